Context: an optimization exercise on an open-source flow, tuned for small area, a short achievable clock period and few clock cycles per item. The choices shown serve that exercise and are no tape-out recipe. Where RTL was checked, it was by simulation tests only, not by an equivalence proof against the original. Order is by start time. A run may have started before the one above it ended, and the first run may already hold edits. The series may have gaps, and a smaller design here may also do less where the tests do not look. Only the layout flow was run in runs 2 to 4, 7 to 11, 15 and 20; the RTL was not checked for function there.

`flow/config.mk`:
```
export PLATFORM = sky130hd
export DESIGN_NAME = idct_t_stage
export DESIGN_NICKNAME = idct_t_stage
export VERILOG_FILES = /design/flow/design.v
export SDC_FILE = /design/flow/constraint.sdc
export NUM_CORES = 4
export LEC_CHECK = 0
export CAP_MARGIN = 20
export CORE_MARGIN = 2
export CORE_UTILIZATION = 40
export SLEW_MARGIN = 20
```
`flow/constraint.sdc`:
```
create_clock -name core_clock -period 10.0 [get_ports {CLOCK_50_I}]
set_input_delay 2.0000 -clock core_clock [delete_from_list [all_inputs] [get_ports {CLOCK_50_I}]]
set_output_delay 2.0000 -clock core_clock [all_outputs]
set_load 0.01 [all_outputs]
```
`flow/design.v`:
```
package idct_pkg;
	typedef logic [17:0] sram_addr_t;
	typedef logic [15:0] sram_data_t;
	typedef logic signed [15:0] sample_t;
	typedef logic signed [15:0] coeff_t;
	typedef logic signed [31:0] acc_t;
	typedef logic [4:0] pair_addr_t;
	typedef logic [5:0] block_idx_t;
	typedef struct packed {
		sram_addr_t address;
		sram_data_t write_data;
		logic we_n;
	} sram_port_t;
	typedef struct packed {
		pair_addr_t addr;
		sample_t [1:0] data;
		logic we;
	} pair_write_t;
	typedef struct packed {
		acc_t [3:0] values;
		logic [2:0] row;
		logic col_half;
		logic last;
		logic valid;
	} t_group_t;
	typedef enum logic [1:0] {ctrl_idle, ctrl_fetch, ctrl_compute, ctrl_ack} ctrl_state_t;
	localparam int plane_width = 320;
	function automatic coeff_t cos_half(input logic [1:0] k, input logic [2:0] j);
		coeff_t c;
		case ({k, j})
			5'd0: c = 16'sd1448;
			5'd1: c = 16'sd2008;
			5'd2: c = 16'sd1892;
			5'd3: c = 16'sd1702;
			5'd4: c = 16'sd1448;
			5'd5: c = 16'sd1137;
			5'd6: c = 16'sd783;
			5'd7: c = 16'sd399;
			5'd8: c = 16'sd1448;
			5'd9: c = 16'sd1702;
			5'd10: c = 16'sd783;
			5'd11: c = -16'sd399;
			5'd12: c = -16'sd1448;
			5'd13: c = -16'sd2008;
			5'd14: c = -16'sd1892;
			5'd15: c = -16'sd1137;
			5'd16: c = 16'sd1448;
			5'd17: c = 16'sd1137;
			5'd18: c = -16'sd783;
			5'd19: c = -16'sd2008;
			5'd20: c = -16'sd1448;
			5'd21: c = 16'sd399;
			5'd22: c = 16'sd1892;
			5'd23: c = 16'sd1702;
			5'd24: c = 16'sd1448;
			5'd25: c = 16'sd399;
			5'd26: c = -16'sd1892;
			5'd27: c = -16'sd1137;
			5'd28: c = 16'sd1448;
			5'd29: c = 16'sd1702;
			5'd30: c = -16'sd783;
			default: c = -16'sd2008;
		endcase
		cos_half = c;
	endfunction
	function automatic coeff_t cos_coeff(input logic [2:0] k, input logic [2:0] j);
		logic [1:0] k_fold;
		coeff_t c;
		k_fold = k[2] ? ~k[1:0] : k[1:0];
		c = cos_half(k_fold, j);
		if (k[2] && j[0]) begin
			c = -c;
		end
		cos_coeff = c;
	endfunction
endpackage
`timescale 1ns/1ps
module block_fetch #(
	parameter idct_pkg::sram_addr_t pre_idct_base = 18'd76800,
	parameter int sram_read_latency = 3
) (
	input logic CLOCK_50_I,
	input logic Resetn,
	input logic fetch_start,
	input idct_pkg::block_idx_t block_row,
	input idct_pkg::block_idx_t block_col,
	input idct_pkg::sram_data_t sram_read_data,
	output idct_pkg::sram_port_t fetch_cmd,
	output idct_pkg::pair_write_t pair_wr,
	output logic fetch_done
);
	logic issuing;
	logic issue;
	logic [5:0] sample_cnt;
	idct_pkg::block_idx_t row_q;
	idct_pkg::block_idx_t col_q;
	idct_pkg::block_idx_t row_sel;
	idct_pkg::block_idx_t col_sel;
	logic [8:0] row_abs;
	logic [8:0] col_abs;
	idct_pkg::sram_addr_t next_addr;
	idct_pkg::sram_addr_t rd_addr_q;
	logic rd_issue;
	logic [sram_read_latency-1:0] ret_vld;
	logic ret_valid;
	logic ret_odd;
	idct_pkg::pair_addr_t pair_cnt;
	idct_pkg::sample_t even_q;
	logic pair_we_q;
	idct_pkg::pair_addr_t pair_addr_q;
	idct_pkg::sample_t [1:0] pair_data_q;
	logic done_q;
	assign issue = fetch_start | issuing;
	assign row_sel = fetch_start ? block_row : row_q;
	assign col_sel = fetch_start ? block_col : col_q;
	assign row_abs = {row_sel, sample_cnt[5:3]};
	assign col_abs = {col_sel, sample_cnt[2:0]};
	assign next_addr = pre_idct_base
		+ idct_pkg::sram_addr_t'(idct_pkg::plane_width) * idct_pkg::sram_addr_t'(row_abs)
		+ idct_pkg::sram_addr_t'(col_abs);
	assign ret_valid = ret_vld[sram_read_latency-1];
	always_ff @(posedge CLOCK_50_I or negedge Resetn) begin
		if (!Resetn) begin
			issuing <= 1'b0;
			sample_cnt <= 6'd0;
			rd_issue <= 1'b0;
			ret_vld <= '0;
			ret_odd <= 1'b0;
			pair_cnt <= '0;
			pair_we_q <= 1'b0;
			done_q <= 1'b0;
		end else begin
			rd_issue <= issue;
			if (issue) begin
				sample_cnt <= sample_cnt + 6'd1;
				issuing <= (sample_cnt != 6'd63);
			end
			ret_vld[0] <= rd_issue;
			for (int i = 1; i < sram_read_latency; i++) begin
				ret_vld[i] <= ret_vld[i-1];
			end
			if (ret_valid) begin
				ret_odd <= ~ret_odd;
				if (ret_odd) begin
					pair_cnt <= pair_cnt + 5'd1;
				end
			end
			pair_we_q <= ret_valid & ret_odd;
			done_q <= pair_we_q & (&pair_addr_q);
		end
	end
	always_ff @(posedge CLOCK_50_I) begin
		if (fetch_start) begin
			row_q <= block_row;
			col_q <= block_col;
		end
		if (issue) begin
			rd_addr_q <= next_addr;
		end
		if (ret_valid) begin
			if (!ret_odd) begin
				even_q <= idct_pkg::sample_t'(sram_read_data);
			end else begin
				pair_addr_q <= pair_cnt;
				pair_data_q <= {even_q, idct_pkg::sample_t'(sram_read_data)};
			end
		end
	end
	assign fetch_cmd = {rd_addr_q, 16'd0, 1'b1};
	assign pair_wr = {pair_addr_q, pair_data_q, pair_we_q};
	assign fetch_done = done_q;
endmodule
`timescale 1ns/1ps
module sample_buffer (
	input logic CLOCK_50_I,
	input idct_pkg::pair_write_t pair_wr,
	input idct_pkg::pair_addr_t rd_addr,
	output idct_pkg::sample_t [1:0] rd_data
);
	localparam int depth = 32;
	idct_pkg::sample_t [1:0] mem [0:depth-1];
	always_ff @(posedge CLOCK_50_I) begin
		if (pair_wr.we) begin
			mem[pair_wr.addr] <= pair_wr.data;
		end
	end
	always_ff @(posedge CLOCK_50_I) begin
		rd_data <= mem[rd_addr];
	end
endmodule
`timescale 1ns/1ps
module t_product_mac (
	input logic CLOCK_50_I,
	input logic Resetn,
	input logic mac_start,
	output idct_pkg::pair_addr_t rd_addr,
	input idct_pkg::sample_t [1:0] rd_data,
	output idct_pkg::t_group_t t_group
);
	logic running;
	logic [3:0] pass_cnt;
	logic [2:0] cyc_cnt;
	logic act_d;
	logic [3:0] pass_d;
	logic [2:0] cyc_d;
	idct_pkg::sample_t sample_sel;
	idct_pkg::coeff_t coeff [4];
	idct_pkg::acc_t prod [4];
	idct_pkg::acc_t acc [4];
	idct_pkg::acc_t [3:0] grp_values;
	logic [2:0] grp_row;
	logic grp_half;
	logic grp_last;
	logic grp_valid;
	assign rd_addr = {pass_cnt[3:1], cyc_cnt[2:1]};
	always_ff @(posedge CLOCK_50_I or negedge Resetn) begin
		if (!Resetn) begin
			running <= 1'b0;
			pass_cnt <= 4'd0;
			cyc_cnt <= 3'd0;
			act_d <= 1'b0;
			pass_d <= 4'd0;
			cyc_d <= 3'd0;
			grp_valid <= 1'b0;
		end else begin
			if (mac_start) begin
				running <= 1'b1;
				pass_cnt <= 4'd0;
				cyc_cnt <= 3'd0;
			end else if (running) begin
				cyc_cnt <= cyc_cnt + 3'd1;
				if (cyc_cnt == 3'd7) begin
					pass_cnt <= pass_cnt + 4'd1;
					if (pass_cnt == 4'd15) begin
						running <= 1'b0;
					end
				end
			end
			act_d <= running;
			pass_d <= pass_cnt;
			cyc_d <= cyc_cnt;
			grp_valid <= act_d & (&cyc_d);
		end
	end
	always_comb begin
		sample_sel = cyc_d[0] ? rd_data[0] : rd_data[1];
		for (int l = 0; l < 4; l++) begin
			coeff[l] = idct_pkg::cos_coeff(cyc_d, {pass_d[0], 2'(l)});
			prod[l] = idct_pkg::acc_t'(sample_sel) * idct_pkg::acc_t'(coeff[l]);
		end
	end
	always_ff @(posedge CLOCK_50_I) begin
		if (act_d) begin
			for (int l = 0; l < 4; l++) begin
				acc[l] <= (cyc_d == 3'd0) ? prod[l] : acc[l] + prod[l];
			end
			if (cyc_d == 3'd7) begin
				for (int l = 0; l < 4; l++) begin
					grp_values[l] <= acc[l] + prod[l];
				end
				grp_row <= pass_d[3:1];
				grp_half <= pass_d[0];
				grp_last <= &pass_d;
			end
		end
	end
	assign t_group = {grp_values, grp_row, grp_half, grp_last, grp_valid};
endmodule
`timescale 1ns/1ps
module t_result_writer #(
	parameter idct_pkg::sram_addr_t t_base = 18'd146944
) (
	input logic CLOCK_50_I,
	input logic Resetn,
	input idct_pkg::t_group_t t_group,
	output idct_pkg::sram_port_t write_cmd,
	output logic write_done
);
	logic busy;
	logic [1:0] lane;
	idct_pkg::acc_t values_q [4];
	logic [2:0] row_q;
	logic half_q;
	logic last_q;
	idct_pkg::acc_t scaled;
	logic we_n_q;
	idct_pkg::sram_addr_t wr_addr_q;
	idct_pkg::sram_data_t wr_data_q;
	logic done_q;
	assign scaled = values_q[lane] >>> 8;
	always_ff @(posedge CLOCK_50_I or negedge Resetn) begin
		if (!Resetn) begin
			busy <= 1'b0;
			lane <= 2'd0;
			we_n_q <= 1'b1;
			done_q <= 1'b0;
		end else begin
			if (t_group.valid) begin
				busy <= 1'b1;
				lane <= 2'd0;
			end else if (busy) begin
				lane <= lane + 2'd1;
				if (lane == 2'd3) begin
					busy <= 1'b0;
				end
			end
			we_n_q <= ~busy;
			done_q <= busy & (lane == 2'd3) & last_q;
		end
	end
	always_ff @(posedge CLOCK_50_I) begin
		if (t_group.valid) begin
			for (int l = 0; l < 4; l++) begin
				values_q[l] <= t_group.values[l];
			end
			row_q <= t_group.row;
			half_q <= t_group.col_half;
			last_q <= t_group.last;
		end
		if (busy) begin
			wr_addr_q <= t_base + idct_pkg::sram_addr_t'({row_q, half_q, lane});
			wr_data_q <= idct_pkg::sram_data_t'(scaled);
		end
	end
	assign write_cmd = {wr_addr_q, wr_data_q, we_n_q};
	assign write_done = done_q;
endmodule
`timescale 1ns/1ps
module idct_controller (
	input logic CLOCK_50_I,
	input logic Resetn,
	input logic req,
	output logic ack,
	output logic fetch_start,
	output logic mac_start,
	input logic fetch_done,
	input logic write_done,
	input idct_pkg::sram_port_t fetch_cmd,
	input idct_pkg::sram_port_t write_cmd,
	output idct_pkg::sram_port_t sram_cmd
);
	idct_pkg::ctrl_state_t state;
	always_ff @(posedge CLOCK_50_I or negedge Resetn) begin
		if (!Resetn) begin
			state <= idct_pkg::ctrl_idle;
		end else begin
			case (state)
				idct_pkg::ctrl_idle: begin
					if (req) begin
						state <= idct_pkg::ctrl_fetch;
					end
				end
				idct_pkg::ctrl_fetch: begin
					if (fetch_done) begin
						state <= idct_pkg::ctrl_compute;
					end
				end
				idct_pkg::ctrl_compute: begin
					if (write_done) begin
						state <= idct_pkg::ctrl_ack;
					end
				end
				idct_pkg::ctrl_ack: begin
					if (!req) begin
						state <= idct_pkg::ctrl_idle;
					end
				end
				default: begin
					state <= idct_pkg::ctrl_idle;
				end
			endcase
		end
	end
	assign fetch_start = (state == idct_pkg::ctrl_idle) & req;
	assign mac_start = (state == idct_pkg::ctrl_fetch) & fetch_done;
	assign ack = (state == idct_pkg::ctrl_ack);
	always_comb begin
		sram_cmd = {18'd0, 16'd0, 1'b1};
		case (state)
			idct_pkg::ctrl_fetch: sram_cmd = fetch_cmd;
			idct_pkg::ctrl_compute: if (!write_cmd.we_n) sram_cmd = write_cmd;
			default: ;
		endcase
	end
endmodule
`timescale 1ns/1ps
module idct_t_stage #(
	parameter idct_pkg::sram_addr_t pre_idct_base = 18'd76800,
	parameter idct_pkg::sram_addr_t t_base = 18'd146944,
	parameter int sram_read_latency = 3
) (
	input logic CLOCK_50_I,
	input logic Resetn,
	input logic req,
	output logic ack,
	input logic [5:0] block_row,
	input logic [5:0] block_col,
	input logic [15:0] sram_read_data,
	output logic [17:0] sram_address,
	output logic [15:0] sram_write_data,
	output logic sram_we_n
);
	idct_pkg::sram_port_t sram_cmd;
	assign sram_address = sram_cmd.address;
	assign sram_write_data = sram_cmd.write_data;
	assign sram_we_n = sram_cmd.we_n;
	logic fetch_start;
	logic fetch_done;
	logic mac_start;
	logic write_done;
	idct_pkg::sram_port_t fetch_cmd;
	idct_pkg::sram_port_t write_cmd;
	idct_pkg::pair_write_t pair_wr;
	idct_pkg::pair_addr_t rd_addr;
	idct_pkg::sample_t [1:0] rd_data;
	idct_pkg::t_group_t t_group;
	idct_controller u_controller (
		.CLOCK_50_I(CLOCK_50_I),
		.Resetn(Resetn),
		.req(req),
		.ack(ack),
		.fetch_start(fetch_start),
		.mac_start(mac_start),
		.fetch_done(fetch_done),
		.write_done(write_done),
		.fetch_cmd(fetch_cmd),
		.write_cmd(write_cmd),
		.sram_cmd(sram_cmd)
	);
	block_fetch #(
		.pre_idct_base(pre_idct_base),
		.sram_read_latency(sram_read_latency)
	) u_fetch (
		.CLOCK_50_I(CLOCK_50_I),
		.Resetn(Resetn),
		.fetch_start(fetch_start),
		.block_row(block_row),
		.block_col(block_col),
		.sram_read_data(sram_read_data),
		.fetch_cmd(fetch_cmd),
		.pair_wr(pair_wr),
		.fetch_done(fetch_done)
	);
	sample_buffer u_buffer (
		.CLOCK_50_I(CLOCK_50_I),
		.pair_wr(pair_wr),
		.rd_addr(rd_addr),
		.rd_data(rd_data)
	);
	t_product_mac u_mac (
		.CLOCK_50_I(CLOCK_50_I),
		.Resetn(Resetn),
		.mac_start(mac_start),
		.rd_addr(rd_addr),
		.rd_data(rd_data),
		.t_group(t_group)
	);
	t_result_writer #(
		.t_base(t_base)
	) u_writer (
		.CLOCK_50_I(CLOCK_50_I),
		.Resetn(Resetn),
		.t_group(t_group),
		.write_cmd(write_cmd),
		.write_done(write_done)
	);
endmodule
```
`flow/run.sh`:
```
#!/bin/bash
# synth_recipe.tcl (not shown) runs the flow's synth.tcl, then flattens the netlist and writes it again
# the make line also repeats each setting of config.mk as NAME=value (left out here)
make -C /OpenROAD-flow-scripts/flow DESIGN_CONFIG=/design/flow/config.mk WORK_HOME=/design/flow/orfs CLKGATE_MAP_FILE= SYNTH_SCRIPT=/design/flow/synth_recipe.tcl finish
```
==> results of run 1 <==
-- cell usage in the layout (no fill, tap or decap), types with 24 or more instances in the layout --
master           count
edfxtp_1          1348
inv_1              946
fa_1               670
nand2_1            470
ha_1               431
nor2_1             409
mux4_2             320
xnor2_1            196
clkbuf_16          146
a21oi_1            137
buf_4              127
o21ai_0             91
clkdlybuf4s50_1     65
mux2_2              64
a21o_1              57
xor2_1              56
dfxtp_1             44
clkbuf_1            36
dfrtp_1             34
nor2_4              33
and2_1              32
clkinv_1            30
o21a_1              28
o21bai_1            28
nand2b_1            27
nor3_1              24
-- area by class of cell --
type / count / area share (%)
sequential: 1435 / 45.3
multi-input combinational: 3397 / 40.2
clock buffer: 190 / 4.16
inverter: 960 / 3.85
tap: 2805 / 3.74
timing repair buffer: 196 / 1.78
clock inverter: 71 / 0.966
-- per-stage QoR --
stage          worst slack [ps]  area [µm²]
2_1_floorplan               857       84100
3_3_place_gp                569       88900
3_5_place_dp                512       88900
4_1_cts                     491       93700
5_1_grt                   -4.20       93700
6_report                    548       93700
-- kinds of logic after synthesis --
kind of cell / synth area share (%)
other: 0.00446
buffers and inverters: 5.23
and+or+nand+nor: 5.62
muxes: 9.88
DFF: 50.5
xor gates and xnor gates: 2.70
AOI/OAI and AO/OA: 3.74
adders and majority gates: 22.4
-- repair_timing --
action                     CTS  global route
setup endpoints to repair    0             3
setup buffers                0             3
hold buffers                 0             0
resized for setup            0             6
-- worst reg2reg max path, delay by kind of cell (launching register included) --
family          cells  cell delay (ps)
fa+ha+maj           9             3890
compound gates     10             1940
flops               1              530
simple gates        5             1200
xor+xnor            5             1280
buf+inv             5              370
-- worst max path at each step --
stage / endpoint / from / depth (start not counted) / slack [ps]
2_1_floorplan: u_mac.acc[1][23]$_DFFE_PP_ / u_mac.pass_d[0]$_DFF_PN0_ / 35 / 860
6_report: u_mac.acc[1][23]$_DFFE_PP_ / u_mac.cyc_d[1]$_DFF_PN0_ / 34 / 550
5_1_grt: u_mac.acc[3][23]$_DFFE_PP_ / u_mac.cyc_d[2]$_DFF_PN0_ / 40 / -4
3_3_place_gp: u_mac.acc[3][23]$_DFFE_PP_ / u_mac.cyc_d[1]$_DFF_PN0_ / 40 / 570
4_1_cts: u_mac.acc[3][23]$_DFFE_PP_ / u_mac.cyc_d[1]$_DFF_PN0_ / 40 / 490
3_5_place_dp: u_mac.acc[3][23]$_DFFE_PP_ / u_mac.cyc_d[1]$_DFF_PN0_ / 40 / 510
-- per-layer routing --
layer / up-vias / track usage, % / wire (µm)
li1: 21000 / - / -
met1: 24700 / 26.4 / 88500
met2: 1390 / 33.4 / 104000
met3: 264 / 2.87 / 11600
met4: 2 / 3.99 / 4090
met5: - / 0 / 13
-- sequential cells by signal (all words and copies together) (netlist names), 5 cells and up --
name and cells:
u_fetch.pair_data_q 32, u_mac.grp_values 64, u_fetch.even_q 16, u_writer.values_q 64, u_writer.wr_data_q 16, u_writer.wr_addr_q 6
u_fetch.col_q 6, u_fetch.rd_addr_q 18, u_fetch.sample_cnt 6, u_buffer.rd_data 32, u_fetch.pair_cnt 5, u_mac.acc 93
u_buffer.mem 1024, u_fetch.pair_addr_q 5, u_fetch.row_q 6
==> qor.yml, run 1 <==
cts_tree: "built"
vias_per_cell: 5.23
path_common_cell: "fa_1"
slowest_stage: "fa_1"
synth_top_area_share_pct: 48.1
clk_latency_ps: 810
clockRootBuffer: "clkbuf_16"
instances_no_fill: 9054
cts_buffers: 144
cp.arrival_ps: 10000
hp-class: "reg -> reg"
synth_seq_cells: 1435
dieArea_um2: 214000
hold_viol: 0
holdPathStages: 0
max_freq_ghz: 0.106
finClkSkew_ps: 71.3
grt_pass1_vias: 49700
slew_violations: 0
crit_buf_inv: 5
cts.sinks: 1435
clk_pin_slew_worst_paths_ps: 70
start_util_pct: 40.2
hold_slack_ps: 365
cp-start-kind: "register"
cp_top_family: "adder cells"
finalWirelength_mm: 208
syn_inst: 5998
ant_nets: 0
relSlewSlack_pct: 29.3
hpwl_mm: 140
multi_input_area_um2: 37700
diodes: 0
cts_buffer_depth: 3
syn_avg_cell_area_um2: 14.0
period_needed_ps: 9450
min_from: "u_fetch.ret_vld[1]$_DFF_PN0_"
die_x_um: 463
drtPass1Iterations: 7
grt_max_degree: 126
core_um2: 209000
holdPathEnd: "u_fetch.ret_vld[2]$_DFF_PN0_"
nets: 7266
synth_edf_count: 1348
placedCellCount: 8790
synthFlopType: "edfxtp_1"
r2r_slack_ps: 550
nFillCells: 18700
io_pins: 67
finalCoreUtilization_pct: 44.8
synth_cell_type_count: 78
drc_errors: 0
required_ps: 10550
syn_area_um2: 84100
async_reset_ff_share_pct: 3.00
overflow: 0
synthTopCellsByArea: "edfxtp_1 48%, fa_1 16%, mux4_2 8.6%, ha_1 6.4%, inv_1 4.2%"
synth.most_common_cell: "edfxtp_1"
r2r_cells: 34
drive_gt1_share_pct: 13.1
io_buffers: 66
slowest_delay_ps: 580
worst_pin_slew_ps: 1060
num_vias: 47300
fin_tns_setup_ps: 0
grt_first_pass_wirelength_mm: 315
area.sequential_um2: 42500
grt_usage_pct: 19.5
gp_congestion: 0.879
rr_startpoint: "u_mac.cyc_d[1]$_DFF_PN0_"
yosysWarnings: 9
drtIter0Drc: 4143
path_class: "reg -> reg"
ys_seq_area_share_pct: 50.5
cp_max_fo: 9
antenna_found_initial: 2
worstReg2RegEnd: "u_mac.acc[1][23]$_DFFE_PP_"
cts_max_level: 4
routedWlPerCell_um: 23.0
status: "complete, no violations"
end_kind: "register"
die_y_um: 463
drv_cap: 0
syn_to_final_growth_pct: 11.5
yosysTopAreaCell: "edfxtp_1"
period_share_pct: 94.5
rows: 168
yosys-top-cells-count: "1348 x edfxtp_1, 946 x inv_1, 670 x fa_1, 471 x nand2_1, 442 x nor2_1"
setup_viol: 0
Testbench counts, summed over its fixed seeds: cycles 39,920, blocks 192.
Power of run 1 is left out: the tool's default activity adds up to more than one toggle a clock period on the data nets, which glitch-free logic cannot reach.
==> run 2: changes to the inputs <==
==> flow/design.v (replaced) <==
package idct_pkg;
	localparam int plane_width = 320;
endpackage
`timescale 1ns/1ps
module idct_t_stage (
	input logic CLOCK_50_I,
	input logic Resetn,
	input logic req,
	output logic ack,
	input logic [5:0] block_row,
	input logic [5:0] block_col,
	input logic [15:0] sram_read_data,
	output logic [17:0] sram_address,
	output logic [15:0] sram_write_data,
	output logic sram_we_n
);
	localparam logic [7:0] LAST_T = 8'd151;
	logic running;
	logic ack_q;
	logic [7:0] cnt;
	logic [14:0] rb;           
	logic [14:0] rb_start;
	logic [17:0] addr_q;
	logic [15:0] wdata_q;
	logic we_n_q;
	assign rb_start = {9'(5 * block_row + 9'd150), block_col};
	always_ff @(posedge CLOCK_50_I or negedge Resetn) begin
		if (!Resetn) begin
			running <= 1'b0;
			ack_q <= 1'b0;
			we_n_q <= 1'b1;
		end else begin
			if (!running && !ack_q) begin
				running <= req;
			end else if (running) begin
				if (cnt == LAST_T) begin
					running <= 1'b0;
					ack_q <= 1'b1;
				end
			end else begin
				ack_q <= req;
			end
			we_n_q <= ~(running && !cnt[0] && cnt >= 8'd24 && cnt <= 8'd150);
		end
	end
	logic [7:0] nxt;
	assign nxt = cnt + 8'd1;
	logic [2:0] rd_col;
	assign rd_col = nxt[1] ? ~{1'b0, nxt[3:2]} : {1'b0, nxt[3:2]};
	logic [7:0] wr_u;
	logic [2:0] wr_row;
	logic [2:0] wr_col;
	assign wr_u = cnt - 8'd24;
	assign wr_row = wr_u[6:4];
	assign wr_col = {cnt[2:1], cnt[3]};
	always_ff @(posedge CLOCK_50_I) begin
		if (!running) begin
			cnt <= 8'd0;
			rb <= rb_start;
			addr_q <= {rb_start, 3'd0};
		end else begin
			cnt <= nxt;
			if (cnt[3:0] == 4'd14) begin
				rb <= rb + 15'd40;
			end
			if (!cnt[0]) begin
				addr_q <= {9'h11f, 3'd0, wr_row, wr_col};
			end else begin
				addr_q <= {rb, rd_col};
			end
		end
	end
	logic [15:0] din;
	logic [15:0] hold;
	logic signed [16:0] xo;      
	logic signed [18:0] xo3;
	logic signed [16:0] f1;
	logic signed [16:0] f2;
	logic signed [16:0] xe;      
	logic signed [18:0] xe3;
	logic signed [18:0] hold_w;
	logic signed [18:0] din_w;
	assign hold_w = 19'(signed'(hold));
	assign din_w = 19'(signed'(din));
	always_ff @(posedge CLOCK_50_I) begin
		din <= sram_read_data;
		if (cnt[1:0] == 2'd0) begin
			hold <= din;
		end
		if (cnt[1:0] == 2'd2) begin
			xo <= 17'(hold_w - din_w);
			xo3 <= hold_w + (hold_w <<< 1) - din_w - (din_w <<< 1);
			f1 <= 17'(hold_w + din_w);
			f2 <= f1;
			xe <= f2;
			xe3 <= 19'(signed'(f2)) + (19'(signed'(f2)) <<< 1);
		end
	end
	logic [3:0] ph;
	assign ph = nxt[3:0];
	logic [1:0] k_o;
	logic [1:0] k_e;
	logic [1:0] p_col;
	assign p_col = ph[1:0];
	assign k_e = ph[3:2];
	assign k_o = {~ph[3], ph[2]};
	function automatic logic [2:0] odd_sel(input logic [1:0] k, input logic [1:0] p);
		case ({k, p})
			4'h0: odd_sel = {1'b0, 2'd0};
			4'h1: odd_sel = {1'b0, 2'd1};
			4'h2: odd_sel = {1'b0, 2'd2};
			4'h3: odd_sel = {1'b0, 2'd3};
			4'h4: odd_sel = {1'b0, 2'd1};
			4'h5: odd_sel = {1'b1, 2'd3};
			4'h6: odd_sel = {1'b1, 2'd0};
			4'h7: odd_sel = {1'b1, 2'd2};
			4'h8: odd_sel = {1'b0, 2'd2};
			4'h9: odd_sel = {1'b1, 2'd0};
			4'ha: odd_sel = {1'b0, 2'd3};
			4'hb: odd_sel = {1'b0, 2'd1};
			4'hc: odd_sel = {1'b0, 2'd3};
			4'hd: odd_sel = {1'b1, 2'd2};
			4'he: odd_sel = {1'b0, 2'd1};
			default: odd_sel = {1'b1, 2'd0};
		endcase
	endfunction
	function automatic logic [2:0] even_sel(input logic [1:0] k, input logic [1:0] p);
		case ({k, p})
			4'h0: even_sel = {1'b0, 2'd0};
			4'h1: even_sel = {1'b0, 2'd1};
			4'h2: even_sel = {1'b0, 2'd0};
			4'h3: even_sel = {1'b0, 2'd2};
			4'h4: even_sel = {1'b0, 2'd0};
			4'h5: even_sel = {1'b0, 2'd2};
			4'h6: even_sel = {1'b1, 2'd0};
			4'h7: even_sel = {1'b1, 2'd1};
			4'h8: even_sel = {1'b0, 2'd0};
			4'h9: even_sel = {1'b1, 2'd2};
			4'ha: even_sel = {1'b1, 2'd0};
			4'hb: even_sel = {1'b0, 2'd1};
			4'hc: even_sel = {1'b0, 2'd0};
			4'hd: even_sel = {1'b1, 2'd1};
			4'he: even_sel = {1'b0, 2'd0};
			default: even_sel = {1'b1, 2'd2};
		endcase
	endfunction
	logic [2:0] so;
	logic [2:0] se;
	assign so = odd_sel(k_o, p_col);
	assign se = even_sel(k_e, p_col);
	logic [23:0] ox;
	logic [23:0] oy;
	logic [23:0] ex;
	logic [23:0] ey;
	assign ox = 24'(xo);
	assign oy = 24'(xo3);
	assign ex = 24'(xe);
	assign ey = 24'(xe3);
	logic [23:0] or1, or2, or3, or4;
	logic [1:0] o_inj;
	always_comb begin
		case (so[1:0])
			2'd0: begin  
				or1 = ox << 11; or2 = ~(ox << 5); or3 = ~(ox << 3); or4 = 24'd0; o_inj = 2'b11;
			end
			2'd1: begin  
				or1 = ox << 11; or2 = ~(oy << 7); or3 = ox << 5; or4 = oy << 1; o_inj = 2'b01;
			end
			2'd2: begin  
				or1 = oy << 8; or2 = ~(ox << 4); or3 = ox; or4 = oy << 7; o_inj = 2'b01;
			end
			default: begin  
				or1 = oy << 7; or2 = ox << 4; or3 = ~ox; or4 = 24'd0; o_inj = 2'b01;
			end
		endcase
	end
	logic [23:0] er1, er2, er3, er4;
	logic [1:0] e_inj;
	always_comb begin
		case (se[1:0])
			2'd0: begin  
				er1 = ey << 9; er2 = ~(ey << 5); er3 = ex << 3; er4 = 24'd0; e_inj = 2'b01;
			end
			2'd1: begin  
				er1 = ex << 11; er2 = ~(ex << 7); er3 = ~(ex << 5); er4 = ex << 2; e_inj = 2'b11;
			end
			default: begin  
				er1 = ey << 8; er2 = ex << 4; er3 = ~ex; er4 = 24'd0; e_inj = 2'b01;
			end
		endcase
	end
	logic [23:0] os1, oc1, os2, oc2;
	logic [23:0] es1, ec1, es2, ec2;
	assign os1 = or1 ^ or2 ^ or3;
	assign oc1 = {((or1 & or2) | (or1 & or3) | (or2 & or3)), o_inj[0]} ;
	assign os2 = os1 ^ oc1 ^ or4;
	assign oc2 = {((os1 & oc1) | (os1 & or4) | (oc1 & or4)), o_inj[1]};
	assign es1 = er1 ^ er2 ^ er3;
	assign ec1 = {((er1 & er2) | (er1 & er3) | (er2 & er3)), e_inj[0]};
	assign es2 = es1 ^ ec1 ^ er4;
	assign ec2 = {((es1 & ec1) | (es1 & er4) | (ec1 & er4)), e_inj[1]};
	logic [23:0] o_s, o_c, e_s, e_c;
	logic o_neg, o_rs, e_neg, e_rs;
	always_ff @(posedge CLOCK_50_I) begin
		o_s <= os2;
		o_c <= oc2;
		o_neg <= so[2];
		o_rs <= (k_o == 2'd0);
		e_s <= es2;
		e_c <= ec2;
		e_neg <= se[2];
		e_rs <= (k_e == 2'd0);
	end
	logic [23:0] ro0, ro1, ro2, ro3;
	logic [23:0] re0, re1, re2, re3;
	function automatic logic [23:0] acc_add(input logic [23:0] acc, input logic [23:0] s,
			input logic [23:0] c, input logic neg);
		logic [23:0] sx, cx, t_s, t_c;
		logic [24:0] sum;
		sx = s ^ {24{neg}};
		cx = c ^ {24{neg}};
		t_s = acc ^ sx ^ cx;
		t_c = {((acc & sx) | (acc & cx) | (sx & cx)), neg};
		sum = {t_s, 1'b1} + {t_c, neg};
		acc_add = sum[24:1];
	endfunction
	always_ff @(posedge CLOCK_50_I) begin
		ro0 <= acc_add(o_rs ? 24'd0 : ro3, o_s, o_c, o_neg);
		ro1 <= ro0;
		ro2 <= ro1;
		ro3 <= ro2;
		re0 <= acc_add(e_rs ? 24'd0 : re3, e_s, e_c, e_neg);
		re1 <= re0;
		re2 <= re1;
		re3 <= re2;
	end
	logic [15:0] ring_out;
	logic [15:0] e1;
	logic [15:0] e2;
	assign ring_out = cnt[3] ? ro3[23:8] : re3[23:8];
	always_ff @(posedge CLOCK_50_I) begin
		if (cnt[2:0] == 3'd1 || cnt[2:0] == 3'd3) begin
			e1 <= ring_out;
		end
		if (cnt[2:0] == 3'd2) begin
			e2 <= ring_out;
		end
		case (cnt[2:1])
			2'd0: wdata_q <= ring_out;
			2'd2: wdata_q <= e2;
			default: wdata_q <= e1;
		endcase
	end
	assign ack = ack_q;
	assign sram_address = addr_q;
	assign sram_write_data = wdata_q;
	assign sram_we_n = we_n_q;
endmodule
==> run 2 against run 1 <==
Against the previous run:
- synthesized cell count down 59%
- critical path depth down 21
- core utilization up 0.79 points
- area after synthesis down 68%
- routed wire length down 73%
- non-clock buffer count down 118
==> qor.yml, run 2 <==
post_cts_resized: 0
synth_edf_count: 165
yosys-top-cells-count: "350 x dfxtp_1, 294 x inv_1, 172 x xnor2_1, 165 x edfxtp_1, 155 x fa_1"
synthTopCellsByArea: "dfxtp_1 26%, edfxtp_1 19%, fa_1 12%, ha_1 7.2%, xnor2_1 5.6%"
synth_cell_type_count: 83
grt_first_pass_wirelength_mm: 92.1
finalInstanceArea_um2: 30000
clk_pin_slew_worst_paths_ps: 60
routedWlPerCell_um: 16.5
syn_area_um2: 26700
cp.arrival_ps: 6890
yosys.area_share.simple_pct: 9.01
antenna_found_initial: 2
hold_viol: 0
synth_top_area_share_pct: 26.3
required_ps: 10510
cts_tree: "built"
hold_buffers: 0
nets: 2868
grt_max_degree: 66
rows: 94
cts.sinks: 518
num_vias: 17000
gp_congestion: 0.900
max_freq_ghz: 0.157
grt_usage_pct: 16.5
synth_seq_cells: 518
grt_pass1_vias: 17000
yosysWarnings: 1
cts_buffers: 55
finalCoreUtilization_pct: 45.6
cp_max_fo: 58
layout_common_cells: "347 x dfxtp_1, 294 x inv_1, 172 x xnor2_1"
drive_gt1_share_pct: 5.80
hpwl_mm: 42.7
cp-start-kind: "register"
synth-xor-area-share_pct: 7.22
hp-class: "reg -> reg"
drtIter0Drc: 1071
drc_errors: 0
cts_buffer_depth: 3
setup_viol: 0
post_cts_buffers: 0
vias_per_cell: 4.96
synth_compound_area_share_pct: 12.6
dieArea_um2: 68800
start_util_pct: 40.5
die_x_um: 262
fin_tns_setup_ps: 0
status: "complete, no violations"
post_dp_cell_area_um2: 28200
overflow: 0
syn_to_final_growth_pct: 12.4
synthFlopType: "dfxtp_1"
nFillCells: 6106
rsz0062_at_grt: "false"
io_pins: 67
finClkSkew_ps: 34.3
synth_comb_area_leader: "adder cells"
drv_cap: 0
period_needed_ps: 6380
synthAdderAreaFrac_pct: 18.8
ys_seq_area_share_pct: 45.1
worst_pin_slew_ps: 1050
layout_commonest_cell: "dfxtp_1"
end_kind: "register"
clockRootBuffer: "clkbuf_16"
yosysTopAreaCell: "dfxtp_1"
relSlewSlack_pct: 29.7
slew_violations: 0
syn_inst: 2485
period_share_pct: 63.8
drtPass1Iterations: 5
synth.most_common_cell: "dfxtp_1"
die_y_um: 262
io_buffers: 66
ant_nets: 0
path_class: "reg -> reg"
async_reset_ff_share_pct: 0.579
clk_latency_ps: 620
core_um2: 65900
finalWirelength_mm: 56.7
cts_max_level: 2
syn_avg_cell_area_um2: 10.7
synthMuxAreaShare_pct: 1.72
## run 2: cell types whose count changed after synthesis, sizes merged, moves of 28 or more
| cell | before | now |
|---|---|---|
| dfxtp | 44 | 350 |
| dfrtp | 42 | 2 |
| clkbuf | 157 | 68 |
| nand2b | 27 | 65 |
| nor2 | 442 | 99 |
| inv | 952 | 296 |
| buf | 51 | 23 |
| ha | 431 | 153 |
| edfxtp | 1348 | 165 |
| fa | 670 | 155 |
| mux2 | 64 | 20 |
| mux4 | 320 | 0 |
| xnor2 | 202 | 173 |
| nand2 | 471 | 153 |
## run 2: worst max-delay path: stages (launching register included)
cell	delay, ps
dfxtp_2	1010
clkinv_1	920
ha_1	650
nand2_1	90
o21ai_0	70
o21ai_0	450
inv_1	170
ha_1	240
buf_4	300
inv_1	820
o21ai_0	340
fa_1	560
fa_1	540
inv_1	30
## run 2: cell families (layout without fill, tap and decap cells)
kind of cell | count (synthesis) | in the layout
DFF | 518 | 518
AOI/OAI and AO/OA | 513 | 513
and+or+nand+nor | 494 | 494
buffers and inverters | 391 | 477
adders and majority gates | 308 | 308
xor gates and xnor gates | 218 | 218
muxes | 43 | 43
other | 0 | 1
## run 2: cell type report
cell class | instances | area (µm²) | area share, %
clock inverters | 24 | 241 | 0.805
inverters | 300 | 1130 | 3.76
clock buffers | 75 | 1580 | 5.28
flip-flops and latches | 518 | 12000 | 40.1
diodes | 1 | 2.50 | 0.00834
repair buffers | 78 | 754 | 2.51
well taps | 864 | 1080 | 3.60
multi-input cells | 1576 | 13200 | 43.9
## run 2: through the flow
| stage | instances | setup WS [ps] | hold WS, ps |
|---|---|---|---|
| after floorplan | 2485 | 4090 | 310 |
| after global placement | 3335 | 3840 | 310 |
| after detailed placement | 3335 | 3710 | 312 |
| after CTS | 3434 | 3680 | 312 |
| after global routing | 3435 | 3030 | 312 |
| final | 3436 | 3620 | 312 |
## run 2: final timing paths
kind                                         from           endpoint  slack, ps  cells after the start
worst max-delay path            cnt[0]$_SDFF_PN0_    o_s[15]$_DFF_P_       3620                     13
worst min register to register     ro1[1]$_DFF_P_     ro2[1]$_DFF_P_        310                      0
min in group asynchronous                  Resetn  ack_q$_DFFE_PN0P_       1570                      1
worst min-delay path               ro1[1]$_DFF_P_     ro2[1]$_DFF_P_        310                      0
max in group asynchronous                  Resetn   we_n_q$_DFF_PN1_       8200                      1
worst max register to register  cnt[0]$_SDFF_PN0_    o_s[15]$_DFF_P_       3620                     13
## run 2: per-layer routing
layer / GRT usage (%) / vias up / share of wire (%)
li1: - / 8511 / -
met4: 5.87 / 0 / 3.1
met2: 24.5 / 413 / 42
met1: 24.3 / 8023 / 50
met5: 0 / - / 0
met3: 2.49 / 82 / 4.7
Power of run 2 is not shown: the default activity estimate is doubtful for this run.
==> run 3: changes to the inputs <==
--- a/flow/design.v
+++ b/flow/design.v
@@ -16,6 +16,7 @@
 );
-	localparam logic [7:0] LAST_T = 8'd151;
+	localparam logic [7:0] LAST_T = 8'd145;
 	logic running;
 	logic ack_q;
-	logic [7:0] cnt;
+	logic [7:0] cnt;           
+	logic [7:0] tn;            
 	logic [14:0] rb;           
@@ -26,2 +27,7 @@
 	assign rb_start = {9'(5 * block_row + 9'd150), block_col};
+	assign tn = running ? cnt + 8'd1 : 8'd0;
+	function automatic logic is_write(input logic [7:0] t);
+		is_write = (t[0] && t >= 8'd25 && t <= 8'd135) || (t >= 8'd137 && t <= 8'd140)
+			|| (t >= 8'd142 && t <= 8'd145);
+	endfunction
 	always_ff @(posedge CLOCK_50_I or negedge Resetn) begin
@@ -42,9 +48,7 @@
 			end
-			we_n_q <= ~(running && !cnt[0] && cnt >= 8'd24 && cnt <= 8'd150);
-		end
-	end
-	logic [7:0] nxt;
-	assign nxt = cnt + 8'd1;
+			we_n_q <= ~(running && is_write(tn));
+		end
+	end
 	logic [2:0] rd_col;
-	assign rd_col = nxt[1] ? ~{1'b0, nxt[3:2]} : {1'b0, nxt[3:2]};
+	assign rd_col = tn[1] ? ~{1'b0, tn[3:2]} : {1'b0, tn[3:2]};
 	logic [7:0] wr_u;
@@ -52,5 +56,15 @@
 	logic [2:0] wr_col;
-	assign wr_u = cnt - 8'd24;
-	assign wr_row = wr_u[6:4];
-	assign wr_col = {cnt[2:1], cnt[3]};
+	always_comb begin
+		wr_u = tn - 8'd25;
+		if (tn >= 8'd142) begin
+			wr_row = 3'd7;
+			wr_col = {2'(tn - 8'd142), 1'b0};
+		end else if (tn >= 8'd137) begin
+			wr_row = 3'd7;
+			wr_col = {2'(tn - 8'd137), 1'b1};
+		end else begin
+			wr_row = wr_u[6:4];
+			wr_col = {wr_u[2:1], ~wr_u[3]};
+		end
+	end
 	always_ff @(posedge CLOCK_50_I) begin
@@ -61,3 +75,3 @@
 		end else begin
-			cnt <= nxt;
+			cnt <= tn;
 			if (cnt[3:0] == 4'd14) begin
@@ -65,3 +79,3 @@
 			end
-			if (!cnt[0]) begin
+			if (tn[0] || tn >= 8'd128) begin
 				addr_q <= {9'h11f, 3'd0, wr_row, wr_col};
@@ -71,2 +85,16 @@
 		end
+	end
+	logic hold_en;
+	logic x_en;
+	logic [3:0] ph_n;      
+	logic [1:0] k_o_n;
+	logic [1:0] k_e_n;
+	logic [2:0] so_n;
+	logic [2:0] se_n;
+	assign ph_n = tn[3:0] + 4'd1;
+	assign k_e_n = ph_n[3:2];
+	assign k_o_n = {~ph_n[3], ph_n[2]};
+	always_ff @(posedge CLOCK_50_I) begin
+		hold_en <= (tn[1:0] == 2'd0);
+		x_en <= (tn[1:0] == 2'd2);
 	end
@@ -86,6 +114,6 @@
 		din <= sram_read_data;
-		if (cnt[1:0] == 2'd0) begin
+		if (hold_en) begin
 			hold <= din;
 		end
-		if (cnt[1:0] == 2'd2) begin
+		if (x_en) begin
 			xo <= 17'(hold_w - din_w);
@@ -98,10 +126,2 @@
 	end
-	logic [3:0] ph;
-	assign ph = nxt[3:0];
-	logic [1:0] k_o;
-	logic [1:0] k_e;
-	logic [1:0] p_col;
-	assign p_col = ph[1:0];
-	assign k_e = ph[3:2];
-	assign k_o = {~ph[3], ph[2]};
 	function automatic logic [2:0] odd_sel(input logic [1:0] k, input logic [1:0] p);
@@ -146,6 +166,15 @@
 	endfunction
-	logic [2:0] so;
-	logic [2:0] se;
-	assign so = odd_sel(k_o, p_col);
-	assign se = even_sel(k_e, p_col);
+	assign so_n = odd_sel(k_o_n, ph_n[1:0]);
+	assign se_n = even_sel(k_e_n, ph_n[1:0]);
+	logic [3:0] om;
+	logic [2:0] em;
+	logic o_neg1, o_rs1, e_neg1, e_rs1;
+	always_ff @(posedge CLOCK_50_I) begin
+		om <= 4'b0001 << so_n[1:0];
+		em <= 3'b001 << se_n[1:0];
+		o_neg1 <= so_n[2];
+		o_rs1 <= (k_o_n == 2'd0);
+		e_neg1 <= se_n[2];
+		e_rs1 <= (k_e_n == 2'd0);
+	end
 	logic [23:0] ox;
@@ -160,33 +189,16 @@
 	logic [1:0] o_inj;
-	always_comb begin
-		case (so[1:0])
-			2'd0: begin  
-				or1 = ox << 11; or2 = ~(ox << 5); or3 = ~(ox << 3); or4 = 24'd0; o_inj = 2'b11;
-			end
-			2'd1: begin  
-				or1 = ox << 11; or2 = ~(oy << 7); or3 = ox << 5; or4 = oy << 1; o_inj = 2'b01;
-			end
-			2'd2: begin  
-				or1 = oy << 8; or2 = ~(ox << 4); or3 = ox; or4 = oy << 7; o_inj = 2'b01;
-			end
-			default: begin  
-				or1 = oy << 7; or2 = ox << 4; or3 = ~ox; or4 = 24'd0; o_inj = 2'b01;
-			end
-		endcase
-	end
+	assign or1 = ({24{om[0] | om[1]}} & (ox << 11)) | ({24{om[2]}} & (oy << 8)) | ({24{om[3]}} & (oy << 7));
+	assign or2 = ({24{om[0]}} & ~(ox << 5)) | ({24{om[1]}} & ~(oy << 7)) | ({24{om[2]}} & ~(ox << 4))
+		| ({24{om[3]}} & (ox << 4));
+	assign or3 = ({24{om[0]}} & ~(ox << 3)) | ({24{om[1]}} & (ox << 5)) | ({24{om[2]}} & ox)
+		| ({24{om[3]}} & ~ox);
+	assign or4 = ({24{om[1]}} & (oy << 1)) | ({24{om[2]}} & (oy << 7));
+	assign o_inj = {om[0], 1'b1};
 	logic [23:0] er1, er2, er3, er4;
 	logic [1:0] e_inj;
-	always_comb begin
-		case (se[1:0])
-			2'd0: begin  
-				er1 = ey << 9; er2 = ~(ey << 5); er3 = ex << 3; er4 = 24'd0; e_inj = 2'b01;
-			end
-			2'd1: begin  
-				er1 = ex << 11; er2 = ~(ex << 7); er3 = ~(ex << 5); er4 = ex << 2; e_inj = 2'b11;
-			end
-			default: begin  
-				er1 = ey << 8; er2 = ex << 4; er3 = ~ex; er4 = 24'd0; e_inj = 2'b01;
-			end
-		endcase
-	end
+	assign er1 = ({24{em[0]}} & (ey << 9)) | ({24{em[1]}} & (ex << 11)) | ({24{em[2]}} & (ey << 8));
+	assign er2 = ({24{em[0]}} & ~(ey << 5)) | ({24{em[1]}} & ~(ex << 7)) | ({24{em[2]}} & (ex << 4));
+	assign er3 = ({24{em[0]}} & (ex << 3)) | ({24{em[1]}} & ~(ex << 5)) | ({24{em[2]}} & ~ex);
+	assign er4 = {24{em[1]}} & (ex << 2);
+	assign e_inj = {em[1], 1'b1};
 	logic [23:0] os1, oc1, os2, oc2;
@@ -206,8 +218,8 @@
 		o_c <= oc2;
-		o_neg <= so[2];
-		o_rs <= (k_o == 2'd0);
+		o_neg <= o_neg1;
+		o_rs <= o_rs1;
 		e_s <= es2;
 		e_c <= ec2;
-		e_neg <= se[2];
-		e_rs <= (k_e == 2'd0);
+		e_neg <= e_neg1;
+		e_rs <= e_rs1;
 	end
@@ -239,14 +251,34 @@
 	logic [15:0] e2;
-	assign ring_out = cnt[3] ? ro3[23:8] : re3[23:8];
-	always_ff @(posedge CLOCK_50_I) begin
-		if (cnt[2:0] == 3'd1 || cnt[2:0] == 3'd3) begin
+	logic ring_odd;
+	logic e1_en, e2_en;
+	logic [1:0] wsrc;      
+	assign ring_out = ring_odd ? ro3[23:8] : re3[23:8];
+	always_ff @(posedge CLOCK_50_I) begin
+		ring_odd <= tn[3];
+		e1_en <= (tn[2:0] == 3'd1 || tn[2:0] == 3'd3);
+		e2_en <= (tn[2:0] == 3'd2);
+		if (tn >= 8'd141) begin
+			wsrc <= 2'd3;
+		end else if (tn >= 8'd136) begin
+			wsrc <= 2'd0;
+		end else begin
+			case (tn[2:1])
+				2'd0: wsrc <= 2'd0;
+				2'd2: wsrc <= 2'd2;
+				default: wsrc <= 2'd1;
+			endcase
+		end
+	end
+	always_ff @(posedge CLOCK_50_I) begin
+		if (e1_en) begin
 			e1 <= ring_out;
 		end
-		if (cnt[2:0] == 3'd2) begin
+		if (e2_en) begin
 			e2 <= ring_out;
 		end
-		case (cnt[2:1])
+		case (wsrc)
 			2'd0: wdata_q <= ring_out;
+			2'd1: wdata_q <= e1;
 			2'd2: wdata_q <= e2;
-			default: wdata_q <= e1;
+			default: wdata_q <= re0[23:8];
 		endcase
--- a/flow/config.mk
+++ b/flow/config.mk
@@ -7,2 +7,3 @@
 export LEC_CHECK = 0
+export ABC_CLOCK_PERIOD_IN_PS = 3000
 export CAP_MARGIN = 20
==> run 3 against run 2 <==
Against the previous run:
- still clean on timing, DRC and antenna
- worst setup slack improved by 2300 ps
- register-to-register slack improved by 2400 ps
- worst hold slack improved by 9.6 ps
- final area increased by 1.9%
- non-clock buffer count unchanged
- core utilization increased by 0.061 points
- critical path depth decreased by 2
- sequential share of layout area increased by 0.43 points
- clock-buffer cell count decreased by 1
- largest cell class unchanged
==> qor.yml, run 3 <==
status: "complete, no violations"
slowest_stage: "fa_1"
holdPathStages: 0
syn_area_um2: 27000
end_kind: "register"
antenna_found_initial: 0
period_needed_ps: 4130
cts_max_level: 2
grt_first_pass_wirelength_mm: 90.5
period_share_pct: 41.3
fin_tns_setup_ps: 0
worst_pin_slew_ps: 1020
die_y_um: 264
hold_viol: 0
rr_startpoint: "o_neg$_DFF_P_"
rows: 95
start_util_pct: 40.3
drc_errors: 0
synthFlopType: "dfxtp_1"
gp_congestion: 0.855
worstReg2RegEnd: "ro0[13]$_DFF_P_"
cts_tree: "built"
holdPathEnd: "ro2[14]$_DFF_P_"
r2r_slack_ps: 6020
io_pins: 67
cp_top_family: "adder cells"
timing.final.ws_setup_ps: 5870
cp-start-kind: "input port"
overflow: 0
pre_cts_slack_ps: 5210
rsz0062_at_grt: "false"
yosysTopAreaCell: "dfxtp_1"
syn_avg_cell_area_um2: 11.1
path_common_cell: "a21oi_1"
slew_violations: 0
core_um2: 67000
ant_nets: 0
clk_latency_ps: 640
post_cts_buffers: 0
drtPass1Iterations: 8
grt_pass1_vias: 17200
syn_to_final_growth_pct: 13.2
clk_pin_slew_worst_paths_ps: 60
drive_gt1_share_pct: 7.20
hold_slack_ps: 322
crit_buf_inv: 1
finClkSkew_ps: 46.3
post_cts_resized: 0
cp.arrival_ps: 4490
async_reset_ff_share_pct: 0.560
hpwl_mm: 41.3
die_x_um: 264
synth_top_area_share_pct: 27.3
finalWirelength_mm: 55.5
nets: 2823
synth.most_common_cell: "dfxtp_1"
yosysWarnings: 1
cts_buffer_depth: 3
dieArea_um2: 69600
cts.sinks: 536
layout_commonest_cell: "dfxtp_1"
path_class: "in -> reg"
synthTopCellsByArea: "dfxtp_1 27%, edfxtp_1 18%, fa_1 11%, ha_1 7.3%, xnor2_1 5.7%"
drv_cap: 0
slowest_delay_ps: 480
hp-class: "reg -> reg"
relSlewSlack_pct: 31.6
vias_per_cell: 5.02
num_vias: 17100
drtIter0Drc: 1256
crit_chain: "clkdlybuf4s50_1 > ha_1 > ha_1 > fa_1 > a21o_1 > a21oi_1 > o21bai_1 > a21oi_1 > xnor2_1 > nor2_1 > a21oi_1"
synth_edf_count: 165
clockRootBuffer: "clkbuf_16"
io_buffers: 66
max_freq_ghz: 0.242
r2r_cells: 12
grt_max_degree: 69
routedWlPerCell_um: 16.3
synth_cell_type_count: 80
cp_max_fo: 3
min_from: "ro1[14]$_DFF_P_"
setup_viol: 0
yosys-top-cells-count: "368 x dfxtp_1, 288 x inv_1, 176 x xnor2_1, 165 x edfxtp_1, 158 x ha_1"
syn_inst: 2435
cts_buffers: 58
grt_usage_pct: 16.0
synth_seq_cells: 536
required_ps: 10360
hold_buffers: 0
layout_common_cells: "364 x dfxtp_1, 287 x inv_1, 176 x xnor2_1"
ys_seq_area_share_pct: 45.9
==> run 3: worst max-delay path by stage <==
stage	startpoint	end	slack (ps)	cells after the start
CTS	block_row[1]	rb[14]$_DFFE_PN_	5900	11
global placement	block_row[1]	rb[14]$_DFFE_PN_	5260	11
detailed placement	block_row[1]	rb[14]$_DFFE_PN_	5210	11
finish	block_row[1]	rb[14]$_DFFE_PN_	5870	11
global route	o_neg$_DFF_P_	ro0[13]$_DFF_P_	5660	12
floorplan	block_row[1]	rb[14]$_DFFE_PN_	5880	10
==> run 3: layout make-up <==
| class | instances | area, µm² |
|---|---|---|
| inverter | 291 | 1090 |
| tap | 873 | 1090 |
| clock inverter | 35 | 448 |
| sequential | 536 | 12400 |
| antenna | 1 | 2.50 |
| timing repair buffer | 78 | 751 |
| clock buffer | 74 | 1630 |
| fill | 6153 | 36500 |
| multi-input combinational | 1515 | 13200 |
==> run 3: metrics by stage <==
step / util (%) / instance area, µm² / std cells
floorplan: - / 27000 / 2435
global placement: 42.5 / 28500 / 3293
detailed placement: 42.5 / 28500 / 3293
CTS: 45.6 / 30600 / 3402
global route: 45.6 / 30600 / 3402
finish: 45.6 / 30600 / 3403
==> run 3: per-layer routing <==
layer	GRT usage, %	wire, µm	part of all wire (%)	vias to the layer above
li1	-	-	-	8363
met3	2.27	2180	3.9	92
met1	21.9	26100	47	8269
met5	0	0	0	-
met2	26.0	25900	47	363
met4	5.37	1340	2.4	0
==> run 3: cells by family (layout without fill, tap and decap cells) <==
| kind of cell | after synthesis | count (layout) | synth area share (%) |
|---|---|---|---|
| other | 0 | 1 | 0 |
| buffers and inverters | 384 | 478 | 5.38 |
| muxes | 53 | 53 | 2.81 |
| xor gates and xnor gates | 232 | 232 | 7.55 |
| adders and majority gates | 312 | 312 | 18.7 |
| AOI/OAI and AO/OA | 467 | 467 | 11.6 |
| DFF | 536 | 536 | 45.9 |
| and+or+nand+nor | 451 | 451 | 8.08 |
Power of run 3 is not shown: default switching activity piles up to over one toggle a cycle in this logic, so the estimate is an artifact.
==> run 4: changes to the inputs <==
--- a/flow/config.mk
+++ b/flow/config.mk
@@ -7,3 +7,2 @@
 export LEC_CHECK = 0
-export ABC_CLOCK_PERIOD_IN_PS = 3000
 export CAP_MARGIN = 20
==> run 4 against run 3 <==
Against the previous run:
- still clean on timing, DRC and antenna
- sequential share of layout area unchanged
- clock-buffer cell count did not move
- global-route usage did not move
- largest cell class unchanged
- highest routed layer unchanged
==> qor.yml, run 4 <==
synth.most_common_cell: "dfxtp_1"
core_um2: 67000
use_met1_pct: 21.9
io_pins: 67
period_share_pct: 41.3
hold_viol: 0
drv_cap: 0
syn_inst: 2435
yosysWarnings: 1
slew_violations: 0
clk_pin_slew_worst_paths_ps: 60
fin_tns_setup_ps: 0
post_cts_resized: 0
rows: 95
drtIter0Drc: 1256
rr_startpoint: "o_neg$_DFF_P_"
vias_per_cell: 5.02
ys_seq_area_share_pct: 45.9
layout_commonest_cell: "dfxtp_1"
async_reset_ff_share_pct: 0.560
pre_cts_slack_ps: 5210
max_freq_ghz: 0.242
cp_max_fo: 3
die_x_um: 264
finalWirelength_mm: 55.5
status: "complete, no violations"
setup_viol: 0
synthFlopType: "dfxtp_1"
grt_usage_pct: 16.0
routedWlPerCell_um: 16.3
drive_gt1_share_pct: 7.20
grtUsageMet2_pct: 26.0
cts.sinks: 536
dieArea_um2: 69600
busiest_layer: "met2"
hold_buffers: 0
synth_top_area_share_pct: 27.3
path_class: "in -> reg"
gp_congestion: 0.855
cp.arrival_ps: 4490
syn_avg_cell_area_um2: 11.1
clockRootBuffer: "clkbuf_16"
start_util_pct: 40.3
cts_buffers: 58
finClkSkew_ps: 46.3
relSlewSlack_pct: 31.6
synth_seq_cells: 536
synthTopCellsByArea: "dfxtp_1 27%, edfxtp_1 18%, fa_1 11%, ha_1 7.3%, xnor2_1 5.7%"
num_vias: 17100
worst_pin_slew_ps: 1020
grt_max_degree: 69
hold_slack_ps: 322
layout_common_cells: "364 x dfxtp_1, 287 x inv_1, 176 x xnor2_1"
required_ps: 10360
grt_first_pass_wirelength_mm: 90.5
end_kind: "register"
hp-class: "reg -> reg"
synth_cell_type_count: 80
antenna_found_initial: 0
grtUsageMet3_pct: 2.27
startpoint: "block_row[1]"
cp-start-kind: "input port"
drc_errors: 0
cts_max_level: 2
cts_buffer_depth: 3
drtPass1Iterations: 8
clk_latency_ps: 640
syn_to_final_growth_pct: 13.2
synth_edf_count: 165
yosys-top-cells-count: "368 x dfxtp_1, 288 x inv_1, 176 x xnor2_1, 165 x edfxtp_1, 158 x ha_1"
rsz0062_at_grt: "false"
grt_pass1_vias: 17200
die_y_um: 264
io_buffers: 66
nets: 2823
period_needed_ps: 4130
syn_area_um2: 27000
post_cts_buffers: 0
ant_nets: 0
yosysTopAreaCell: "dfxtp_1"
hpwl_mm: 41.3
timing.final.ws_setup_ps: 5870
overflow: 0
min_from: "ro1[14]$_DFF_P_"
cts_tree: "built"
==> run 4: cell counts after synthesis <==
Identical to the previous run, type by type.
==> run 4: logic make-up (layout without fill, tap and decap cells) <==
group / after synthesis / after routing / share of synthesized area [%]
buffers and inverters: 384 / 478 / 5.38
adder cells (fa/ha/maj): 312 / 312 / 18.7
other: 0 / 1 / 0
flip-flops: 536 / 536 / 45.9
XOR/XNOR: 232 / 232 / 7.55
AND/OR/NAND/NOR: 451 / 451 / 8.08
AO/OA/AOI/OAI: 467 / 467 / 11.6
multiplexers: 53 / 53 / 2.81
==> run 4: critical path: stages <==
cell             delay (ps)
clkdlybuf4s50_1         450
ha_1                    320
ha_1                    320
fa_1                    480
a21o_1                  170
a21oi_1                 220
o21bai_1                 90
a21oi_1                 170
xnor2_1                  80
nor2_1                  130
a21oi_1                  50
==> run 4: worst paths after layout <==
| check | to | slack, ps | cells past startpoint |
|---|---|---|---|
| max | rb[14]$_DFFE_PN_ | 5870 | 11 |
| max reg2reg | ro0[13]$_DFF_P_ | 6020 | 12 |
| max in group asynchronous | we_n_q$_DFF_PN1_ | 8250 | 1 |
| min reg2reg | ro2[14]$_DFF_P_ | 320 | 0 |
| min | ro2[14]$_DFF_P_ | 320 | 0 |
| min in group asynchronous | ack_q$_DFFE_PN0P_ | 1530 | 1 |
==> run 4: per-stage QoR <==
| stage | util (%) | cell area [µm²] | instances |
|---|---|---|---|
| 2_1_floorplan | - | 27000 | 2435 |
| 3_3_place_gp | 42.5 | 28500 | 3293 |
| 3_5_place_dp | 42.5 | 28500 | 3293 |
| 4_1_cts | 45.6 | 30600 | 3402 |
| 5_1_grt | 45.6 | 30600 | 3402 |
| 6_report | 45.6 | 30600 | 3403 |
==> run 4: layer usage <==
| metal | wire (µm) | vias up |
|---|---|---|
| met4 | 1340 | 0 |
| met5 | 0 | - |
| met2 | 25900 | 363 |
| met1 | 26100 | 8269 |
| met3 | 2180 | 92 |
| li1 | - | 8363 |
==> run 4: area by class of cell <==
class / instances / area (µm²)
Antenna cell: 1 / 2.50
Clock buffer: 74 / 1630
Clock inverter: 35 / 448
Fill cell: 6153 / 36500
Inverter: 291 / 1090
Multi-Input combinational cell: 1515 / 13200
Sequential cell: 536 / 12400
Tap cell: 873 / 1090
Timing Repair Buffer: 78 / 751
Power of run 4 is left out for the same reason.
==> run 5: changes to the inputs <==
--- a/flow/design.v
+++ b/flow/design.v
@@ -25,4 +25,72 @@
 	logic [15:0] wdata_q;
-	logic we_n_q;
-	assign rb_start = {9'(5 * block_row + 9'd150), block_col};
+	logic we_q;
+	function automatic logic [8:0] row_base(input logic [5:0] r);
+		case (r)
+			6'd0: row_base = 9'd150;
+			6'd1: row_base = 9'd155;
+			6'd2: row_base = 9'd160;
+			6'd3: row_base = 9'd165;
+			6'd4: row_base = 9'd170;
+			6'd5: row_base = 9'd175;
+			6'd6: row_base = 9'd180;
+			6'd7: row_base = 9'd185;
+			6'd8: row_base = 9'd190;
+			6'd9: row_base = 9'd195;
+			6'd10: row_base = 9'd200;
+			6'd11: row_base = 9'd205;
+			6'd12: row_base = 9'd210;
+			6'd13: row_base = 9'd215;
+			6'd14: row_base = 9'd220;
+			6'd15: row_base = 9'd225;
+			6'd16: row_base = 9'd230;
+			6'd17: row_base = 9'd235;
+			6'd18: row_base = 9'd240;
+			6'd19: row_base = 9'd245;
+			6'd20: row_base = 9'd250;
+			6'd21: row_base = 9'd255;
+			6'd22: row_base = 9'd260;
+			6'd23: row_base = 9'd265;
+			6'd24: row_base = 9'd270;
+			6'd25: row_base = 9'd275;
+			6'd26: row_base = 9'd280;
+			6'd27: row_base = 9'd285;
+			6'd28: row_base = 9'd290;
+			6'd29: row_base = 9'd295;
+			6'd30: row_base = 9'd300;
+			6'd31: row_base = 9'd305;
+			6'd32: row_base = 9'd310;
+			6'd33: row_base = 9'd315;
+			6'd34: row_base = 9'd320;
+			6'd35: row_base = 9'd325;
+			6'd36: row_base = 9'd330;
+			6'd37: row_base = 9'd335;
+			6'd38: row_base = 9'd340;
+			6'd39: row_base = 9'd345;
+			6'd40: row_base = 9'd350;
+			6'd41: row_base = 9'd355;
+			6'd42: row_base = 9'd360;
+			6'd43: row_base = 9'd365;
+			6'd44: row_base = 9'd370;
+			6'd45: row_base = 9'd375;
+			6'd46: row_base = 9'd380;
+			6'd47: row_base = 9'd385;
+			6'd48: row_base = 9'd390;
+			6'd49: row_base = 9'd395;
+			6'd50: row_base = 9'd400;
+			6'd51: row_base = 9'd405;
+			6'd52: row_base = 9'd410;
+			6'd53: row_base = 9'd415;
+			6'd54: row_base = 9'd420;
+			6'd55: row_base = 9'd425;
+			6'd56: row_base = 9'd430;
+			6'd57: row_base = 9'd435;
+			6'd58: row_base = 9'd440;
+			6'd59: row_base = 9'd445;
+			6'd60: row_base = 9'd450;
+			6'd61: row_base = 9'd455;
+			6'd62: row_base = 9'd460;
+			6'd63: row_base = 9'd465;
+		endcase
+	endfunction
+	assign rb_start = {row_base(block_row), block_col};
 	assign tn = running ? cnt + 8'd1 : 8'd0;
@@ -36,3 +104,3 @@
 			ack_q <= 1'b0;
-			we_n_q <= 1'b1;
+			we_q <= 1'b0;
 		end else begin
@@ -48,3 +116,3 @@
 			end
-			we_n_q <= ~(running && is_write(tn));
+			we_q <= running && is_write(tn);
 		end
@@ -102,2 +170,3 @@
 	logic [15:0] hold;
+	logic signed [17:0] hold3;   
 	logic signed [16:0] xo;      
@@ -116,2 +185,3 @@
 			hold <= din;
+			hold3 <= 18'(din_w + (din_w <<< 1));
 		end
@@ -119,3 +189,3 @@
 			xo <= 17'(hold_w - din_w);
-			xo3 <= hold_w + (hold_w <<< 1) - din_w - (din_w <<< 1);
+			xo3 <= 19'(signed'(hold3)) - din_w - (din_w <<< 1);
 			f1 <= 17'(hold_w + din_w);
@@ -203,4 +273,10 @@
 	assign e_inj = {em[1], 1'b1};
-	logic [23:0] os1, oc1, os2, oc2;
-	logic [23:0] es1, ec1, es2, ec2;
+	logic [23:0] ro0, ro1, ro2;
+	logic [23:0] re0, re1, re2;
+	logic [15:0] ro3, re3;      
+	logic [23:0] oa, ea;
+	assign oa = (o_rs1 ? 24'd0 : ro2) ^ {24{o_neg1}};
+	assign ea = (e_rs1 ? 24'd0 : re2) ^ {24{e_neg1}};
+	logic [23:0] os1, oc1, os2, oc2, os3, oc3;
+	logic [23:0] es1, ec1, es2, ec2, es3, ec3;
 	assign os1 = or1 ^ or2 ^ or3;
@@ -209,2 +285,4 @@
 	assign oc2 = {((os1 & oc1) | (os1 & or4) | (oc1 & or4)), o_inj[1]};
+	assign os3 = os2 ^ oc2 ^ oa;
+	assign oc3 = {((os2 & oc2) | (os2 & oa) | (oc2 & oa)), 1'b0};
 	assign es1 = er1 ^ er2 ^ er3;
@@ -213,36 +291,23 @@
 	assign ec2 = {((es1 & ec1) | (es1 & er4) | (ec1 & er4)), e_inj[1]};
+	assign es3 = es2 ^ ec2 ^ ea;
+	assign ec3 = {((es2 & ec2) | (es2 & ea) | (ec2 & ea)), 1'b0};
 	logic [23:0] o_s, o_c, e_s, e_c;
-	logic o_neg, o_rs, e_neg, e_rs;
+	logic o_neg, e_neg;
 	always_ff @(posedge CLOCK_50_I) begin
-		o_s <= os2;
-		o_c <= oc2;
+		o_s <= os3;
+		o_c <= oc3;
 		o_neg <= o_neg1;
-		o_rs <= o_rs1;
-		e_s <= es2;
-		e_c <= ec2;
+		e_s <= es3;
+		e_c <= ec3;
 		e_neg <= e_neg1;
-		e_rs <= e_rs1;
 	end
-	logic [23:0] ro0, ro1, ro2, ro3;
-	logic [23:0] re0, re1, re2, re3;
-	function automatic logic [23:0] acc_add(input logic [23:0] acc, input logic [23:0] s,
-			input logic [23:0] c, input logic neg);
-		logic [23:0] sx, cx, t_s, t_c;
-		logic [24:0] sum;
-		sx = s ^ {24{neg}};
-		cx = c ^ {24{neg}};
-		t_s = acc ^ sx ^ cx;
-		t_c = {((acc & sx) | (acc & cx) | (sx & cx)), neg};
-		sum = {t_s, 1'b1} + {t_c, neg};
-		acc_add = sum[24:1];
-	endfunction
 	always_ff @(posedge CLOCK_50_I) begin
-		ro0 <= acc_add(o_rs ? 24'd0 : ro3, o_s, o_c, o_neg);
+		ro0 <= (o_s + o_c) ^ {24{o_neg}};
 		ro1 <= ro0;
 		ro2 <= ro1;
-		ro3 <= ro2;
-		re0 <= acc_add(e_rs ? 24'd0 : re3, e_s, e_c, e_neg);
+		ro3 <= ro2[23:8];
+		re0 <= (e_s + e_c) ^ {24{e_neg}};
 		re1 <= re0;
 		re2 <= re1;
-		re3 <= re2;
+		re3 <= re2[23:8];
 	end
@@ -254,3 +319,3 @@
 	logic [1:0] wsrc;      
-	assign ring_out = ring_odd ? ro3[23:8] : re3[23:8];
+	assign ring_out = ring_odd ? ro3 : re3;
 	always_ff @(posedge CLOCK_50_I) begin
@@ -288,3 +353,3 @@
 	assign sram_write_data = wdata_q;
-	assign sram_we_n = we_n_q;
+	assign sram_we_n = ~we_q;
 endmodule
==> run 5 against run 4 <==
Against the previous run:
- core utilization down 0.15 points
- routed wire length up 13%
- final area up 1.6%
- clock-buffer cell count down 1
- critical endpoint is now o_s[23]$_DFF_P_
==> qor.yml, run 5 <==
status: "complete, no violations"
cts_buffers: 57
worst_pin_slew_ps: 938
gp_congestion: 0.874
period_share_pct: 40.6
synth.most_common_cell: "dfxtp_1"
grt_usage_pct: 17.8
yosys-top-cells-count: "348 x dfxtp_1, 196 x inv_1, 181 x edfxtp_1, 179 x ha_1, 176 x xnor2_1"
layout_common_cells: "345 x dfxtp_1, 196 x inv_1, 181 x edfxtp_1"
yosysWarnings: 1
rsz0062_at_grt: "false"
yosysTopAreaCell: "dfxtp_1"
grt_pass1_vias: 18400
path_common_cell: "xnor2_1"
start_util_pct: 40.3
hold_viol: 0
period_needed_ps: 4060
nets: 2858
cp-start-kind: "register"
synth_top_area_share_pct: 25.3
core_um2: 68300
overflow: 0
async_reset_ff_share_pct: 0.564
crit_chain: "inv_1 > nand2_1 > a222oi_1 > inv_1 > fa_1 > inv_1 > fa_1 > xnor2_1 > xnor2_1 > xnor2_1 > xnor2_1 > xnor2_1"
cts_tree: "built"
finClkSkew_ps: 23.2
drtIter0Drc: 1340
grt_max_degree: 75
ant_nets: 0
diodes: 0
slowest_delay_ps: 700
slew_violations: 0
ys_seq_area_share_pct: 45.3
synthTopCellsByArea: "dfxtp_1 25%, edfxtp_1 20%, fa_1 10%, ha_1 8.1%, xnor2_1 5.6%"
syn_inst: 2464
fin_tns_setup_ps: 0
max_freq_ghz: 0.246
post_cts_resized: 0
die_y_um: 266
post_dp_cell_area_um2: 29000
io_pins: 67
io_buffers: 66
grt_first_pass_wirelength_mm: 101
post_cts_buffers: 0
dieArea_um2: 71000
synth_edf_count: 181
routedWlPerCell_um: 18.2
cp.arrival_ps: 4570
drive_gt1_share_pct: 7.00
drv_cap: 0
placedCellCount: 3332
synth_seq_cells: 532
syn_area_um2: 27500
hold_buffers: 0
end_kind: "register"
die_x_um: 266
layout_commonest_cell: "dfxtp_1"
drc_errors: 0
instances_no_fill: 3440
clk_latency_ps: 620
path_class: "reg -> reg"
num_vias: 17900
required_ps: 10500
syn_to_final_growth_pct: 12.9
relSlewSlack_pct: 37.4
syn_avg_cell_area_um2: 11.2
slowest_stage: "inv_1"
clockRootBuffer: "clkbuf_16"
finalInstanceArea_um2: 31100
finalWirelength_mm: 62.6
synth_cell_type_count: 81
synthFlopType: "dfxtp_1"
cts_buffer_depth: 3
rows: 96
cts_max_level: 2
cp_max_fo: 29
vias_per_cell: 5.21
clk_pin_slew_worst_paths_ps: 60
cts.sinks: 532
hpwl_mm: 47.1
setup_viol: 0
drtPass1Iterations: 6
antenna_found_initial: 2
hp-class: "reg -> reg"
==> run 5: layout make-up <==
class / instances / area [µm²]
fill: 6162 / 37300
multi-input combinational: 1640 / 14000
sequential: 532 / 12500
clock buffer: 73 / 1630
tap: 882 / 1100
timing repair buffer: 80 / 766
inverter: 198 / 743
clock inverter: 35 / 398
==> run 5: path summary, 6_finish.rpt <==
path	depth (start not counted)	from	to	slack, ps
max in group asynchronous	1	Resetn	we_q$_DFF_PN0_	8280
setup reg to reg	12	om[0]$_SDFF_PP0_	o_s[23]$_DFF_P_	5940
min in group asynchronous	1	Resetn	running$_DFF_PN0_	1570
setup / recovery	12	om[0]$_SDFF_PP0_	o_s[23]$_DFF_P_	5940
hold reg to reg	0	re0[4]$_DFF_P_	re1[4]$_DFF_P_	320
hold / removal	0	re0[4]$_DFF_P_	re1[4]$_DFF_P_	320
==> run 5: cells by family (layout without fill, tap and decap cells) <==
| group | after synthesis | after routing | synth area share (%) |
|---|---|---|---|
| compound gates | 550 | 550 | 13.5 |
| xor+xnor | 230 | 230 | 7.34 |
| fa+ha+maj | 318 | 318 | 18.2 |
| buf+inv | 292 | 386 | 4.01 |
| flops | 532 | 532 | 45.3 |
| mux | 54 | 54 | 2.79 |
| simple gates | 488 | 488 | 8.82 |
==> run 5: metrics by stage <==
stage	utilization, %	worst slack [ps]	hold WS [ps]
6_report	45.5	5940	316
5_1_grt	45.5	5590	323
4_1_cts	45.5	5950	313
3_5_place_dp	42.5	5870	312
3_3_place_gp	42.5	5860	310
2_1_floorplan	-	6810	310
==> run 5: worst max-delay path, delay by kind of cell, from the launching register on <==
| family | cells | cell delay (ps) |
|---|---|---|
| and+or+nand+nor | 1 | 560 |
| xor gates and xnor gates | 5 | 760 |
| adders and majority gates | 2 | 940 |
| DFF | 1 | 380 |
| AOI/OAI and AO/OA | 1 | 440 |
| buffers and inverters | 3 | 860 |
==> run 5: metal layers <==
metal / up-vias / routed length, µm / part of all wire [%] / GRT usage (%)
li1: 8723 / - / - / -
met1: 8739 / 28400 / 45 / 23.2
met2: 394 / 30600 / 49 / 31.1
met3: 83 / 2270 / 3.6 / 1.92
met4: 0 / 1400 / 2.2 / 5.42
met5: - / 0 / 0 / 0
Testbench counts for the RTL of run 5, summed over its fixed seeds: cycles 28,784, blocks 192.
Power of run 5 is not shown: the default activity estimate is doubtful for this run.
==> run 6: changes to the inputs <==
==> flow/flow/run.sh (new file) <==
#!/bin/bash
set -euo pipefail
bash standard.sh SETUP_SLACK_MARGIN=7 finish > flow.log 2>&1
==> flow/standard.sh (new file) <==
#!/bin/bash
# synth_recipe.tcl (not shown) runs the flow's synth.tcl, then flattens the netlist and writes it again
# the make line also repeats each setting of config.mk as NAME=value (left out here)
make -C /OpenROAD-flow-scripts/flow DESIGN_CONFIG=/design/flow/config.mk WORK_HOME=/design/flow/orfs CLKGATE_MAP_FILE= SYNTH_SCRIPT=/design/flow/synth_recipe.tcl "${@:-finish}"
removed: flow/run.sh
==> run 6 against run 5 <==
Against the previous run:
- still clean
- die area unchanged
- sequential share of layout area down 0.89 points
- clock skew decreased by 2.6 ps
- maximum frequency increased by 29%
- non-clock buffer count up 35
- global-route usage is 0.50 points higher
- final area up 2.8%
- cell count grew 1.1%
- via count grew 2.2%
- worst setup slack better by 920 ps
- first-iteration DRC count fell by 19%
- flip-flop and latch count did not move
==> qor.yml, run 6 <==
status: "complete, no violations"
core_um2: 68300
io_buffers: 66
cts_tree: "built"
syn_inst: 2464
clk_pin_slew_worst_paths_ps: 60
yosys-top-cells-count: "348 x dfxtp_1, 196 x inv_1, 181 x edfxtp_1, 179 x ha_1, 176 x xnor2_1"
yosysTopAreaCell: "dfxtp_1"
drc_errors: 0
synthMuxAreaShare_pct: 2.79
ant_nets: 0
layout_commonest_cell: "dfxtp_1"
die_y_um: 266
nFillCells: 6157
period_share_pct: 31.5
async_reset_ff_share_pct: 0.564
io_pins: 67
cts.sinks: 532
die_x_um: 266
synthTopCellsByArea: "dfxtp_1 25%, edfxtp_1 20%, fa_1 10%, ha_1 8.1%, xnor2_1 5.6%"
syn_to_final_growth_pct: 16.0
layout_common_cells: "317 x dfxtp_1, 181 x edfxtp_1, 175 x inv_1"
cts_max_level: 2
fin_tns_setup_ps: 0
hold_viol: 0
routedWlPerCell_um: 18.6
synthAdderAreaFrac_pct: 18.2
drive_gt1_share_pct: 13.9
yosys.area_share.simple_pct: 8.82
clk_latency_ps: 630
synthFlopType: "dfxtp_1"
max_freq_ghz: 0.318
rows: 96
hpwl_mm: 47.3
antenna_found_initial: 1
grt_first_pass_wirelength_mm: 103
drtIter0Drc: 1079
drtPass1Iterations: 7
grt_usage_pct: 18.3
worst_pin_slew_ps: 980
slew_violations: 0
num_vias: 18300
drv_cap: 0
hp-class: "reg -> reg"
synth.most_common_cell: "dfxtp_1"
start_util_pct: 40.3
grt_max_degree: 80
synth_compound_area_share_pct: 13.5
path_class: "reg -> out"
rsz0062_at_grt: "true"
period_needed_ps: 3150
cp-start-kind: "register"
synth_seq_cells: 532
setup_viol: 0
synth_top_area_share_pct: 25.3
cp_max_fo: 1
ys_seq_area_share_pct: 45.3
dieArea_um2: 71000
diodes: 0
syn_area_um2: 27500
syn_avg_cell_area_um2: 11.2
overflow: 0
nets: 2898
clockRootBuffer: "clkbuf_16"
finClkSkew_ps: 20.5
finalCoreUtilization_pct: 46.7
cts_buffer_depth: 3
relSlewSlack_pct: 34.6
synth-xor-area-share_pct: 7.34
grt_pass1_vias: 18800
cts_buffers: 58
synth_cell_type_count: 81
synth_edf_count: 181
finalWirelength_mm: 64.7
cp.arrival_ps: 1150
end_kind: "output port"
synth_comb_area_leader: "adder cells"
yosysWarnings: 1
required_ps: 8000
gp_congestion: 0.879
vias_per_cell: 5.27
-- run 6: changes by cell type in the layout (fill, tap and decap cells not counted), moves of 10 or more --
cell | previous run | this run
buf_4 | 14 | 36
buf_2 | 0 | 27
a211oi_1 | 29 | 19
dfxtp_1 | 345 | 317
dfxtp_4 | 1 | 11
clkinvlp_4 | 5 | 15
inv_1 | 196 | 175
buf_6 | 0 | 14
clkdlybuf4s50_1 | 66 | 25
dfxtp_2 | 2 | 20
-- run 6: area by class of cell --
class	count	area, µm²	share of cell area, %
multi-input cells	1640	14300	44.7
flip-flops and latches	532	12500	39.3
clock buffers	81	1700	5.33
well taps	882	1100	3.46
repair buffers	115	1060	3.31
inverters	198	785	2.46
clock inverters	27	428	1.34
repair inverters	4	30.0	0.0940
-- run 6: final timing paths --
kind                                endpoint  slack (ps)        startpoint  cells after the start
min reg2reg                   ro1[4]$_DFF_P_         320    ro0[4]$_DFF_P_                      0
min                           ro1[4]$_DFF_P_         320    ro0[4]$_DFF_P_                      0
max in group asynchronous  ack_q$_DFFE_PN0P_        8300            Resetn                      1
max reg2reg                  o_s[23]$_DFF_P_        6980  om[1]$_SDFF_PP0_                     13
max                                sram_we_n        6850    we_q$_DFF_PN0_                      2
min in group asynchronous     we_q$_DFF_PN0_        1560            Resetn                      1
-- run 6: repair_timing --
action | 4_1_cts | 5_1_grt
cloned | 4 | 3
setup endpoints to repair | 156 | 121
pin swaps | 2 | 27
gates resized for setup | 242 | 95
setup buffers | 19 | 14
hold buffers | 0 | 0
-- run 6: cell families after synthesis --
| group | Yosys count |
|---|---|
| adder cells (fa/ha/maj) | 318 |
| buffers and inverters | 292 |
| AND/OR/NAND/NOR | 488 |
| XOR/XNOR | 230 |
| flip-flops | 532 |
| multiplexers | 54 |
| AO/OA/AOI/OAI | 550 |
-- run 6: routing by layer --
layer	routed length, µm	part of all wire [%]	global-route usage (%)	vias to the layer above
li1	-	-	-	8809
met1	28800	45	24.0	8973
met2	31200	48	31.2	464
met3	3070	4.7	2.87	95
met4	1550	2.4	5.38	0
met5	0	0	0	-
-- run 6: stage by stage --
| stage | hold WS (ps) | area [µm²] | setup WS, ps | instances |
|---|---|---|---|---|
| 3_5_place_dp | 312 | 29100 | 5830 | 3331 |
| 5_1_grt | 320 | 31900 | 6800 | 3479 |
| 3_3_place_gp | 310 | 29100 | 5850 | 3331 |
| 4_1_cts | 321 | 31400 | 6810 | 3462 |
| 6_report | 320 | 31900 | 6850 | 3479 |
| 2_1_floorplan | 310 | 27500 | 6850 | 2464 |
-- run 6: worst max-delay path: stages (launching register included) --
cell	delay, ps
dfrtp_1	360
inv_1	50
buf_2	120
Power of run 6 is not shown: the default activity estimate is doubtful for this run.
==> run 7: changes to the inputs <==
--- a/flow/design.v
+++ b/flow/design.v
@@ -144,5 +144,3 @@
 			cnt <= tn;
-			if (cnt[3:0] == 4'd14) begin
-				rb <= rb + 15'd40;
-			end
+			rb <= rb + {9'd0, cnt[3:0] == 4'd14, 1'b0, cnt[3:0] == 4'd14, 3'd0};
 			if (tn[0] || tn >= 8'd128) begin
@@ -170,3 +168,2 @@
 	logic [15:0] hold;
-	logic signed [17:0] hold3;   
 	logic signed [16:0] xo;      
@@ -185,3 +182,2 @@
 			hold <= din;
-			hold3 <= 18'(din_w + (din_w <<< 1));
 		end
@@ -189,3 +185,3 @@
 			xo <= 17'(hold_w - din_w);
-			xo3 <= 19'(signed'(hold3)) - din_w - (din_w <<< 1);
+			xo3 <= hold_w + (hold_w <<< 1) - din_w - (din_w <<< 1);
 			f1 <= 17'(hold_w + din_w);
--- a/flow/config.mk
+++ b/flow/config.mk
@@ -10,2 +10,3 @@
 export CORE_UTILIZATION = 40
+export CTS_BUF_LIST = sky130_fd_sc_hd__clkbuf_4 sky130_fd_sc_hd__clkbuf_8
 export SLEW_MARGIN = 20
==> run 7 against run 6 <==
Against the previous run:
- highest routed layer unchanged
- flip-flop and latch count shrank 16
- maximum frequency shrank 5.0%
- cell count shrank 0.78%
- die area shrank 4.4%
- sequential share of layout area shrank 0.52 points
- critical path depth grew 9
- worst setup slack lost 160 ps
- synthesized cell count shrank 3.7%
- critical endpoint is now xo3[15]$_DFFE_PP_
- via count shrank 5.2%
- largest cell class unchanged
- routed wire length shrank 5.4%
- non-clock buffer count grew 24
- still clean
==> qor.yml, run 7 <==
status: "complete, no violations"
synthFlopType: "dfxtp_1"
r2r_slack_ps: 6690
ys_seq_area_share_pct: 45.1
holdPathStages: 0
core_um2: 65400
hold_buffers: 0
layout_commonest_cell: "dfxtp_1"
cp_max_fo: 3
rsz0062_at_grt: "true"
synth-xor-area-share_pct: 7.35
area.sequential_um2: 11900
min_from: "ro0[21]$_DFF_P_"
max_freq_ghz: 0.302
yosys.area_share.simple_pct: 7.94
end_kind: "register"
async_reset_ff_share_pct: 0.581
grt_first_pass_wirelength_mm: 95.5
synth_cell_type_count: 81
cts_max_level: 3
synth_seq_cells: 516
path_class: "reg -> reg"
layout_common_cells: "329 x dfxtp_1, 218 x inv_1, 164 x xnor2_1"
yosysTopAreaCell: "dfxtp_1"
synth_top_area_share_pct: 27.4
setup_viol: 0
drtPass1Iterations: 12
antenna_found_initial: 1
clockRootBuffer: "clkbuf_8"
io_buffers: 66
worst_pin_slew_ps: 957
syn_area_um2: 26300
r2r_cells: 11
fin_tns_setup_ps: 0
slew_violations: 0
relSlewSlack_pct: 36.1
synthMuxAreaShare_pct: 2.75
cts_tree: "built"
vias_per_cell: 5.04
synthAdderAreaFrac_pct: 18.9
holdPathEnd: "ro1[21]$_DFF_P_"
synth.most_common_cell: "dfxtp_1"
period_needed_ps: 3310
grt_max_degree: 65
syn_to_final_growth_pct: 16.9
required_ps: 10400
crit_buf_inv: 2
finalWirelength_mm: 61.2
drc_errors: 0
synth_edf_count: 153
gp_congestion: 0.931
cts_buffer_depth: 3
finClkSkew_ps: 23.0
syn_avg_cell_area_um2: 11.1
nFillCells: 6040
rr_startpoint: "hold[5]$_DFFE_PP_"
syn_inst: 2372
cp_top_family: "adder cells"
cp-start-kind: "register"
cts_buffers: 88
hp-class: "reg -> reg"
drtIter0Drc: 1202
hold_viol: 0
drv_cap: 0
synthTopCellsByArea: "dfxtp_1 27%, edfxtp_1 17%, fa_1 12%, ha_1 7.4%, xnor2_1 5.6%"
dieArea_um2: 67900
clk_pin_slew_worst_paths_ps: 60
io_pins: 67
slowest_delay_ps: 510
routedWlPerCell_um: 17.7
worstReg2RegEnd: "xo3[15]$_DFFE_PP_"
overflow: 0
crit_chain: "inv_2 > fa_1 > fa_1 > inv_2 > ha_4 > or3_4 > a211o_1 > a21boi_2 > o21ai_2 > o41ai_2 > xnor2_1"
num_vias: 17400
clk_latency_ps: 670
synth_comb_area_leader: "adder cells"
cp.arrival_ps: 3710
slowest_stage: "fa_1"
grt_pass1_vias: 17400
nets: 2852
yosysWarnings: 1
synth_compound_area_share_pct: 13.1
die_x_um: 261
hpwl_mm: 45.1
multi_input_area_um2: 13600
drive_gt1_share_pct: 17.0
start_util_pct: 40.2
ant_nets: 0
grt_usage_pct: 17.9
die_y_um: 261
rows: 94
yosys-top-cells-count: "360 x dfxtp_1, 239 x inv_1, 167 x xnor2_1, 155 x ha_1, 153 x edfxtp_1"
period_share_pct: 33.1
cts.sinks: 516
==> run 7: changes by cell type in the layout (fill, tap and decap cells not counted), sizes merged, moves of 11 or more <==
| cell | previous run | this run |
|---|---|---|
| a21oi | 142 | 128 |
| buf | 84 | 106 |
| clkbuf | 85 | 140 |
| dfxtp | 348 | 360 |
| edfxtp | 181 | 153 |
| fa | 139 | 152 |
| ha | 179 | 155 |
| inv | 190 | 237 |
| nand2b | 79 | 68 |
| nor2 | 113 | 133 |
| nor2b | 34 | 15 |
| nor3 | 46 | 26 |
| o21ai | 103 | 87 |
==> run 7: logic make-up (layout without fill, tap and decap cells) <==
| kind of cell | after synthesis | count (layout) |
|---|---|---|
| compound gates | 506 | 506 |
| flops | 516 | 516 |
| fa+ha+maj | 307 | 307 |
| mux | 50 | 50 |
| buf+inv | 336 | 549 |
| simple gates | 437 | 438 |
| xor+xnor | 220 | 220 |
| other cells | 0 | 2 |
==> run 7: worst max path at each step <==
stage	start	end	slack, ps	depth (start not counted)
2_1_floorplan	hold[1]$_DFFE_PP_	xo3[16]$_DFFE_PP_	6860	12
3_3_place_gp	om[1]$_SDFF_PP0_	o_s[23]$_DFF_P_	5980	12
3_5_place_dp	block_row[1]	rb[10]$_DFF_P_	5970	8
4_1_cts	hold[5]$_DFFE_PP_	xo3[15]$_DFFE_PP_	6690	11
5_1_grt	hold[3]$_DFFE_PP_	xo3[17]$_DFFE_PP_	6580	12
6_report	hold[5]$_DFFE_PP_	xo3[15]$_DFFE_PP_	6690	11
==> run 7: layer usage <==
layer	up-vias	routed length (µm)	track usage [%]	part of all wire (%)
li1	8491	-	-	-
met1	8344	28000	24.1	46
met2	438	28500	28.7	46
met3	111	3040	3.80	5.0
met4	0	1660	6.10	2.7
met5	-	0	0	0
==> run 7: worst register-to-register path, delay by kind of cell (launching register included) <==
| family | cells | cell delay [ps] |
|---|---|---|
| buf+inv | 2 | 150 |
| fa+ha+maj | 3 | 1080 |
| compound gates | 4 | 860 |
| simple gates | 1 | 400 |
| flops | 1 | 440 |
| xor+xnor | 1 | 130 |
==> run 7: area by class of cell <==
cell class | count | share of cell area (%)
clock inverter | 27 | 0.736
tap | 864 | 3.51
inverter | 242 | 3.05
timing repair inverter | 6 | 0.138
multi-input combinational | 1521 | 44.2
antenna | 2 | 0.0163
clock buffer | 135 | 5.47
timing repair buffer | 139 | 4.08
sequential | 516 | 38.8
==> run 7: stage by stage <==
stage	area, µm²	utilization (%)	setup WS [ps]	instances	hold WS [ps]
floorplan	26400	-	6860	2372	310
detailed placement	27800	42.6	5970	3220	312
global route	30800	47.1	6580	3451	316
global placement	27800	42.6	5980	3220	310
CTS	30200	46.2	6690	3420	316
finish	30800	47.1	6690	3452	317
==> run 7: what timing repair did <==
action | in CTS | in global routing
resized for setup | 237 | 70
pin swaps | 12 | 47
setup buffers | 32 | 26
setup endpoints to repair | 144 | 111
gates cloned | 6 | 4
Power of run 7 is left out: the tool's default activity adds up to more than one toggle a clock period on the data nets, which glitch-free logic cannot reach.
==> run 8: changes to the inputs <==
--- a/flow/design.v
+++ b/flow/design.v
@@ -16,3 +16,3 @@
 );
-	localparam logic [7:0] LAST_T = 8'd145;
+	localparam logic [7:0] LAST_T = 8'd144;
 	logic running;
@@ -97,4 +97,3 @@
 	function automatic logic is_write(input logic [7:0] t);
-		is_write = (t[0] && t >= 8'd25 && t <= 8'd135) || (t >= 8'd137 && t <= 8'd140)
-			|| (t >= 8'd142 && t <= 8'd145);
+		is_write = (t[0] && t >= 8'd25 && t <= 8'd135) || (t >= 8'd137 && t <= 8'd144);
 	endfunction
@@ -126,5 +125,5 @@
 		wr_u = tn - 8'd25;
-		if (tn >= 8'd142) begin
+		if (tn >= 8'd141) begin
 			wr_row = 3'd7;
-			wr_col = {2'(tn - 8'd142), 1'b0};
+			wr_col = {2'(tn - 8'd141), 1'b0};
 		end else if (tn >= 8'd137) begin
@@ -168,2 +167,3 @@
 	logic [15:0] hold;
+	logic signed [17:0] hold3;   
 	logic signed [16:0] xo;      
@@ -173,3 +173,3 @@
 	logic signed [16:0] xe;      
-	logic signed [18:0] xe3;
+	logic signed [20:0] xe15;    
 	logic signed [18:0] hold_w;
@@ -182,2 +182,3 @@
 			hold <= din;
+			hold3 <= 18'(din_w + (din_w <<< 1));
 		end
@@ -185,3 +186,3 @@
 			xo <= 17'(hold_w - din_w);
-			xo3 <= hold_w + (hold_w <<< 1) - din_w - (din_w <<< 1);
+			xo3 <= 19'(signed'(hold3)) - din_w - (din_w <<< 1);
 			f1 <= 17'(hold_w + din_w);
@@ -189,3 +190,3 @@
 			xe <= f2;
-			xe3 <= 19'(signed'(f2)) + (19'(signed'(f2)) <<< 1);
+			xe15 <= (21'(signed'(f2)) <<< 4) - 21'(signed'(f2));
 		end
@@ -252,3 +253,3 @@
 	assign ex = 24'(xe);
-	assign ey = 24'(xe3);
+	assign ey = 24'(xe15);
 	logic [23:0] or1, or2, or3, or4;
@@ -262,9 +263,8 @@
 	assign o_inj = {om[0], 1'b1};
-	logic [23:0] er1, er2, er3, er4;
+	logic [23:0] er1, er2, er3;
 	logic [1:0] e_inj;
-	assign er1 = ({24{em[0]}} & (ey << 9)) | ({24{em[1]}} & (ex << 11)) | ({24{em[2]}} & (ey << 8));
-	assign er2 = ({24{em[0]}} & ~(ey << 5)) | ({24{em[1]}} & ~(ex << 7)) | ({24{em[2]}} & (ex << 4));
-	assign er3 = ({24{em[0]}} & (ex << 3)) | ({24{em[1]}} & ~(ex << 5)) | ({24{em[2]}} & ~ex);
-	assign er4 = {24{em[1]}} & (ex << 2);
-	assign e_inj = {em[1], 1'b1};
+	assign er1 = ({24{em[0]}} & (ex << 3)) | ({24{em[1]}} & (ex << 1)) | ({24{em[2]}} & ~ex);
+	assign er2 = ({24{em[0]}} & (ey << 5)) | ({24{em[1]}} & ~(ey << 1)) | ({24{em[2]}} & (ex << 10));
+	assign er3 = ({24{em[0]}} & (ey << 6)) | ({24{em[1]}} & (ey << 7)) | ({24{em[2]}} & ~(ey << 4));
+	assign e_inj = {em[2], em[1] | em[2]};
 	logic [23:0] ro0, ro1, ro2;
@@ -276,3 +276,3 @@
 	logic [23:0] os1, oc1, os2, oc2, os3, oc3;
-	logic [23:0] es1, ec1, es2, ec2, es3, ec3;
+	logic [23:0] es1, ec1, es3, ec3;
 	assign os1 = or1 ^ or2 ^ or3;
@@ -285,6 +285,4 @@
 	assign ec1 = {((er1 & er2) | (er1 & er3) | (er2 & er3)), e_inj[0]};
-	assign es2 = es1 ^ ec1 ^ er4;
-	assign ec2 = {((es1 & ec1) | (es1 & er4) | (ec1 & er4)), e_inj[1]};
-	assign es3 = es2 ^ ec2 ^ ea;
-	assign ec3 = {((es2 & ec2) | (es2 & ea) | (ec2 & ea)), 1'b0};
+	assign es3 = es1 ^ ec1 ^ ea;
+	assign ec3 = {((es1 & ec1) | (es1 & ea) | (ec1 & ea)), e_inj[1]};
 	logic [23:0] o_s, o_c, e_s, e_c;
@@ -299,2 +297,4 @@
 	end
+	logic [23:0] e_sum;
+	assign e_sum = (e_s + e_c) ^ {24{e_neg}};
 	always_ff @(posedge CLOCK_50_I) begin
@@ -304,3 +304,3 @@
 		ro3 <= ro2[23:8];
-		re0 <= (e_s + e_c) ^ {24{e_neg}};
+		re0 <= e_sum;
 		re1 <= re0;
@@ -320,3 +320,3 @@
 		e2_en <= (tn[2:0] == 3'd2);
-		if (tn >= 8'd141) begin
+		if (tn >= 8'd140) begin
 			wsrc <= 2'd3;
@@ -343,3 +343,3 @@
 			2'd2: wdata_q <= e2;
-			default: wdata_q <= re0[23:8];
+			default: wdata_q <= e_sum[23:8];
 		endcase
--- a/flow/config.mk
+++ b/flow/config.mk
@@ -10,3 +10,3 @@
 export CORE_UTILIZATION = 40
-export CTS_BUF_LIST = sky130_fd_sc_hd__clkbuf_4 sky130_fd_sc_hd__clkbuf_8
+export CTS_CLUSTER_SIZE = 30
 export SLEW_MARGIN = 20
==> run 8 against run 7 <==
Against the previous run:
- first-iteration DRC count up 6.7%
- synthesized cell count up 0.34%
- clock skew up 21 ps
- flip-flop and latch count up 20
- final area up 0.19%
- critical path depth down 10
- clock-buffer cell count down 60
- worst hold slack worse by 30 ps
- area after synthesis up 1.7%
- still clean
- maximum frequency up 4.6%
- via count down 1.2%
==> qor.yml, run 8 <==
cp_top_family: "flip-flops"
rr_startpoint: "om[1]$_SDFF_PP0_"
io_pins: 67
grt_max_degree: 69
overflow: 0
synthTopCellsByArea: "dfxtp_1 27%, edfxtp_1 19%, fa_1 9.3%, ha_1 8.2%, xnor2_1 6.2%"
yosysTopAreaCell: "dfxtp_1"
cp_max_fo: 3
start_util_pct: 40.6
synth_top_area_share_pct: 27.0
nFillCells: 5959
timing.final.ws_setup_ps: 6840
area.sequential_um2: 12500
cts_tree: "built"
setup_viol: 0
finalCoreUtilization_pct: 46.7
cp.arrival_ps: 1160
ys_seq_area_share_pct: 46.6
startpoint: "ack_q$_DFFE_PN0P_"
finalWirelength_mm: 57.9
pre_cts_slack_ps: 5960
fin_tns_setup_ps: 0
yosysWarnings: 1
synthFlopType: "dfxtp_1"
cts_buffers: 57
antenna_found_initial: 0
synth_seq_cells: 536
relSlewSlack_pct: 27.4
multi_input_area_um2: 13500
cts_max_level: 2
synth_edf_count: 172
drive_gt1_share_pct: 13.5
die_x_um: 263
status: "complete, no violations"
path_class: "reg -> out"
slowest_stage: "dfrtp_1"
yosys-top-cells-count: "361 x dfxtp_1, 190 x xnor2_1, 183 x inv_1, 175 x ha_1, 172 x edfxtp_1"
num_vias: 17200
slowest_delay_ps: 390
rows: 94
grt_pass1_vias: 17000
synth.most_common_cell: "dfxtp_1"
end_kind: "output port"
finClkSkew_ps: 44.4
ant_nets: 0
clk_pin_slew_worst_paths_ps: 60
hold_buffers: 0
cp-start-kind: "register"
syn_avg_cell_area_um2: 11.3
period_share_pct: 31.6
slew_violations: 0
async_reset_ff_share_pct: 0.560
hold_viol: 0
max_freq_ghz: 0.316
required_ps: 8000
grt_first_pass_wirelength_mm: 92.8
layout_commonest_cell: "dfxtp_1"
die_y_um: 263
syn_area_um2: 26800
layout_common_cells: "325 x dfxtp_1, 189 x xnor2_1, 172 x edfxtp_1"
drtPass1Iterations: 7
crit_chain: "buf_2"
io_buffers: 66
syn_to_final_growth_pct: 15.1
cts_buffer_depth: 3
core_um2: 66000
worst_pin_slew_ps: 1090
diodes: 0
dieArea_um2: 69000
drv_cap: 0
routedWlPerCell_um: 17.2
clockRootBuffer: "clkbuf_16"
syn_inst: 2380
synth_cell_type_count: 79
min_from: "ro0[7]$_DFF_P_"
drc_errors: 0
rsz0062_at_grt: "true"
hp-class: "reg -> reg"
vias_per_cell: 5.10
gp_congestion: 0.898
crit_buf_inv: 1
cts.sinks: 536
nets: 2786
clk_latency_ps: 650
hpwl_mm: 42.5
drtIter0Drc: 1283
grt_usage_pct: 16.5
period_needed_ps: 3160
-- run 8: cell types whose count changed after synthesis, sizes merged, moves of 9 or more --
cell    before  now
inv        241  185
fa         152  125
xnor2      168  191
a222oi      14   34
ha         155  175
a21oi      128  147
edfxtp     153  172
o21ai       87  105
nand2b      68   83
a221oi      17    4
o221ai      16    7
-- run 8: area by class of cell --
type	count	share of cell area (%)
timing repair inverter	3	0.0609
inverter	185	2.33
sequential	536	40.6
clock inverter	33	1.37
multi-input combinational	1566	43.8
timing repair buffer	106	3.19
clock buffer	75	5.09
tap	864	3.51
-- run 8: path summary, 6_finish.rpt --
path | slack, ps | to | cells after the start
worst min-delay path | 290 | ro1[7]$_DFF_P_ | 0
worst max-delay path | 6840 | ack | 1
min in group asynchronous | 1540 | we_q$_DFF_PN0_ | 1
worst max register to register | 7010 | o_s[20]$_DFF_P_ | 10
worst min register to register | 290 | ro1[7]$_DFF_P_ | 0
max in group asynchronous | 8300 | running$_DFF_PN0_ | 1
-- run 8: kinds of logic (layout without fill, tap and decap cells) --
kind of cell    after synthesis  count (layout)  share of synthesized area (%)
mux                          49              49                           2.67
fa+ha+maj                   300             300                           17.5
simple gates                448             449                           8.16
flops                       536             536                           46.6
xor+xnor                    245             245                           8.04
compound gates              523             523                           13.1
buf+inv                     279             402                           3.97
-- run 8: metal layers --
metal	routed length [µm]	up-vias	GRT usage (%)	part of all wire, %
li1	-	8413	-	-
met1	26500	8224	22.2	46
met2	27400	447	27.7	47
met3	2660	83	2.46	4.6
met4	1230	0	4.55	2.1
met5	0	-	0	0
-- run 8: worst reg2reg max path: stages, from the launching register on --
cell and delay [ps]:
dfxtp_4 360, buf_12 130, clkinvlp_4 160, nand2_8 90, buf_4 150, buf_4 120
a222oi_1 300, fa_1 500, fa_1 550, inv_1 60, fa_1 460
-- run 8: per-stage QoR --
stage / area (µm²) / hold slack, ps / std cells
5_1_grt: 30800 / 288 / 3368
2_1_floorplan: 26800 / 310 / 2380
3_3_place_gp: 28300 / 310 / 3230
4_1_cts: 30500 / 281 / 3352
3_5_place_dp: 28300 / 312 / 3230
6_report: 30800 / 287 / 3368
-- run 8: repair_timing --
item	in CTS	in global routing
resized for setup	223	74
cloned	4	2
pin swaps	10	21
setup buffers	10	14
setup endpoints to repair	103	95
Power of run 8 is not shown: the default activity estimate is doubtful for this run.
==> run 9: changes to the inputs <==
--- a/flow/config.mk
+++ b/flow/config.mk
@@ -10,3 +10,4 @@
 export CORE_UTILIZATION = 40
-export CTS_CLUSTER_SIZE = 30
+export CTS_CLUSTER_DIAMETER = 150
+export CTS_CLUSTER_SIZE = 24
 export SLEW_MARGIN = 20
==> run 9 against run 8 <==
Against the previous run:
- worst setup slack gained 12 ps
- critical path depth is the same
- non-clock buffer count grew 12
- clock-buffer cell count shrank 35
- synthesized cell count is the same
- sequential share of layout area grew 1.5 points
- final area shrank 3.4%
- maximum frequency grew 0.39%
- die area is the same
- area after synthesis is the same
- highest routed layer unchanged
==> qor.yml, run 9 <==
finalCoreUtilization_pct: 45.1
overflow: 0
hold_buffers: 0
critPathCapture: "ack"
required_ps: 8000
cts_tree: "built"
rr_startpoint: "hold3[2]$_DFFE_PP_"
cp.depth: 1
startpoint: "ack_q$_DFFE_PN0P_"
drive_gt1_share_pct: 12.0
start_util_pct: 40.6
hpwl_mm: 42.5
routedWlPerCell_um: 17.4
relSlewSlack_pct: 27.5
timing.final.ws_setup_ps: 6850
r2r_cells: 10
nets: 2768
hp-class: "reg -> reg"
slowest_delay_ps: 400
cts.sinks: 536
path_class: "reg -> out"
syn_area_um2: 26800
grt_pass1_vias: 16700
worst_pin_slew_ps: 1090
drtPass1Iterations: 9
grt_usage_pct: 16.2
slew_violations: 0
hold_viol: 0
synth_top_area_share_pct: 27.0
yosysWarnings: 1
setup_viol: 0
gp_congestion: 0.898
cp_top_family: "flip-flops"
period_share_pct: 31.5
drv_cap: 0
drc_errors: 0
finalWirelength_mm: 57.6
core_um2: 66000
worstReg2RegEnd: "xo3[16]$_DFFE_PP_"
diodes: 0
synthTopCellsByArea: "dfxtp_1 27%, edfxtp_1 19%, fa_1 9.3%, ha_1 8.2%, xnor2_1 6.2%"
crit_chain: "buf_2"
nFillCells: 6028
cp_max_fo: 3
die_x_um: 263
num_vias: 17100
cp-start-kind: "register"
io_buffers: 66
crit_buf_inv: 1
antenna_found_initial: 0
rows: 94
synthFlopType: "dfxtp_1"
r2r_slack_ps: 7030
synth.most_common_cell: "dfxtp_1"
synth_cell_type_count: 79
io_pins: 67
clk_pin_slew_worst_paths_ps: 100
fin_tns_setup_ps: 0
syn_inst: 2380
async_reset_ff_share_pct: 0.560
placedCellCount: 3230
drtIter0Drc: 1445
finClkSkew_ps: 20.9
layout_commonest_cell: "dfxtp_1"
vias_per_cell: 5.15
ant_nets: 0
pre_cts_slack_ps: 5960
end_kind: "output port"
layout_common_cells: "325 x dfxtp_1, 189 x xnor2_1, 172 x edfxtp_1"
clk_latency_ps: 600
yosysTopAreaCell: "dfxtp_1"
slowest_stage: "dfrtp_1"
clockRootBuffer: "clkbuf_16"
cts_buffers: 26
ys_seq_area_share_pct: 46.6
cp.arrival_ps: 1150
cts_buffer_depth: 3
instances_no_fill: 3315
synth_seq_cells: 536
status: "complete, no violations"
grt_max_degree: 69
syn_avg_cell_area_um2: 11.3
rsz0062_at_grt: "true"
cts_max_level: 1
dieArea_um2: 69000
synth_edf_count: 172
grt_first_pass_wirelength_mm: 91.5
yosys-top-cells-count: "361 x dfxtp_1, 190 x xnor2_1, 183 x inv_1, 175 x ha_1, 172 x edfxtp_1"
syn_to_final_growth_pct: 11.2
die_y_um: 263
max_freq_ghz: 0.317
period_needed_ps: 3150
## run 9: cell types whose count changed in the layout (fill, tap and decap cells not counted), sizes merged
cell           delta
buf              +12
bufbuf            -1
bufinv            -7
clkbuf           -34
clkdlybuf4s15     -1
clkdlybuf4s18     +1
clkinv           -21
clkinvlp          +1
inv               -3
## run 9: layout make-up
type                            instances  area [µm²]  area share [%]
Clock inverter                          2        32.5           0.109
Inverter                              185         733            2.46
Tap cell                              864        1080            3.63
Sequential cell                       536       12500            42.1
Timing Repair inverter                  4        23.8          0.0798
Timing Repair Buffer                  118        1090            3.67
Clock buffer                           40         703            2.36
Multi-Input combinational cell       1566       13600            45.6
## run 9: worst min path at each step
stage,from,endpoint,cells past startpoint
after floorplan,re0[0]$_DFF_P_,re1[0]$_DFF_P_,0
after global placement,ro0[18]$_DFF_P_,ro1[18]$_DFF_P_,0
after detailed placement,re1[17]$_DFF_P_,re2[17]$_DFF_P_,0
after CTS,ro1[0]$_DFF_P_,ro2[0]$_DFF_P_,0
after global routing,ro1[0]$_DFF_P_,ro2[0]$_DFF_P_,0
final,ro1[0]$_DFF_P_,ro2[0]$_DFF_P_,0
## run 9: cell families (layout without fill, tap and decap cells)
group,Yosys count,count (layout),share of synthesized area (%)
flops,536,536,46.6
mux,49,49,2.67
compound gates,523,523,13.1
buf+inv,279,349,3.97
simple gates,448,449,8.16
fa+ha+maj,300,300,17.5
xor+xnor,245,245,8.04
## run 9: layer usage
layer	share of wire, %	vias to the layer above	GRT usage (%)
met4	2.1	0	3.45
met2	47	401	27.4
met1	46	8248	22.3
met5	0	-	0
met3	4.2	77	1.80
li1	-	8335	-
## run 9: metrics by stage
stage               hold slack (ps)  cell area [µm²]
CTS                             309            29200
global placement                310            28300
finish                          312            29800
floorplan                       310            26800
global route                    307            29800
detailed placement              312            28300
## run 9: repair_timing
action,4_1_cts,5_1_grt
cloned,3,4
setup endpoints to repair,107,102
setup buffers,12,24
resized for setup,228,87
pin swaps,9,38
Power of run 9 is not shown: the default activity estimate is doubtful for this run.
==> run 10: changes to the inputs <==
--- a/flow/config.mk
+++ b/flow/config.mk
@@ -11,3 +11,3 @@
 export CTS_CLUSTER_DIAMETER = 150
-export CTS_CLUSTER_SIZE = 24
+export CTS_CLUSTER_SIZE = 30
 export SLEW_MARGIN = 20
==> run 10 against run 9 <==
Against the previous run:
- register-to-register slack got worse by 40 ps
- first-iteration DRC count shrank 14%
- worst setup slack improved by 25 ps
- maximum frequency rose by 0.79%
- routed wire length about the same
- clock-buffer cell count is 7 lower
- flip-flop and latch count is the same
- largest cell class unchanged
- highest routed layer unchanged
==> qor.yml, run 10 <==
status: "complete, no violations"
drtIter0Drc: 1244
start_util_pct: 40.6
die_x_um: 263
pre_cts_slack_ps: 5960
clockRootBuffer: "clkbuf_16"
crit_buf_inv: 1
routedWlPerCell_um: 17.4
finalWirelength_mm: 57.5
cts_tree: "built"
holdPathEnd: "re2[4]$_DFF_P_"
layout_commonest_cell: "dfxtp_1"
yosys-top-cells-count: "361 x dfxtp_1, 190 x xnor2_1, 183 x inv_1, 175 x ha_1, 172 x edfxtp_1"
required_ps: 8000
worst_pin_slew_ps: 1070
dieArea_um2: 69000
r2r_slack_ps: 6990
io_pins: 67
cp.arrival_ps: 1130
antenna_found_initial: 0
path_class: "reg -> out"
vias_per_cell: 5.14
syn_to_final_growth_pct: 10.8
finalCoreUtilization_pct: 45.0
synth.most_common_cell: "dfxtp_1"
crit_chain: "buf_2"
end_kind: "output port"
relSlewSlack_pct: 28.9
slew_violations: 0
synthTopCellsByArea: "dfxtp_1 27%, edfxtp_1 19%, fa_1 9.3%, ha_1 8.2%, xnor2_1 6.2%"
drv_cap: 0
rows: 94
synth_cell_type_count: 79
synth-xor-area-share_pct: 8.04
die_y_um: 263
timing.final.ws_setup_ps: 6870
async_reset_ff_share_pct: 0.560
cp_max_fo: 3
hp-class: "reg -> reg"
yosysTopAreaCell: "dfxtp_1"
nFillCells: 6043
synthAdderAreaFrac_pct: 17.5
synth_comb_area_leader: "adder cells"
drc_errors: 0
cts_buffer_depth: 3
clk_pin_slew_worst_paths_ps: 110
synth_compound_area_share_pct: 13.1
hold_viol: 0
syn_area_um2: 26800
num_vias: 17000
yosys.area_share.simple_pct: 8.16
worstReg2RegEnd: "xo3[16]$_DFFE_PP_"
nets: 2763
grt_max_degree: 69
holdPathStages: 0
multi_input_area_um2: 13600
cts_buffers: 21
drtPass1Iterations: 9
period_share_pct: 31.3
setup_viol: 0
rsz0062_at_grt: "true"
ant_nets: 0
io_buffers: 66
hpwl_mm: 42.5
core_um2: 66000
cp-start-kind: "register"
grt_first_pass_wirelength_mm: 91.5
synth_edf_count: 172
min_from: "re1[4]$_DFF_P_"
slowest_stage: "dfrtp_1"
diodes: 0
layout_common_cells: "325 x dfxtp_1, 189 x xnor2_1, 172 x edfxtp_1"
synthFlopType: "dfxtp_1"
syn_avg_cell_area_um2: 11.3
max_freq_ghz: 0.320
area.sequential_um2: 12500
synthMuxAreaShare_pct: 2.67
fin_tns_setup_ps: 0
r2r_cells: 11
clk_latency_ps: 580
synth_top_area_share_pct: 27.0
drive_gt1_share_pct: 12.1
slowest_delay_ps: 410
grt_pass1_vias: 16600
cp_top_family: "flip-flops"
cts.sinks: 536
grt_usage_pct: 16.1
synth_seq_cells: 536
overflow: 0
finClkSkew_ps: 18.6
gp_congestion: 0.898
yosysWarnings: 1
ys_seq_area_share_pct: 46.6
cts_max_level: 1
syn_inst: 2380
rr_startpoint: "din[1]$_DFF_P_"
period_needed_ps: 3130
-- run 10: cell types whose count changed in the layout (fill, tap and decap cells not counted), sizes merged --
cell,before,now
clkbuf,44,36
clkdlybuf4s15,0,1
clkinv,1,0
dlymetal6s2s,1,0
buf,86,87
dlygate4sd2,0,1
clkdlybuf4s18,1,0
clkinvlp,10,11
inv,180,179
-- run 10: cells by family (layout without fill, tap and decap cells) --
family | after synthesis | count (layout)
flip-flops | 536 | 536
AO/OA/AOI/OAI | 523 | 523
AND/OR/NAND/NOR | 448 | 449
adder cells (fa/ha/maj) | 300 | 300
buffers and inverters | 279 | 341
XOR/XNOR | 245 | 245
multiplexers | 49 | 49
-- run 10: area by class of cell --
class	instances	area share, %
tap	864	3.64
sequential	536	42.2
clock buffer	33	1.99
timing repair inverter	4	0.0801
inverter	185	2.48
clock inverter	1	0.0295
multi-input combinational	1566	45.9
timing repair buffer	118	3.62
-- run 10: routing by layer --
metal	vias up	global-route usage (%)	wire length, µm	share of wire, %
met4	0	3.81	1300	2.3
met2	372	27.4	27400	48
li1	8331	-	-	-
met1	8235	22.2	26800	47
met5	-	0	0	0
met3	71	1.50	1990	3.5
-- run 10: worst max path at each step --
stage	slack (ps)	cells after the start	to	from
after floorplan	6970	6	rb[10]$_DFF_P_	block_row[2]
after global placement	6020	7	rb[10]$_DFF_P_	block_row[2]
after detailed placement	5960	7	rb[10]$_DFF_P_	block_row[2]
after CTS	6820	2	sram_we_n	we_q$_DFF_PN0_
after global routing	6820	1	ack	ack_q$_DFFE_PN0P_
final	6870	1	ack	ack_q$_DFFE_PN0P_
-- run 10: timing repair --
item                                    CTS  global route
pin swaps                                10            26
gates resized for setup                 233            94
hold buffers                              0             0
cloned                                    3             4
setup buffers                            14            22
endpoints found under the setup margin  107           102
-- run 10: through the flow --
step	hold WS (ps)	cell area, µm²	std cells
2_1_floorplan	310	26800	2380
3_3_place_gp	310	28300	3230
3_5_place_dp	312	28300	3230
4_1_cts	326	29100	3281
5_1_grt	317	29700	3307
6_report	328	29700	3307
Power of run 10 is not shown: the default activity estimate is doubtful for this run.
==> run 11: changes to the inputs <==
--- a/flow/design.v
+++ b/flow/design.v
@@ -97,3 +97,3 @@
 	function automatic logic is_write(input logic [7:0] t);
-		is_write = (t[0] && t >= 8'd25 && t <= 8'd135) || (t >= 8'd137 && t <= 8'd144);
+		is_write = (t[0] && t >= 8'd21 && t <= 8'd139) || (t >= 8'd141 && t <= 8'd144);
 	endfunction
@@ -124,3 +124,3 @@
 	always_comb begin
-		wr_u = tn - 8'd25;
+		wr_u = tn - 8'd21;
 		if (tn >= 8'd141) begin
@@ -128,5 +128,2 @@
 			wr_col = {2'(tn - 8'd141), 1'b0};
-		end else if (tn >= 8'd137) begin
-			wr_row = 3'd7;
-			wr_col = {2'(tn - 8'd137), 1'b1};
 		end else begin
@@ -271,3 +268,2 @@
 	logic [23:0] re0, re1, re2;
-	logic [15:0] ro3, re3;      
 	logic [23:0] oa, ea;
@@ -297,9 +293,9 @@
 	end
-	logic [23:0] e_sum;
+	logic [23:0] o_sum, e_sum;
+	assign o_sum = (o_s + o_c) ^ {24{o_neg}};
 	assign e_sum = (e_s + e_c) ^ {24{e_neg}};
 	always_ff @(posedge CLOCK_50_I) begin
-		ro0 <= (o_s + o_c) ^ {24{o_neg}};
+		ro0 <= o_sum;
 		ro1 <= ro0;
 		ro2 <= ro1;
-		ro3 <= ro2[23:8];
 		re0 <= e_sum;
@@ -307,25 +303,9 @@
 		re2 <= re1;
-		re3 <= re2[23:8];
 	end
-	logic [15:0] ring_out;
-	logic [15:0] e1;
-	logic [15:0] e2;
-	logic ring_odd;
-	logic e1_en, e2_en;
-	logic [1:0] wsrc;      
-	assign ring_out = ring_odd ? ro3 : re3;
-	always_ff @(posedge CLOCK_50_I) begin
-		ring_odd <= tn[3];
-		e1_en <= (tn[2:0] == 3'd1 || tn[2:0] == 3'd3);
-		e2_en <= (tn[2:0] == 3'd2);
+	logic [2:0] wsrc;
+	always_ff @(posedge CLOCK_50_I) begin
 		if (tn >= 8'd140) begin
-			wsrc <= 2'd3;
-		end else if (tn >= 8'd136) begin
-			wsrc <= 2'd0;
+			wsrc <= 3'd4;
 		end else begin
-			case (tn[2:1])
-				2'd0: wsrc <= 2'd0;
-				2'd2: wsrc <= 2'd2;
-				default: wsrc <= 2'd1;
-			endcase
+			wsrc <= 3'(tn[3:1] + 3'd6);
 		end
@@ -333,13 +313,11 @@
 	always_ff @(posedge CLOCK_50_I) begin
-		if (e1_en) begin
-			e1 <= ring_out;
-		end
-		if (e2_en) begin
-			e2 <= ring_out;
-		end
 		case (wsrc)
-			2'd0: wdata_q <= ring_out;
-			2'd1: wdata_q <= e1;
-			2'd2: wdata_q <= e2;
-			default: wdata_q <= e_sum[23:8];
+			3'd0: wdata_q <= o_sum[23:8];
+			3'd1: wdata_q <= ro0[23:8];
+			3'd2: wdata_q <= ro1[23:8];
+			3'd3: wdata_q <= ro2[23:8];
+			3'd4: wdata_q <= e_sum[23:8];
+			3'd5: wdata_q <= re0[23:8];
+			3'd6: wdata_q <= re1[23:8];
+			default: wdata_q <= re2[23:8];
 		endcase
--- a/flow/config.mk
+++ b/flow/config.mk
@@ -11,3 +11,3 @@
 export CTS_CLUSTER_DIAMETER = 150
-export CTS_CLUSTER_SIZE = 30
+export CTS_CLUSTER_SIZE = 24
 export SLEW_MARGIN = 20
==> run 11 against run 10 <==
Against the previous run:
- first-iteration DRC count fell by 4.5%
- non-clock buffer count is 11 higher
- routed wire length is 2.1% higher
- synthesized cell count increased by 2.4%
- register-to-register slack worse by 190 ps
- via count rose by 3.0%
- core utilization is 0.44 points higher
==> qor.yml, run 11 <==
status: "complete, no violations"
vias_per_cell: 5.23
setup_viol: 0
worst_pin_slew_ps: 1040
grt_max_degree: 75
syn_avg_cell_area_um2: 10.4
fin_tns_setup_ps: 0
required_ps: 10480
finalWirelength_mm: 58.8
cts_max_level: 1
end_kind: "register"
cp.arrival_ps: 3680
routedWlPerCell_um: 17.5
slew_violations: 0
nets: 2826
rows: 92
path_class: "reg -> reg"
gp_congestion: 0.893
clockRootBuffer: "clkbuf_16"
placedCellCount: 3268
holdPathStages: 0
ant_nets: 0
syn_to_final_growth_pct: 12.7
period_share_pct: 32.0
cp_max_fo: 3
clk_pin_slew_worst_paths_ps: 120
io_pins: 67
die_x_um: 256
rsz0062_at_grt: "true"
synth_seq_cells: 470
synth_cell_type_count: 80
overflow: 0
pre_cts_slack_ps: 5690
diodes: 0
syn_inst: 2438
synth.most_common_cell: "dfxtp_1"
layout_common_cells: "288 x dfxtp_1, 190 x inv_1, 182 x xnor2_1"
hp-class: "reg -> reg"
max_freq_ghz: 0.312
nFillCells: 5905
drv_cap: 0
yosysTopAreaCell: "dfxtp_1"
finClkSkew_ps: 43.1
die_y_um: 256
synth_top_area_share_pct: 25.8
relSlewSlack_pct: 30.4
num_vias: 17500
r2r_cells: 11
cp-start-kind: "register"
start_util_pct: 40.3
dieArea_um2: 65400
cts_buffers: 23
yosys-top-cells-count: "327 x dfxtp_1, 205 x inv_1, 187 x xnor2_1, 175 x ha_1, 156 x nor2_1"
drive_gt1_share_pct: 12.3
cts.sinks: 470
finalCoreUtilization_pct: 45.4
clk_latency_ps: 590
synthFlopType: "dfxtp_1"
grt_pass1_vias: 17300
ys_seq_area_share_pct: 42.7
yosysWarnings: 1
grt_first_pass_wirelength_mm: 93.2
cts_buffer_depth: 3
syn_area_um2: 25300
io_buffers: 66
synthTopCellsByArea: "dfxtp_1 26%, edfxtp_1 17%, fa_1 9.9%, ha_1 8.6%, xnor2_1 6.5%"
synth_edf_count: 140
grt_usage_pct: 17.4
period_needed_ps: 3200
hpwl_mm: 42.9
drtIter0Drc: 1188
layout_commonest_cell: "dfxtp_1"
antenna_found_initial: 0
drtPass1Iterations: 9
async_reset_ff_share_pct: 0.638
cts_tree: "built"
instances_no_fill: 3351
timing.final.ws_setup_ps: 6800
hold_buffers: 0
hold_viol: 0
drc_errors: 0
core_um2: 62900
run 11: cell count changes in the layout (fill, tap and decap cells not counted), moves of 14 or more:
cell,previous run,this run
nand2_1,110,151
dfxtp_1,325,288
edfxtp_1,172,140
nor2_1,128,153
inv_1,169,190
a221oi_1,3,22
mux4_2,16,0
mux2_2,19,5
run 11: worst max-delay path: stages (launching register included):
cell,delay (ps)
dfxtp_2,340
ha_4,160
fa_2,430
a211oi_4,270
o211ai_2,160
a2111oi_4,430
nor2_2,70
a221o_2,430
a311oi_4,350
xnor2_2,170
nand2_1,100
a31oi_2,210
run 11: kinds of logic after synthesis:
logic type	after synthesis	share of synthesized area, %
AO/OA/AOI/OAI	570	15.1
XOR/XNOR	245	8.47
adder cells (fa/ha/maj)	300	18.5
buffers and inverters	308	4.57
flip-flops	470	42.7
multiplexers	23	0.938
AND/OR/NAND/NOR	522	9.68
run 11: final timing paths:
| check | from | end | slack, ps |
|---|---|---|---|
| worst max-delay path | e_s[0]$_DFF_P_ | wdata_q[12]$_DFF_P_ | 6800 |
| min in group asynchronous | Resetn | ack_q$_DFFE_PN0P_ | 1600 |
| worst min-delay path | ro1[2]$_DFF_P_ | ro2[2]$_DFF_P_ | 310 |
| worst max register to register | e_s[0]$_DFF_P_ | wdata_q[12]$_DFF_P_ | 6800 |
| max in group asynchronous | Resetn | we_q$_DFF_PN0_ | 8270 |
| worst min register to register | ro1[2]$_DFF_P_ | ro2[2]$_DFF_P_ | 310 |
run 11: stage by stage:
step	hold slack [ps]	area, µm²
floorplan	310	25400
global placement	310	26800
detailed placement	312	26800
CTS	332	27900
global route	336	28500
finish	309	28500
run 11: metal layers:
layer | wire length (µm) | part of all wire [%] | GRT usage (%) | vias to the layer above
li1 | - | - | - | 8522
met3 | 2500 | 4.3 | 1.85 | 82
met1 | 27300 | 46 | 24.2 | 8484
met2 | 26900 | 46 | 28.4 | 427
met4 | 2070 | 3.5 | 5.64 | 0
met5 | 0 | 0 | 0 | -
run 11: repair_timing:
| action | CTS | global route |
|---|---|---|
| cloned | 4 | 2 |
| resized for setup | 261 | 112 |
| endpoints found under the setup margin | 176 | 107 |
| setup buffers | 19 | 23 |
| pin swaps | 29 | 42 |
run 11: cell type report:
type | count | area [µm²] | area share, %
sequential | 470 | 10900 | 38.2
timing repair inverter | 3 | 18.8 | 0.0657
clock inverter | 2 | 20.0 | 0.0701
inverter | 208 | 813 | 2.85
tap | 846 | 1060 | 3.71
clock buffer | 33 | 613 | 2.15
timing repair buffer | 129 | 1170 | 4.09
multi-input combinational | 1660 | 14000 | 48.9
Power of run 11 is not shown: the default activity estimate is doubtful for this run.
==> run 12: changes to the inputs <==
--- a/flow/design.v
+++ b/flow/design.v
@@ -20,2 +20,3 @@
 	logic [7:0] cnt;           
+	logic ack_state;           
 	logic [7:0] tn;            
@@ -96,2 +97,3 @@
 	assign tn = running ? cnt + 8'd1 : 8'd0;
+	assign ack_state = !running && (cnt != 8'd0);
 	function automatic logic is_write(input logic [7:0] t);
@@ -105,11 +107,8 @@
 		end else begin
-			if (!running && !ack_q) begin
-				running <= req;
-			end else if (running) begin
-				if (cnt == LAST_T) begin
-					running <= 1'b0;
-					ack_q <= 1'b1;
-				end
+			if (!running) begin
+				running <= req && !ack_state;
+				ack_q <= ack_state && req;
 			end else begin
-				ack_q <= req;
+				running <= (cnt != LAST_T);
+				ack_q <= (cnt == LAST_T);
 			end
@@ -135,3 +134,3 @@
 		if (!running) begin
-			cnt <= 8'd0;
+			cnt <= (ack_state && req) ? cnt : 8'd0;
 			rb <= rb_start;
@@ -164,5 +163,3 @@
 	logic [15:0] hold;
-	logic signed [17:0] hold3;   
 	logic signed [16:0] xo;      
-	logic signed [18:0] xo3;
 	logic signed [16:0] f1;
@@ -179,3 +176,2 @@
 			hold <= din;
-			hold3 <= 18'(din_w + (din_w <<< 1));
 		end
@@ -183,3 +179,2 @@
 			xo <= 17'(hold_w - din_w);
-			xo3 <= 19'(signed'(hold3)) - din_w - (din_w <<< 1);
 			f1 <= 17'(hold_w + din_w);
@@ -244,3 +239,2 @@
 	logic [23:0] ox;
-	logic [23:0] oy;
 	logic [23:0] ex;
@@ -248,14 +242,15 @@
 	assign ox = 24'(xo);
-	assign oy = 24'(xo3);
 	assign ex = 24'(xe);
 	assign ey = 24'(xe15);
-	logic [23:0] or1, or2, or3, or4;
-	logic [1:0] o_inj;
-	assign or1 = ({24{om[0] | om[1]}} & (ox << 11)) | ({24{om[2]}} & (oy << 8)) | ({24{om[3]}} & (oy << 7));
-	assign or2 = ({24{om[0]}} & ~(ox << 5)) | ({24{om[1]}} & ~(oy << 7)) | ({24{om[2]}} & ~(ox << 4))
+	logic [23:0] or1, or2, or3, or4, or5, or6;
+	logic [3:0] o_inj;
+	assign or1 = ({24{om[0] | om[1]}} & (ox << 11)) | ({24{om[2]}} & (ox << 10)) | ({24{om[3]}} & (ox << 9));
+	assign or2 = ({24{om[0]}} & ~(ox << 5)) | ({24{om[1]}} & ~(ox << 9)) | ({24{om[2]}} & (ox << 7))
+		| ({24{om[3]}} & ~(ox << 7));
+	assign or3 = ({24{om[0]}} & ~(ox << 3)) | ({24{om[1]}} & (ox << 7)) | ({24{om[2]}} & ~(ox << 4))
 		| ({24{om[3]}} & (ox << 4));
-	assign or3 = ({24{om[0]}} & ~(ox << 3)) | ({24{om[1]}} & (ox << 5)) | ({24{om[2]}} & ox)
-		| ({24{om[3]}} & ~ox);
-	assign or4 = ({24{om[1]}} & (oy << 1)) | ({24{om[2]}} & (oy << 7));
-	assign o_inj = {om[0], 1'b1};
+	assign or4 = ({24{om[1]}} & (ox << 5)) | ({24{om[2]}} & ox) | ({24{om[3]}} & ~ox);
+	assign or5 = {24{om[1]}} & (ox << 3);
+	assign or6 = {24{om[1]}} & ~(ox << 1);
+	assign o_inj = {2'b00, om[0] | om[1] | om[3], 1'b1};
 	logic [23:0] er1, er2, er3;
@@ -273,8 +268,13 @@
 	logic [23:0] es1, ec1, es3, ec3;
+	logic [23:0] ot1, ou1, ot2, ou2;
 	assign os1 = or1 ^ or2 ^ or3;
-	assign oc1 = {((or1 & or2) | (or1 & or3) | (or2 & or3)), o_inj[0]} ;
-	assign os2 = os1 ^ oc1 ^ or4;
-	assign oc2 = {((os1 & oc1) | (os1 & or4) | (oc1 & or4)), o_inj[1]};
-	assign os3 = os2 ^ oc2 ^ oa;
-	assign oc3 = {((os2 & oc2) | (os2 & oa) | (oc2 & oa)), 1'b0};
+	assign oc1 = {((or1 & or2) | (or1 & or3) | (or2 & or3)), o_inj[0]};
+	assign ot1 = or4 ^ or5 ^ or6;
+	assign ou1 = {((or4 & or5) | (or4 & or6) | (or5 & or6)), o_inj[1]};
+	assign os2 = os1 ^ oc1 ^ ot1;
+	assign oc2 = {((os1 & oc1) | (os1 & ot1) | (oc1 & ot1)), 1'b0};
+	assign ot2 = ou1 ^ oa ^ os2;
+	assign ou2 = {((ou1 & oa) | (ou1 & os2) | (oa & os2)), 1'b0};
+	assign os3 = ot2 ^ ou2 ^ oc2;
+	assign oc3 = {((ot2 & ou2) | (ot2 & oc2) | (ou2 & oc2)), 1'b0};
 	assign es1 = er1 ^ er2 ^ er3;
==> run 12 against run 11 <==
Against the previous run:
- maximum frequency shrank 2.4%
- worst setup slack lost 79 ps
- global-route usage increased by 1.2 points
- critical path depth is 3 lower
- via count shrank 5.3%
- routed wire length is 2.7% lower
- first-iteration DRC count grew 12%
- worst hold slack improved by 23 ps
- sequential share of layout area shrank 1.9 points
- flip-flop and latch count fell by 35
- die area down 6.4%
- largest cell class unchanged
==> qor.yml, run 12 <==
status: "complete, no violations"
antenna_found_initial: 0
drive_gt1_share_pct: 15.3
cp_max_fo: 5
period_share_pct: 32.8
die_y_um: 247
finalCoreUtilization_pct: 46.5
yosys-top-cells-count: "318 x dfxtp_1, 284 x inv_1, 164 x xnor2_1, 155 x nand2_1, 146 x fa_1"
rows: 89
cts_tree: "built"
hold_buffers: 0
fin_tns_setup_ps: 0
num_vias: 16600
drtPass1Iterations: 8
hp-class: "reg -> reg"
synthFlopType: "dfxtp_1"
slew_violations: 0
die_x_um: 247
routedWlPerCell_um: 17.8
syn_avg_cell_area_um2: 10.2
worst_pin_slew_ps: 1040
overflow: 0
layout_commonest_cell: "dfxtp_1"
drc_errors: 0
core_um2: 58800
cts_buffers: 22
required_ps: 10510
vias_per_cell: 5.16
drtIter0Drc: 1325
max_freq_ghz: 0.305
cts_max_level: 1
drv_cap: 0
synth_top_area_share_pct: 26.9
cp.arrival_ps: 3790
clk_pin_slew_worst_paths_ps: 90
holdPathStages: 0
setup_viol: 0
grt_usage_pct: 18.5
hpwl_mm: 41.6
layout_common_cells: "297 x dfxtp_1, 252 x inv_1, 163 x xnor2_1"
grt_pass1_vias: 16600
yosysWarnings: 1
synth_cell_type_count: 73
io_pins: 67
placedCellCount: 3077
instances_no_fill: 3211
nets: 2739
synth.most_common_cell: "dfxtp_1"
grt_max_degree: 88
cts_buffer_depth: 3
rsz0062_at_grt: "true"
clockRootBuffer: "clkbuf_16"
period_needed_ps: 3280
path_class: "reg -> reg"
synth_seq_cells: 435
end_kind: "register"
gp_congestion: 0.881
syn_area_um2: 23700
syn_inst: 2315
relSlewSlack_pct: 30.7
cp-start-kind: "register"
hold_viol: 0
diodes: 0
start_util_pct: 40.3
finalWirelength_mm: 57.2
synthTopCellsByArea: "dfxtp_1 27%, edfxtp_1 14%, fa_1 12%, ha_1 7.1%, xnor2_1 6.1%"
ant_nets: 0
cts.sinks: 435
yosysTopAreaCell: "dfxtp_1"
ys_seq_area_share_pct: 41.6
io_buffers: 66
r2r_cells: 8
dieArea_um2: 61200
async_reset_ff_share_pct: 0.690
grt_first_pass_wirelength_mm: 91.1
finClkSkew_ps: 23.8
syn_to_final_growth_pct: 15.2
synth_edf_count: 114
clk_latency_ps: 570
hold_slack_ps: 332
run 12: cell count changes in the layout (fill, tap and decap cells not counted), sizes merged, moves of 9 or more:
cell and change:
a211oi -20, a21oi -33, a22oi -14, buf +57, dfxtp -9, edfxtp -26
fa +21, ha -41, inv +80, nand2b -10, nor2 -44, nor2b +15
xnor2 -23
run 12: final timing paths:
path | startpoint | endpoint | slack, ps
max | xo[14]$_DFFE_PP_ | o_s[14]$_DFF_P_ | 6720
min in group asynchronous | Resetn | we_q$_DFF_PN0_ | 1610
min | re0[2]$_DFF_P_ | re1[2]$_DFF_P_ | 330
min reg2reg | re0[2]$_DFF_P_ | re1[2]$_DFF_P_ | 330
max reg2reg | xo[14]$_DFFE_PP_ | o_s[14]$_DFF_P_ | 6720
max in group asynchronous | Resetn | running$_DFF_PN0_ | 8230
run 12: critical path, stage by stage, from the launching register on:
cell	delay, ps
edfxtp_1	500
nor2_1	140
a211o_1	310
fa_1	570
inv_1	90
fa_1	520
fa_1	540
inv_1	50
fa_2	520
run 12: cell type report:
cell class,instances,area (µm²)
Clock inverter,2,25.0
Inverter,286,1110
Multi-Input combinational cell,1501,13000
Timing Repair Buffer,181,1650
Clock buffer,32,609
Fill cell,5428,31500
Tap cell,773,967
Timing Repair inverter,1,11.3
Sequential cell,435,9900
run 12: repair_timing:
item	4_1_cts	5_1_grt
resized for setup	302	102
endpoints found under the setup margin	125	106
setup buffers	81	15
pin swaps	58	46
cloned	3	0
run 12: metrics by stage:
stage	setup WS (ps)	cell area (µm²)
6_report	6720	27300
5_1_grt	6610	27300
4_1_cts	6750	26900
3_5_place_dp	5850	25200
3_3_place_gp	5930	25200
2_1_floorplan	6900	23900
run 12: routing by layer:
metal  global-route usage, %  up-vias  wire length [µm]
li1                        -     8028                 -
met1                    26.4     8070             27200
met2                    29.8      404             25900
met3                    2.29       82              2550
met4                    4.91        0              1450
met5                       0        -                 0
run 12: kinds of logic (layout without fill, tap and decap cells):
logic type	after synthesis	in the layout	share of synthesized area [%]
XOR/XNOR	215	215	7.94
AND/OR/NAND/NOR	490	491	9.92
adder cells (fa/ha/maj)	282	282	19.5
AO/OA/AOI/OAI	487	487	13.9
buffers and inverters	380	502	6.03
multiplexers	26	26	1.13
flip-flops	435	435	41.6
Testbench counts for the RTL of run 12, summed over its fixed seeds: cycles 28,592, blocks 192.
Power of run 12 is not shown: the default activity estimate is doubtful for this run.
==> run 13: changes to the inputs <==
--- a/flow/design.v
+++ b/flow/design.v
@@ -261,3 +261,3 @@
 	assign e_inj = {em[2], em[1] | em[2]};
-	logic [23:0] ro0, ro1, ro2;
+	logic [23:0] ro0, ro1, ro2, ro3;
 	logic [23:0] re0, re1, re2;
@@ -268,3 +268,3 @@
 	logic [23:0] es1, ec1, es3, ec3;
-	logic [23:0] ot1, ou1, ot2, ou2;
+	logic [23:0] ot1, ou1;
 	assign os1 = or1 ^ or2 ^ or3;
@@ -275,6 +275,4 @@
 	assign oc2 = {((os1 & oc1) | (os1 & ot1) | (oc1 & ot1)), 1'b0};
-	assign ot2 = ou1 ^ oa ^ os2;
-	assign ou2 = {((ou1 & oa) | (ou1 & os2) | (oa & os2)), 1'b0};
-	assign os3 = ot2 ^ ou2 ^ oc2;
-	assign oc3 = {((ot2 & ou2) | (ot2 & oc2) | (ou2 & oc2)), 1'b0};
+	assign os3 = ou1 ^ os2 ^ oc2;
+	assign oc3 = {((ou1 & os2) | (ou1 & oc2) | (os2 & oc2)), 1'b0};
 	assign es1 = er1 ^ er2 ^ er3;
@@ -294,3 +292,6 @@
 	logic [23:0] o_sum, e_sum;
-	assign o_sum = (o_s + o_c) ^ {24{o_neg}};
+	logic [23:0] om_s, om_c;
+	assign om_s = ro3 ^ o_s ^ o_c;
+	assign om_c = {((ro3 & o_s) | (ro3 & o_c) | (o_s & o_c)), 1'b0};
+	assign o_sum = (om_s + om_c) ^ {24{o_neg}};
 	assign e_sum = (e_s + e_c) ^ {24{e_neg}};
@@ -300,2 +301,3 @@
 		ro2 <= ro1;
+		ro3 <= oa;
 		re0 <= e_sum;
==> run 13 against run 12 <==
Against the previous run:
- clock skew up 0.96 ps
- via count shrank 1.9%
- non-clock buffer count down 38
- worst setup slack better by 64 ps
- maximum frequency is 2.0% higher
- synthesized cell count fell by 2.0%
- flip-flop and latch count grew 25
- worst hold slack lost 0.90 ps
- global-route usage shrank 1.6 points
- final area down 0.49%
- first-iteration DRC count is 0.60% lower
- core utilization decreased by 1.3 points
- still clean on timing, DRC and antenna
==> qor.yml, run 13 <==
nets: 2647
num_vias: 16300
end_kind: "register"
ys_seq_area_share_pct: 42.8
gp_congestion: 0.886
required_ps: 10440
diodes: 0
clockRootBuffer: "clkbuf_16"
die_y_um: 250
start_util_pct: 40.2
area.sequential_um2: 10400
cts_tree: "built"
multi_input_area_um2: 13200
finClkSkew_ps: 24.7
hold_viol: 0
synth_edf_count: 114
relSlewSlack_pct: 32.9
io_pins: 67
period_share_pct: 32.2
setup_viol: 0
dieArea_um2: 62500
fin_tns_setup_ps: 0
clk_pin_slew_worst_paths_ps: 90
synth.most_common_cell: "dfxtp_1"
worst_pin_slew_ps: 1010
overflow: 0
layout_commonest_cell: "dfxtp_1"
syn_inst: 2268
slowest_stage: "fa_1"
cp-start-kind: "register"
clk_latency_ps: 580
io_buffers: 66
die_x_um: 250
antenna_found_initial: 0
cp_max_fo: 5
grt_first_pass_wirelength_mm: 86.3
yosysWarnings: 1
yosys-top-cells-count: "343 x dfxtp_1, 183 x inv_1, 162 x xnor2_1, 145 x fa_1, 145 x nor2_1"
syn_to_final_growth_pct: 12.4
synth_seq_cells: 460
period_needed_ps: 3220
cts_buffer_depth: 3
status: "complete, no violations"
ant_nets: 0
async_reset_ff_share_pct: 0.652
synth_top_area_share_pct: 28.4
core_um2: 60100
slew_violations: 0
hpwl_mm: 40.1
cts_buffers: 23
cts_max_level: 1
rsz0062_at_grt: "true"
synthTopCellsByArea: "dfxtp_1 28%, edfxtp_1 14%, fa_1 12%, ha_1 7.1%, xnor2_1 5.9%"
rows: 90
vias_per_cell: 5.20
syn_avg_cell_area_um2: 10.7
cts.sinks: 460
drtIter0Drc: 1317
grt_max_degree: 82
synth_cell_type_count: 86
synthFlopType: "dfxtp_1"
max_freq_ghz: 0.311
drtPass1Iterations: 12
crit_chain: "fa_1 > ha_4 > a2111o_1 > o21a_4 > buf_4 > a21o_2 > o41ai_4 > o21ai_1 > xnor2_1 > a221o_1"
nFillCells: 5584
grt_usage_pct: 16.9
layout_common_cells: "319 x dfxtp_1, 175 x inv_1, 149 x xnor2_1"
grt_pass1_vias: 16100
finalWirelength_mm: 54.5
slowest_delay_ps: 570
syn_area_um2: 24200
routedWlPerCell_um: 17.4
path_class: "reg -> reg"
cp.arrival_ps: 3660
hp-class: "reg -> reg"
drc_errors: 0
yosysTopAreaCell: "dfxtp_1"
drv_cap: 0
drive_gt1_share_pct: 11.5
[run 13: cell count changes after synthesis, moves of 8 or more]
cell and change:
nand3_1 -10, inv_1 -101, mux4_2 +8, nand2_1 -27, dfxtp_1 +25, a31oi_1 -11, nor2_1 +32, a21o_1 -10
a221oi_1 -11, nor3_1 +8, nand2b_1 +13, a2111oi_0 +8
[run 13: final cells by class]
class	instances	share of cell area [%]
Inverter	186	2.64
Sequential cell	460	38.3
Clock inverter	2	0.0782
Clock buffer	32	2.32
Multi-Input combinational cell	1520	48.5
Tap cell	782	3.60
Timing Repair Buffer	143	4.59
[run 13: worst paths after layout]
kind | slack [ps] | start | endpoint | depth (start not counted)
worst max register to register | 6780 | o_c[6]$_DFF_P_ | wdata_q[13]$_DFF_P_ | 10
worst min register to register | 330 | ro0[5]$_DFF_P_ | ro1[5]$_DFF_P_ | 0
min in group asynchronous | 1590 | Resetn | running$_DFF_PN0_ | 1
max in group asynchronous | 8280 | Resetn | ack_q$_DFF_PN0_ | 1
worst max-delay path | 6780 | o_c[6]$_DFF_P_ | wdata_q[13]$_DFF_P_ | 10
worst min-delay path | 330 | ro0[5]$_DFF_P_ | ro1[5]$_DFF_P_ | 0
[run 13: cell families (layout without fill, tap and decap cells)]
group,after synthesis,after routing,synth area share [%]
AOI/OAI and AO/OA,475,475,13.4
xor gates and xnor gates,220,220,7.99
adders and majority gates,284,284,19.2
buffers and inverters,289,363,4.71
DFF,460,460,42.8
muxes,32,32,1.75
and+or+nand+nor,508,509,10.2
[run 13: worst max-delay path, delay by kind of cell, from the launching register on]
family	cells	cell delay, ps
AOI/OAI and AO/OA	6	1640
xor gates and xnor gates	1	170
buffers and inverters	1	140
DFF	1	330
adders and majority gates	2	790
[run 13: metal layers]
| layer | GRT usage, % | routed length (µm) |
|---|---|---|
| met4 | 5.47 | 1730 |
| met3 | 1.95 | 2620 |
| met5 | 0 | 0 |
| met2 | 26.8 | 24100 |
| met1 | 24.2 | 26100 |
[run 13: what timing repair did]
item | CTS | global route
cloned | 0 | 3
hold buffers | 0 | 0
resized for setup | 238 | 71
pin swaps | 32 | 35
endpoints found under the hold margin | 0 | 0
setup endpoints to repair | 101 | 105
setup buffers | 17 | 41
[run 13: through the flow]
stage / cell area [µm²] / util, % / hold WS, ps / cells / worst slack [ps]
final: 27200 / 45.2 / 331 / 3125 / 6780
after CTS: 26500 / 44.1 / 335 / 3080 / 6770
after floorplan: 24200 / - / 310 / 2268 / 6980
after detailed placement: 25600 / 42.5 / 312 / 3029 / 5800
after global routing: 27200 / 45.2 / 338 / 3125 / 6670
after global placement: 25600 / 42.5 / 309 / 3029 / 5900
Testbench counts for the RTL of run 13, summed over its fixed seeds: cycles 28,592, blocks 192.
Power of run 13 is not shown: the default activity estimate is doubtful for this run.
==> run 14: changes to the inputs <==
--- a/flow/config.mk
+++ b/flow/config.mk
@@ -9,3 +9,3 @@
 export CORE_MARGIN = 2
-export CORE_UTILIZATION = 40
+export CORE_UTILIZATION = 60
 export CTS_CLUSTER_DIAMETER = 150
==> run 14 against run 13 <==
Against the previous run:
- global-route usage increased by 9.3 points
- die area decreased by 33%
- largest cell class unchanged
- register-to-register slack about the same
- flip-flop and latch count unchanged
- final area decreased by 1.1%
- non-clock buffer count decreased by 4
- clock-buffer cell count unchanged
- cell count decreased by 8.3%
- worst setup slack improved by 9.5 ps
- still clean on timing, DRC and antenna
- worst hold slack got worse by 2.0 ps
- routed wire length increased by 1.1%
- highest routed layer unchanged
==> qor.yml, run 14 <==
min_from: "ro1[0]$_DFF_P_"
setup_viol: 0
clk_pin_slew_worst_paths_ps: 90
async_reset_ff_share_pct: 0.652
die_y_um: 205
synth_top_area_share_pct: 28.4
start_util_pct: 60.9
cp-start-kind: "register"
vias_per_cell: 5.77
clockRootBuffer: "clkbuf_16"
max_freq_ghz: 0.312
finalWirelength_mm: 55.1
synth.most_common_cell: "dfxtp_1"
hpwl_mm: 40.2
syn_avg_cell_area_um2: 10.7
worstReg2RegEnd: "wdata_q[6]$_DFF_P_"
dieArea_um2: 41900
synth_edf_count: 114
yosysTopAreaCell: "dfxtp_1"
synth_seq_cells: 460
cp_max_fo: 4
io_buffers: 66
rr_startpoint: "ro3[5]$_DFF_P_"
drc_errors: 0
cts_buffer_depth: 3
layout_common_cells: "320 x dfxtp_1, 175 x inv_1, 151 x xnor2_1"
synth_cell_type_count: 86
hold_viol: 0
path_class: "reg -> reg"
rows: 73
diodes: 0
gp_congestion: 0.939
cts.sinks: 460
grt_pass1_vias: 16100
drive_gt1_share_pct: 11.9
grt_max_degree: 88
drtPass1Iterations: 6
fin_tns_setup_ps: 0
grt_usage_pct: 26.2
hp-class: "reg -> reg"
clk_latency_ps: 590
holdPathEnd: "ro2[0]$_DFF_P_"
relSlewSlack_pct: 29.4
syn_area_um2: 24200
io_pins: 67
cp.arrival_ps: 3680
cts_max_level: 1
rsz0062_at_grt: "true"
routedWlPerCell_um: 19.2
required_ps: 10470
antenna_found_initial: 1
cts_buffers: 23
syn_inst: 2268
status: "complete, no violations"
holdPathStages: 0
yosysWarnings: 1
slew_violations: 0
core_um2: 39700
nFillCells: 3073
num_vias: 16500
finClkSkew_ps: 45.7
grt_first_pass_wirelength_mm: 87.0
synthFlopType: "dfxtp_1"
cts_tree: "built"
period_needed_ps: 3210
syn_to_final_growth_pct: 11.1
nets: 2644
synthTopCellsByArea: "dfxtp_1 28%, edfxtp_1 14%, fa_1 12%, ha_1 7.1%, xnor2_1 5.9%"
end_kind: "register"
period_share_pct: 32.1
yosys-top-cells-count: "343 x dfxtp_1, 183 x inv_1, 162 x xnor2_1, 145 x fa_1, 145 x nor2_1"
r2r_slack_ps: 6790
drtIter0Drc: 1580
worst_pin_slew_ps: 1060
ant_nets: 0
ys_seq_area_share_pct: 42.8
overflow: 0
drv_cap: 0
r2r_cells: 12
die_x_um: 205
layout_commonest_cell: "dfxtp_1"
## run 14: cell types whose count changed in the layout (fill, tap and decap cells not counted), moves of 3 or more
cell / previous run / this run
buf_2: 19 / 22
buf_6: 26 / 22
xnor2_2: 13 / 10
a21oi_2: 2 / 8
a21oi_1: 108 / 103
buf_4: 64 / 59
buf_12: 2 / 5
## run 14: worst max path at each step
stage                    from            endpoint  cells past startpoint
6_report       ro3[5]$_DFF_P_  wdata_q[6]$_DFF_P_                     12
5_1_grt        o_c[1]$_DFF_P_  wdata_q[7]$_DFF_P_                     12
4_1_cts        o_c[1]$_DFF_P_  wdata_q[7]$_DFF_P_                     12
3_5_place_dp     block_row[2]      rb[10]$_DFF_P_                      7
3_3_place_gp     block_row[2]      rb[10]$_DFF_P_                      7
2_1_floorplan  ro3[6]$_DFF_P_  wdata_q[7]$_DFF_P_                      9
## run 14: worst max-delay path, stage by stage (launching register included)
cell      delay, ps
dfxtp_2         330
fa_1            580
ha_4            230
a2111o_1        400
a21oi_2         200
o221ai_2        160
a221oi_2        250
buf_4           200
buf_12          110
xnor2_4          60
a221o_1         410
a21oi_2         140
a21oi_2          40
## run 14: per-stage QoR
step                      std cells  util, %  worst slack (ps)  hold slack (ps)  area [µm²]
final                          2865     67.7              6790              329       26900
after global routing           2865     67.7              6700              341       26900
after CTS                      2833     65.9              6820              329       26200
after detailed placement       2772     63.5              5820              312       25200
after global placement         2772     63.5              5910              310       25200
after floorplan                2268        -              6980              310       24200
## run 14: repair_timing
action | CTS | global route
cloned | 1 | 3
pin swaps | 23 | 37
setup buffers | 26 | 29
resized for setup | 232 | 94
setup endpoints to repair | 125 | 95
hold buffers | 0 | 0
## run 14: layout make-up
type / count / area (µm²) / share of cell area, %
well taps: 525 / 657 / 2.44
inverters: 186 / 722 / 2.68
repair inverters: 1 / 7.51 / 0.0279
clock buffers: 32 / 609 / 2.27
clock inverters: 2 / 28.8 / 0.107
multi-input cells: 1520 / 13200 / 49.2
flip-flops and latches: 460 / 10400 / 38.7
repair buffers: 139 / 1240 / 4.61
## run 14: logic make-up after synthesis
family                     after synthesis  synth area share [%]
AOI/OAI and AO/OA                      475                  13.4
xor gates and xnor gates               220                  7.99
adders and majority gates              284                  19.2
buffers and inverters                  289                  4.71
DFF                                    460                  42.8
muxes                                   32                  1.75
and+or+nand+nor                        508                  10.2
## run 14: metal layers
metal	track usage (%)	vias to the layer above	routed length, µm
met1	37.7	8019	24900
met4	6.26	0	1210
met2	42.4	521	25600
met3	3.12	85	3350
met5	0	-	0
li1	-	7901	-
Power of run 14 is not shown: the default activity estimate is doubtful for this run.
==> run 15: changes to the inputs <==
--- a/flow/design.v
+++ b/flow/design.v
@@ -16,3 +16,3 @@
 );
-	localparam logic [7:0] LAST_T = 8'd144;
+	localparam logic [7:0] LAST_T = 8'd145;
 	logic running;
@@ -98,4 +98,7 @@
 	assign ack_state = !running && (cnt != 8'd0);
+	function automatic logic is_read_slot(input logic [3:0] t);
+		is_read_slot = (t[2:0] == 3'd5) || (!t[0] && t[2:0] != 3'd6);
+	endfunction
 	function automatic logic is_write(input logic [7:0] t);
-		is_write = (t[0] && t >= 8'd21 && t <= 8'd139) || (t >= 8'd141 && t <= 8'd144);
+		is_write = (t >= 8'd22 && t <= 8'd139 && !is_read_slot(t[3:0])) || (t >= 8'd142 && t <= 8'd145);
 	endfunction
@@ -118,3 +121,3 @@
 	logic [2:0] rd_col;
-	assign rd_col = tn[1] ? ~{1'b0, tn[3:2]} : {1'b0, tn[3:2]};
+	assign rd_col = (tn[1] || tn[0]) ? ~{1'b0, tn[3:2]} : {1'b0, tn[3:2]};
 	logic [7:0] wr_u;
@@ -123,9 +126,9 @@
 	always_comb begin
-		wr_u = tn - 8'd21;
-		if (tn >= 8'd141) begin
+		wr_u = tn - 8'd22;
+		if (tn >= 8'd142) begin
 			wr_row = 3'd7;
-			wr_col = {2'(tn - 8'd141), 1'b0};
+			wr_col = {2'(tn - 8'd142), 1'b0};
 		end else begin
 			wr_row = wr_u[6:4];
-			wr_col = {wr_u[2:1], ~wr_u[3]};
+			wr_col = {2'((wr_u[2:0] + 3'd1) >> 1), ~wr_u[3]};
 		end
@@ -140,3 +143,3 @@
 			rb <= rb + {9'd0, cnt[3:0] == 4'd14, 1'b0, cnt[3:0] == 4'd14, 3'd0};
-			if (tn[0] || tn >= 8'd128) begin
+			if (!is_read_slot(tn[3:0]) || tn >= 8'd128) begin
 				addr_q <= {9'h11f, 3'd0, wr_row, wr_col};
@@ -157,3 +160,5 @@
 	assign k_o_n = {~ph_n[3], ph_n[2]};
+	logic din_en;
 	always_ff @(posedge CLOCK_50_I) begin
+		din_en <= (tn[2:0] != 3'd1);
 		hold_en <= (tn[1:0] == 2'd0);
@@ -173,3 +178,5 @@
 	always_ff @(posedge CLOCK_50_I) begin
-		din <= sram_read_data;
+		if (din_en) begin
+			din <= sram_read_data;
+		end
 		if (hold_en) begin
@@ -306,8 +313,14 @@
 	end
-	logic [2:0] wsrc;
+	logic [2:0] wsrc;      
+	logic [3:0] wl;
+	assign wl = 4'(tn - 8'd21);
 	always_ff @(posedge CLOCK_50_I) begin
-		if (tn >= 8'd140) begin
+		if (tn >= 8'd141) begin
 			wsrc <= 3'd4;
 		end else begin
-			wsrc <= 3'(tn[3:1] + 3'd6);
+			case (wl[2:0])
+				3'd3: wsrc <= {wl[3], 2'd1};
+				3'd5: wsrc <= {wl[3], 2'd2};
+				default: wsrc <= {wl[3], 2'd0};
+			endcase
 		end
@@ -316,9 +329,7 @@
 		case (wsrc)
-			3'd0: wdata_q <= o_sum[23:8];
-			3'd1: wdata_q <= ro0[23:8];
-			3'd2: wdata_q <= ro1[23:8];
-			3'd3: wdata_q <= ro2[23:8];
-			3'd4: wdata_q <= e_sum[23:8];
-			3'd5: wdata_q <= re0[23:8];
-			3'd6: wdata_q <= re1[23:8];
+			3'd0: wdata_q <= ro0[23:8];
+			3'd1: wdata_q <= ro1[23:8];
+			3'd2: wdata_q <= ro2[23:8];
+			3'd4: wdata_q <= re0[23:8];
+			3'd5: wdata_q <= re1[23:8];
 			default: wdata_q <= re2[23:8];
--- a/flow/config.mk
+++ b/flow/config.mk
@@ -9,3 +9,3 @@
 export CORE_MARGIN = 2
-export CORE_UTILIZATION = 60
+export CORE_UTILIZATION = 40
 export CTS_CLUSTER_DIAMETER = 150
==> run 15 against run 14 <==
Against the previous run:
- still clean
- cell count rose by 8.4%
- clock skew fell by 27 ps
- flip-flop and latch count rose by 1
- critical path depth fell by 1
- sequential share of layout area rose by 0.66 points
- global-route usage fell by 9.1 points
- synthesized cell count barely moved
- largest cell class unchanged
==> qor.yml, run 15 <==
holdPathEnd: "re2[6]$_DFF_P_"
slowest_stage: "fa_1"
status: "complete, no violations"
synth_cell_type_count: 80
slew_violations: 0
drv_cap: 0
ant_nets: 0
end_kind: "register"
rsz0062_at_grt: "true"
start_util_pct: 40.4
cts_max_level: 1
grtUsageMet3_pct: 1.63
core_um2: 60200
fin_tns_setup_ps: 0
syn_area_um2: 24300
synth_top_area_share_pct: 27.0
cts_tree: "built"
period_needed_ps: 3210
finalWirelength_mm: 54.2
dieArea_um2: 62800
finalCoreUtilization_pct: 44.7
layout_commonest_cell: "dfxtp_1"
timing.final.ws_setup_ps: 6790
busiest_layer: "met2"
setup_viol: 0
worstReg2RegEnd: "ro0[23]$_DFF_P_"
synthTopCellsByArea: "dfxtp_1 27%, edfxtp_1 16%, fa_1 12%, ha_1 7.0%, xnor2_1 5.9%"
path_class: "reg -> reg"
cts.sinks: 461
rr_startpoint: "o_c[1]$_DFF_P_"
layout_common_cells: "302 x dfxtp_1, 212 x inv_1, 161 x xnor2_1"
yosysTopAreaCell: "dfxtp_1"
path_common_cell: "o21bai_1"
drtIter0Drc: 1196
holdPathStages: 0
min_from: "re1[6]$_DFF_P_"
cp-start-kind: "register"
io_pins: 67
r2r_slack_ps: 6790
hold_viol: 0
vias_per_cell: 5.09
worst_pin_slew_ps: 969
max_freq_ghz: 0.311
syn_inst: 2270
grt_pass1_vias: 15700
drc_errors: 0
synth.most_common_cell: "dfxtp_1"
finClkSkew_ps: 18.7
hold_buffers: 0
async_reset_ff_share_pct: 0.651
io_buffers: 66
grt_usage_pct: 17.1
period_share_pct: 32.1
syn_to_final_growth_pct: 10.6
cp_top_family: "compound AO/OA/AOI/OAI gates"
required_ps: 10470
rows: 90
drtPass1Iterations: 9
hp-class: "reg -> reg"
r2r_cells: 11
pre_cts_slack_ps: 5900
crit_buf_inv: 0
grt_max_degree: 88
gp_congestion: 0.862
synthFlopType: "dfxtp_1"
nFillCells: 5600
hpwl_mm: 40.4
synth_seq_cells: 461
yosys-top-cells-count: "328 x dfxtp_1, 219 x inv_1, 164 x xnor2_1, 150 x nand2_1, 145 x fa_1"
crit_chain: "fa_1 > ha_2 > fa_2 > a211oi_2 > o21bai_1 > a2111o_1 > a221o_1 > a21o_1 > a31oi_2 > o21bai_1 > xnor2_1"
die_x_um: 251
cp.arrival_ps: 3680
relSlewSlack_pct: 35.3
cp_max_fo: 3
cts_buffers: 23
use_met1_pct: 24.6
grtUsageMet2_pct: 27.6
drive_gt1_share_pct: 9.42
antenna_found_initial: 0
ys_seq_area_share_pct: 43.3
clk_latency_ps: 580
slowest_delay_ps: 480
grt_first_pass_wirelength_mm: 86.9
routedWlPerCell_um: 17.4
nets: 2629
overflow: 0
yosysWarnings: 1
die_y_um: 251
num_vias: 15800
synth_edf_count: 130
syn_avg_cell_area_um2: 10.7
clockRootBuffer: "clkbuf_16"
cts_buffer_depth: 3
hold_slack_ps: 331
clk_pin_slew_worst_paths_ps: 90
==> run 15: cell types whose count changed in the layout (fill, tap and decap cells not counted), moves of 16 or more <==
cell      change
mux2i_1      +16
a21oi_1      +19
edfxtp_1     +16
inv_1        +37
nand2_1      +21
dfxtp_1      -18
nor2b_1      -17
==> run 15: logic make-up after synthesis <==
family / synth area share [%]
AOI/OAI and AO/OA: 12.1
xor gates and xnor gates: 7.88
adders and majority gates: 19.1
buffers and inverters: 5.08
DFF: 43.3
muxes: 3.19
and+or+nand+nor: 9.35
==> run 15: layout make-up <==
| class | instances | area, µm² | share of cell area [%] |
|---|---|---|---|
| Clock inverter | 2 | 25.0 | 0.0930 |
| Timing Repair inverter | 1 | 7.51 | 0.0279 |
| Antenna cell | 1 | 2.50 | 0.00930 |
| Clock buffer | 31 | 606 | 2.25 |
| Timing Repair Buffer | 125 | 1170 | 4.35 |
| Tap cell | 782 | 978 | 3.64 |
| Inverter | 221 | 850 | 3.16 |
| Sequential cell | 461 | 10600 | 39.4 |
| Multi-Input combinational cell | 1483 | 12700 | 47.1 |
==> run 15: worst max path at each step <==
stage	startpoint	end	slack, ps	depth (start not counted)
after floorplan	o_c[1]$_DFF_P_	ro0[21]$_DFF_P_	6920	11
after global placement	om[1]$_SDFF_PP0_	o_s[15]$_DFF_P_	5920	9
after detailed placement	om[1]$_SDFF_PP0_	o_s[20]$_DFF_P_	5900	9
after CTS	o_c[1]$_DFF_P_	ro0[21]$_DFF_P_	6730	11
after global routing	o_c[1]$_DFF_P_	ro0[21]$_DFF_P_	6660	11
final	o_c[1]$_DFF_P_	ro0[23]$_DFF_P_	6790	11
==> run 15: repair_timing <==
| item | in CTS | in global routing |
|---|---|---|
| endpoints found under the setup margin | 123 | 86 |
| resized for setup | 202 | 53 |
| cloned | 1 | 1 |
| pin swaps | 13 | 10 |
| setup buffers | 28 | 15 |
==> run 15: per-layer routing <==
metal  wire [µm]  share of wire, %  vias to the layer above
met5           0                 0                        -
met2       24800                46                      347
met4        1220               2.2                        0
met3        2120               3.9                       58
met1       26000                48                     7642
li1            -                 -                     7760
==> run 15: stage by stage <==
step	std cells	area, µm²
2_1_floorplan	2270	24300
3_3_place_gp	3027	25700
3_5_place_dp	3027	25700
4_1_cts	3089	26500
5_1_grt	3106	26900
6_report	3107	26900
Power of run 15 is not shown: the default activity estimate is doubtful for this run.
==> run 16: changes to the inputs <==
--- a/flow/design.v
+++ b/flow/design.v
@@ -298,2 +298,18 @@
 	end
+	function automatic logic [23:0] ks_add24(input logic [23:0] x, input logic [23:0] y);
+		logic [23:0] g, p, g1, p1;
+		g = x & y;
+		p = x ^ y;
+		for (int d = 1; d < 24; d = d * 2) begin
+			g1 = g;
+			p1 = p;
+			for (int i = d; i < 24; i++) begin
+				g1[i] = g[i] | (p[i] & g[i-d]);
+				p1[i] = p[i] & p[i-d];
+			end
+			g = g1;
+			p = p1;
+		end
+		ks_add24 = (x ^ y) ^ {g[22:0], 1'b0};
+	endfunction
 	logic [23:0] o_sum, e_sum;
@@ -302,4 +318,4 @@
 	assign om_c = {((ro3 & o_s) | (ro3 & o_c) | (o_s & o_c)), 1'b0};
-	assign o_sum = (om_s + om_c) ^ {24{o_neg}};
-	assign e_sum = (e_s + e_c) ^ {24{e_neg}};
+	assign o_sum = ks_add24(om_s, om_c) ^ {24{o_neg}};
+	assign e_sum = ks_add24(e_s, e_c) ^ {24{e_neg}};
 	always_ff @(posedge CLOCK_50_I) begin
==> flow/flow/run.sh (replaced) <==
#!/bin/bash
set -euo pipefail
bash standard.sh SETUP_SLACK_MARGIN=7.3 finish > flow.log 2>&1
==> run 16 against run 15 <==
Against the previous run:
- still clean
- area after synthesis grew 0.93%
- flip-flop and latch count is the same
- via count grew 6.9%
- clock skew grew 8.5 ps
- synthesized cell count grew 2.5%
- final area grew 6.4%
- core utilization grew 2.7 points
- die area grew 0.92%
- critical path depth shrank 9
- register-to-register slack gained 170 ps
- critical endpoint is now sram_we_n
- highest routed layer unchanged
==> qor.yml, run 16 <==
status: "complete, no violations"
hpwl_mm: 42.8
cp.arrival_ps: 1130
min_from: "ro1[2]$_DFF_P_"
synth.most_common_cell: "dfxtp_1"
clockRootBuffer: "clkbuf_16"
vias_per_cell: 5.24
syn_to_final_growth_pct: 16.6
cts_tree: "built"
syn_inst: 2326
clk_pin_slew_worst_paths_ps: 100
end_kind: "output port"
path_class: "reg -> out"
holdPathEnd: "ro2[2]$_DFF_P_"
io_buffers: 66
overflow: 0
yosys-top-cells-count: "328 x dfxtp_1, 231 x inv_1, 164 x xnor2_1, 153 x nand2_1, 145 x fa_1"
setup_viol: 0
clk_latency_ps: 590
syn_avg_cell_area_um2: 10.6
synth_cell_type_count: 80
core_um2: 60500
die_y_um: 252
drtPass1Iterations: 9
nets: 2750
cp_max_fo: 1
fin_tns_setup_ps: 0
cts_buffer_depth: 3
io_pins: 67
ant_nets: 0
async_reset_ff_share_pct: 0.651
cts_buffers: 23
grt_usage_pct: 18.6
timing.final.ws_setup_ps: 6870
synth_edf_count: 130
max_freq_ghz: 0.320
period_needed_ps: 3130
diodes: 0
cp-start-kind: "register"
routedWlPerCell_um: 18.5
drv_cap: 0
drtIter0Drc: 1304
crit_buf_inv: 2
slowest_delay_ps: 380
rows: 90
yosysTopAreaCell: "dfxtp_1"
slew_violations: 0
required_ps: 8000
worst_pin_slew_ps: 1010
synthFlopType: "dfxtp_1"
die_x_um: 252
relSlewSlack_pct: 32.3
synth_top_area_share_pct: 26.7
cts_max_level: 1
rsz0062_at_grt: "true"
slowest_stage: "dfrtp_1"
period_share_pct: 31.3
finalInstanceArea_um2: 28600
r2r_cells: 9
synthTopCellsByArea: "dfxtp_1 27%, edfxtp_1 16%, fa_1 12%, ha_1 7.0%, xnor2_1 5.8%"
drive_gt1_share_pct: 17.1
yosysWarnings: 1
dieArea_um2: 63400
r2r_slack_ps: 6960
rr_startpoint: "ro3[2]$_DFF_P_"
layout_common_cells: "296 x dfxtp_1, 201 x inv_1, 164 x xnor2_1"
syn_area_um2: 24600
holdPathStages: 0
gp_congestion: 0.861
cp_top_family: "flip-flops"
finClkSkew_ps: 27.2
num_vias: 16900
grt_pass1_vias: 16900
synth_seq_cells: 461
grt_max_degree: 88
worstReg2RegEnd: "ro0[20]$_DFF_P_"
crit_chain: "inv_1 > buf_6"
cts.sinks: 461
post_dp_cell_area_um2: 25900
ys_seq_area_share_pct: 42.9
pre_cts_slack_ps: 5590
grt_first_pass_wirelength_mm: 93.9
layout_commonest_cell: "dfxtp_1"
drc_errors: 0
hold_viol: 0
finalWirelength_mm: 59.7
nFillCells: 5465
antenna_found_initial: 0
start_util_pct: 40.6
hp-class: "reg -> reg"
run 16: per-layer routing:
metal	wire [µm]	share of wire [%]	vias to the layer above	track usage, %
li1	-	-	8136	-
met1	27500	46	8208	26.1
met2	27700	46	458	30.3
met3	3050	5.1	93	2.70
met4	1440	2.4	0	4.63
met5	0	0	-	0
run 16: cells by family (layout without fill, tap and decap cells):
logic type                 count (synthesis)  after routing  synth area share (%)
and+or+nand+nor                          514            514                  10.4
AOI/OAI and AO/OA                        462            462                  12.5
buffers and inverters                    339            457                  5.22
muxes                                     47             47                  2.25
adders and majority gates                285            285                  18.9
DFF                                      461            461                  42.9
xor gates and xnor gates                 218            218                  7.78
run 16: timing repair:
item / in CTS / in global routing
setup buffers: 62 / 39
gates resized for setup: 346 / 153
hold endpoints to repair: 0 / 0
hold buffers: 0 / 0
setup endpoints to repair: 152 / 156
pin swaps: 61 / 81
cloned: 7 / 2
run 16: metrics by stage:
stage / cells / util (%) / hold slack [ps]
floorplan: 2326 / - / 310
global placement: 3082 / 42.9 / 310
detailed placement: 3082 / 42.9 / 312
CTS: 3184 / 45.8 / 334
global route: 3226 / 47.4 / 341
finish: 3226 / 47.4 / 332
run 16: layout make-up:
cell class | count | area, µm² | share of cell area (%)
Clock buffer | 31 | 606 | 2.11
Timing Repair inverter | 2 | 16.3 | 0.0568
Multi-Input combinational cell | 1526 | 13500 | 47.1
Timing Repair Buffer | 187 | 1960 | 6.86
Tap cell | 782 | 978 | 3.42
Clock inverter | 2 | 28.8 | 0.100
Sequential cell | 461 | 10600 | 37.0
Inverter | 235 | 947 | 3.31
run 16: how the worst max path moves through the flow:
stage                     slack (ps)                 end        startpoint  depth (start not counted)
after floorplan                 6800  addr_q[13]$_DFF_P_      block_row[1]                          6
after global placement          5690     o_s[22]$_DFF_P_  om[1]$_SDFF_PP0_                          7
after detailed placement        5590     o_s[22]$_DFF_P_  om[1]$_SDFF_PP0_                          7
after CTS                       6850           sram_we_n    we_q$_DFF_PN0_                          2
after global routing            6830           sram_we_n    we_q$_DFF_PN0_                          2
final                           6870           sram_we_n    we_q$_DFF_PN0_                          2
run 16: worst register-to-register path, cell delays in order (launching register included):
cell      delay (ps)
dfxtp_1          340
fa_1             520
ha_1             310
a21o_1           130
a21oi_2           90
o21a_1           240
o31ai_4          280
nand2_1          140
or4b_2           680
o311ai_0         170
Testbench counts for the RTL of run 16, summed over its fixed seeds: cycles 28,784, blocks 192.
Power of run 16 is left out: the tool's default activity adds up to more than one toggle a clock period on the data nets, which glitch-free logic cannot reach.
==> run 17: changes to the inputs <==
==> flow/flow/run.sh (replaced) <==
#!/bin/bash
set -euo pipefail
bash standard.sh SETUP_SLACK_MARGIN=7 finish > flow.log 2>&1
==> run 17 against run 16 <==
Against the previous run:
- non-clock buffer count is 75 lower
- first-iteration DRC count decreased by 25%
- still clean
- maximum frequency rose by 1.2%
- via count down 2.9%
- core utilization shrank 2.5 points
- sequential share of layout area grew 2.0 points
- final area decreased by 5.3%
- worst hold slack worse by 4.5 ps
- critical path type unchanged
- cell count is 2.3% lower
==> qor.yml, run 17 <==
drv_cap: 0
finClkSkew_ps: 23.9
die_x_um: 252
synth_cell_type_count: 80
min_from: "ro1[0]$_DFF_P_"
ant_nets: 0
drc_errors: 0
grt_pass1_vias: 16500
start_util_pct: 40.6
fin_tns_setup_ps: 0
finalInstanceArea_um2: 27100
yosysTopAreaCell: "dfxtp_1"
synthFlopType: "dfxtp_1"
hp-class: "reg -> reg"
yosysWarnings: 1
syn_to_final_growth_pct: 10.5
grt_max_degree: 88
clk_latency_ps: 570
hold_viol: 0
vias_per_cell: 5.21
placedCellCount: 3084
synth_edf_count: 130
layout_common_cells: "303 x dfxtp_1, 224 x inv_1, 164 x xnor2_1"
synth_seq_cells: 461
clockRootBuffer: "clkbuf_16"
layout_commonest_cell: "dfxtp_1"
antenna_found_initial: 0
diodes: 0
clk_pin_slew_worst_paths_ps: 100
rows: 90
r2r_cells: 9
worstReg2RegEnd: "o_s[9]$_DFF_P_"
synth.most_common_cell: "dfxtp_1"
r2r_slack_ps: 7090
crit_chain: "inv_1 > buf_2"
cts_buffers: 23
finalCoreUtilization_pct: 44.9
finalWirelength_mm: 56.0
cp.arrival_ps: 1090
dieArea_um2: 63400
holdPathStages: 0
holdPathEnd: "ro2[0]$_DFF_P_"
nets: 2674
instances_no_fill: 3151
num_vias: 16400
synth_top_area_share_pct: 26.7
yosys-top-cells-count: "328 x dfxtp_1, 231 x inv_1, 164 x xnor2_1, 153 x nand2_1, 145 x fa_1"
cts_tree: "built"
synthTopCellsByArea: "dfxtp_1 27%, edfxtp_1 16%, fa_1 12%, ha_1 7.0%, xnor2_1 5.8%"
hpwl_mm: 41.9
cts_max_level: 1
drive_gt1_share_pct: 9.37
async_reset_ff_share_pct: 0.651
worst_pin_slew_ps: 969
die_y_um: 252
cts_buffer_depth: 3
cts.sinks: 461
syn_inst: 2326
period_needed_ps: 3090
io_pins: 67
max_freq_ghz: 0.324
setup_viol: 0
post_dp_cell_area_um2: 25900
required_ps: 8000
rsz0062_at_grt: "true"
hold_buffers: 0
gp_congestion: 0.889
routedWlPerCell_um: 17.8
ys_seq_area_share_pct: 42.9
syn_avg_cell_area_um2: 10.6
slowest_delay_ps: 370
rr_startpoint: "om[3]$_SDFF_PN0_"
drtPass1Iterations: 8
grt_usage_pct: 17.5
grt_first_pass_wirelength_mm: 89.4
cp-start-kind: "register"
period_share_pct: 30.9
nFillCells: 5626
core_um2: 60500
overflow: 0
io_buffers: 66
status: "complete, no violations"
relSlewSlack_pct: 35.3
syn_area_um2: 24600
drtIter0Drc: 982
slowest_stage: "dfrtp_1"
cp_max_fo: 1
slew_violations: 0
end_kind: "output port"
path_class: "reg -> out"
==> run 17: changes by cell type in the layout (fill, tap and decap cells not counted), sizes merged, moves of 3 or more <==
cell	change
inv	+3
clkbuf	+3
clkinv	-4
buf	-77
==> run 17: worst max-delay path by stage <==
stage,from,endpoint,slack [ps],cells after the start
after CTS,we_q$_DFF_PN0_,sram_we_n,6870,2
after floorplan,block_row[1],addr_q[13]$_DFF_P_,6800,6
after detailed placement,block_row[1],addr_q[14]$_DFF_P_,5900,9
after global placement,block_row[1],addr_q[14]$_DFF_P_,5870,9
final,we_q$_DFF_PN0_,sram_we_n,6910,2
after global routing,we_q$_DFF_PN0_,sram_we_n,6860,2
==> run 17: worst max-delay path, delay by kind of cell, from the launching register on <==
family / cells / cell delay (ps)
flops: 1 / 370
buf+inv: 2 / 170
==> run 17: cell type report <==
cell class	count	area, µm²	area share [%]
well taps	782	978	3.61
clock buffers	33	634	2.34
repair buffers	112	1040	3.85
inverters	235	908	3.35
multi-input cells	1526	13000	47.7
clock inverters	1	16.3	0.0599
flip-flops and latches	461	10600	39.0
repair inverters	1	8.76	0.0323
==> run 17: through the flow <==
| step | hold WS [ps] | setup WS (ps) |
|---|---|---|
| after floorplan | 310 | 6800 |
| after global placement | 310 | 5870 |
| after detailed placement | 312 | 5900 |
| after CTS | 325 | 6870 |
| after global routing | 329 | 6860 |
| final | 328 | 6910 |
==> run 17: cells by family after synthesis <==
kind of cell	Yosys count	share of synthesized area, %
flip-flops	461	42.9
multiplexers	47	2.25
adder cells (fa/ha/maj)	285	18.9
buffers and inverters	339	5.22
XOR/XNOR	218	7.78
AND/OR/NAND/NOR	514	10.4
AO/OA/AOI/OAI	462	12.5
==> run 17: what timing repair did <==
| item | in CTS | in global routing |
|---|---|---|
| cloned | 1 | 2 |
| setup endpoints to repair | 117 | 83 |
| setup buffers | 6 | 23 |
| pin swaps | 1 | 17 |
| resized for setup | 220 | 70 |
==> run 17: routing by layer <==
layer	GRT usage, %	routed length [µm]	vias to the layer above	share of wire [%]
met5	0	0	-	0
met4	3.61	1150	0	2.1
met3	1.80	2490	63	4.4
met2	28.9	25900	377	46
met1	25.1	26400	8003	47
li1	-	-	7965	-
Power of run 17 is left out for the same reason.
==> run 18: changes to the inputs <==
==> flow/flow/run.sh (replaced) <==
#!/bin/bash
set -euo pipefail
bash standard.sh SETUP_SLACK_MARGIN=6.9 finish > flow.log 2>&1
==> run 18 against run 17 <==
Against the previous run:
- maximum frequency down 0.64%
- critical path depth up 8
- routed wire length down 0.65%
- final area down 1.7%
- clock skew up 1.3 ps
- critical path type is now reg -> reg
==> qor.yml, run 18 <==
core_um2: 60500
rsz0062_at_grt: "true"
cts_tree: "built"
cts_buffers: 23
synth_comb_area_leader: "adder cells"
path_class: "reg -> reg"
relSlewSlack_pct: 35.0
yosysWarnings: 1
io_pins: 67
die_x_um: 252
routedWlPerCell_um: 17.8
path_common_cell: "fa_1"
overflow: 0
async_reset_ff_share_pct: 0.651
slew_violations: 0
rows: 90
clockRootBuffer: "clkbuf_16"
crit_chain: "buf_12 > clkinvlp_4 > buf_4 > buf_4 > o21ai_1 > nor3_1 > fa_1 > fa_1 > inv_1 > fa_1"
period_needed_ps: 3110
placedCellCount: 3084
drc_errors: 0
worst_pin_slew_ps: 974
hold_viol: 0
drtPass1Iterations: 7
cp.arrival_ps: 3550
drtIter0Drc: 1006
period_share_pct: 31.1
syn_inst: 2326
start_util_pct: 40.6
cp_max_fo: 20
layout_common_cells: "315 x dfxtp_1, 225 x inv_1, 164 x xnor2_1"
synthTopCellsByArea: "dfxtp_1 27%, edfxtp_1 16%, fa_1 12%, ha_1 7.0%, xnor2_1 5.8%"
synthFlopType: "dfxtp_1"
hold_buffers: 0
diodes: 0
io_buffers: 66
ant_nets: 0
cp-start-kind: "register"
layout_commonest_cell: "dfxtp_1"
synth.most_common_cell: "dfxtp_1"
synth_cell_type_count: 80
fin_tns_setup_ps: 0
syn_area_um2: 24600
yosysTopAreaCell: "dfxtp_1"
clk_latency_ps: 570
status: "complete, no violations"
grt_pass1_vias: 16500
synth_seq_cells: 461
pre_cts_slack_ps: 5900
synthMuxAreaShare_pct: 2.25
slowest_delay_ps: 550
required_ps: 10440
yosys.area_share.simple_pct: 10.4
grt_usage_pct: 17.5
grt_max_degree: 88
timing.final.ws_setup_ps: 6890
end_kind: "register"
cts.sinks: 461
instances_no_fill: 3132
nets: 2655
slowest_stage: "fa_1"
synth_compound_area_share_pct: 12.5
synth_edf_count: 130
clk_pin_slew_worst_paths_ps: 100
synth_top_area_share_pct: 26.7
drv_cap: 0
max_freq_ghz: 0.322
grt_first_pass_wirelength_mm: 89.4
num_vias: 16300
cts_buffer_depth: 3
nFillCells: 5675
syn_to_final_growth_pct: 8.60
yosys-top-cells-count: "328 x dfxtp_1, 231 x inv_1, 164 x xnor2_1, 153 x nand2_1, 145 x fa_1"
cts_max_level: 1
drive_gt1_share_pct: 7.45
hp-class: "reg -> reg"
synthAdderAreaFrac_pct: 18.9
die_y_um: 252
synth-xor-area-share_pct: 7.78
gp_congestion: 0.889
hold_slack_ps: 328
finClkSkew_ps: 25.2
dieArea_um2: 63400
syn_avg_cell_area_um2: 10.6
hpwl_mm: 41.9
ys_seq_area_share_pct: 42.9
setup_viol: 0
antenna_found_initial: 0
finalWirelength_mm: 55.6
vias_per_cell: 5.21
run 18: worst paths after layout:
kind | start | endpoint | slack [ps] | cells past startpoint
max | om[3]$_SDFF_PN0_ | o_s[9]$_DFF_P_ | 6890 | 10
min | re1[6]$_DFF_P_ | re2[6]$_DFF_P_ | 330 | 0
max reg2reg | om[3]$_SDFF_PN0_ | o_s[9]$_DFF_P_ | 6890 | 10
min reg2reg | re1[6]$_DFF_P_ | re2[6]$_DFF_P_ | 330 | 0
max in group asynchronous | Resetn | running$_DFF_PN0_ | 8240 | 1
min in group asynchronous | Resetn | ack_q$_DFF_PN0_ | 1610 | 1
run 18: repair_timing:
action / CTS / global route
pin swaps: 0 / 0
gates cloned: 0 / 2
setup endpoints to repair: 98 / 37
gates resized for setup: 187 / 33
setup buffers: 7 / 4
run 18: cell families after synthesis:
group / count (synthesis)
AO/OA/AOI/OAI: 462
XOR/XNOR: 218
buffers and inverters: 339
adder cells (fa/ha/maj): 285
AND/OR/NAND/NOR: 514
flip-flops: 461
multiplexers: 47
run 18: area by class of cell:
type / count / area [µm²] / share of cell area [%]
multi-input combinational: 1526 / 12800 / 48.1
tap: 782 / 978 / 3.67
timing repair inverter: 1 / 8.76 / 0.0328
timing repair buffer: 93 / 724 / 2.72
inverter: 235 / 907 / 3.40
clock buffer: 33 / 634 / 2.38
clock inverter: 1 / 16.3 / 0.0610
sequential: 461 / 10600 / 39.6
run 18: critical path: cells and delay by family, from the launching register on:
family	cells	cell delay, ps
DFF	1	440
and+or+nand+nor	1	140
adders and majority gates	3	1490
AOI/OAI and AO/OA	1	220
buffers and inverters	5	700
run 18: per-stage QoR:
step           util [%]  instance area, µm²
5_1_grt            44.1               26700
3_3_place_gp       42.8               25900
4_1_cts            43.9               26500
3_5_place_dp       42.8               25900
6_report           44.1               26700
2_1_floorplan         -               24600
run 18: routing by layer:
layer | vias up | track usage, % | part of all wire, %
li1 | 7921 | - | -
met3 | 61 | 1.73 | 4.2
met5 | - | 0 | 0
met4 | 0 | 3.66 | 2.0
met2 | 354 | 28.8 | 46
met1 | 7979 | 25.0 | 48
Power of run 18 is left out for the same reason.
==> run 19: changes to the inputs <==
==> flow/flow/run.sh (replaced) <==
#!/bin/bash
set -euo pipefail
bash standard.sh SETUP_SLACK_MARGIN=6.8 finish > flow.log 2>&1
==> run 19 against run 18 <==
Against the previous run:
- worst setup slack got worse by 40 ps
- worst hold slack lost 0.81 ps
- clock skew fell by 3.8 ps
- first-iteration DRC count increased by 30%
- non-clock buffer count is 8 lower
- area after synthesis is the same
- still clean on timing, DRC and antenna
- maximum frequency is 1.3% lower
==> qor.yml, run 19 <==
status: "complete, no violations"
required_ps: 8000
setup_viol: 0
slew_violations: 0
period_needed_ps: 3150
cts_max_level: 1
crit_buf_inv: 1
core_um2: 60500
syn_to_final_growth_pct: 8.56
gp_congestion: 0.910
rsz0062_at_grt: "true"
synthTopCellsByArea: "dfxtp_1 27%, edfxtp_1 16%, fa_1 12%, ha_1 7.0%, xnor2_1 5.8%"
synth_cell_type_count: 80
cts.sinks: 461
io_pins: 67
drv_cap: 0
ant_nets: 0
die_x_um: 252
hp-class: "reg -> reg"
start_util_pct: 40.6
num_vias: 16300
routedWlPerCell_um: 17.8
grt_pass1_vias: 16400
max_freq_ghz: 0.318
yosysTopAreaCell: "dfxtp_1"
crit_chain: "clkdlybuf4s15_2"
vias_per_cell: 5.22
cts_buffer_depth: 3
io_buffers: 66
hold_slack_ps: 327
rows: 90
grt_usage_pct: 17.6
hold_buffers: 0
grt_first_pass_wirelength_mm: 89.7
drc_errors: 0
die_y_um: 252
slowest_stage: "dfxtp_1"
post_dp_cell_area_um2: 25900
cp_top_family: "flip-flops"
path_class: "reg -> out"
slowest_delay_ps: 360
finalWirelength_mm: 55.5
drive_gt1_share_pct: 5.13
cts_tree: "built"
syn_inst: 2326
finalInstanceArea_um2: 26700
synth.most_common_cell: "dfxtp_1"
synth_edf_count: 130
layout_commonest_cell: "dfxtp_1"
hpwl_mm: 42.0
diodes: 0
syn_area_um2: 24600
yosys-top-cells-count: "328 x dfxtp_1, 231 x inv_1, 164 x xnor2_1, 153 x nand2_1, 145 x fa_1"
grt_max_degree: 88
fin_tns_setup_ps: 0
finClkSkew_ps: 21.3
cts_buffers: 23
overflow: 0
drtPass1Iterations: 8
syn_avg_cell_area_um2: 10.6
relSlewSlack_pct: 35.3
worst_pin_slew_ps: 969
synth_top_area_share_pct: 26.7
dieArea_um2: 63400
end_kind: "output port"
yosysWarnings: 1
period_share_pct: 31.5
clk_latency_ps: 570
hold_viol: 0
clockRootBuffer: "clkbuf_16"
cp.arrival_ps: 1150
layout_common_cells: "323 x dfxtp_1, 225 x inv_1, 164 x xnor2_1"
synth_seq_cells: 461
async_reset_ff_share_pct: 0.651
cp_max_fo: 1
finalCoreUtilization_pct: 44.1
ys_seq_area_share_pct: 42.9
drtIter0Drc: 1311
synthFlopType: "dfxtp_1"
cp-start-kind: "register"
clk_pin_slew_worst_paths_ps: 100
antenna_found_initial: 1
nets: 2646
[run 19: cell type report]
class	instances	area (µm²)
timing repair buffer	85	815
tap	782	978
inverter	235	898
multi-input combinational	1526	12800
clock buffer	30	602
sequential	461	10600
clock inverter	3	30.0
fill	5644	33800
[run 19: through the flow]
| step | instances | setup slack [ps] |
|---|---|---|
| 2_1_floorplan | 2326 | 6800 |
| 3_3_place_gp | 3082 | 5780 |
| 3_5_place_dp | 3082 | 5710 |
| 4_1_cts | 3120 | 6800 |
| 5_1_grt | 3122 | 6740 |
| 6_report | 3122 | 6850 |
[run 19: repair_timing]
item	CTS	global route
hold endpoints to repair	0	0
gates resized for setup	78	37
setup buffers	5	1
setup endpoints to repair	90	45
[run 19: cells by family after synthesis]
kind of cell | after synthesis | synth area share (%)
AO/OA/AOI/OAI | 462 | 12.5
adder cells (fa/ha/maj) | 285 | 18.9
XOR/XNOR | 218 | 7.78
multiplexers | 47 | 2.25
AND/OR/NAND/NOR | 514 | 10.4
flip-flops | 461 | 42.9
buffers and inverters | 339 | 5.22
[run 19: worst reg2reg max path, stage by stage, from the launching register on]
cell and delay [ps]:
dfxtp_4 450, inv_8 190, nand2_2 250, a222oi_1 380, inv_1 100, fa_1 540, inv_1 50, fa_1 520
inv_1 50, fa_1 450
[run 19: layer usage]
layer | up-vias | routed length [µm] | share of wire (%) | global-route usage (%)
li1 | 7897 | - | - | -
met3 | 56 | 2630 | 4.7 | 1.84
met5 | - | 0 | 0 | 0
met1 | 7949 | 26300 | 47 | 25.2
met4 | 0 | 1140 | 2.1 | 3.91
met2 | 406 | 25400 | 46 | 28.9
[run 19: final timing paths]
kind                               startpoint               end  slack, ps  cells past startpoint
setup reg to reg             om[1]$_SDFF_PP0_   o_s[15]$_DFF_P_       6910                      9
setup / recovery           addr_q[16]$_DFF_P_  sram_address[16]       6850                      1
max in group asynchronous              Resetn    we_q$_DFF_PN0_       8240                      1
hold / removal                 re0[4]$_DFF_P_    re1[4]$_DFF_P_        330                      0
hold reg to reg                re0[4]$_DFF_P_    re1[4]$_DFF_P_        330                      0
min in group asynchronous              Resetn   ack_q$_DFF_PN0_       1600                      1
Power of run 19 is left out for the same reason.
==> run 20: changes to the inputs <==
--- a/flow/design.v
+++ b/flow/design.v
@@ -161,6 +161,8 @@
 	logic din_en;
+	logic f_en;
 	always_ff @(posedge CLOCK_50_I) begin
-		din_en <= (tn[2:0] != 3'd1);
+		din_en <= (tn[1:0] != 2'd2) && (tn[2:0] != 3'd1);
 		hold_en <= (tn[1:0] == 2'd0);
 		x_en <= (tn[1:0] == 2'd2);
+		f_en <= (tn[1:0] == 2'd3);
 	end
@@ -172,3 +174,2 @@
 	logic signed [16:0] xe;      
-	logic signed [20:0] xe15;    
 	logic signed [18:0] hold_w;
@@ -177,2 +178,4 @@
 	assign din_w = 19'(signed'(din));
+	logic signed [18:0] pair_sum;
+	assign pair_sum = hold_w + (din_w ^ {19{x_en}}) + 19'(x_en);
 	always_ff @(posedge CLOCK_50_I) begin
@@ -185,7 +188,10 @@
 		if (x_en) begin
-			xo <= 17'(hold_w - din_w);
-			f1 <= 17'(hold_w + din_w);
+			xo <= 17'(pair_sum);
+		end
+		if (f_en) begin
+			f1 <= 17'(pair_sum);
+		end
+		if (x_en) begin
 			f2 <= f1;
 			xe <= f2;
-			xe15 <= (21'(signed'(f2)) <<< 4) - 21'(signed'(f2));
 		end
@@ -247,6 +253,4 @@
 	logic [23:0] ex;
-	logic [23:0] ey;
 	assign ox = 24'(xo);
 	assign ex = 24'(xe);
-	assign ey = 24'(xe15);
 	logic [23:0] or1, or2, or3, or4, or5, or6;
@@ -262,8 +266,10 @@
 	assign o_inj = {2'b00, om[0] | om[1] | om[3], 1'b1};
-	logic [23:0] er1, er2, er3;
-	logic [1:0] e_inj;
-	assign er1 = ({24{em[0]}} & (ex << 3)) | ({24{em[1]}} & (ex << 1)) | ({24{em[2]}} & ~ex);
-	assign er2 = ({24{em[0]}} & (ey << 5)) | ({24{em[1]}} & ~(ey << 1)) | ({24{em[2]}} & (ex << 10));
-	assign er3 = ({24{em[0]}} & (ey << 6)) | ({24{em[1]}} & (ey << 7)) | ({24{em[2]}} & ~(ey << 4));
-	assign e_inj = {em[2], em[1] | em[2]};
+	logic [23:0] er1, er2, er3, er4, er5;
+	logic [2:0] e_inj;
+	assign er1 = ({24{em[0] | em[2]}} & (ex << 10)) | ({24{em[1]}} & (ex << 11));
+	assign er2 = ({24{em[0]}} & (ex << 9)) | ({24{em[1]}} & ~(ex << 7)) | ({24{em[2]}} & ~(ex << 8));
+	assign er3 = ({24{em[0]}} & ~(ex << 7)) | ({24{em[1]}} & ~(ex << 5)) | ({24{em[2]}} & (ex << 4));
+	assign er4 = ({24{em[0]}} & (ex << 5)) | ({24{em[1]}} & (ex << 2)) | ({24{em[2]}} & ~ex);
+	assign er5 = {24{em[0]}} & (ex << 3);
+	assign e_inj = {1'b0, em[1] | em[2], 1'b1};
 	logic [23:0] ro0, ro1, ro2, ro3;
@@ -274,3 +280,3 @@
 	logic [23:0] os1, oc1, os2, oc2, os3, oc3;
-	logic [23:0] es1, ec1, es3, ec3;
+	logic [23:0] es1, ec1, es2, ec2, es3, ec3;
 	logic [23:0] ot1, ou1;
@@ -284,6 +290,11 @@
 	assign oc3 = {((ou1 & os2) | (ou1 & oc2) | (os2 & oc2)), 1'b0};
+	logic [23:0] et1, eu1;
 	assign es1 = er1 ^ er2 ^ er3;
 	assign ec1 = {((er1 & er2) | (er1 & er3) | (er2 & er3)), e_inj[0]};
-	assign es3 = es1 ^ ec1 ^ ea;
-	assign ec3 = {((es1 & ec1) | (es1 & ea) | (ec1 & ea)), e_inj[1]};
+	assign et1 = er4 ^ er5 ^ ea;
+	assign eu1 = {((er4 & er5) | (er4 & ea) | (er5 & ea)), e_inj[1]};
+	assign es2 = es1 ^ ec1 ^ et1;
+	assign ec2 = {((es1 & ec1) | (es1 & et1) | (ec1 & et1)), 1'b0};
+	assign es3 = es2 ^ ec2 ^ eu1;
+	assign ec3 = {((es2 & ec2) | (es2 & eu1) | (ec2 & eu1)), 1'b0};
 	logic [23:0] o_s, o_c, e_s, e_c;
==> flow/flow/run.sh (replaced) <==
#!/bin/bash
set -euo pipefail
bash standard.sh SETUP_SLACK_MARGIN=6.9 finish > flow.log 2>&1
==> run 20 against run 19 <==
Against the previous run:
- still clean on timing, DRC and antenna
- via count shrank 8.4%
- global-route usage fell by 0.80 points
- worst setup slack gained 55 ps
- clock-buffer cell count up 1
- final area decreased by 2.9%
- synthesized cell count is 8.0% lower
- routed wire length down 8.2%
- non-clock buffer count increased by 42
- critical path type unchanged
==> qor.yml, run 20 <==
status: "complete, no violations"
syn_inst: 2141
period_needed_ps: 3090
die_x_um: 246
r2r_slack_ps: 6980
cts_buffer_depth: 3
yosys-top-cells-count: "328 x dfxtp_1, 230 x inv_1, 171 x fa_1, 145 x xnor2_1, 124 x nand2_1"
ant_nets: 0
grt_max_degree: 57
path_class: "reg -> out"
worstReg2RegEnd: "e_s[9]$_DFF_P_"
cts.sinks: 442
vias_per_cell: 5.01
setup_viol: 0
relSlewSlack_pct: 36.9
drive_gt1_share_pct: 9.80
async_reset_ff_share_pct: 0.679
finalInstanceArea_um2: 25900
hold_viol: 0
cts_buffers: 22
drtPass1Iterations: 6
clockRootBuffer: "clkbuf_16"
gp_congestion: 0.867
rsz0062_at_grt: "true"
syn_to_final_growth_pct: 10.3
synth.most_common_cell: "dfxtp_1"
drc_errors: 0
finalWirelength_mm: 50.9
start_util_pct: 40.6
finClkSkew_ps: 23.5
synth_cell_type_count: 80
synthTopCellsByArea: "dfxtp_1 28%, fa_1 15%, edfxtp_1 14%, ha_1 5.9%, xnor2_1 5.4%"
hpwl_mm: 38.2
worst_pin_slew_ps: 945
overflow: 0
core_um2: 57800
synth_edf_count: 111
synth_seq_cells: 442
cp_max_fo: 1
cp.arrival_ps: 1090
syn_area_um2: 23500
routedWlPerCell_um: 17.1
required_ps: 8000
synthFlopType: "dfxtp_1"
grt_pass1_vias: 15000
cp-start-kind: "register"
num_vias: 14900
yosysWarnings: 1
fin_tns_setup_ps: 0
ys_seq_area_share_pct: 42.5
period_share_pct: 30.9
dieArea_um2: 60600
diodes: 0
nets: 2518
yosysTopAreaCell: "dfxtp_1"
rr_startpoint: "em[2]$_SDFF_PN0_"
drv_cap: 0
die_y_um: 246
antenna_found_initial: 0
clk_latency_ps: 570
io_pins: 67
cts_max_level: 1
io_buffers: 66
multi_input_area_um2: 12300
end_kind: "output port"
post_dp_cell_area_um2: 24900
r2r_cells: 11
rows: 88
layout_commonest_cell: "dfxtp_1"
drtIter0Drc: 1238
syn_avg_cell_area_um2: 11.0
layout_common_cells: "315 x dfxtp_1, 222 x inv_1, 171 x fa_1"
hp-class: "reg -> reg"
clk_pin_slew_worst_paths_ps: 100
max_freq_ghz: 0.323
critPathCapture: "sram_we_n"
cts_tree: "built"
grt_usage_pct: 16.8
nFillCells: 5444
area.sequential_um2: 10000
slew_violations: 0
synth_top_area_share_pct: 28.0
grt_first_pass_wirelength_mm: 81.2
startpoint: "we_q$_DFF_PN0_"
==> run 20: cell types whose count changed in the layout (fill, tap and decap cells not counted), sizes merged, moves of 12 or more <==
cell           delta
ha               -27
edfxtp           -19
xnor2            -17
clkdlybuf4s15    -28
nand2            -26
buf              +76
mux2i            +12
a222oi           -21
nor2             -13
o21ai            -33
a21oi            -41
nor2b            +22
fa               +26
nand2b           -15
==> run 20: area by class of cell <==
class	count	share of cell area (%)
repair buffers	127	4.01
clock inverters	2	0.0532
well taps	765	3.70
inverters	231	3.48
repair inverters	2	0.0483
multi-input cells	1379	47.7
clock buffers	31	2.42
flip-flops and latches	442	38.6
==> run 20: worst min-delay path by stage <==
stage          cells after the start        endpoint  slack (ps)      startpoint
2_1_floorplan                      0  re1[0]$_DFF_P_         310  re0[0]$_DFF_P_
3_3_place_gp                       0  ro1[6]$_DFF_P_         310  ro0[6]$_DFF_P_
3_5_place_dp                       0  ro1[4]$_DFF_P_         310  ro0[4]$_DFF_P_
4_1_cts                            0  ro1[4]$_DFF_P_         330  ro0[4]$_DFF_P_
5_1_grt                            0  re2[4]$_DFF_P_         340  re1[4]$_DFF_P_
6_report                           0  re2[4]$_DFF_P_         330  re1[4]$_DFF_P_
==> run 20: cell families (layout without fill, tap and decap cells) <==
family	after synthesis	count (layout)	synth area share, %
xor gates and xnor gates	207	207	7.92
AOI/OAI and AO/OA	360	360	10.5
DFF	442	442	42.5
buffers and inverters	320	393	5.20
adders and majority gates	287	287	20.7
and+or+nand+nor	465	465	9.99
muxes	60	60	3.17
==> run 20: per-layer routing <==
metal / track usage (%) / vias up / part of all wire [%]
met2: 26.6 / 357 / 45
met3: 2.10 / 53 / 4.7
met1: 24.1 / 7248 / 48
met5: 0 / - / 0
met4: 4.90 / 0 / 2.4
li1: - / 7274 / -
==> run 20: per-stage QoR <==
step	hold slack (ps)	cells	worst slack [ps]	util [%]
finish	326	2979	6910	44.8
global route	341	2979	6840	44.8
CTS	329	2945	6860	44.1
detailed placement	312	2898	5630	43.0
global placement	310	2898	5710	43.0
floorplan	310	2141	6630	-
==> run 20: what timing repair did <==
| action | in CTS | in global routing |
|---|---|---|
| hold buffers | 0 | 0 |
| endpoints found under the setup margin | 134 | 67 |
| hold endpoints to repair | 0 | 0 |
| gates resized for setup | 185 | 34 |
| cloned | 2 | 2 |
| pin swaps | 0 | 10 |
| setup buffers | 12 | 32 |
==> run 20: worst max-delay path, cell delays in order, from the launching register on <==
cell and delay [ps]:
dfrtp_1 370, inv_1 50, buf_2 120
Power of run 20 is not shown: the default activity estimate is doubtful for this run.
==> run 21: changes to the inputs <==
--- a/flow/design.v
+++ b/flow/design.v
@@ -174,2 +174,3 @@
 	logic signed [16:0] xe;      
+	logic signed [20:0] xe15;    
 	logic signed [18:0] hold_w;
@@ -196,2 +197,3 @@
 			xe <= f2;
+			xe15 <= (21'(signed'(f2)) <<< 4) - 21'(signed'(f2));
 		end
@@ -253,4 +255,6 @@
 	logic [23:0] ex;
+	logic [23:0] ey;
 	assign ox = 24'(xo);
 	assign ex = 24'(xe);
+	assign ey = 24'(xe15);
 	logic [23:0] or1, or2, or3, or4, or5, or6;
@@ -266,10 +270,8 @@
 	assign o_inj = {2'b00, om[0] | om[1] | om[3], 1'b1};
-	logic [23:0] er1, er2, er3, er4, er5;
-	logic [2:0] e_inj;
-	assign er1 = ({24{em[0] | em[2]}} & (ex << 10)) | ({24{em[1]}} & (ex << 11));
-	assign er2 = ({24{em[0]}} & (ex << 9)) | ({24{em[1]}} & ~(ex << 7)) | ({24{em[2]}} & ~(ex << 8));
-	assign er3 = ({24{em[0]}} & ~(ex << 7)) | ({24{em[1]}} & ~(ex << 5)) | ({24{em[2]}} & (ex << 4));
-	assign er4 = ({24{em[0]}} & (ex << 5)) | ({24{em[1]}} & (ex << 2)) | ({24{em[2]}} & ~ex);
-	assign er5 = {24{em[0]}} & (ex << 3);
-	assign e_inj = {1'b0, em[1] | em[2], 1'b1};
+	logic [23:0] er1, er2, er3;
+	logic [1:0] e_inj;
+	assign er1 = ({24{em[0]}} & (ex << 3)) | ({24{em[1]}} & (ex << 1)) | ({24{em[2]}} & ~ex);
+	assign er2 = ({24{em[0]}} & (ey << 5)) | ({24{em[1]}} & ~(ey << 1)) | ({24{em[2]}} & (ex << 10));
+	assign er3 = ({24{em[0]}} & (ey << 6)) | ({24{em[1]}} & (ey << 7)) | ({24{em[2]}} & ~(ey << 4));
+	assign e_inj = {em[2], em[1] | em[2]};
 	logic [23:0] ro0, ro1, ro2, ro3;
@@ -280,3 +282,3 @@
 	logic [23:0] os1, oc1, os2, oc2, os3, oc3;
-	logic [23:0] es1, ec1, es2, ec2, es3, ec3;
+	logic [23:0] es1, ec1, es3, ec3;
 	logic [23:0] ot1, ou1;
@@ -290,11 +292,6 @@
 	assign oc3 = {((ou1 & os2) | (ou1 & oc2) | (os2 & oc2)), 1'b0};
-	logic [23:0] et1, eu1;
 	assign es1 = er1 ^ er2 ^ er3;
 	assign ec1 = {((er1 & er2) | (er1 & er3) | (er2 & er3)), e_inj[0]};
-	assign et1 = er4 ^ er5 ^ ea;
-	assign eu1 = {((er4 & er5) | (er4 & ea) | (er5 & ea)), e_inj[1]};
-	assign es2 = es1 ^ ec1 ^ et1;
-	assign ec2 = {((es1 & ec1) | (es1 & et1) | (ec1 & et1)), 1'b0};
-	assign es3 = es2 ^ ec2 ^ eu1;
-	assign ec3 = {((es2 & ec2) | (es2 & eu1) | (ec2 & eu1)), 1'b0};
+	assign es3 = es1 ^ ec1 ^ ea;
+	assign ec3 = {((es1 & ec1) | (es1 & ea) | (ec1 & ea)), e_inj[1]};
 	logic [23:0] o_s, o_c, e_s, e_c;
==> run 21 against run 20 <==
Against the previous run:
- worst hold slack lost 11 ps
- first-iteration DRC count grew 12%
- sequential share of layout area grew 2.5 points
- core utilization shrank 0.85 points
- critical endpoint is now ack
- register-to-register slack gained 20 ps
- critical path type unchanged
- critical path depth shrank 1
- die area grew 1.1%
- flip-flop and latch count grew 21
- global-route usage grew 0.12 points
==> qor.yml, run 21 <==
dieArea_um2: 61300
slew_violations: 0
synthFlopType: "dfxtp_1"
max_freq_ghz: 0.325
ant_nets: 0
clockRootBuffer: "clkbuf_16"
syn_to_final_growth_pct: 8.83
routedWlPerCell_um: 17.2
grt_max_degree: 77
synth_cell_type_count: 81
start_util_pct: 40.4
cp.arrival_ps: 1080
num_vias: 15100
synth_top_area_share_pct: 27.8
yosys.area_share.simple_pct: 9.12
crit_buf_inv: 1
synth_comb_area_leader: "adder cells"
yosysWarnings: 1
setup_viol: 0
end_kind: "output port"
path_class: "reg -> out"
crit_chain: "buf_2"
synthTopCellsByArea: "dfxtp_1 28%, edfxtp_1 17%, fa_1 12%, ha_1 6.3%, xnor2_1 5.6%"
required_ps: 8000
cp_top_family: "flip-flops"
cts_buffers: 23
worst_pin_slew_ps: 1020
syn_avg_cell_area_um2: 10.9
grt_first_pass_wirelength_mm: 83.0
async_reset_ff_share_pct: 0.648
syn_area_um2: 23700
nFillCells: 5559
vias_per_cell: 5.07
drtIter0Drc: 1387
cts_buffer_depth: 3
yosysTopAreaCell: "dfxtp_1"
io_buffers: 66
syn_inst: 2177
grt_pass1_vias: 15100
synth_edf_count: 131
clk_pin_slew_worst_paths_ps: 110
layout_common_cells: "318 x dfxtp_1, 195 x inv_1, 150 x xnor2_1"
cts.sinks: 463
io_pins: 67
synth_compound_area_share_pct: 12.4
die_x_um: 248
synthMuxAreaShare_pct: 1.90
cts_tree: "built"
hold_viol: 0
antenna_found_initial: 0
drv_cap: 0
hpwl_mm: 39.0
overflow: 0
finalWirelength_mm: 51.4
yosys-top-cells-count: "329 x dfxtp_1, 201 x inv_1, 151 x xnor2_1, 144 x fa_1, 131 x edfxtp_1"
drc_errors: 0
synth.most_common_cell: "dfxtp_1"
synth-xor-area-share_pct: 8.57
slowest_delay_ps: 380
core_um2: 58800
cp_max_fo: 1
rsz0062_at_grt: "true"
hp-class: "reg -> reg"
layout_commonest_cell: "dfxtp_1"
period_needed_ps: 3080
status: "complete, no violations"
synthAdderAreaFrac_pct: 18.6
fin_tns_setup_ps: 0
die_y_um: 248
grt_usage_pct: 16.9
slowest_stage: "dfrtp_1"
finClkSkew_ps: 26.2
clk_latency_ps: 570
rows: 89
cp-start-kind: "register"
gp_congestion: 0.901
relSlewSlack_pct: 32.2
drive_gt1_share_pct: 7.60
r2r_slack_ps: 7000
drtPass1Iterations: 6
cts_max_level: 1
period_share_pct: 30.8
synth_seq_cells: 463
ys_seq_area_share_pct: 44.6
nets: 2498
diodes: 0
-- run 21: cell count changes after synthesis, sizes merged, moves of 13 or more --
cell | before | now
a22oi | 16 | 29
edfxtp | 111 | 131
inv | 230 | 203
xor2 | 60 | 78
fa | 171 | 144
a222oi | 9 | 28
nor2b | 51 | 21
a21oi | 77 | 111
nor3 | 27 | 10
-- run 21: worst register-to-register path: stages, from the launching register on --
cell,delay (ps)
dfxtp_1,340
buf_6,300
clkinvlp_4,180
nand2_1,210
mux2i_1,150
nor2b_1,180
fa_1,540
inv_1,50
fa_1,460
fa_1,460
-- run 21: timing repair --
item                                    in CTS  in global routing
pin swaps                                    3                  1
hold buffers                                 0                  0
endpoints found under the setup margin      97                 46
setup buffers                               12                  3
gates resized for setup                    173                 31
gates cloned                                 1                  0
-- run 21: logic make-up after synthesis --
kind of cell / Yosys count
flops: 463
buf+inv: 301
simple gates: 442
fa+ha+maj: 266
mux: 43
xor+xnor: 230
compound gates: 432
-- run 21: metal layers --
metal,routed length [µm],vias to the layer above,part of all wire [%],GRT usage (%)
met4,973,0,1.9,3.56
met5,0,-,0,0
met3,1970,53,3.8,1.95
met2,23300,327,45,26.8
li1,-,7448,-,-
met1,25100,7291,49,25.0
-- run 21: layout make-up --
type	instances	area [µm²]	area share [%]
timing repair buffer	95	699	2.71
multi-input combinational	1413	12100	46.9
sequential	463	10600	41.1
clock inverter	2	28.8	0.111
inverter	206	786	3.04
tap	773	967	3.74
timing repair inverter	1	7.51	0.0291
clock buffer	31	606	2.34
-- run 21: final timing paths --
| path | start | to | cells after the start |
|---|---|---|---|
| worst max-delay path | ack_q$_DFF_PN0_ | ack | 1 |
| min in group asynchronous | Resetn | ack_q$_DFF_PN0_ | 1 |
| worst max register to register | om[2]$_SDFF_PN0_ | o_s[22]$_DFF_P_ | 9 |
| worst min-delay path | re1[2]$_DFF_P_ | re2[2]$_DFF_P_ | 0 |
| worst min register to register | re1[2]$_DFF_P_ | re2[2]$_DFF_P_ | 0 |
| max in group asynchronous | Resetn | we_q$_DFF_PN0_ | 1 |
-- run 21: through the flow --
stage	setup WS, ps	instance area, µm²	std cells	hold WS [ps]	util (%)
3_3_place_gp	6050	25100	2935	310	42.7
5_1_grt	6870	25800	2984	342	43.9
2_1_floorplan	6820	23800	2177	310	-
6_report	6920	25800	2984	316	43.9
3_5_place_dp	5970	25100	2935	312	42.7
4_1_cts	6810	25700	2981	317	43.8
Testbench counts for the RTL of run 21, summed over its fixed seeds: cycles 28,784, blocks 192.
Power of run 21 is not shown: the default activity estimate is doubtful for this run.
==> run 22: changes to the inputs <==
--- a/flow/config.mk
+++ b/flow/config.mk
@@ -12,2 +12,3 @@
 export CTS_CLUSTER_SIZE = 24
+export PLACE_DENSITY = 0.75
 export SLEW_MARGIN = 20
==> run 22 against run 21 <==
Against the previous run:
- final area grew 0.31%
- non-clock buffer count grew 7
- global-route usage shrank 0.25 points
- via count grew 2.7%
- sequential share of layout area shrank 0.12 points
- core utilization grew 0.14 points
==> qor.yml, run 22 <==
hold_buffers: 0
required_ps: 8000
synth_top_area_share_pct: 27.8
core_um2: 58800
start_util_pct: 40.4
grt_usage_pct: 16.7
startpoint: "we_q$_DFF_PN0_"
grt_first_pass_wirelength_mm: 82.8
drive_gt1_share_pct: 8.06
cp.arrival_ps: 1120
grt_max_degree: 77
synthTopCellsByArea: "dfxtp_1 28%, edfxtp_1 17%, fa_1 12%, ha_1 6.3%, xnor2_1 5.6%"
rows: 89
crit_buf_inv: 2
syn_inst: 2177
yosysTopAreaCell: "dfxtp_1"
drtPass1Iterations: 7
syn_avg_cell_area_um2: 10.9
period_share_pct: 31.2
synthFlopType: "dfxtp_1"
syn_to_final_growth_pct: 9.17
hp-class: "reg -> reg"
die_y_um: 248
status: "complete, no violations"
io_buffers: 66
routedWlPerCell_um: 17.1
yosys-top-cells-count: "329 x dfxtp_1, 201 x inv_1, 151 x xnor2_1, 144 x fa_1, 131 x edfxtp_1"
clk_latency_ps: 580
gp_congestion: 0.925
holdPathStages: 0
cp.depth: 2
vias_per_cell: 5.19
cts_buffer_depth: 3
antenna_found_initial: 1
grt_pass1_vias: 15600
synth_seq_cells: 463
worstReg2RegEnd: "o_s[10]$_DFF_P_"
clk_pin_slew_worst_paths_ps: 90
min_from: "re1[5]$_DFF_P_"
end_kind: "output port"
hold_viol: 0
fin_tns_setup_ps: 0
finClkSkew_ps: 23.4
overflow: 0
io_pins: 67
clockRootBuffer: "clkbuf_16"
diodes: 0
rr_startpoint: "xo[3]$_DFFE_PP_"
dieArea_um2: 61300
syn_area_um2: 23700
finalWirelength_mm: 51.2
r2r_cells: 9
path_class: "reg -> out"
layout_commonest_cell: "dfxtp_1"
cp-start-kind: "register"
async_reset_ff_share_pct: 0.648
yosysWarnings: 1
ys_seq_area_share_pct: 44.6
slew_violations: 0
slowest_stage: "dfrtp_1"
cts_max_level: 1
slowest_delay_ps: 370
ant_nets: 0
hpwl_mm: 38.4
r2r_slack_ps: 6980
layout_common_cells: "315 x dfxtp_1, 195 x inv_1, 150 x xnor2_1"
cts.sinks: 463
die_x_um: 248
drtIter0Drc: 1382
worst_pin_slew_ps: 974
max_freq_ghz: 0.321
relSlewSlack_pct: 35.0
cp_max_fo: 1
cts_buffers: 23
synth.most_common_cell: "dfxtp_1"
crit_chain: "inv_1 > buf_2"
drc_errors: 0
holdPathEnd: "re2[5]$_DFF_P_"
setup_viol: 0
nets: 2506
drv_cap: 0
period_needed_ps: 3120
synth_cell_type_count: 81
num_vias: 15500
rsz0062_at_grt: "true"
synth_edf_count: 131
cts_tree: "built"
cp_top_family: "flip-flops"
run 22: cell counts after synthesis:
No cell type changed its count.
run 22: per-stage QoR:
step | std cells | hold slack (ps) | setup WS [ps] | utilization (%) | instance area (µm²)
after detailed placement | 2936 | 312 | 5980 | 42.7 | 25100
after CTS | 2988 | 328 | 6840 | 43.9 | 25800
after global placement | 2936 | 310 | 6040 | 42.7 | 25100
after global routing | 2993 | 344 | 6810 | 44.1 | 25900
final | 2993 | 327 | 6880 | 44.1 | 25900
after floorplan | 2177 | 310 | 6820 | - | 23800
run 22: cell type report:
type                            count  area (µm²)
Timing Repair inverter              2        15.0
Tap cell                          773         967
Fill cell                        5406       32900
Multi-Input combinational cell   1413       12100
Timing Repair Buffer              102         766
Sequential cell                   463       10600
Inverter                          206         786
Clock buffer                       31         606
Clock inverter                      3        40.0
run 22: routing by layer:
metal | routed length (µm) | global-route usage (%)
met1 | 23200 | 22.9
met2 | 23700 | 27.7
met3 | 2630 | 1.63
met4 | 1720 | 5.71
met5 | 0 | 0
run 22: logic make-up after synthesis:
logic type	count (synthesis)	synth area share [%]
adder cells (fa/ha/maj)	266	18.6
buffers and inverters	301	4.79
XOR/XNOR	230	8.57
multiplexers	43	1.90
AO/OA/AOI/OAI	432	12.4
flip-flops	463	44.6
AND/OR/NAND/NOR	442	9.12
run 22: worst register-to-register path: stages (launching register included):
cell and delay, ps:
edfxtp_1 580, buf_4 250, nand2_1 90, inv_1 90
a211o_1 310, fa_1 490, inv_1 60, fa_1 530
inv_1 50, fa_1 430
run 22: worst max path at each step:
| stage | endpoint | slack (ps) |
|---|---|---|
| 2_1_floorplan | addr_q[14]$_DFF_P_ | 6820 |
| 3_3_place_gp | addr_q[14]$_DFF_P_ | 6040 |
| 3_5_place_dp | rb[11]$_DFF_P_ | 5980 |
| 4_1_cts | sram_we_n | 6840 |
| 5_1_grt | sram_we_n | 6810 |
| 6_report | sram_we_n | 6880 |
run 22: timing repair:
action	in CTS	in global routing
pin swaps	4	5
gates cloned	1	1
setup endpoints to repair	86	32
gates resized for setup	179	26
setup buffers	17	4
Power of run 22 is not shown: the default activity estimate is doubtful for this run.
==> run 23: changes to the inputs <==
--- a/flow/config.mk
+++ b/flow/config.mk
@@ -7,2 +7,3 @@
 export LEC_CHECK = 0
+export ABC_AREA = 1
 export CAP_MARGIN = 20
@@ -12,3 +13,2 @@
 export CTS_CLUSTER_SIZE = 24
-export PLACE_DENSITY = 0.75
 export SLEW_MARGIN = 20
==> run 23 against run 22 <==
Against the previous run:
- still clean on timing, DRC and antenna
- clock-buffer cell count stayed put
- worst setup slack better by 16 ps
- worst hold slack worse by 9.0 ps
- via count is 10% higher
- die area is 2.7% higher
- highest routed layer unchanged
==> qor.yml, run 23 <==
cp_max_fo: 1
vias_per_cell: 4.97
hpwl_mm: 44.2
slowest_stage: "dfrtp_1"
finClkSkew_ps: 21.1
max_freq_ghz: 0.322
end_kind: "output port"
cts_buffer_depth: 3
start_util_pct: 40.4
r2r_slack_ps: 6990
slew_violations: 0
finalInstanceArea_um2: 26500
slowest_delay_ps: 390
gp_congestion: 0.926
io_buffers: 66
drc_errors: 0
die_x_um: 251
synthTopCellsByArea: "dfxtp_1 27%, edfxtp_1 16%, fa_1 12%, nand2_1 7.3%, ha_1 6.2%"
synthFlopType: "dfxtp_1"
critPathCapture: "sram_we_n"
syn_area_um2: 24400
hold_buffers: 0
finalWirelength_mm: 57.6
drive_gt1_share_pct: 5.84
syn_inst: 2609
relSlewSlack_pct: 24.2
setup_viol: 0
cp-start-kind: "register"
dieArea_um2: 63000
cts_max_level: 1
rsz0062_at_grt: "true"
ant_nets: 0
synthAdderAreaFrac_pct: 18.0
num_vias: 17100
r2r_cells: 10
clk_latency_ps: 560
layout_commonest_cell: "nand2_1"
synth_seq_cells: 463
yosysTopAreaCell: "dfxtp_1"
synth_comb_area_leader: "adder cells"
hold_viol: 0
drv_cap: 0
grt_max_degree: 64
synth_cell_type_count: 56
period_needed_ps: 3100
cts_tree: "built"
cp_top_family: "flip-flops"
worst_pin_slew_ps: 1130
crit_chain: "inv_2 > buf_6"
synth_edf_count: 131
status: "complete, no violations"
synth_compound_area_share_pct: 9.21
rows: 90
layout_common_cells: "474 x nand2_1, 370 x inv_1, 319 x dfxtp_1"
period_share_pct: 31.0
cts_buffers: 23
syn_avg_cell_area_um2: 9.35
core_um2: 60400
drtIter0Drc: 1049
path_class: "reg -> out"
grt_first_pass_wirelength_mm: 92.4
required_ps: 8000
crit_buf_inv: 2
cts.sinks: 463
grt_usage_pct: 18.2
io_pins: 67
synth.most_common_cell: "nand2_1"
startpoint: "we_q$_DFF_PN0_"
yosys-top-cells-count: "474 x nand2_1, 376 x inv_1, 329 x dfxtp_1, 175 x nor2_1, 150 x xor2_1"
cp.arrival_ps: 1100
clk_pin_slew_worst_paths_ps: 110
synth_top_area_share_pct: 27.0
overflow: 0
post_dp_cell_area_um2: 25800
antenna_found_initial: 1
clockRootBuffer: "clkbuf_16"
synth-xor-area-share_pct: 7.15
nFillCells: 5861
cp.depth: 2
hp-class: "reg -> reg"
rr_startpoint: "om[1]$_SDFF_PP0_"
yosysWarnings: 1
nets: 2956
async_reset_ff_share_pct: 0.648
synthMuxAreaShare_pct: 0
die_y_um: 251
fin_tns_setup_ps: 0
ys_seq_area_share_pct: 43.4
drtPass1Iterations: 5
routedWlPerCell_um: 16.7
worstReg2RegEnd: "o_s[14]$_DFF_P_"
yosys.area_share.simple_pct: 15.0
syn_to_final_growth_pct: 8.72
grt_pass1_vias: 17000
run 23: worst min-delay path by stage:
stage / from / end / cells past startpoint
finish: re0[5]$_DFF_P_ / re1[5]$_DFF_P_ / 0
global route: re0[5]$_DFF_P_ / re1[5]$_DFF_P_ / 0
CTS: re0[5]$_DFF_P_ / re1[5]$_DFF_P_ / 0
detailed placement: ro0[5]$_DFF_P_ / ro1[5]$_DFF_P_ / 0
global placement: ro0[1]$_DFF_P_ / ro1[1]$_DFF_P_ / 0
floorplan: re0[0]$_DFF_P_ / re1[0]$_DFF_P_ / 0
run 23: cells by family (layout without fill, tap and decap cells):
family          count (synthesis)  after routing
xor+xnor                      199            199
fa+ha+maj                     264            264
buf+inv                       458            518
simple gates                  863            863
compound gates                362            362
flops                         463            463
other cells                     0              1
run 23: area by class of cell:
type	instances	area, µm²	share of cell area, %
Timing Repair inverter	4	22.5	0.0849
Inverter	387	1480	5.57
Timing Repair Buffer	94	716	2.70
Sequential cell	463	10600	40.0
Tap cell	782	978	3.69
Antenna cell	1	2.50	0.00944
Clock inverter	2	25.0	0.0944
Multi-Input combinational cell	1688	12100	45.5
Clock buffer	31	606	2.28
run 23: through the flow:
stage	hold slack, ps	instances	worst slack (ps)	utilization [%]
after global routing	324	3451	6840	43.9
after global placement	309	3396	6240	42.8
after floorplan	310	2609	6910	-
after CTS	319	3437	6840	43.7
final	318	3452	6900	43.9
after detailed placement	312	3396	6100	42.8
run 23: repair_timing:
item | 4_1_cts | 5_1_grt
endpoints found under the hold margin | 0 | 0
setup buffers | 6 | 12
resized for setup | 168 | 18
gates cloned | 2 | 2
endpoints found under the setup margin | 88 | 61
run 23: routing by layer:
metal	up-vias	track usage (%)	routed length [µm]
met4	0	4.59	1410
met1	8125	26.1	27900
li1	8523	-	-
met2	427	29.5	25900
met5	-	0	0
met3	74	1.79	2400
Power of run 23 is not shown: the default activity estimate is doubtful for this run.
==> run 24: changes to the inputs <==
--- a/flow/config.mk
+++ b/flow/config.mk
@@ -7,3 +7,2 @@
 export LEC_CHECK = 0
-export ABC_AREA = 1
 export CAP_MARGIN = 20
@@ -12,3 +11,3 @@
 export CTS_CLUSTER_DIAMETER = 150
-export CTS_CLUSTER_SIZE = 24
+export CTS_CLUSTER_SIZE = 28
 export SLEW_MARGIN = 20
==> run 24 against run 23 <==
Against the previous run:
- critical path depth stayed put
- still clean on timing, DRC and antenna
- sequential share of layout area grew 1.2 points
- clock-buffer cell count decreased by 4
- routed wire length shrank 11%
- first-iteration DRC count increased by 35%
- core utilization decreased by 0.12 points
- area after synthesis is 2.7% lower
- worst hold slack better by 14 ps
- highest routed layer unchanged
- final area decreased by 2.9%
- flip-flop and latch count is the same
==> qor.yml, run 24 <==
syn_avg_cell_area_um2: 10.9
synth_top_area_share_pct: 27.8
setup_viol: 0
clk_pin_slew_worst_paths_ps: 110
cts.sinks: 463
drtPass1Iterations: 8
rows: 89
overflow: 0
required_ps: 8000
timing.final.ws_setup_ps: 6900
slowest_stage: "dfrtp_1"
gp_congestion: 0.901
rsz0062_at_grt: "true"
status: "complete, no violations"
routedWlPerCell_um: 17.2
grt_usage_pct: 16.9
core_um2: 58800
hpwl_mm: 39.0
hold_viol: 0
cts_buffer_depth: 3
cp.arrival_ps: 1100
die_x_um: 248
vias_per_cell: 5.10
slowest_delay_ps: 380
async_reset_ff_share_pct: 0.648
drtIter0Drc: 1416
hold_slack_ps: 332
worstReg2RegEnd: "o_s[22]$_DFF_P_"
ys_seq_area_share_pct: 44.6
synth_compound_area_share_pct: 12.4
drc_errors: 0
end_kind: "output port"
pre_cts_slack_ps: 5970
drive_gt1_share_pct: 7.44
worst_pin_slew_ps: 990
grt_first_pass_wirelength_mm: 82.8
max_freq_ghz: 0.322
finalCoreUtilization_pct: 43.8
synth.most_common_cell: "dfxtp_1"
io_buffers: 66
nets: 2494
syn_area_um2: 23700
finalWirelength_mm: 51.4
finClkSkew_ps: 19.3
yosysWarnings: 1
diodes: 0
yosysTopAreaCell: "dfxtp_1"
syn_to_final_growth_pct: 8.54
r2r_slack_ps: 7010
cts_max_level: 1
synthAdderAreaFrac_pct: 18.6
period_needed_ps: 3100
num_vias: 15200
critPathCapture: "sram_we_n"
yosys-top-cells-count: "329 x dfxtp_1, 201 x inv_1, 151 x xnor2_1, 144 x fa_1, 131 x edfxtp_1"
syn_inst: 2177
slew_violations: 0
cts_tree: "built"
period_share_pct: 31.0
synthMuxAreaShare_pct: 1.90
synth-xor-area-share_pct: 8.57
fin_tns_setup_ps: 0
nFillCells: 5570
layout_common_cells: "318 x dfxtp_1, 195 x inv_1, 150 x xnor2_1"
cp-start-kind: "register"
dieArea_um2: 61300
grt_max_degree: 77
clk_latency_ps: 560
synth_cell_type_count: 81
hold_buffers: 0
wl_met3_mm: 2.23
io_pins: 67
path_class: "reg -> out"
cts_buffers: 20
relSlewSlack_pct: 33.9
layout_commonest_cell: "dfxtp_1"
die_y_um: 248
met1_length_mm: 24.7
rr_startpoint: "om[2]$_SDFF_PN0_"
yosys.area_share.simple_pct: 9.12
synth_edf_count: 131
cp_max_fo: 1
synthFlopType: "dfxtp_1"
top_layer: "met4"
hp-class: "reg -> reg"
startpoint: "we_q$_DFF_PN0_"
grt_pass1_vias: 15100
synthTopCellsByArea: "dfxtp_1 28%, edfxtp_1 17%, fa_1 12%, ha_1 6.3%, xnor2_1 5.6%"
met2WireLength_mm: 23.4
drv_cap: 0
r2r_cells: 9
start_util_pct: 40.4
crit_chain: "inv_1 > buf_2"
antenna_found_initial: 0
synth_seq_cells: 463
ant_nets: 0
clockRootBuffer: "clkbuf_16"
synth_comb_area_leader: "adder cells"
-- run 24: cell types whose count changed after synthesis, moves of 29 or more --
| cell | change |
|---|---|
| nand2_1 | -344 |
| inv_1 | -175 |
| nand3_1 | -102 |
| xnor2_1 | +102 |
| nand2b_1 | +83 |
| xor2_1 | -72 |
| nor2_1 | -64 |
| mux2i_1 | +35 |
| a22oi_1 | +29 |
-- run 24: layer usage --
metal,track usage [%],up-vias
li1,-,7440
met4,4.02,0
met3,1.67,56
met1,24.8,7327
met5,0,-
met2,26.8,355
-- run 24: stage by stage --
| step | instance area [µm²] | instances |
|---|---|---|
| detailed placement | 25100 | 2935 |
| floorplan | 23800 | 2177 |
| CTS | 25700 | 2976 |
| finish | 25800 | 2978 |
| global placement | 25100 | 2935 |
| global route | 25800 | 2978 |
-- run 24: cells by family (layout without fill, tap and decap cells) --
| logic type | Yosys count | count (layout) |
|---|---|---|
| AND/OR/NAND/NOR | 442 | 442 |
| XOR/XNOR | 230 | 230 |
| adder cells (fa/ha/maj) | 266 | 266 |
| buffers and inverters | 301 | 329 |
| multiplexers | 43 | 43 |
| AO/OA/AOI/OAI | 432 | 432 |
| flip-flops | 463 | 463 |
-- run 24: worst min-delay path by stage --
stage / startpoint / to / slack [ps] / cells past startpoint
2_1_floorplan: re0[0]$_DFF_P_ / re1[0]$_DFF_P_ / 310 / 0
6_report: ro1[7]$_DFF_P_ / ro2[7]$_DFF_P_ / 330 / 0
4_1_cts: ro1[5]$_DFF_P_ / ro2[5]$_DFF_P_ / 340 / 0
5_1_grt: ro0[0]$_DFF_P_ / ro1[0]$_DFF_P_ / 340 / 0
3_5_place_dp: re1[2]$_DFF_P_ / re2[2]$_DFF_P_ / 310 / 0
3_3_place_gp: re1[2]$_DFF_P_ / re2[2]$_DFF_P_ / 310 / 0
-- run 24: cell type report --
cell class | instances | area (µm²) | area share, %
multi-input combinational | 1413 | 12100 | 47.1
sequential | 463 | 10600 | 41.2
tap | 773 | 967 | 3.75
inverter | 206 | 786 | 3.05
timing repair buffer | 93 | 689 | 2.68
clock buffer | 27 | 548 | 2.13
clock inverter | 1 | 16.3 | 0.0631
timing repair inverter | 2 | 12.5 | 0.0486
-- run 24: critical path: cells and delay by family, from the launching register on --
kind | cells | cell delay (ps)
buf+inv | 2 | 170
flops | 1 | 380
-- run 24: repair_timing --
item	CTS	global route
gates cloned	1	1
endpoints found under the setup margin	99	33
setup buffers	12	1
endpoints found under the hold margin	0	0
gates resized for setup	180	22
pin swaps	3	0
Power of run 24 is not shown: the default activity estimate is doubtful for this run.
==> run 25: changes to the inputs <==
==> flow/flow/run.sh (replaced) <==
#!/bin/bash
set -euo pipefail
bash standard.sh SETUP_SLACK_MARGIN=7.0 finish > flow.log 2>&1
--- a/flow/config.mk
+++ b/flow/config.mk
@@ -11,3 +11,3 @@
 export CTS_CLUSTER_DIAMETER = 150
-export CTS_CLUSTER_SIZE = 28
+export CTS_CLUSTER_SIZE = 24
 export SLEW_MARGIN = 20
==> run 25 against run 24 <==
Against the previous run:
- non-clock buffer count increased by 23
- area after synthesis did not move
- global-route usage rose by 0.095 points
- largest cell class unchanged
==> qor.yml, run 25 <==
status: "complete, no violations"
period_needed_ps: 3120
drc_errors: 0
relSlewSlack_pct: 30.1
fin_tns_setup_ps: 0
hold_slack_ps: 328
layout_commonest_cell: "dfxtp_1"
syn_avg_cell_area_um2: 10.9
layout_common_cells: "308 x dfxtp_1, 195 x inv_1, 150 x xnor2_1"
routedWlPerCell_um: 17.2
placedCellCount: 2935
multi_input_area_um2: 12200
end_kind: "output port"
cts_buffer_depth: 3
synth_top_area_share_pct: 27.8
drive_gt1_share_pct: 9.18
rows: 89
syn_inst: 2177
hold_viol: 0
start_util_pct: 40.4
pre_cts_slack_ps: 5980
cp-start-kind: "register"
cp_max_fo: 1
yosys-top-cells-count: "329 x dfxtp_1, 201 x inv_1, 151 x xnor2_1, 144 x fa_1, 131 x edfxtp_1"
grt_first_pass_wirelength_mm: 83.3
path_class: "reg -> out"
clk_latency_ps: 580
synth_edf_count: 131
syn_area_um2: 23700
slew_violations: 0
io_pins: 67
area.sequential_um2: 10600
antenna_found_initial: 0
grt_usage_pct: 17.0
grt_max_degree: 76
num_vias: 15300
synth_cell_type_count: 81
grt_pass1_vias: 15400
clockRootBuffer: "clkbuf_16"
vias_per_cell: 5.08
diodes: 0
cts_tree: "built"
clk_pin_slew_worst_paths_ps: 100
yosysTopAreaCell: "dfxtp_1"
period_share_pct: 31.2
synth.most_common_cell: "dfxtp_1"
cts_buffers: 23
syn_to_final_growth_pct: 10.7
overflow: 0
gp_congestion: 0.900
cts.sinks: 463
rsz0062_at_grt: "true"
async_reset_ff_share_pct: 0.648
ys_seq_area_share_pct: 44.6
core_um2: 58800
ant_nets: 0
hp-class: "reg -> reg"
synth_seq_cells: 463
cts_max_level: 1
synthFlopType: "dfxtp_1"
nFillCells: 5541
required_ps: 8000
hold_buffers: 0
instances_no_fill: 3006
finClkSkew_ps: 23.0
die_x_um: 248
cp.arrival_ps: 1120
max_freq_ghz: 0.321
drtIter0Drc: 1532
drv_cap: 0
die_y_um: 248
finalWirelength_mm: 51.7
drtPass1Iterations: 10
hpwl_mm: 38.7
synthTopCellsByArea: "dfxtp_1 28%, edfxtp_1 17%, fa_1 12%, ha_1 6.3%, xnor2_1 5.6%"
io_buffers: 66
setup_viol: 0
timing.final.ws_setup_ps: 6880
worst_pin_slew_ps: 1050
nets: 2519
yosysWarnings: 1
dieArea_um2: 61300
run 25: logic make-up after synthesis:
logic type      after synthesis  share of synthesized area, %
compound gates              432                          12.4
xor+xnor                    230                          8.57
fa+ha+maj                   266                          18.6
buf+inv                     301                          4.79
flops                       463                          44.6
mux                          43                          1.90
simple gates                442                          9.12
run 25: area by class of cell:
class                      count  share of cell area (%)
inverter                     206                    3.00
timing repair inverter         1                  0.0286
timing repair buffer         116                    3.99
sequential                   463                    40.5
clock inverter                 2                  0.0953
multi-input combinational   1413                    46.3
clock buffer                  32                    2.40
tap                          773                    3.68
run 25: layer usage:
metal,share of wire [%],up-vias,wire [µm],global-route usage (%)
met3,5.1,68,2640,2.28
met1,47,7310,24500,24.3
li1,-,7492,-,-
met4,2.8,0,1430,5.04
met2,45,400,23100,26.8
met5,0,-,0,0
run 25: worst max-delay path, stage by stage, from the launching register on:
cell and delay, ps:
dfrtp_1 380, inv_1 50, buf_2 110
run 25: through the flow:
| step | utilization [%] | area [µm²] |
|---|---|---|
| after floorplan | - | 23800 |
| after global routing | 44.7 | 26300 |
| after CTS | 44.1 | 26000 |
| after global placement | 42.8 | 25100 |
| final | 44.7 | 26300 |
| after detailed placement | 42.8 | 25100 |
run 25: worst paths after layout:
check / slack [ps] / cells past startpoint / endpoint / from
worst min-delay path: 330 / 0 / re2[2]$_DFF_P_ / re1[2]$_DFF_P_
worst max register to register: 7090 / 9 / o_s[22]$_DFF_P_ / om[2]$_SDFF_PN0_
min in group asynchronous: 1590 / 1 / running$_DFF_PN0_ / Resetn
max in group asynchronous: 8280 / 1 / ack_q$_DFF_PN0_ / Resetn
worst min register to register: 330 / 0 / re2[2]$_DFF_P_ / re1[2]$_DFF_P_
worst max-delay path: 6880 / 2 / sram_we_n / we_q$_DFF_PN0_
run 25: repair_timing:
action | CTS | global route
setup buffers | 18 | 17
resized for setup | 210 | 42
endpoints found under the setup margin | 102 | 73
pin swaps | 2 | 8
gates cloned | 1 | 1
Power of run 25 is not shown: the default activity estimate is doubtful for this run.

## what the ideal ports hide
No port has a modelled driver above. Below, the same layouts with a new extraction and two added sets of constraints.
Step 1, drivers: a clkbuf_16 drives CLOCK_50_I and a buf_2 each remaining input, both assumed.
Step 2 times the ports against the registers' clock, not the clock port: input delays grow and output delays shrink by t, the midpoint of the rising clock arrivals with the driver on.
a / b / c = no drivers / after step 1 / after step 2; a / b = the first two.
| run | shift t [ns] | setup slack, ns | cell pins on the clock port's net |
|---|---|---|---|
| run 1 | 0.848 | 0.548 / 0.548 / 0.548 | 1 |
| run 2 | 0.659 | 3.623 / 3.623 / 3.623 | 1 |
| run 3 | 0.675 | 5.874 / 5.911 / 5.236 | 1 |
| run 4 | 0.675 | 5.874 / 5.911 / 5.236 | 1 |
| run 5 | 0.663 | 5.938 / 5.938 / 5.857 | 1 |
| run 6 | 0.682 | 6.855 / 6.796 / 6.450 | 1 |
| run 7 | 0.724 | 6.690 / 6.690 / 6.490 | 1 |
| run 8 | 0.677 | 6.836 / 6.778 / 6.477 | 1 |
| run 9 | 0.647 | 6.848 / 6.790 / 6.472 | 1 |
| run 10 | 0.625 | 6.873 / 6.815 / 6.471 | 1 |
| run 11 | 0.625 | 6.798 / 6.798 / 6.488 | 1 |
| run 12 | 0.621 | 6.718 / 6.718 / 6.521 | 1 |
| run 13 | 0.623 | 6.783 / 6.783 / 6.554 | 1 |
| run 14 | 0.620 | 6.792 / 6.792 / 6.559 | 1 |
| run 15 | 0.623 | 6.789 / 6.789 / 6.521 | 1 |
| run 16 | 0.637 | 6.874 / 6.810 / 6.653 | 1 |
| run 17 | 0.607 | 6.911 / 6.860 / 6.475 | 1 |
| run 18 | 0.607 | 6.892 / 6.861 / 6.493 | 1 |
| run 19 | 0.617 | 6.851 / 6.793 / 6.329 | 1 |
| run 20 | 0.617 | 6.907 / 6.843 / 6.378 | 1 |
| run 21 | 0.617 | 6.919 / 6.863 / 6.467 | 1 |
| run 22 | 0.624 | 6.881 / 6.823 / 6.497 | 1 |
| run 23 | 0.615 | 6.897 / 6.837 / 6.504 | 1 |
| run 24 | 0.604 | 6.897 / 6.842 / 6.466 | 1 |
| run 25 | 0.629 | 6.884 / 6.827 / 6.524 | 1 |
After both steps setup and hold are still met in every run listed.
